From an optimization exercise on the open Yosys and OpenROAD flow, aimed at small area, a short achievable clock period and few clock cycles; shortcuts taken in it are not production practice.
The RTL was checked by simulation tests, not by an equivalence proof against the original design.
The runs stand in the order in which they began. Some may have run side by side, so a run need not build on the results above it, and the first need not be the original design.
The series may have gaps, and a smaller design here may also do less where the tests do not look.

===== flow/design.v =====
`default_nettype none
package gpsc_pkg;
    localparam int MAX_ROWS  = 64;
    localparam int MAX_COLS  = 64;
    localparam int MAX_CELLS = 63;
    localparam int ROW_W = $clog2(MAX_ROWS);
    localparam int COL_W = $clog2(MAX_COLS);
    localparam int CNT_W = $clog2(MAX_CELLS + 1);
    localparam int DIV_NW = 48;
    localparam int DIV_DW = 24;
    localparam logic signed [31:0] SPAN_EMPTY_MIN = 32'sh7fffffff;
    localparam logic signed [31:0] SPAN_EMPTY_MAX = -32'sh7fffffff;
    localparam int                 SHORT_EDGE     = 16;
    typedef enum logic [1:0] {
        OP_CLEAR    = 2'd0,
        OP_ADD_EDGE = 2'd1,
        OP_EMIT     = 2'd2,
        OP_NONE     = 2'd3
    } t_op;
    typedef enum logic [1:0] {
        CFG_CELL_WIDTH = 2'd0,
        CFG_CELL_DEPTH = 2'd1,
        CFG_GRID_COLS  = 2'd2,
        CFG_GRID_ROWS  = 2'd3
    } t_cfg_idx;
endpackage
`default_nettype wire
`default_nettype none
import gpsc_pkg::*;
module gpsc_div (
    input  wire logic                     i_clk,
    input  wire logic                     i_rst_n,
    input  wire logic                     i_start,
    input  wire logic signed [gpsc_pkg::DIV_NW-1:0] i_dividend,
    input  wire logic signed [gpsc_pkg::DIV_DW-1:0] i_divisor,
    output logic                          o_done,
    output logic signed [gpsc_pkg::DIV_NW-1:0]      o_quotient
);
    localparam int STEP_W = $clog2(DIV_NW);
    logic              r_busy;
    logic              r_done;
    logic [STEP_W-1:0] r_cnt;
    logic [DIV_NW-1:0] r_q;
    logic [DIV_DW:0]   r_rem;
    logic [DIV_DW-1:0] r_dv;
    logic              r_neg;
    logic [DIV_DW:0]   w_trial;
    logic              w_fit;
    assign w_trial = {r_rem[DIV_DW-1:0], r_q[DIV_NW-1]};
    assign w_fit   = (w_trial >= {1'b0, r_dv});
    always_ff @(posedge i_clk) begin
        if (!i_rst_n) begin
            r_busy <= 1'b0;
            r_done <= 1'b0;
        end else begin
            r_done <= 1'b0;
            if (i_start) begin
                r_busy <= 1'b1;
            end else if (r_busy && (r_cnt == '0)) begin
                r_busy <= 1'b0;
                r_done <= 1'b1;
            end
        end
    end
    always_ff @(posedge i_clk) begin
        if (i_start) begin
            r_cnt <= STEP_W'(DIV_NW - 1);
            r_q   <= i_dividend[DIV_NW-1] ? DIV_NW'(-i_dividend) : i_dividend;
            r_dv  <= i_divisor[DIV_DW-1] ? DIV_DW'(-i_divisor) : i_divisor;
            r_rem <= '0;
            r_neg <= i_dividend[DIV_NW-1] ^ i_divisor[DIV_DW-1];
        end else if (r_busy) begin
            r_cnt <= r_cnt - STEP_W'(1);
            r_rem <= w_fit ? (w_trial - {1'b0, r_dv}) : w_trial;
            r_q   <= {r_q[DIV_NW-2:0], w_fit};
        end
    end
    assign o_done     = r_done;
    assign o_quotient = r_neg ? $signed(DIV_NW'(-r_q)) : $signed(r_q);
endmodule
`default_nettype wire
`default_nettype none
import gpsc_pkg::*;
module grid_polygon_span_cell_list (
    input  wire logic               i_clk,
    input  wire logic               i_rst_n,
    input  wire logic               i_in_valid,
    output logic                    o_in_stall,
    input  wire logic [1:0]         i_operation,
    input  wire logic signed [23:0] i_start_x,
    input  wire logic signed [23:0] i_start_z,
    input  wire logic signed [23:0] i_end_x,
    input  wire logic signed [23:0] i_end_z,
    output logic                    o_out_valid,
    input  wire logic               i_out_stall,
    output logic                    o_cell_valid,
    output logic [11:0]             o_cell_index,
    output logic                    o_list_last,
    input  wire logic               i_cfg_valid,
    output logic                    o_cfg_ready,
    input  wire logic [1:0]         i_cfg_index,
    input  wire logic [15:0]        i_cfg_data
);
    typedef enum logic [19:0] {
        S_IDLE  = 20'h00001,
        S_DX0   = 20'h00002,    
        S_DZ0   = 20'h00004,    
        S_DZ1   = 20'h00008,    
        S_TZM   = 20'h00010,    
        S_TZA   = 20'h00020,    
        S_LOOP  = 20'h00040,    
        S_SKM   = 20'h00080,    
        S_SKA   = 20'h00100,    
        S_TXM   = 20'h00200,    
        S_DTX   = 20'h00400,    
        S_DXR   = 20'h00800,    
        S_RD    = 20'h01000,    
        S_WR    = 20'h02000,    
        S_FIN   = 20'h04000,    
        S_DX1   = 20'h08000,    
        S_ERD   = 20'h10000,    
        S_ECLP  = 20'h20000,    
        S_ECELL = 20'h40000,    
        S_ETERM = 20'h80000     
    } t_state;
    t_state r_state;
    logic [15:0] r_cell_width;
    logic [15:0] r_cell_depth;
    logic [6:0]  r_grid_cols;
    logic [6:0]  r_grid_rows;
    logic signed [23:0] r_x0, r_z0, r_x1, r_z1;
    logic signed [24:0] r_mz, r_mz1;
    logic signed [31:0] r_tz;
    logic signed [31:0] r_lo, r_hi;
    logic signed [DIV_NW-1:0] r_tx;
    logic               r_final;
    logic               r_skdn;
    logic               r_div_go;
    logic signed [24:0] r_ma;
    logic signed [23:0] r_mb;
    logic signed [48:0] r_prod;
    logic signed [31:0] mem_min [MAX_ROWS];
    logic signed [31:0] mem_max [MAX_ROWS];
    logic [MAX_ROWS-1:0] r_vld;
    logic signed [31:0] r_rd_min, r_rd_max;
    logic               r_rd_vld;
    logic [ROW_W-1:0] r_ez;
    logic [11:0]      r_base;
    logic [COL_W-1:0] r_ex, r_ehi;
    logic [CNT_W-1:0] r_cnt;
    logic        r_ov;
    logic        r_ocv;
    logic [11:0] r_oidx;
    logic        r_olast;
    logic [15:0]        w_xl, w_zl;
    logic [6:0]         w_rows, w_cols;
    logic signed [24:0] w_dz;
    logic               w_up, w_dn, w_long, w_xpos;
    logic               w_in_grid;
    logic signed [31:0] w_z1_32, w_zl_32;
    logic signed [25:0] w_mz26, w_mz126, w_rows26, w_na, w_nb, w_n;
    logic signed [32:0] w_tzd;
    logic signed [24:0] w_xd, w_xs;
    logic signed [31:0] w_cur_min, w_cur_max, w_new_min, w_new_max;
    logic signed [31:0] w_elo, w_ehi, w_cmax;
    logic [6:0]         w_ez_n;
    logic [CNT_W:0]     w_cnt_n;
    logic               w_free;
    logic               w_oload;
    logic [ROW_W-1:0]   w_raddr;
    logic               w_div_state, w_div_start, w_div_done;
    logic signed [DIV_NW-1:0] w_div_n, w_div_q;
    logic signed [DIV_DW-1:0] w_div_d;
    logic signed [31:0] w_qsat;
    assign w_xl   = (r_cell_width == '0) ? 16'd1 : r_cell_width;
    assign w_zl   = (r_cell_depth == '0) ? 16'd1 : r_cell_depth;
    assign w_rows = (r_grid_rows > 7'(MAX_ROWS)) ? 7'(MAX_ROWS) : r_grid_rows;
    assign w_cols = (r_grid_cols > 7'(MAX_COLS)) ? 7'(MAX_COLS) : r_grid_cols;
    assign w_dz    = 25'(r_z1) - 25'(r_z0);
    assign w_up    = (r_z1 > r_z0);
    assign w_dn    = (r_z1 < r_z0);
    assign w_long  = (w_dz >= 25'sd16) || (w_dz <= -25'sd16);    
    assign w_xpos  = (r_x1 >= r_x0);
    assign w_z1_32 = 32'(r_z1);
    assign w_zl_32 = $signed({16'd0, w_zl});
    assign w_rows26  = $signed({19'd0, w_rows});
    assign w_mz26    = 26'(r_mz);
    assign w_mz126   = 26'(r_mz1);
    assign w_in_grid = !r_mz[24] && (w_mz26 < w_rows26);
    always_comb begin
        if (r_mz[24]) begin
            w_na = -w_mz26;
            w_nb = w_mz126 - w_mz26;
        end else begin
            w_na = w_mz26 - (w_rows26 - 26'sd1);
            w_nb = w_mz26 - w_mz126;
        end
        w_n = (w_nb < w_na) ? w_nb : w_na;
    end
    assign w_tzd = 33'(r_tz) - 33'(r_z0);
    assign w_xd  = 25'(r_x1) - 25'(r_x0);
    assign w_xs  = 25'(r_x0) + 25'(r_x1);
    assign w_raddr   = (r_state == S_ERD) ? r_ez : r_mz[ROW_W-1:0];
    assign w_cur_min = r_rd_vld ? r_rd_min : SPAN_EMPTY_MIN;
    assign w_cur_max = r_rd_vld ? r_rd_max : SPAN_EMPTY_MAX;
    assign w_new_min = (r_lo < w_cur_min) ? r_lo : w_cur_min;
    assign w_new_max = (r_hi > w_cur_max) ? r_hi : w_cur_max;
    assign w_cmax  = $signed({25'd0, w_cols}) - 32'sd1;
    assign w_elo   = (w_cur_min > 32'sd0) ? w_cur_min : 32'sd0;
    assign w_ehi   = (w_cur_max < w_cmax) ? w_cur_max : w_cmax;
    assign w_ez_n  = {1'b0, r_ez} + 7'd1;
    assign w_cnt_n = {1'b0, r_cnt} + (CNT_W+1)'(1);
    assign w_free  = !r_ov || !i_out_stall;
    assign w_oload = w_free && ((r_state == S_ECELL) || (r_state == S_ETERM));
    assign w_div_state = (r_state == S_DX0) || (r_state == S_DZ0) || (r_state == S_DZ1) ||
                         (r_state == S_DTX) || (r_state == S_DXR) || (r_state == S_DX1);
    assign w_div_start = w_div_state && !r_div_go;
    always_comb begin
        w_div_n = DIV_NW'(r_x0);
        w_div_d = $signed({8'd0, w_xl});
        unique case (r_state)
            S_DZ0: begin
                w_div_n = DIV_NW'(r_z0);
                w_div_d = $signed({8'd0, w_zl});
            end
            S_DZ1: begin
                w_div_n = DIV_NW'(r_z1);
                w_div_d = $signed({8'd0, w_zl});
            end
            S_DTX: begin
                w_div_n = r_prod[DIV_NW-1:0];
                w_div_d = DIV_DW'(w_dz >>> 4);
            end
            S_DXR: w_div_n = r_tx;
            S_DX1: w_div_n = DIV_NW'(r_x1);
            default: w_div_n = DIV_NW'(r_x0);
        endcase
    end
    gpsc_div u_div (
        .i_clk      (i_clk),
        .i_rst_n    (i_rst_n),
        .i_start    (w_div_start),
        .i_dividend (w_div_n),
        .i_divisor  (w_div_d),
        .o_done     (w_div_done),
        .o_quotient (w_div_q)
    );
    always_comb begin
        if (!w_div_q[DIV_NW-1] && (|w_div_q[DIV_NW-2:31])) begin
            w_qsat = 32'sh7fffffff;
        end else if (w_div_q[DIV_NW-1] && !(&w_div_q[DIV_NW-2:31])) begin
            w_qsat = 32'sh80000000;
        end else begin
            w_qsat = w_div_q[31:0];
        end
    end
    always_ff @(posedge i_clk) begin
        r_prod <= 49'(r_ma) * 49'(r_mb);
    end
    always_ff @(posedge i_clk) begin
        if (r_state == S_WR) begin
            mem_min[r_mz[ROW_W-1:0]] <= w_new_min;
            mem_max[r_mz[ROW_W-1:0]] <= w_new_max;
        end
        r_rd_min <= mem_min[w_raddr];
        r_rd_max <= mem_max[w_raddr];
    end
    always_ff @(posedge i_clk) begin
        if (!i_rst_n) begin
            r_state      <= S_IDLE;
            r_cell_width <= 16'd768;
            r_cell_depth <= 16'd768;
            r_grid_cols  <= 7'd16;
            r_grid_rows  <= 7'd16;
            r_vld        <= '0;
            r_rd_vld     <= 1'b0;
            r_ov         <= 1'b0;
            r_div_go     <= 1'b0;
        end else begin
            r_rd_vld <= r_vld[w_raddr];
            if (w_div_start) begin
                r_div_go <= 1'b1;
            end else if (w_div_done) begin
                r_div_go <= 1'b0;
            end
            if (w_oload) begin
                r_ov <= 1'b1;
            end else if (!i_out_stall) begin
                r_ov <= 1'b0;
            end
            if (i_cfg_valid) begin
                unique case (i_cfg_index)
                    CFG_CELL_WIDTH: r_cell_width <= i_cfg_data;
                    CFG_CELL_DEPTH: r_cell_depth <= i_cfg_data;
                    CFG_GRID_COLS:  r_grid_cols  <= i_cfg_data[6:0];
                    CFG_GRID_ROWS:  r_grid_rows  <= i_cfg_data[6:0];
                endcase
            end
            unique case (r_state)
                S_IDLE: begin
                    if (i_in_valid) begin
                        r_x0 <= i_start_x;
                        r_z0 <= i_start_z;
                        r_x1 <= i_end_x;
                        r_z1 <= i_end_z;
                        r_final <= 1'b0;
                        r_ez    <= '0;
                        r_base  <= '0;
                        r_cnt   <= '0;
                        unique case (i_operation)
                            OP_CLEAR:    r_vld <= '0;
                            OP_ADD_EDGE: r_state <= S_DX0;
                            OP_EMIT:     r_state <= (w_rows == '0) ? S_ETERM : S_ERD;
                            OP_NONE:     r_state <= S_IDLE;
                        endcase
                    end
                end
                S_DX0: begin
                    if (w_div_done) begin
                        r_lo    <= w_qsat;
                        r_hi    <= w_qsat;
                        r_state <= S_DZ0;
                    end
                end
                S_DZ0: begin
                    if (w_div_done) begin
                        r_mz    <= w_div_q[24:0];
                        r_state <= S_DZ1;
                    end
                end
                S_DZ1: begin
                    if (w_div_done) begin
                        r_mz1   <= w_div_q[24:0];
                        r_ma    <= r_mz;
                        r_mb    <= $signed({8'd0, w_zl});
                        r_state <= S_TZM;
                    end
                end
                S_TZM: r_state <= S_TZA;
                S_TZA: begin
                    if (w_up) begin
                        r_tz <= r_prod[31:0] + w_zl_32;
                    end else if (w_dn) begin
                        r_tz <= r_prod[31:0];
                    end else begin
                        r_tz <= 32'(r_z0);
                    end
                    r_state <= S_LOOP;
                end
                S_LOOP: begin
                    if (r_mz == r_mz1) begin
                        r_state <= S_FIN;
                    end else if (w_in_grid) begin
                        if ((w_up && (r_tz >= w_z1_32)) || (w_dn && (r_tz <= w_z1_32))) begin
                            r_state <= S_FIN;
                        end else if (w_long) begin
                            r_ma    <= 25'(w_tzd >>> 2);
                            r_mb    <= 24'(w_xd >>> 2);
                            r_state <= S_TXM;
                        end else begin
                            r_tx    <= DIV_NW'(w_xs >>> 1);
                            r_state <= S_DXR;
                        end
                    end else if ((r_mz[24] && !w_up) || (!r_mz[24] && w_up)) begin
                        r_state <= S_IDLE;
                    end else begin
                        r_skdn  <= !r_mz[24];
                        r_mz    <= r_mz[24] ? 25'(w_mz26 + w_n) : 25'(w_mz26 - w_n);
                        r_ma    <= 25'(w_n);
                        r_mb    <= $signed({8'd0, w_zl});
                        r_state <= S_SKM;
                    end
                end
                S_SKM: r_state <= S_SKA;
                S_SKA: begin
                    r_tz    <= r_skdn ? (r_tz - r_prod[31:0]) : (r_tz + r_prod[31:0]);
                    r_state <= S_LOOP;
                end
                S_TXM: r_state <= S_DTX;
                S_DTX: begin
                    if (w_div_done) begin
                        r_tx    <= w_div_q + DIV_NW'(r_x0);
                        r_state <= S_DXR;
                    end
                end
                S_DXR: begin
                    if (w_div_done) begin
                        if (w_xpos) begin
                            r_hi <= w_qsat;
                        end else begin
                            r_lo <= w_qsat;
                        end
                        r_state <= S_RD;
                    end
                end
                S_RD: r_state <= S_WR;
                S_WR: begin
                    r_vld[r_mz[ROW_W-1:0]] <= 1'b1;
                    if (r_final) begin
                        r_state <= S_IDLE;
                    end else begin
                        if (w_xpos) begin
                            r_lo <= r_hi;
                        end else begin
                            r_hi <= r_lo;
                        end
                        if (w_up) begin
                            r_mz <= r_mz + 25'sd1;
                            r_tz <= r_tz + w_zl_32;
                        end else begin
                            r_mz <= r_mz - 25'sd1;
                            r_tz <= r_tz - w_zl_32;
                        end
                        r_state <= S_LOOP;
                    end
                end
                S_FIN: r_state <= w_in_grid ? S_DX1 : S_IDLE;
                S_DX1: begin
                    if (w_div_done) begin
                        if (w_xpos) begin
                            r_hi <= w_qsat;
                        end else begin
                            r_lo <= w_qsat;
                        end
                        r_final <= 1'b1;
                        r_state <= S_RD;
                    end
                end
                S_ERD: r_state <= S_ECLP;
                S_ECLP: begin
                    if (w_elo > w_ehi) begin
                        if (w_ez_n >= w_rows) begin
                            r_state <= S_ETERM;
                        end else begin
                            r_ez    <= r_ez + ROW_W'(1);
                            r_base  <= r_base + 12'(w_cols);
                            r_state <= S_ERD;
                        end
                    end else begin
                        r_ex    <= w_elo[COL_W-1:0];
                        r_ehi   <= w_ehi[COL_W-1:0];
                        r_state <= S_ECELL;
                    end
                end
                S_ECELL: begin
                    if (w_free) begin
                        r_ocv   <= 1'b1;
                        r_oidx  <= r_base + 12'(r_ex);
                        r_olast <= 1'b0;
                        r_cnt   <= w_cnt_n[CNT_W-1:0];
                        if ((r_ex == r_ehi) || (w_cnt_n == (CNT_W+1)'(MAX_CELLS))) begin
                            if ((w_ez_n >= w_rows) || (w_cnt_n == (CNT_W+1)'(MAX_CELLS))) begin
                                r_state <= S_ETERM;
                            end else begin
                                r_ez    <= r_ez + ROW_W'(1);
                                r_base  <= r_base + 12'(w_cols);
                                r_state <= S_ERD;
                            end
                        end else begin
                            r_ex <= r_ex + COL_W'(1);
                        end
                    end
                end
                S_ETERM: begin
                    if (w_free) begin
                        r_ocv   <= 1'b0;
                        r_oidx  <= '0;
                        r_olast <= 1'b1;
                        r_state <= S_IDLE;
                    end
                end
                default: r_state <= S_IDLE;
            endcase
        end
    end
    assign o_in_stall   = (r_state != S_IDLE);
    assign o_cfg_ready  = 1'b1;
    assign o_out_valid  = r_ov;
    assign o_cell_valid = r_ocv;
    assign o_cell_index = r_oidx;
    assign o_list_last  = r_olast;
endmodule
`default_nettype wire

===== flow/constraint.sdc =====
create_clock -name core_clock -period 12.0 [get_ports {i_clk}]
set_input_delay 2.4000 -clock core_clock [delete_from_list [all_inputs] [get_ports {i_clk}]]
set_output_delay 2.4000 -clock core_clock [all_outputs]
set_load 0.01 [all_outputs]

===== flow/run.sh =====
#!/bin/bash
# synth_recipe.tcl (not shown) runs the flow's synth.tcl, then flattens the netlist and writes it again
# the make line also repeats each setting of config.mk as NAME=value (left out here)
make -C /OpenROAD-flow-scripts/flow DESIGN_CONFIG=/design/flow/config.mk WORK_HOME=/design/flow/orfs CLKGATE_MAP_FILE= SYNTH_SCRIPT=/design/flow/synth_recipe.tcl finish

===== flow/config.mk =====
export PLATFORM = sky130hd
export DESIGN_NAME = grid_polygon_span_cell_list
export DESIGN_NICKNAME = grid_polygon_span_cell_list
export VERILOG_FILES = /design/flow/design.v
export SDC_FILE = /design/flow/constraint.sdc
export NUM_CORES = 4
export LEC_CHECK = 0
export CAP_MARGIN = 20
export CORE_MARGIN = 2
export CORE_UTILIZATION = 40
export SLEW_MARGIN = 20

==> qor.csv, run 1 <==
stage,metric,value,unit
die,start_util,40.1,%
die,coreArea,0.590,mm^2
synthesis,synth.distinct_cells,99,
worst_hold_path,whs_path_depth,2,
global_route,antenna_found_initial,30,
layout,final_area,0.269,mm^2
layout,multi_input_area,0.0893,mm^2
setup_path,crit_fanout,3,
sta,worst_pin_slew,1.28,ns
layout,syn_to_final_growth,13.6,%
sta,clock_skew,0.0842,ns
global_route,grt_usage,23.9,%
placed_design,gp_congestion,0.936,
synthesis,synth_top_flop_cell,edfxtp_1,
route,postRouteAntennaNets,0,
die,die-area,0.598,mm^2
layout,layout_commonest_cell,edfxtp_1,
clock_tree,hold_buffers,0,
clock_tree,clock_path_buffers,4,
setup_path,critical_path.max_stage_delay,0.56,ns
synthesis,yosysSeqAreaShare,60.2,%
global_route,overflow,0,
status,outcome,timing/DRC/antenna clean,
synthesis,synth_async_sr_flop_share,0,%
placed_design,post-place-ws,-0.558,ns
setup_path,cp.arrival,12.51,ns
synthesis,synth_top_area_cell,edfxtp_1,
sta,fin_ws,0.397,ns
synthesis,synth.area.top_cells,"edfxtp_1 58%, mux4_2 9.9%, fa_1 5.4%, ha_1 3.7%, dfxtp_1 2.3%",
job,drv_cap,0,
synthesis,netlist_instances,16300,
global_route,grt_pass1_wl,1050000,um
setup_path,cp-start-kind,register,
sta,fin_crit,11.60,ns
sta,hold_viol_final,0,
synthesis,synth_edf_count,4559,
die,rows,282,
clock_tree,cts_tree,done,
clock_tree,clock_sinks,4836,
die,die_y,773,um
clock_tree,cts_root_buffer,clkbuf_16,
setup_path,slowest_stage,or4_4,
route,routed_via_density,5.90,
clock_tree,numCtsBuffers,520,
sta,relSlewSlack,14.1,%
route,wl_per_cell,29.2,um
synthesis,syn_avg_cell_area,14.5,um^2
synthesis,synth_top_area_share,57.8,%
sta,setup_viol,0,
synthesis,syn_area,0.237,mm^2
die,fp.dieW,773,um
layout,fillers,51400,
synthesis,yosys_warnings,2,
route,drc,0,
setup_path,end_kind,register,
clock_tree,path_clk_slew,0.07,ns
placed_design,post_dp_cell_area,0.252,mm^2
setup_path,critPathMostFrequentCell,a21oi_2,
global_route,grt_pass1_vias,146000,
layout,finalNetCount,18200,
clock_tree,htree_levels,6,
route,via_count,148000,
global_route,grt_max_degree,106,
layout,drive_gt1_share,16.2,%
route,dr.pass1.iters,6,
die,ios,138,
setup_path,crit_type,reg2reg,
synthesis,synth-seq-cells,4836,
placed_design,portBuffers,136,
clock_tree,insertion_delay,1.11,ns
placed_design,dp_hpwl,458000,um
setup_path,r2r_cells,54,
sta,period_share,96.7,%
sta,finalMaxSlewViolations,0,
sta,fmax,86.2,MHz
route,drt_wl_total,732000,um
layout,mostFrequentLayoutCells,"4,559 x edfxtp_1, 1,467 x nand2_1, 1,040 x mux4_2",
setup_path,cp.required,12.90,ns
layout,seqCellArea,0.142,mm^2
worst_hold_path,hp-class,reg2reg,
route,drt-initial-drc-count,16500,
[final cells by class]
type	instances	share of cell area (%)
Tap cell	7810	3.63
Sequential cell	4836	53.0
Multi-Input combinational cell	9625	33.2
Inverter	984	1.37
Clock buffer	670	5.15
Antenna cell	14	0.0130
Clock inverter	272	0.988
Timing Repair Buffer	806	2.63
[cell families (layout without fill, tap and decap cells)]
logic type / Yosys count / in the layout / share of synthesized area, %
AOI/OAI and AO/OA: 2852 / 2852 / 7.84
xor gates and xnor gates: 546 / 546 / 2.03
adders and majority gates: 1342 / 1342 / 9.10
buffers and inverters: 1846 / 2732 / 2.94
DFF: 4836 / 4836 / 60.2
muxes: 1150 / 1150 / 10.4
other: 2 / 18 / 0.00317
and+or+nand+nor: 3731 / 3731 / 7.54
[through the flow]
step                      utilization (%)  cells  setup TNS, ns  hold WS [ns]
final                                45.6  25000              0         0.465
after global routing                 45.6  25000        -0.0676         0.490
after CTS                            45.5  25000              0         0.467
after detailed placement             42.7  24000         -0.866         0.452
after global placement               42.7  24000         -0.960         0.441
after floorplan                         -  16300              0         0.431
[sequential cells by signal (all words and copies together) (netlist names), 32 cells and up]
signal	count
r_prod	48
r_vld	64
r_tz	32
r_hi	32
r_rd_max	32
mem_max	2048
r_rd_min	32
mem_min	2048
r_lo	32
u_div.r_q	48
r_tx	48
[timing repair]
action / CTS / global route
setup endpoints to repair: 2 / 7
setup buffers: 0 / 13
resized for setup: 11 / 85
pin swaps: 1 / 52
[cells in the mapped netlist, types with 24 or more instances]
master,number
a211oi_1,405
a21boi_0,33
a21o_1,137
a21oi_1,791
a22oi_1,85
a311oi_1,145
a31oi_1,202
and2_1,543
and3_1,77
buf_1,194
clkbuf_1,658
dfxtp_1,277
edfxtp_1,4559
fa_1,634
ha_1,708
inv_1,979
mux2i_1,101
mux4_2,1040
nand2_1,1473
nand2b_1,110
nand3_1,216
nand4_1,91
nor2_1,647
nor2b_1,122
nor3_1,150
nor4_1,59
o211ai_1,30
o21a_1,94
o21ai_0,525
o21bai_1,48
o31ai_1,54
o41ai_1,26
or2_2,40
or3_1,76
or4_1,24
xnor2_1,394
xor2_1,151
[worst max-delay path: cells and delay by family, from the launching register on]
kind	cells	cell delay (ns)
flops	1	0.34
fa+ha+maj	4	1.03
xor+xnor	2	0.43
compound gates	24	4.48
buf+inv	5	0.65
simple gates	19	4.53
[final timing paths]
path / startpoint / endpoint / slack (ns)
worst max-delay path: r_grid_rows[6] / r_mz[24] / 0.40
worst min-delay path: r_vld[10] / r_vld[10] / 0.47
worst max register to register: r_grid_rows[6] / r_mz[24] / 0.40
worst min register to register: r_vld[10] / r_vld[10] / 0.47
[metal layers]
layer  vias up  part of all wire, %  global-route usage [%]
met5         -               0.0062                       0
met3      1359                  7.9                    3.41
met2      6524                   47                    38.8
li1      62900                    -                       -
met4         6                  4.8                    9.82
met1     76900                   40                    32.4
Testbench counts, summed over its fixed seeds: cycles 341,826.
Power of run 1 is not shown: the default activity estimate is doubtful for this run.
==> run 2, diff against run 1 <==
==> flow/design.v (replaced) <==
`default_nettype none
package gpsc_pkg;
    localparam int MAX_ROWS  = 64;
    localparam int MAX_COLS  = 64;
    localparam int MAX_CELLS = 63;
    localparam int DIV_K = 3;
    typedef enum logic [1:0] {
        OP_CLEAR    = 2'd0,
        OP_ADD_EDGE = 2'd1,
        OP_EMIT     = 2'd2,
        OP_NONE     = 2'd3
    } t_op;
    typedef enum logic [1:0] {
        CFG_CELL_WIDTH = 2'd0,
        CFG_CELL_DEPTH = 2'd1,
        CFG_GRID_COLS  = 2'd2,
        CFG_GRID_ROWS  = 2'd3
    } t_cfg_idx;
endpackage
`default_nettype wire
`default_nettype none
import gpsc_pkg::*;
module gpsc_div #(
    parameter int RW = 16,    
    parameter int SW = 6,     
    parameter int K  = 3      
) (
    input  wire logic          i_clk,
    input  wire logic          i_load,
    input  wire logic [RW-1:0] i_rem,
    input  wire logic [SW-1:0] i_bits,
    input  wire logic [RW-1:0] i_d,
    output logic [SW-1:0]      o_bits,
    output logic [SW-1:0]      o_bits_nxt
);
    logic [RW-1:0] r_rem;
    logic [SW-1:0] r_bits;
    logic [RW-1:0] w_rem;
    logic [SW-1:0] w_bits;
    logic [RW:0]   w_t;
    always_comb begin
        w_rem  = r_rem;
        w_bits = r_bits;
        w_t    = '0;
        for (int i = 0; i < K; i++) begin
            w_t = {w_rem, w_bits[SW-1]};
            if (w_t >= {1'b0, i_d}) begin
                w_rem  = RW'(w_t - {1'b0, i_d});
                w_bits = {w_bits[SW-2:0], 1'b1};
            end else begin
                w_rem  = w_t[RW-1:0];
                w_bits = {w_bits[SW-2:0], 1'b0};
            end
        end
    end
    always_ff @(posedge i_clk) begin
        if (i_load) begin
            r_rem  <= i_rem;
            r_bits <= i_bits;
        end else begin
            r_rem  <= w_rem;
            r_bits <= w_bits;
        end
    end
    assign o_bits     = r_bits;
    assign o_bits_nxt = w_bits;
endmodule
`default_nettype wire
`default_nettype none
import gpsc_pkg::*;
module grid_polygon_span_cell_list (
    input  wire logic               i_clk,
    input  wire logic               i_rst_n,
    input  wire logic               i_in_valid,
    output logic                    o_in_stall,
    input  wire logic [1:0]         i_operation,
    input  wire logic signed [23:0] i_start_x,
    input  wire logic signed [23:0] i_start_z,
    input  wire logic signed [23:0] i_end_x,
    input  wire logic signed [23:0] i_end_z,
    output logic                    o_out_valid,
    input  wire logic               i_out_stall,
    output logic                    o_cell_valid,
    output logic [11:0]             o_cell_index,
    output logic                    o_list_last,
    input  wire logic               i_cfg_valid,
    output logic                    o_cfg_ready,
    input  wire logic [1:0]         i_cfg_index,
    input  wire logic [15:0]        i_cfg_data
);
    typedef enum logic [3:0] {
        S_IDLE  = 4'd0,
        S_SU0   = 4'd1,     
        S_SU1   = 4'd2,
        S_SU2   = 4'd3,     
        S_SU3   = 4'd4,
        S_SU4   = 4'd5,     
        S_LOOP  = 4'd6,     
        S_MUL   = 4'd7,     
        S_LDL   = 4'd8,     
        S_LDIV  = 4'd9,     
        S_TX    = 4'd10,    
        S_XLD   = 4'd11,    
        S_XS1   = 4'd12,
        S_XS2   = 4'd13,    
        S_EROW  = 4'd14,    
        S_ECELL = 4'd15     
    } t_state;
    t_state r_state;
    logic [15:0] r_xl, r_zl;
    logic [6:0]  r_cols, r_rows;
    logic signed [23:0] r_x0, r_z0, r_x1, r_z1;
    logic               r_up, r_dn, r_long, r_xpos;
    logic [20:0]        r_absD;
    logic [22:0]        r_absB;
    logic               r_sD, r_sB;
    logic signed [7:0]  r_x0q, r_x1q, r_m1;
    logic signed [7:0]  r_m;
    logic signed [7:0]  r_lo, r_hi;
    logic signed [23:0] r_tz;
    logic               r_tzv;
    logic signed [7:0]  r_cs;
    logic               r_csv;
    logic [21:0]        r_absA;
    logic               r_sQ;
    logic [44:0]        r_P;
    logic [2:0]         r_lcnt;
    logic               r_lsat;
    logic signed [25:0] r_xn;
    logic [6:0]          mem_lo [MAX_ROWS];
    logic [6:0]          mem_hp [MAX_ROWS];
    logic [MAX_ROWS-1:0] r_vld;
    logic [5:0]  r_er;
    logic [11:0] r_base;
    logic [6:0]  r_ex, r_ehp;
    logic [5:0]  r_cnt;
    logic        r_eterm;
    logic        r_ov;
    logic        r_ocv;
    logic [11:0] r_oidx;
    logic        r_olast;
    logic signed [25:0] w_xa, w_za;
    logic [25:0]        w_xabs, w_zabs;
    logic               w_xres, w_zres;
    logic signed [7:0]  w_xval, w_zval;
    logic               r_xres, r_zres;
    logic signed [7:0]  r_xval, r_zval;
    logic               w_xload, w_zload;
    logic [5:0]         w_xu_q, w_xu_qn, w_zu_q, w_zu_qn;
    logic signed [7:0]  w_xq_nxt, w_zq_nxt;
    logic signed [25:0] w_x0e, w_x1e, w_z0e, w_z1e;
    assign w_x0e = r_x0;
    assign w_x1e = r_x1;
    assign w_z0e = r_z0;
    assign w_z1e = r_z1;
    always_comb begin
        unique case (r_state)
            S_SU0:   w_xa = w_x0e;
            S_SU2:   w_xa = w_x1e;
            default: w_xa = r_xn;
        endcase
        w_za = (r_state == S_SU0) ? w_z0e : w_z1e;
    end
    assign w_xabs = w_xa[25] ? -w_xa : w_xa;
    assign w_zabs = w_za[25] ? -w_za : w_za;
    always_comb begin
        if (w_xa[25]) begin
            w_xres = 1'b1;
            w_xval = (w_xabs >= {10'd0, r_xl}) ? -8'sd1 : 8'sd0;
        end else if (w_xabs[25:6] >= {4'd0, r_xl}) begin
            w_xres = 1'b1;
            w_xval = 8'sd64;
        end else begin
            w_xres = 1'b0;
            w_xval = 8'sd0;
        end
        if (w_za[25]) begin
            w_zres = 1'b1;
            w_zval = (w_zabs >= {10'd0, r_zl}) ? -8'sd1 : 8'sd0;
        end else if (w_zabs[25:6] >= {4'd0, r_zl}) begin
            w_zres = 1'b1;
            w_zval = 8'sd64;
        end else begin
            w_zres = 1'b0;
            w_zval = 8'sd0;
        end
    end
    assign w_xload = (r_state == S_SU0) || (r_state == S_SU2) || (r_state == S_XLD);
    assign w_zload = (r_state == S_SU0) || (r_state == S_SU2);
    gpsc_div #(.RW(16), .SW(6), .K(DIV_K)) u_xdiv (
        .i_clk      (i_clk),
        .i_load     (w_xload),
        .i_rem      (w_xabs[21:6]),
        .i_bits     (w_xabs[5:0]),
        .i_d        (r_xl),
        .o_bits     (w_xu_q),
        .o_bits_nxt (w_xu_qn)
    );
    gpsc_div #(.RW(16), .SW(6), .K(DIV_K)) u_zdiv (
        .i_clk      (i_clk),
        .i_load     (w_zload),
        .i_rem      (w_zabs[21:6]),
        .i_bits     (w_zabs[5:0]),
        .i_d        (r_zl),
        .o_bits     (w_zu_q),
        .o_bits_nxt (w_zu_qn)
    );
    assign w_xq_nxt = r_xres ? r_xval : $signed({2'b00, w_xu_qn});
    assign w_zq_nxt = r_zres ? r_zval : $signed({2'b00, w_zu_qn});
    logic signed [24:0] w_e;
    logic signed [22:0] w_a;
    logic [21:0]        w_absA;
    logic [21:0]        w_mul_a;
    logic [22:0]        w_mul_b;
    logic [44:0]        w_prod;
    logic [22:0]        w_na;
    assign w_e    = r_tz - r_z0;
    assign w_a    = w_e >>> 2;
    assign w_na   = -w_a;
    assign w_absA = w_a[22] ? w_na[21:0] : w_a[21:0];
    logic [6:0] w_mup;
    assign w_mup   = r_m[6:0] + {6'd0, r_up};
    assign w_mul_a = (r_state == S_MUL) ? r_absA : {15'd0, w_mup};
    assign w_mul_b = (r_state == S_MUL) ? r_absB : {7'd0, r_zl};
    assign w_prod  = 45'(w_mul_a) * 45'(w_mul_b);
    logic        w_lsat, w_e6, w_e12, w_e18;
    logic [20:0] w_lrem;
    logic [23:0] w_lbits;
    logic [2:0]  w_lcnt;
    logic [23:0] w_lu_q, w_lu_qn;
    assign w_lsat = (r_P[44:24] >= r_absD);
    assign w_e6   = (r_P[44:27] == '0) && (r_P[26:6]  < r_absD);
    assign w_e12  = (r_P[44:33] == '0) && (r_P[32:12] < r_absD);
    assign w_e18  = (r_P[44:39] == '0) && (r_P[38:18] < r_absD);
    always_comb begin
        if (w_e6) begin
            w_lrem  = r_P[26:6];
            w_lbits = {r_P[5:0], 18'd0};
            w_lcnt  = 3'd2;
        end else if (w_e12) begin
            w_lrem  = r_P[32:12];
            w_lbits = {r_P[11:0], 12'd0};
            w_lcnt  = 3'd4;
        end else if (w_e18) begin
            w_lrem  = r_P[38:18];
            w_lbits = {r_P[17:0], 6'd0};
            w_lcnt  = 3'd6;
        end else begin
            w_lrem  = r_P[44:24];
            w_lbits = r_P[23:0];
            w_lcnt  = 3'd0;     
        end
    end
    gpsc_div #(.RW(21), .SW(24), .K(DIV_K)) u_ldiv (
        .i_clk      (i_clk),
        .i_load     (r_state == S_LDL),
        .i_rem      (w_lrem),
        .i_bits     (w_lbits),
        .i_d        (r_absD),
        .o_bits     (w_lu_q),
        .o_bits_nxt (w_lu_qn)
    );
    logic [23:0]        w_qm;
    logic signed [25:0] w_tx, w_txs;
    assign w_qm  = r_lsat ? 24'hffffff : w_lu_q;
    logic signed [25:0] w_qp, w_qs;
    logic signed [24:0] w_xs;
    assign w_qp  = $signed({2'b00, w_qm});
    assign w_qs  = r_sQ ? -w_qp : w_qp;
    assign w_tx  = w_x0e + w_qs;
    assign w_xs  = r_x0 + r_x1;
    assign w_txs = w_xs >>> 1;
    logic signed [24:0] w_dz, w_dx;
    logic signed [20:0] w_d, w_nd;
    logic signed [22:0] w_b, w_nb;
    assign w_dz = r_z1 - r_z0;
    assign w_dx = r_x1 - r_x0;
    assign w_d  = w_dz >>> 4;
    assign w_b  = w_dx >>> 2;
    assign w_nd = -w_d;
    assign w_nb = -w_b;
    logic w_ingrid, w_meq, w_away, w_tzfin;
    assign w_ingrid = !r_m[7] && (r_m[6:0] < r_rows);
    assign w_meq    = (r_m == r_m1);
    assign w_away   = r_m[7] ? !r_up : r_up;
    assign w_tzfin  = (r_up && (r_tz >= r_z1)) || (r_dn && (r_tz <= r_z1));
    logic [5:0]        w_raddr;
    logic [6:0]        w_rd_lo, w_rd_hp;
    logic              w_rd_vld;
    logic              w_wr;
    logic signed [7:0] w_wv;            
    logic signed [7:0] w_wlo, w_whi;
    logic [6:0]        w_nlo, w_nhp, w_mlo, w_mhp;
    assign w_raddr  = (r_state == S_EROW) ? r_er : r_m[5:0];
    assign w_rd_lo  = mem_lo[w_raddr];
    assign w_rd_hp  = mem_hp[w_raddr];
    assign w_rd_vld = r_vld[w_raddr];
    always_comb begin
        w_wr = 1'b0;
        w_wv = r_x1q;
        unique case (r_state)
            S_LOOP: begin
                if (w_meq || (w_ingrid && r_tzv && w_tzfin)) begin
                    w_wr = w_ingrid;
                    w_wv = r_x1q;
                end else if (w_ingrid && r_tzv && !r_long && r_csv) begin
                    w_wr = 1'b1;
                    w_wv = r_cs;
                end
            end
            S_XS2: begin
                w_wr = 1'b1;
                w_wv = w_xq_nxt;
            end
            default: ;
        endcase
        w_wlo = r_xpos ? r_lo : w_wv;
        w_whi = r_xpos ? w_wv : r_hi;
        w_nlo = w_wlo[7] ? 7'd0 : w_wlo[6:0];
        w_nhp = (w_whi >= 8'sd63) ? 7'd64 : 7'(w_whi + 8'sd1);
        w_mlo = (w_rd_vld && (w_rd_lo < w_nlo)) ? w_rd_lo : w_nlo;
        w_mhp = (w_rd_vld && (w_rd_hp > w_nhp)) ? w_rd_hp : w_nhp;
    end
    always_ff @(posedge i_clk) begin
        if (w_wr) begin
            mem_lo[r_m[5:0]] <= w_mlo;
            mem_hp[r_m[5:0]] <= w_mhp;
        end
    end
    logic       w_free;
    logic [6:0] w_ehp;
    logic       w_rowne;
    logic       w_lastrow;
    logic [5:0] w_cnt_n;
    assign w_free    = !r_ov || !i_out_stall;
    assign w_ehp     = (w_rd_hp < r_cols) ? w_rd_hp : r_cols;
    assign w_rowne   = w_rd_vld && (w_rd_lo < w_ehp);
    assign w_lastrow = ({1'b0, r_er} + 7'd1 >= r_rows);
    assign w_cnt_n   = r_cnt + 6'd1;
    always_ff @(posedge i_clk) begin
        if (!i_rst_n) begin
            r_state <= S_IDLE;
            r_xl    <= 16'd768;
            r_zl    <= 16'd768;
            r_cols  <= 7'd16;
            r_rows  <= 7'd16;
            r_vld   <= '0;
            r_ov    <= 1'b0;
        end else begin
            if (i_cfg_valid) begin
                unique case (i_cfg_index)
                    CFG_CELL_WIDTH: r_xl   <= (i_cfg_data == '0) ? 16'd1 : i_cfg_data;
                    CFG_CELL_DEPTH: r_zl   <= (i_cfg_data == '0) ? 16'd1 : i_cfg_data;
                    CFG_GRID_COLS:  r_cols <= (i_cfg_data[6:0] > 7'd64) ? 7'd64 : i_cfg_data[6:0];
                    CFG_GRID_ROWS:  r_rows <= (i_cfg_data[6:0] > 7'd64) ? 7'd64 : i_cfg_data[6:0];
                endcase
            end
            if (!i_out_stall) begin
                r_ov <= 1'b0;
            end
            if (w_wr) begin
                r_vld[r_m[5:0]] <= 1'b1;
            end
            unique case (r_state)
                S_IDLE: begin
                    if (i_in_valid) begin
                        r_x0   <= i_start_x;
                        r_z0   <= i_start_z;
                        r_x1   <= i_end_x;
                        r_z1   <= i_end_z;
                        r_er   <= '0;
                        r_base <= '0;
                        r_cnt  <= '0;
                        unique case (i_operation)
                            OP_CLEAR:    r_vld   <= '0;
                            OP_ADD_EDGE: r_state <= S_SU0;
                            OP_EMIT:     r_state <= S_EROW;
                            OP_NONE:     r_state <= S_IDLE;
                        endcase
                        r_eterm <= (r_rows == '0);
                    end
                end
                S_SU0: begin
                    r_up   <= (r_z1 > r_z0);
                    r_dn   <= (r_z1 < r_z0);
                    r_xpos <= (r_x1 >= r_x0);
                    r_long <= (w_dz >= 25'sd16) || (w_dz <= -25'sd16);
                    r_sD   <= w_d[20];
                    r_absD <= w_d[20] ? w_nd : w_d;
                    r_sB   <= w_b[22];
                    r_absB <= w_b[22] ? w_nb : w_b;
                    r_xres  <= w_xres;
                    r_xval  <= w_xval;
                    r_zres  <= w_zres;
                    r_zval  <= w_zval;
                    r_tzv   <= 1'b0;
                    r_csv   <= 1'b0;
                    r_state <= S_SU1;
                end
                S_SU1: r_state <= S_SU2;
                S_SU2: begin
                    r_x0q   <= w_xq_nxt;
                    r_lo    <= w_xq_nxt;
                    r_hi    <= w_xq_nxt;
                    r_m     <= w_zq_nxt;
                    r_xres  <= w_xres;
                    r_xval  <= w_xval;
                    r_zres  <= w_zres;
                    r_zval  <= w_zval;
                    r_state <= S_SU3;
                end
                S_SU3: r_state <= S_SU4;
                S_SU4: begin
                    r_x1q   <= w_xq_nxt;
                    r_m1    <= w_zq_nxt;
                    r_state <= S_LOOP;
                end
                S_LOOP: begin
                    if (w_meq) begin
                        r_state <= S_IDLE;
                    end else if (w_ingrid) begin
                        if (!r_tzv) begin
                            r_tz  <= 24'(w_prod[22:0]);
                            r_tzv <= 1'b1;
                        end else if (w_tzfin) begin
                            r_state <= S_IDLE;
                        end else if (r_long) begin
                            r_absA  <= w_absA;
                            r_sQ    <= w_a[22] ^ r_sB ^ r_sD;
                            r_state <= S_MUL;
                        end else if (r_csv) begin
                            r_lo <= r_cs;
                            r_hi <= r_cs;
                            if (r_up) begin
                                r_m  <= r_m + 8'sd1;
                                r_tz <= r_tz + 24'(r_zl);
                            end else begin
                                r_m  <= r_m - 8'sd1;
                                r_tz <= r_tz - 24'(r_zl);
                            end
                        end else begin
                            r_xn    <= w_txs;
                            r_state <= S_XLD;
                        end
                    end else if (w_away) begin
                        r_state <= S_IDLE;
                    end else if (r_m[7]) begin
                        r_m <= 8'sd0;
                    end else begin
                        r_m <= ($signed({1'b0, r_rows}) - 8'sd1 > r_m1) ?
                               $signed({1'b0, r_rows}) - 8'sd1 : r_m1;
                    end
                end
                S_MUL: begin
                    r_P     <= w_prod;
                    r_state <= S_LDL;
                end
                S_LDL: begin
                    r_lsat  <= w_lsat;
                    r_lcnt  <= w_lcnt;
                    r_state <= w_lsat ? S_TX : S_LDIV;
                end
                S_LDIV: begin
                    r_lcnt <= r_lcnt - 3'd1;
                    if (r_lcnt == 3'd1) begin
                        r_state <= S_TX;
                    end
                end
                S_TX: begin
                    r_xn    <= w_tx;
                    r_state <= S_XLD;
                end
                S_XLD: begin
                    r_xres  <= w_xres;
                    r_xval  <= w_xval;
                    r_state <= S_XS1;
                end
                S_XS1: r_state <= S_XS2;
                S_XS2: begin
                    if (!r_long) begin
                        r_cs  <= w_xq_nxt;
                        r_csv <= 1'b1;
                    end
                    r_lo <= w_xq_nxt;
                    r_hi <= w_xq_nxt;
                    if (r_up) begin
                        r_m  <= r_m + 8'sd1;
                        r_tz <= r_tz + 24'(r_zl);
                    end else begin
                        r_m  <= r_m - 8'sd1;
                        r_tz <= r_tz - 24'(r_zl);
                    end
                    r_state <= S_LOOP;
                end
                S_EROW: begin
                    if (r_eterm) begin
                        if (w_free) begin
                            r_ov    <= 1'b1;
                            r_ocv   <= 1'b0;
                            r_oidx  <= '0;
                            r_olast <= 1'b1;
                            r_state <= S_IDLE;
                        end
                    end else if (w_rowne) begin
                        if (w_free) begin
                            r_ov    <= 1'b1;
                            r_ocv   <= 1'b1;
                            r_oidx  <= r_base + 12'(w_rd_lo);
                            r_olast <= 1'b0;
                            r_cnt   <= w_cnt_n;
                            r_ex    <= w_rd_lo + 7'd1;
                            r_ehp   <= w_ehp;
                            if (w_cnt_n == 6'(MAX_CELLS)) begin
                                r_eterm <= 1'b1;
                            end else if (w_rd_lo + 7'd1 < w_ehp) begin
                                r_state <= S_ECELL;
                            end else begin
                                r_er    <= r_er + 6'd1;
                                r_base  <= r_base + 12'(r_cols);
                                r_eterm <= w_lastrow;
                            end
                        end
                    end else begin
                        r_er    <= r_er + 6'd1;
                        r_base  <= r_base + 12'(r_cols);
                        r_eterm <= w_lastrow;
                    end
                end
                S_ECELL: begin
                    if (w_free) begin
                        r_ov    <= 1'b1;
                        r_ocv   <= 1'b1;
                        r_oidx  <= r_base + 12'(r_ex);
                        r_olast <= 1'b0;
                        r_cnt   <= w_cnt_n;
                        r_ex    <= r_ex + 7'd1;
                        if (w_cnt_n == 6'(MAX_CELLS)) begin
                            r_eterm <= 1'b1;
                            r_state <= S_EROW;
                        end else if (r_ex + 7'd1 >= r_ehp) begin
                            r_er    <= r_er + 6'd1;
                            r_base  <= r_base + 12'(r_cols);
                            r_eterm <= w_lastrow;
                            r_state <= S_EROW;
                        end
                    end
                end
                default: r_state <= S_IDLE;
            endcase
        end
    end
    assign o_in_stall   = (r_state != S_IDLE);
    assign o_cfg_ready  = 1'b1;
    assign o_out_valid  = r_ov;
    assign o_cell_valid = r_ocv;
    assign o_cell_index = r_oidx;
    assign o_list_last  = r_olast;
endmodule
`default_nettype wire
==> run 2 against run 1 <==
  * Sequential share of layout area is 15 points lower
  * First-iteration DRC count shrank 60%
  * Highest routed layer unchanged
  * Setup slack improved by 0.44 ns
  * Final cell count is 48% lower
  * Wire length fell by 57%
  * Critical path depth is the same
  * Global-route usage is 0.21 points higher
  * Critical path type unchanged
  * Non-clock buffer count shrank 464
  * Register-to-register slack gained 0.44 ns
==> qor.csv, run 2 <==
stage,metric,value,unit,change
sta,relSlewSlack,24.7,%,was 14.1%
global_route,grt_usage,24.1,%,was 23.9%
clock_tree,cts_root_buffer,clkbuf_16,,unchanged
global_route,grt_max_degree,131,,was 106
synthesis,synth_comb_area_leader,adder cells,,was multiplexers
route,dr.pass1.iters,6,,unchanged
sta,period_share,93.0,%,was 96.7%
global_route,grt_pass1_wl,467000,um,"was 1,050,000 um"
sta,fmax,89.6,MHz,was 86.2 MHz
die,fp.dieW,505,um,was 773 um
layout,layout_commonest_cell,edfxtp_1,,unchanged
route,postRouteAntennaNets,0,,unchanged
placed_design,portBuffers,136,,unchanged
synthesis,syn_area,0.100,mm^2,was 0.237 mm^2
sta,hold_viol_final,0,,unchanged
clock_tree,cts_tree,done,,unchanged
global_route,grt_pass1_vias,72800,,"was 146,000"
synthesis,synth_async_sr_flop_share,0,%,unchanged
synthesis,synth_compound_area_share,11.5,%,was 7.84%
clock_tree,clock_sinks,1469,,"was 4,836"
layout,syn_to_final_growth,11.5,%,was 13.6%
die,coreArea,0.250,mm^2,was 0.590 mm^2
placed_design,dp_hpwl,228000,um,"was 458,000 um"
setup_path,r2r_end,mem_hp[36][3],,was r_mz[24]
sta,rsz0062_at_grt,false,,
die,rows,184,,was 282
route,drt-initial-drc-count,6672,,"was 16,500"
synthesis,synthXorXnorAreaFrac,3.99,%,was 2.03%
setup_path,r2r_cells,54,,unchanged
setup_path,crit_fanout,32,,was 3
setup_path,end_kind,register,,unchanged
sta,setup_viol,0,,unchanged
synthesis,synth_top_area_cell,edfxtp_1,,unchanged
placed_design,gp_congestion,0.944,,was 0.936
synthesis,yosys_warnings,3,,was 2
synthesis,synthSimpleGateAreaFrac,12.6,%,was 7.54%
setup_path,cp-startpoint,r_xl[1],,was r_grid_rows[6]
sta,finalMaxSlewViolations,0,,unchanged
setup_path,slowest_stage,or4_1,,was or4_4
die,die_y,505,um,was 773 um
setup_path,cp.arrival,11.68,ns,was 12.51 ns
synthesis,yosys.area_share.adder,17.9,%,was 9.10%
synthesis,synth_top_area_share,37.8,%,was 57.8%
placed_design,post_dp_cell_area,0.106,mm^2,was 0.252 mm^2
worst_hold_path,hold_path_startpoint,u_xdiv.r_bits[1],,was r_vld[10]
setup_path,crit-reg2reg-launch,r_xl[1],,was r_grid_rows[6]
worst_hold_path,hp-class,reg2reg,,unchanged
setup_path,cp-start-kind,register,,unchanged
synthesis,syn_avg_cell_area,10.8,um^2,was 14.5 um^2
synthesis,synth.most_common_cell,edfxtp_1,,unchanged
clock_tree,insertion_delay,0.89,ns,was 1.11 ns
setup_path,regToRegSetupSlack,0.84,ns,was 0.40 ns
global_route,antenna_found_initial,26,,was 30
layout,fillers,23400,,"was 51,400"
sta,fin_ws,0.842,ns,was 0.397 ns
sta,fin_crit,11.16,ns,was 11.60 ns
synthesis,muxShareOfSynthArea,7.23,%,was 10.4%
layout,drive_gt1_share,10.0,%,was 16.2%
route,wl_per_cell,24.3,um,was 29.2 um
die,start_util,40.1,%,about the same
sta,clock_skew,0.104,ns,was 0.0842 ns
sta,hold_ws,0.443,ns,was 0.465 ns
synthesis,synth_edf_count,1265,,"was 4,559"
clock_tree,clock_path_buffers,3,,was 4
route,drc,0,,unchanged
setup_path,cp.required,12.52,ns,was 12.90 ns
route,via_count,73700,,"was 148,000"
synthesis,yosysSeqAreaShare,41.9,%,was 60.2%
worst_hold_path,whs_path_depth,2,,unchanged
layout,final_area,0.112,mm^2,was 0.269 mm^2
placed_design,post-place-ws,0.823,ns,was -0.558 ns
synthesis,netlist_instances,9297,,"was 16,300"
die,ios,138,,unchanged
worst_hold_path,worstHoldEndpoint,u_xdiv.r_bits[4],,was r_vld[10]
sta,worst_pin_slew,1.10,ns,was 1.28 ns
synthesis,synth-seq-cells,1469,,"was 4,836"
synthesis,ys_top_cells_by_count,"1,265 x edfxtp_1, 1,130 x nand2_1, 788 x inv_1",,"was 4,559 x edfxtp_1, 1,473 x nand2_1, 1,040 x mux4_2"
route,drt_wl_total,313000,um,"was 732,000 um"
global_route,overflow,0,,unchanged
setup_path,crit_type,reg2reg,,unchanged
synthesis,synth.distinct_cells,116,,was 99
die,die-area,0.255,mm^2,was 0.598 mm^2
status,outcome,timing/DRC/antenna clean,,unchanged
synthesis,synth_top_flop_cell,edfxtp_1,,unchanged
route,routed_via_density,5.71,,was 5.90
layout,finalNetCount,10700,,"was 18,200"
clock_tree,hold_buffers,0,,unchanged
layout,utilization,44.7,%,was 45.6%
job,drv_cap,0,,unchanged
clock_tree,numCtsBuffers,164,,was 520
synthesis,synth.area.top_cells,"edfxtp_1 38%, ha_1 9.3%, fa_1 8.6%, mux4_2 5.0%, nand2_1 4.2%",,"was edfxtp_1 58%, mux4_2 9.9%, fa_1 5.4%, ha_1 3.7%, dfxtp_1 2.3%"
clock_tree,htree_levels,4,,was 6
setup_path,critical_path.max_stage_delay,0.52,ns,was 0.56 ns
clock_tree,path_clk_slew,0.06,ns,was 0.07 ns
layout,mostFrequentLayoutCells,"1,265 x edfxtp_1, 1,129 x nand2_1, 787 x inv_1",,"was 4,559 x edfxtp_1, 1,467 x nand2_1, 1,040 x mux4_2"
==> run 2: cell types whose count changed after synthesis, moves of 343 or more <==
cell,before,now
and2_1,543,86
clkbuf_1,658,280
a211oi_1,405,51
edfxtp_1,4559,1265
mux4_2,1040,221
nand2_1,1473,1130
==> run 2: worst max-delay path by stage <==
stage                               end  depth (start not counted)
after floorplan            mem_hp[0][3]                         51
after global placement    mem_hp[39][6]                         53
after detailed placement  mem_hp[26][5]                         52
after CTS                 mem_hp[33][5]                         52
after global routing      mem_hp[34][3]                         52
final                     mem_hp[36][3]                         54
==> run 2: kinds of logic after synthesis <==
group,count (synthesis)
AO/OA/AOI/OAI,1822
buffers and inverters,1188
XOR/XNOR,458
adder cells (fa/ha/maj),1178
multiplexers,422
AND/OR/NAND/NOR,2759
other,1
flip-flops,1469
==> run 2: stage by stage <==
| stage | std cells | TNS [ns] |
|---|---|---|
| 2_1_floorplan | 9297 | -159.70 |
| 5_1_grt | 12900 | 0 |
| 3_3_place_gp | 12600 | 0 |
| 3_5_place_dp | 12600 | 0 |
| 6_report | 12900 | 0 |
| 4_1_cts | 12900 | 0 |
==> run 2: area by class of cell <==
class | count | area (um^2) | share of cell area, %
Clock inverter | 101 | 1050 | 0.942
Clock buffer | 204 | 4410 | 3.94
Timing Repair Buffer | 342 | 3180 | 2.84
Antenna cell | 21 | 52.6 | 0.0469
Tap cell | 3348 | 4190 | 3.74
Multi-Input combinational cell | 6640 | 54100 | 48.3
Inverter | 792 | 2970 | 2.65
Sequential cell | 1469 | 42100 | 37.6
==> run 2: what timing repair did <==
action,4_1_cts,5_1_grt
resized for setup,0,7
setup buffers,0,1
endpoints found under the setup margin,0,448
==> run 2: routing by layer <==
layer | wire [um] | share of wire, % | vias to the layer above | track usage (%)
met5 | 54 | 0.017 | - | 0
met4 | 13700 | 4.4 | 8 | 9.99
met3 | 21900 | 7.0 | 540 | 3.97
met2 | 146000 | 47 | 2767 | 39.1
met1 | 131000 | 42 | 36900 | 31.9
li1 | - | - | 33500 | -
==> run 2: critical path, delay by kind of cell (launching register included) <==
kind                     cells  cell delay [ns]
AO/OA/AOI/OAI               30             5.61
AND/OR/NAND/NOR             10             1.71
adder cells (fa/ha/maj)      5             1.44
buffers and inverters        8             1.31
flip-flops                   1             0.38
multiplexers                 1             0.36
Testbench counts for the RTL of run 2, summed over its fixed seeds: cycles 27,842.
Power of run 2 is not shown: the default activity estimate is doubtful for this run.
==> run 3, diff against run 2 <==
==> flow/design.v (replaced) <==
`default_nettype none
package gpsc_pkg;
    localparam int MAX_ROWS  = 64;
    localparam int MAX_COLS  = 64;
    localparam int MAX_CELLS = 63;
    localparam int DIV_K = 2;
    typedef enum logic [1:0] {
        OP_CLEAR    = 2'd0,
        OP_ADD_EDGE = 2'd1,
        OP_EMIT     = 2'd2,
        OP_NONE     = 2'd3
    } t_op;
    typedef enum logic [1:0] {
        CFG_CELL_WIDTH = 2'd0,
        CFG_CELL_DEPTH = 2'd1,
        CFG_GRID_COLS  = 2'd2,
        CFG_GRID_ROWS  = 2'd3
    } t_cfg_idx;
endpackage
`default_nettype wire
`default_nettype none
import gpsc_pkg::*;
module gpsc_div #(
    parameter int RW = 16,    
    parameter int SW = 6,     
    parameter int K  = 3      
) (
    input  wire logic          i_clk,
    input  wire logic          i_load,
    input  wire logic [RW-1:0] i_rem,
    input  wire logic [SW-1:0] i_bits,
    input  wire logic [RW-1:0] i_d,
    output logic [SW-1:0]      o_bits,
    output logic [SW-1:0]      o_bits_nxt
);
    logic [RW-1:0] r_rem;
    logic [SW-1:0] r_bits;
    logic [RW-1:0] w_rem;
    logic [SW-1:0] w_bits;
    logic [RW:0]   w_t;
    always_comb begin
        w_rem  = r_rem;
        w_bits = r_bits;
        w_t    = '0;
        for (int i = 0; i < K; i++) begin
            w_t = {w_rem, w_bits[SW-1]};
            if (w_t >= {1'b0, i_d}) begin
                w_rem  = RW'(w_t - {1'b0, i_d});
                w_bits = {w_bits[SW-2:0], 1'b1};
            end else begin
                w_rem  = w_t[RW-1:0];
                w_bits = {w_bits[SW-2:0], 1'b0};
            end
        end
    end
    always_ff @(posedge i_clk) begin
        if (i_load) begin
            r_rem  <= i_rem;
            r_bits <= i_bits;
        end else begin
            r_rem  <= w_rem;
            r_bits <= w_bits;
        end
    end
    assign o_bits     = r_bits;
    assign o_bits_nxt = w_bits;
endmodule
`default_nettype wire
`default_nettype none
import gpsc_pkg::*;
module grid_polygon_span_cell_list (
    input  wire logic               i_clk,
    input  wire logic               i_rst_n,
    input  wire logic               i_in_valid,
    output logic                    o_in_stall,
    input  wire logic [1:0]         i_operation,
    input  wire logic signed [23:0] i_start_x,
    input  wire logic signed [23:0] i_start_z,
    input  wire logic signed [23:0] i_end_x,
    input  wire logic signed [23:0] i_end_z,
    output logic                    o_out_valid,
    input  wire logic               i_out_stall,
    output logic                    o_cell_valid,
    output logic [11:0]             o_cell_index,
    output logic                    o_list_last,
    input  wire logic               i_cfg_valid,
    output logic                    o_cfg_ready,
    input  wire logic [1:0]         i_cfg_index,
    input  wire logic [15:0]        i_cfg_data
);
    typedef enum logic [4:0] {
        S_IDLE  = 5'd0,
        S_SA    = 5'd1,     
        S_SA1   = 5'd2,
        S_SA2   = 5'd3,
        S_SB    = 5'd4,     
        S_SB1   = 5'd5,
        S_SB2   = 5'd6,
        S_SC    = 5'd7,     
        S_LOOP  = 5'd8,     
        S_XLD   = 5'd9,     
        S_XS1   = 5'd10,
        S_XS2   = 5'd11,
        S_XS3   = 5'd12,    
        S_EROW  = 5'd13,    
        S_ECELL = 5'd14     
    } t_state;
    t_state r_state, w_state_n;
    logic [15:0] r_xl, r_zl;
    logic [6:0]  r_cols, r_rows;
    logic signed [23:0] r_x0, r_z0, r_x1, r_z1;
    logic               r_miss;
    logic               r_memv;
    logic               r_up, r_dn, r_long, r_xpos;
    logic signed [24:0] r_dz;
    logic [20:0]        r_absD;
    logic [22:0]        r_absB;
    logic               r_sD, r_sB;
    logic signed [7:0]  r_x1q, r_m1;
    logic signed [7:0]  r_m;
    logic signed [7:0]  r_prev;        
    logic signed [24:0] r_E;
    logic               r_tzv, r_tzp;
    logic signed [7:0]  r_cs;
    logic               r_csv;
    logic [21:0]        r_absA;
    logic signed [25:0] r_xn;
    logic [5:0]         r_mrow, r_lrow, r_xrow, r_wrow;
    logic               r_mdone, r_msq;
    logic               r_lbusy, r_ldone, r_lsq, r_lsat;
    logic [3:0]         r_lcnt;
    logic               r_xbusy;
    logic [1:0]         r_xcnt;
    logic               r_wv;
    logic signed [7:0]  r_c;
    logic [2:0]         r_mcnt;
    logic               r_mtz;
    logic               r_mcin;
    logic [6:0]         r_mtB;
    logic signed [26:0] r_macc;
    logic [23:0]        r_mlow;
    logic [6:0]          mem_lo [MAX_ROWS];
    logic [6:0]          mem_hp [MAX_ROWS];
    logic [MAX_ROWS-1:0] r_vld;
    logic [5:0]  r_er;
    logic [11:0] r_base;
    logic [6:0]  r_ex, r_ehp;
    logic [5:0]  r_cnt;
    logic        r_eterm;
    logic        r_ov;
    logic        r_ocv;
    logic [11:0] r_oidx;
    logic        r_olast;
    logic signed [25:0] w_x0e, w_x1e, w_z0e, w_z1e;
    assign w_x0e = r_x0;
    assign w_x1e = r_x1;
    assign w_z0e = r_z0;
    assign w_z1e = r_z1;
    logic signed [25:0] w_xa, w_za;
    logic [25:0]        w_xs_a, w_xs_b, w_xsum, w_zs_a, w_zs_b, w_zsum;
    logic               w_xres, w_zres;
    logic signed [7:0]  w_xval, w_zval;
    logic               r_xres, r_zres;
    logic signed [7:0]  r_xval, r_zval;
    logic signed [25:0] w_tx;
    always_comb begin
        unique case (r_state)
            S_SA:    w_xa = w_x0e;
            S_SB:    w_xa = w_x1e;
            S_XLD:   w_xa = r_xn;
            default: w_xa = w_tx;
        endcase
        w_za = (r_state == S_SA) ? w_z0e : w_z1e;
    end
    assign w_xs_a = w_xa[25] ? w_xa : {6'd0, w_xa[25:6]};
    assign w_xs_b = w_xa[25] ? {10'd0, r_xl} : ~{10'd0, r_xl};
    assign w_xsum = w_xs_a + w_xs_b + {25'd0, !w_xa[25]};
    assign w_zs_a = w_za[25] ? w_za : {6'd0, w_za[25:6]};
    assign w_zs_b = w_za[25] ? {10'd0, r_zl} : ~{10'd0, r_zl};
    assign w_zsum = w_zs_a + w_zs_b + {25'd0, !w_za[25]};
    assign w_xres = w_xa[25] || !w_xsum[25];
    assign w_xval = !w_xa[25] ? 8'sd64 : ((w_xsum[25] || (w_xsum == '0)) ? -8'sd1 : 8'sd0);
    assign w_zres = w_za[25] || !w_zsum[25];
    assign w_zval = !w_za[25] ? 8'sd64 : ((w_zsum[25] || (w_zsum == '0)) ? -8'sd1 : 8'sd0);
    logic       w_xload;
    logic [5:0] w_xu_q, w_xu_qn;
    logic signed [7:0] w_xq_nxt;
    logic w_l2x;
    assign w_xload = (r_state == S_SA) || (r_state == S_SB) || (r_state == S_XLD) || w_l2x;
    gpsc_div #(.RW(16), .SW(6), .K(DIV_K)) u_xdiv (
        .i_clk      (i_clk),
        .i_load     (w_xload),
        .i_rem      (w_xa[21:6]),
        .i_bits     (w_xa[5:0]),
        .i_d        (r_xl),
        .o_bits     (w_xu_q),
        .o_bits_nxt (w_xu_qn)
    );
    assign w_xq_nxt = r_xres ? r_xval : $signed({2'b00, w_xu_qn});
    logic signed [24:0] w_dz, w_dx, w_xs;
    logic signed [20:0] w_d, w_nd;
    logic signed [22:0] w_b, w_nb;
    assign w_dz  = r_z1 - r_z0;
    assign w_dx  = r_x1 - r_x0;
    assign w_xs  = r_x0 + r_x1;
    assign w_d   = w_dz >>> 4;
    assign w_b   = w_dx >>> 2;
    assign w_nd  = -w_d;
    assign w_nb  = -w_b;
    logic signed [22:0] w_a, w_na;
    logic [21:0]        w_absA;
    logic signed [25:0] w_Ed;
    logic signed [24:0] w_Ebase, w_Eadd, w_zlx, w_V;
    logic               w_Esub;
    assign w_a    = r_E >>> 2;
    assign w_na   = -w_a;
    assign w_absA = w_a[22] ? w_na[21:0] : w_a[21:0];
    assign w_Ed   = r_E - r_dz;
    assign w_V     = {r_macc[0], r_mlow};
    assign w_Ebase = r_tzv ? r_E : w_V;
    assign w_Esub  = r_tzv && !r_up;
    assign w_zlx   = (r_tzv || r_up) ? ($signed({9'd0, r_zl}) ^ {25{w_Esub}}) : 25'sd0;
    assign w_Eadd  = w_Ebase + w_zlx + $signed({24'd0, w_Esub});
    logic w_ingrid, w_meq, w_away, w_tzfin;
    assign w_ingrid = !r_m[7] && (r_m[6:0] < r_rows);
    assign w_meq    = (r_m == r_m1);
    assign w_away   = r_m[7] ? !r_up : r_up;
    assign w_tzfin  = (r_up && !w_Ed[25]) || (r_dn && (w_Ed[25] || (w_Ed == '0)));
    logic w_lp, w_lp_fin, w_lp_run, w_lp_wait, w_lp_e0, w_lp_tzl, w_lp_cross;
    logic w_lp_short, w_lp_sdiv, w_lp_away, w_lp_skip, w_step;
    logic w_pe, w_mfree, w_m2l, w_lp_done, w_lp_xgo;
    assign w_lp       = (r_state == S_LOOP);
    assign w_lp_fin   = w_lp && (w_meq || (w_ingrid && r_tzv && w_tzfin));
    assign w_lp_run   = w_lp && !w_meq && w_ingrid;
    assign w_lp_wait  = w_lp_run && !r_tzv && (r_mcnt != 3'd0);
    assign w_lp_e0    = w_lp_run && !r_tzv && (r_mcnt == 3'd0) && r_tzp;
    assign w_lp_tzl   = w_lp_run && !r_tzv && (r_mcnt == 3'd0) && !r_tzp;
    assign w_lp_cross = w_lp_run && r_tzv && !w_tzfin && r_long;
    assign w_lp_short = w_lp_run && r_tzv && !w_tzfin && !r_long && r_csv;
    assign w_lp_sdiv  = w_lp_run && r_tzv && !w_tzfin && !r_long && !r_csv;
    assign w_lp_away  = w_lp && !w_meq && !w_ingrid && w_away;
    assign w_lp_skip  = w_lp && !w_meq && !w_ingrid && !w_away;
    assign w_pe       = (r_mcnt == 3'd0) && !r_mdone && !r_lbusy && !r_ldone && !r_xbusy && !r_wv;
    assign w_mfree    = (r_mcnt == 3'd0) && (!r_mdone || w_m2l);
    assign w_lp_done  = (w_lp_fin || w_lp_away) && w_pe;
    assign w_lp_xgo   = w_lp_cross && w_mfree;
    assign w_step     = w_lp_short || w_lp_xgo;
    logic w_acc, w_acc_edge, w_hit;
    assign w_acc      = (r_state == S_IDLE) && i_in_valid;
    assign w_acc_edge = w_acc && (i_operation == OP_ADD_EDGE);
    assign w_hit      = r_memv && (i_start_x == r_x1) && (i_start_z == r_z1);
    logic               w_ml_tz, w_ml_x;
    logic [6:0]         w_ml_B;
    logic [23:0]        w_ml_z0;
    logic [21:0]        w_mA;
    logic [23:0]        w_mB;
    logic [1:0]         w_midx;
    logic [2:0]         w_mneg;
    logic [5:0]         w_mchunk;
    logic [27:0]        w_mpp;
    logic signed [29:0] w_msum;
    logic [46:0]        w_P;
    assign w_ml_tz = (w_acc_edge && w_hit) || ((r_state == S_SB) && r_miss) || w_lp_tzl;
    assign w_ml_x  = w_lp_xgo;
    always_comb begin
        if (r_state == S_IDLE) begin
            w_ml_B  = r_m1[6:0];
            w_ml_z0 = i_start_z;
        end else if (r_state == S_SB) begin
            w_ml_B  = w_zq_nxt[6:0];
            w_ml_z0 = r_z0;
        end else begin
            w_ml_B  = r_m[6:0];
            w_ml_z0 = r_z0;
        end
    end
    assign w_mA     = r_mtz ? {6'd0, r_zl} : r_absA;
    assign w_mB     = r_mtz ? {17'd0, r_mtB} : {1'b0, r_absB};
    assign w_mneg   = -r_mcnt;
    assign w_midx   = w_mneg[1:0];
    always_comb begin
        unique case (w_midx)
            2'd0:    w_mchunk = w_mB[5:0];
            2'd1:    w_mchunk = w_mB[11:6];
            2'd2:    w_mchunk = w_mB[17:12];
            default: w_mchunk = w_mB[23:18];
        endcase
    end
    assign w_mpp  = {6'd0, w_mA} * {22'd0, w_mchunk};
    assign w_msum = r_macc + $signed({2'b00, w_mpp}) + $signed({29'd0, r_mcin});
    assign w_P    = {r_macc[22:0], r_mlow};
    always_ff @(posedge i_clk) begin
        if (!i_rst_n) begin
            r_mcnt  <= 3'd0;
            r_mdone <= 1'b0;
        end else begin
            if (w_ml_tz || w_ml_x) begin
                r_mcnt <= 3'd4;
            end else if (r_mcnt != 3'd0) begin
                r_mcnt <= r_mcnt - 3'd1;
            end
            if ((r_mcnt == 3'd1) && !r_mtz) begin
                r_mdone <= 1'b1;
            end else if (w_m2l) begin
                r_mdone <= 1'b0;
            end
        end
    end
    always_ff @(posedge i_clk) begin
        if (w_ml_tz) begin
            r_mtz  <= 1'b1;
            r_mtB  <= w_ml_B;
            r_macc <= ~{{3{w_ml_z0[23]}}, w_ml_z0};
            r_mcin <= 1'b1;
        end else if (w_ml_x) begin
            r_mtz  <= 1'b0;
            r_macc <= '0;
            r_mcin <= 1'b0;
        end else if (r_mcnt != 3'd0) begin
            r_mlow <= {w_msum[5:0], r_mlow[23:6]};
            r_macc <= {{3{w_msum[29]}}, w_msum[29:6]};
            r_mcin <= 1'b0;
        end
    end
    logic        w_lsat, w_e4, w_e8, w_e12, w_e16;
    logic [20:0] w_lrem, w_ld;
    logic [23:0] w_lbits;
    logic [3:0]  w_lcnt;
    logic [23:0] w_lu_q, w_lu_qn;
    logic        w_lz, w_lload;
    logic signed [7:0] w_zq_nxt;
    assign w_lsat = (w_P[44:24] >= r_absD);
    assign w_e4   = (w_P[44:25] == '0) && (w_P[24:4]  < r_absD);
    assign w_e8   = (w_P[44:29] == '0) && (w_P[28:8]  < r_absD);
    assign w_e12  = (w_P[44:33] == '0) && (w_P[32:12] < r_absD);
    assign w_e16  = (w_P[44:37] == '0) && (w_P[36:16] < r_absD);
    assign w_lz    = (r_state == S_SA) || (r_state == S_SA1) || (r_state == S_SA2) ||
                     (r_state == S_SB) || (r_state == S_SB1) || (r_state == S_SB2) ||
                     (r_state == S_SC);
    assign w_ld    = w_lz ? {5'd0, r_zl} : r_absD;
    assign w_lload = (r_state == S_SA) || (r_state == S_SB) || w_m2l;
    always_comb begin
        if (w_lz) begin
            w_lrem  = {5'd0, w_za[21:6]};
            w_lbits = {w_za[5:0], 18'd0};
            w_lcnt  = 4'd0;
        end else if (w_e4) begin
            w_lrem  = w_P[24:4];
            w_lbits = {w_P[3:0], 20'd0};
            w_lcnt  = 4'd2;
        end else if (w_e8) begin
            w_lrem  = w_P[28:8];
            w_lbits = {w_P[7:0], 16'd0};
            w_lcnt  = 4'd4;
        end else if (w_e12) begin
            w_lrem  = w_P[32:12];
            w_lbits = {w_P[11:0], 12'd0};
            w_lcnt  = 4'd6;
        end else if (w_e16) begin
            w_lrem  = w_P[36:16];
            w_lbits = {w_P[15:0], 8'd0};
            w_lcnt  = 4'd8;
        end else begin
            w_lrem  = w_P[44:24];
            w_lbits = w_P[23:0];
            w_lcnt  = 4'd12;
        end
    end
    gpsc_div #(.RW(21), .SW(24), .K(DIV_K)) u_ldiv (
        .i_clk      (i_clk),
        .i_load     (w_lload),
        .i_rem      (w_lrem),
        .i_bits     (w_lbits),
        .i_d        (w_ld),
        .o_bits     (w_lu_q),
        .o_bits_nxt (w_lu_qn)
    );
    assign w_zq_nxt = r_zres ? r_zval : $signed({2'b00, w_lu_qn[5:0]});
    logic [23:0] w_qm;
    logic [25:0] w_qx;
    assign w_qm = r_lsat ? 24'hffffff : w_lu_q;
    assign w_qx = {2'b00, w_qm} ^ {26{r_lsq}};
    assign w_tx = w_x0e + $signed(w_qx) + $signed({25'd0, r_lsq});
    logic w_xfin;
    assign w_xfin = r_xbusy && (r_xcnt == 2'd1);
    assign w_l2x  = r_ldone && (!r_xbusy || w_xfin);
    assign w_m2l  = r_mdone && (!r_lbusy && (!r_ldone || w_l2x));
    always_ff @(posedge i_clk) begin
        if (!i_rst_n) begin
            r_lbusy <= 1'b0;
            r_ldone <= 1'b0;
            r_xbusy <= 1'b0;
            r_wv    <= 1'b0;
        end else begin
            if (w_m2l) begin
                r_lbusy <= !w_lsat;
                r_ldone <= w_lsat;
            end else begin
                if (r_lbusy && (r_lcnt == 4'd1)) begin
                    r_lbusy <= 1'b0;
                    r_ldone <= 1'b1;
                end else if (w_l2x) begin
                    r_ldone <= 1'b0;
                end
            end
            if (w_l2x) begin
                r_xbusy <= 1'b1;
            end else if (w_xfin) begin
                r_xbusy <= 1'b0;
            end
            r_wv <= w_xfin;
        end
    end
    always_ff @(posedge i_clk) begin
        if (w_ml_x) begin
            r_mrow <= r_m[5:0];
            r_msq  <= w_a[22] ^ r_sB ^ r_sD;
        end
        if (w_m2l) begin
            r_lrow <= r_mrow;
            r_lsq  <= r_msq;
            r_lsat <= w_lsat;
            r_lcnt <= w_lcnt;
        end else if (r_lbusy) begin
            r_lcnt <= r_lcnt - 4'd1;
        end
        if (w_l2x) begin
            r_xrow <= r_lrow;
            r_xcnt <= w_xres ? 2'd1 : 2'd3;
        end else if (r_xbusy) begin
            r_xcnt <= r_xcnt - 2'd1;
        end
        if (w_xfin) begin
            r_wrow <= r_xrow;
            r_c    <= w_xq_nxt;
        end
    end
    logic [5:0]        w_raddr;
    logic [6:0]        w_rd_lo, w_rd_hp;
    logic              w_rd_vld;
    logic              w_wr;
    logic signed [7:0] w_wv;            
    logic signed [7:0] w_wlo, w_whi;
    logic [6:0]        w_nlo, w_nhp, w_mlo, w_mhp;
    logic [5:0] w_waddr;
    assign w_waddr  = r_wv ? r_wrow : r_m[5:0];
    assign w_raddr  = (r_state == S_EROW) ? r_er : w_waddr;
    assign w_rd_lo  = mem_lo[w_raddr];
    assign w_rd_hp  = mem_hp[w_raddr];
    assign w_rd_vld = r_vld[w_raddr];
    assign w_wr  = (w_lp_done && w_lp_fin && w_ingrid) || w_lp_short || r_wv;
    assign w_wv  = r_wv ? r_c : (w_lp_fin ? r_x1q : r_cs);
    assign w_wlo = r_xpos ? r_prev : w_wv;
    assign w_whi = r_xpos ? w_wv : r_prev;
    assign w_nlo = w_wlo[7] ? 7'd0 : w_wlo[6:0];
    assign w_nhp = (w_whi >= 8'sd63) ? 7'd64 : 7'(w_whi + 8'sd1);
    assign w_mlo = (w_rd_vld && (w_rd_lo < w_nlo)) ? w_rd_lo : w_nlo;
    assign w_mhp = (w_rd_vld && (w_rd_hp > w_nhp)) ? w_rd_hp : w_nhp;
    always_ff @(posedge i_clk) begin
        if (w_wr) begin
            mem_lo[w_waddr] <= w_mlo;
            mem_hp[w_waddr] <= w_mhp;
        end
    end
    logic       w_free;
    logic [6:0] w_ehp;
    logic       w_rowne;
    logic       w_lastrow;
    logic [5:0] w_cnt_n;
    logic       w_er_cell, w_ec_cell, w_cell, w_term, w_cap;
    logic       w_er_more, w_ec_more, w_nextrow;
    assign w_free    = !r_ov || !i_out_stall;
    assign w_ehp     = (w_rd_hp < r_cols) ? w_rd_hp : r_cols;
    assign w_rowne   = w_rd_vld && (w_rd_lo < w_ehp);
    assign w_lastrow = ({1'b0, r_er} + 7'd1 >= r_rows);
    assign w_cnt_n   = r_cnt + 6'd1;
    assign w_cap     = (w_cnt_n == 6'(MAX_CELLS));
    assign w_er_cell = (r_state == S_EROW) && !r_eterm && w_rowne && w_free;
    assign w_ec_cell = (r_state == S_ECELL) && w_free;
    assign w_cell    = w_er_cell || w_ec_cell;
    assign w_term    = (r_state == S_EROW) && r_eterm && w_free;
    assign w_er_more = (w_rd_lo + 7'd1 < w_ehp);
    assign w_ec_more = (r_ex + 7'd1 < r_ehp);
    assign w_nextrow = ((r_state == S_EROW) && !r_eterm && !w_rowne) ||
                       (w_er_cell && !w_cap && !w_er_more) ||
                       (w_ec_cell && !w_cap && !w_ec_more);
    always_comb begin
        w_state_n = r_state;
        unique case (r_state)
            S_IDLE: begin
                if (w_acc) begin
                    unique case (i_operation)
                        OP_ADD_EDGE: w_state_n = w_hit ? S_SB : S_SA;
                        OP_EMIT:     w_state_n = S_EROW;
                        default:     w_state_n = S_IDLE;
                    endcase
                end
            end
            S_SA:    w_state_n = S_SA1;
            S_SA1:   w_state_n = S_SA2;
            S_SA2:   w_state_n = S_SB;
            S_SB:    w_state_n = S_SB1;
            S_SB1:   w_state_n = S_SB2;
            S_SB2:   w_state_n = S_SC;
            S_SC:    w_state_n = S_LOOP;
            S_LOOP: begin
                if (w_lp_done)      w_state_n = S_IDLE;
                else if (w_lp_sdiv) w_state_n = S_XLD;
            end
            S_XLD:   w_state_n = S_XS1;
            S_XS1:   w_state_n = S_XS2;
            S_XS2:   w_state_n = S_XS3;
            S_XS3:   w_state_n = S_LOOP;
            S_EROW: begin
                if (w_term)                                w_state_n = S_IDLE;
                else if (w_er_cell && !w_cap && w_er_more) w_state_n = S_ECELL;
            end
            S_ECELL: if (w_ec_cell && (w_cap || !w_ec_more)) w_state_n = S_EROW;
            default: w_state_n = S_IDLE;
        endcase
    end
    always_ff @(posedge i_clk) begin
        if (!i_rst_n) begin
            r_state <= S_IDLE;
            r_xl    <= 16'd768;
            r_zl    <= 16'd768;
            r_cols  <= 7'd16;
            r_rows  <= 7'd16;
            r_vld   <= '0;
            r_ov    <= 1'b0;
            r_memv  <= 1'b0;
        end else begin
            r_state <= w_state_n;
            if (i_cfg_valid) begin
                unique case (i_cfg_index)
                    CFG_CELL_WIDTH: r_xl   <= (i_cfg_data == '0) ? 16'd1 : i_cfg_data;
                    CFG_CELL_DEPTH: r_zl   <= (i_cfg_data == '0) ? 16'd1 : i_cfg_data;
                    CFG_GRID_COLS:  r_cols <= (i_cfg_data[6:0] > 7'd64) ? 7'd64 : i_cfg_data[6:0];
                    CFG_GRID_ROWS:  r_rows <= (i_cfg_data[6:0] > 7'd64) ? 7'd64 : i_cfg_data[6:0];
                endcase
            end
            if (i_cfg_valid || w_acc_edge) begin
                r_memv <= 1'b0;
            end else if (r_state == S_SC) begin
                r_memv <= 1'b1;
            end
            if (w_acc && (i_operation == OP_CLEAR)) begin
                r_vld <= '0;
            end else if (w_wr) begin
                r_vld[w_waddr] <= 1'b1;
            end
            if (w_cell || w_term) begin
                r_ov <= 1'b1;
            end else if (!i_out_stall) begin
                r_ov <= 1'b0;
            end
        end
    end
    always_ff @(posedge i_clk) begin
        if (w_acc) begin
            r_x0    <= i_start_x;
            r_z0    <= i_start_z;
            r_x1    <= i_end_x;
            r_z1    <= i_end_z;
            r_miss  <= !w_hit;
        end
        if (r_state == S_SB) begin
            r_up   <= !w_dz[24] && (w_dz != '0);
            r_dn   <= w_dz[24];
            r_xpos <= !w_dx[24];
            r_dz   <= w_dz;
            r_long <= w_dz[24] ? ((w_dz[23:4] != '1) || (w_dz[3:0] == '0)) :
                                 (w_dz[23:4] != '0);
            r_sD   <= w_d[20];
            r_absD <= w_d[20] ? w_nd : w_d;
            r_sB   <= w_b[22];
            r_absB <= w_b[22] ? w_nb : w_b;
            r_xn   <= w_xs >>> 1;
        end
        if (w_xload) begin
            r_xres <= w_xres;
            r_xval <= w_xval;
        end
        if ((r_state == S_SA) || (r_state == S_SB)) begin
            r_zres <= w_zres;
            r_zval <= w_zval;
        end
        if (r_state == S_SC) begin
            r_x1q <= w_xq_nxt;
            r_m1  <= w_zq_nxt;
        end
        if (w_acc_edge && w_hit) begin
            r_m <= r_m1;
        end else if ((r_state == S_SB) && r_miss) begin
            r_m <= w_zq_nxt;
        end else if (w_step) begin
            r_m <= r_up ? r_m + 8'sd1 : r_m - 8'sd1;
        end else if (w_lp_skip) begin
            r_m <= r_m[7] ? 8'sd0 :
                   (($signed({1'b0, r_rows}) - 8'sd1 > r_m1) ? $signed({1'b0, r_rows}) - 8'sd1 : r_m1);
        end
        if (w_acc_edge && w_hit) begin
            r_prev <= r_x1q;
        end else if ((r_state == S_SB) && r_miss) begin
            r_prev <= w_xq_nxt;
        end else if (w_lp_short) begin
            r_prev <= r_cs;
        end else if (r_wv) begin
            r_prev <= r_c;
        end
        if (w_lp_e0 || w_step) begin
            r_E <= w_Eadd;
        end
        if (w_acc_edge) begin
            r_tzv <= 1'b0;
        end else if (w_lp_e0) begin
            r_tzv <= 1'b1;
        end
        if (w_ml_tz) begin
            r_tzp <= 1'b1;
        end else if (w_ml_x || w_lp_skip) begin
            r_tzp <= 1'b0;
        end
        if (w_acc_edge) begin
            r_csv <= 1'b0;
        end else if (r_state == S_XS3) begin
            r_csv <= 1'b1;
        end
        if (r_state == S_XS3) begin
            r_cs <= w_xq_nxt;
        end
        if (w_lp_xgo) begin
            r_absA <= w_absA;
        end
        if (w_acc) begin
            r_er    <= '0;
            r_base  <= '0;
            r_cnt   <= '0;
            r_eterm <= (r_rows == '0);
        end else begin
            if (w_nextrow) begin
                r_er    <= r_er + 6'd1;
                r_base  <= r_base + 12'(r_cols);
                r_eterm <= w_lastrow;
            end else if (w_cell && w_cap) begin
                r_eterm <= 1'b1;
            end
            if (w_cell) begin
                r_cnt <= w_cnt_n;
            end
        end
        if (w_er_cell) begin
            r_ex  <= w_rd_lo + 7'd1;
            r_ehp <= w_ehp;
        end else if (w_ec_cell) begin
            r_ex  <= r_ex + 7'd1;
        end
        if (w_cell || w_term) begin
            r_ocv   <= !w_term;
            r_olast <= w_term;
        end
        if (w_term) begin
            r_oidx <= '0;
        end else if (w_er_cell) begin
            r_oidx <= r_base + 12'(w_rd_lo);
        end else if (w_ec_cell) begin
            r_oidx <= r_oidx + 12'd1;
        end
    end
    assign o_in_stall   = (r_state != S_IDLE);
    assign o_cfg_ready  = 1'b1;
    assign o_out_valid  = r_ov;
    assign o_cell_valid = r_ocv;
    assign o_cell_index = r_oidx;
    assign o_list_last  = r_olast;
endmodule
`default_nettype wire
--- a/flow/config.mk
+++ b/flow/config.mk
@@ -5,7 +5,9 @@
 export SDC_FILE = /design/flow/constraint.sdc
 export NUM_CORES = 4
 export LEC_CHECK = 0
+export ABC_CLOCK_PERIOD_IN_PS = 4500
 export CAP_MARGIN = 20
 export CORE_MARGIN = 2
-export CORE_UTILIZATION = 40
+export CORE_UTILIZATION = 55
+export SETUP_SLACK_MARGIN = 5
 export SLEW_MARGIN = 20
==> run 3 against run 2 <==
  * Sequential share of layout area up 3.1 points
  * Non-clock buffer count up 343
  * Count of clock-buffer cells in the layout up 6
  * Hold slack worse by 0.051 ns
  * Wire length down 0.74%
  * Register-to-register slack better by 3.3 ns
  * Synthesized area down 12%
  * Synthesized cell count down 17%
  * Via count down 7.1%
==> qor.csv, run 3 <==
stage,metric,value,unit,change
job,drv_cap,0,,unchanged
clock_tree,cts_root_buffer,clkbuf_16,,unchanged
synthesis,synth_top_flop_cell,edfxtp_1,,unchanged
global_route,grt_pass1_vias,64000,,"was 72,800"
layout,syn_to_final_growth,20.9,%,was 11.5%
global_route,grt_usage,35.9,%,was 24.1%
synthesis,synth.area.top_cells,"edfxtp_1 44%, ha_1 7.4%, mux4_2 6.1%, dfxtp_1 5.2%, mux2i_1 3.2%",,"was edfxtp_1 38%, ha_1 9.3%, fa_1 8.6%, mux4_2 5.0%, nand2_1 4.2%"
layout,stdcell_count,10600,,"was 12,900"
setup_path,cp-startpoint,r_mcnt[0],,was r_xl[1]
route,postRouteAntennaNets,0,,unchanged
synthesis,syn_avg_cell_area,11.5,um^2,was 10.8 um^2
sta,period_share,65.1,%,was 93.0%
die,rows,147,,was 184
setup_path,critical_path.max_stage_delay,0.71,ns,was 0.52 ns
clock_tree,clock_path_buffers,3,,unchanged
sta,setup_viol,0,,unchanged
synthesis,ys_top_cells_by_count,"1,295 x edfxtp_1, 697 x nor2_1, 563 x nand2_1",,"was 1,265 x edfxtp_1, 1,130 x nand2_1, 788 x inv_1"
sta,worst_pin_slew,1.19,ns,was 1.10 ns
synthesis,yosys.area_share.adder,9.56,%,was 17.9%
setup_path,crit_fanout,6,,was 32
sta,fin_crit,7.82,ns,was 11.16 ns
synthesis,synth_top_area_share,43.9,%,was 37.8%
die,coreArea,0.160,mm^2,was 0.250 mm^2
sta,hold_viol_final,0,,unchanged
layout,drive_gt1_share,19.8,%,was 10.0%
status,outcome,timing/DRC/antenna clean,,unchanged
clock_tree,clock_sinks,1527,,"was 1,469"
clock_tree,path_clk_slew,0.06,ns,about the same
placed_design,post-place-cells,9869,,"was 12,600"
sta,relSlewSlack,20.5,%,was 24.7%
clock_tree,hold_buffers,0,,unchanged
sta,clock_skew,0.0641,ns,was 0.104 ns
clock_tree,htree_levels,4,,unchanged
layout,layout_commonest_cell,edfxtp_1,,unchanged
synthesis,synth_edf_count,1295,,"was 1,265"
synthesis,synth.most_common_cell,edfxtp_1,,unchanged
setup_path,crit_type,reg2reg,,unchanged
setup_path,cp-start-kind,register,,unchanged
synthesis,yosysSeqAreaShare,49.1,%,was 41.9%
synthesis,synth_async_sr_flop_share,0,%,unchanged
synthesis,synthXorXnorAreaFrac,4.11,%,was 3.99%
global_route,grt_max_degree,117,,was 131
setup_path,end_kind,register,,unchanged
route,wl_per_cell,29.4,um,was 24.3 um
placed_design,gp_congestion,0.950,,was 0.944
sta,finalMaxSlewViolations,0,,unchanged
route,drt-initial-drc-count,9181,,"was 6,672"
route,routed_via_density,6.48,,was 5.71
route,via_count,68500,,"was 73,700"
setup_path,cp.arrival,8.37,ns,was 11.68 ns
die,ios,138,,unchanged
die,fp.dieW,406,um,was 505 um
die,die_y,406,um,was 505 um
placed_design,dp_hpwl,200000,um,"was 228,000 um"
synthesis,muxShareOfSynthArea,10.5,%,was 7.23%
synthesis,syn_area,0.0887,mm^2,was 0.100 mm^2
clock_tree,numCtsBuffers,163,,was 164
setup_path,cpLargestDelayFamily,compound AO/OA/AOI/OAI gates,,unchanged
die,start_util,55.3,%,was 40.1%
synthesis,yosys_warnings,3,,unchanged
sta,fin_setup_tns,0,ns,unchanged
synthesis,synth_compound_area_share,12.4,%,was 11.5%
synthesis,synth-seq-cells,1527,,"was 1,469"
layout,finalNetCount,9015,,"was 10,700"
synthesis,synthSimpleGateAreaFrac,10.9,%,was 12.6%
global_route,antenna_found_initial,17,,was 26
die,die-area,0.164,mm^2,was 0.255 mm^2
route,drt_wl_total,311000,um,"was 313,000 um"
global_route,grt_pass1_wl,431000,um,"was 467,000 um"
sta,fmax,128,MHz,was 89.6 MHz
sta,rsz0062_at_grt,true,,was false
setup_path,regToRegSetupSlack,4.18,ns,was 0.84 ns
route,drc,0,,unchanged
layout,fillers,12100,,"was 23,400"
synthesis,synth_comb_area_leader,compound AO/OA/AOI/OAI gates,,was adder cells
clock_tree,insertion_delay,0.86,ns,was 0.89 ns
worst_hold_path,hp-class,reg2reg,,unchanged
worst_hold_path,hold_path_startpoint,r_lrow[5],,was u_xdiv.r_bits[1]
setup_path,slowest_stage,a222oi_1,,was or4_1
placed_design,portBuffers,136,,unchanged
route,dr.pass1.iters,8,,was 6
setup_path,crit_buf_inv,5,,was 8
synthesis,synth_top_area_cell,edfxtp_1,,unchanged
layout,mostFrequentLayoutCells,"1,295 x edfxtp_1, 633 x nor2_1, 549 x nand2_1",,"was 1,265 x edfxtp_1, 1,129 x nand2_1, 787 x inv_1"
setup_path,critPathMostFrequentCell,fa_1,,
global_route,overflow,0,,unchanged
setup_path,crit-reg2reg-launch,r_mcnt[0],,was r_xl[1]
setup_path,cp.required,12.56,ns,was 12.52 ns
synthesis,synth.distinct_cells,93,,was 116
synthesis,netlist_instances,7717,,"was 9,297"
clock_tree,cts_tree,done,,unchanged
==> run 3: changes by cell type after synthesis, sizes merged, moves of 70 or more <==
cell | before | now
mux2i | 101 | 283
nand2 | 1130 | 563
ha | 744 | 521
a211oi | 51 | 186
and3 | 196 | 63
o21ai | 397 | 303
a21oi | 586 | 501
fa | 434 | 98
inv | 789 | 464
nor2 | 627 | 697
==> run 3: worst register-to-register path: cells and delay by family (launching register included) <==
family          cells  cell delay, ns
compound gates     11            3.03
xor+xnor            2            0.31
fa+ha+maj           6            2.43
buf+inv             5            0.41
flops               1            0.40
simple gates        6            0.94
==> run 3: final timing paths <==
kind / end / cells after the start
setup / recovery: r_macc[21] / 30
hold / removal: r_xrow[5] / 0
setup reg to reg: r_macc[21] / 30
hold reg to reg: r_xrow[5] / 0
==> run 3: what timing repair did <==
| action | CTS | global route |
|---|---|---|
| pin swaps | 140 | 154 |
| hold endpoints to repair | 0 | 0 |
| cloned | 60 | 40 |
| gates resized for setup | 426 | 334 |
| setup buffers | 209 | 89 |
| setup endpoints to repair | 1031 | 1027 |
==> run 3: stage by stage <==
stage               utilization (%)  setup slack [ns]  cell area (um^2)  hold WS, ns
CTS                            65.0              4.25            104000        0.392
floorplan                         -              4.10             89200        0.400
detailed placement             58.3              2.60             93500        0.405
finish                         66.8              4.18            107000        0.392
global route                   66.8              3.96            107000        0.412
global placement               58.3              2.76             93500        0.401
==> run 3: metal layers <==
metal | global-route usage [%] | wire [um]
met1 | 53.2 | 130000
met3 | 8.84 | 39400
met4 | 10.6 | 9740
met2 | 52.0 | 132000
met5 | 0 | 75
==> run 3: layout make-up <==
type	count	area, um^2	area share, %
antenna	6	15.0	0.0140
clock buffer	210	4380	4.08
clock inverter	93	1080	1.01
inverter	466	1770	1.65
multi-input combinational	5431	45400	42.4
sequential	1527	43600	40.6
tap	2160	2700	2.52
timing repair buffer	685	8280	7.73
timing repair inverter	1	5.00	0.00467
==> run 3: cells by family (layout without fill, tap and decap cells) <==
kind of cell             Yosys count  after routing
AO/OA/AOI/OAI                   1682           1687
XOR/XNOR                         416            416
adder cells (fa/ha/maj)          619            619
buffers and inverters            778           1455
flip-flops                      1527           1527
multiplexers                     617            630
other                              1              7
AND/OR/NAND/NOR                 2077           2078
Testbench counts for the RTL of run 3, summed over its fixed seeds: cycles 27,820.
Power of run 3 is not shown: the default activity estimate is doubtful for this run.
==> run 4, diff against run 3 <==
--- a/flow/design.v
+++ b/flow/design.v
@@ -90,13 +90,12 @@
 );
     typedef enum logic [4:0] {
         S_IDLE  = 5'd0,
-        S_SA    = 5'd1,     
-        S_SA1   = 5'd2,
-        S_SA2   = 5'd3,
-        S_SB    = 5'd4,     
-        S_SB1   = 5'd5,
-        S_SB2   = 5'd6,
-        S_SC    = 5'd7,     
+        S_B1    = 5'd1,     
+        S_B2    = 5'd2,
+        S_B3    = 5'd3,     
+        S_A1    = 5'd4,
+        S_A2    = 5'd5,
+        S_A3    = 5'd6,     
         S_LOOP  = 5'd8,     
         S_XLD   = 5'd9,     
         S_XS1   = 5'd10,
@@ -143,7 +142,6 @@
     logic [6:0]          mem_hp [MAX_ROWS];
     logic [MAX_ROWS-1:0] r_vld;
     logic [5:0]  r_er;
-    logic [11:0] r_base;
     logic [6:0]  r_ex, r_ehp;
     logic [5:0]  r_cnt;
     logic        r_eterm;
@@ -151,7 +149,9 @@
     logic        r_ocv;
     logic [11:0] r_oidx;
     logic        r_olast;
-    logic signed [25:0] w_x0e, w_x1e, w_z0e, w_z1e;
+    logic signed [25:0] w_x0e, w_x1e, w_z0e, w_z1e, w_ix1e, w_iz1e;
+    assign w_ix1e = i_end_x;
+    assign w_iz1e = i_end_z;
     assign w_x0e = r_x0;
     assign w_x1e = r_x1;
     assign w_z0e = r_z0;
@@ -165,12 +165,12 @@
     logic signed [25:0] w_tx;
     always_comb begin
         unique case (r_state)
-            S_SA:    w_xa = w_x0e;
-            S_SB:    w_xa = w_x1e;
+            S_IDLE:  w_xa = w_ix1e;
+            S_B3:    w_xa = w_x0e;
             S_XLD:   w_xa = r_xn;
             default: w_xa = w_tx;
         endcase
-        w_za = (r_state == S_SA) ? w_z0e : w_z1e;
+        w_za = (r_state == S_IDLE) ? w_iz1e : w_z0e;
     end
     assign w_xs_a = w_xa[25] ? w_xa : {6'd0, w_xa[25:6]};
     assign w_xs_b = w_xa[25] ? {10'd0, r_xl} : ~{10'd0, r_xl};
@@ -186,7 +186,7 @@
     logic [5:0] w_xu_q, w_xu_qn;
     logic signed [7:0] w_xq_nxt;
     logic w_l2x;
-    assign w_xload = (r_state == S_SA) || (r_state == S_SB) || (r_state == S_XLD) || w_l2x;
+    assign w_xload = w_acc_edge || ((r_state == S_B3) && r_miss) || (r_state == S_XLD) || w_l2x;
     gpsc_div #(.RW(16), .SW(6), .K(DIV_K)) u_xdiv (
         .i_clk      (i_clk),
         .i_load     (w_xload),
@@ -216,7 +216,7 @@
     assign w_na   = -w_a;
     assign w_absA = w_a[22] ? w_na[21:0] : w_a[21:0];
     assign w_Ed   = r_E - r_dz;
-    assign w_V     = {r_macc[0], r_mlow};
+    assign w_V     = {r_macc[12:0], r_mlow[23:12]};
     assign w_Ebase = r_tzv ? r_E : w_V;
     assign w_Esub  = r_tzv && !r_up;
     assign w_zlx   = (r_tzv || r_up) ? ($signed({9'd0, r_zl}) ^ {25{w_Esub}}) : 25'sd0;
@@ -233,7 +233,8 @@
     assign w_lp_fin   = w_lp && (w_meq || (w_ingrid && r_tzv && w_tzfin));
     assign w_lp_run   = w_lp && !w_meq && w_ingrid;
     assign w_lp_wait  = w_lp_run && !r_tzv && (r_mcnt != 3'd0);
-    assign w_lp_e0    = w_lp_run && !r_tzv && (r_mcnt == 3'd0) && r_tzp;
+    assign w_lp_e0    = (w_lp_run && !r_tzv && (r_mcnt == 3'd0) && r_tzp) ||
+                        ((r_state == S_B3) && !r_miss && w_ingrid);
     assign w_lp_tzl   = w_lp_run && !r_tzv && (r_mcnt == 3'd0) && !r_tzp;
     assign w_lp_cross = w_lp_run && r_tzv && !w_tzfin && r_long;
     assign w_lp_short = w_lp_run && r_tzv && !w_tzfin && !r_long && r_csv;
@@ -260,13 +261,13 @@
     logic [27:0]        w_mpp;
     logic signed [29:0] w_msum;
     logic [46:0]        w_P;
-    assign w_ml_tz = (w_acc_edge && w_hit) || ((r_state == S_SB) && r_miss) || w_lp_tzl;
+    assign w_ml_tz = (w_acc_edge && w_hit) || (r_state == S_A3) || w_lp_tzl;
     assign w_ml_x  = w_lp_xgo;
     always_comb begin
         if (r_state == S_IDLE) begin
             w_ml_B  = r_m1[6:0];
             w_ml_z0 = i_start_z;
-        end else if (r_state == S_SB) begin
+        end else if (r_state == S_A3) begin
             w_ml_B  = w_zq_nxt[6:0];
             w_ml_z0 = r_z0;
         end else begin
@@ -275,7 +276,7 @@
         end
     end
     assign w_mA     = r_mtz ? {6'd0, r_zl} : r_absA;
-    assign w_mB     = r_mtz ? {17'd0, r_mtB} : {1'b0, r_absB};
+    assign w_mB     = r_mtz ? {5'd0, r_mtB, 12'd0} : {1'b0, r_absB};
     assign w_mneg   = -r_mcnt;
     assign w_midx   = w_mneg[1:0];
     always_comb begin
@@ -294,7 +295,9 @@
             r_mcnt  <= 3'd0;
             r_mdone <= 1'b0;
         end else begin
-            if (w_ml_tz || w_ml_x) begin
+            if (w_ml_tz) begin
+                r_mcnt <= 3'd2;
+            end else if (w_ml_x) begin
                 r_mcnt <= 3'd4;
             end else if (r_mcnt != 3'd0) begin
                 r_mcnt <= r_mcnt - 3'd1;
@@ -334,11 +337,10 @@
     assign w_e8   = (w_P[44:29] == '0) && (w_P[28:8]  < r_absD);
     assign w_e12  = (w_P[44:33] == '0) && (w_P[32:12] < r_absD);
     assign w_e16  = (w_P[44:37] == '0) && (w_P[36:16] < r_absD);
-    assign w_lz    = (r_state == S_SA) || (r_state == S_SA1) || (r_state == S_SA2) ||
-                     (r_state == S_SB) || (r_state == S_SB1) || (r_state == S_SB2) ||
-                     (r_state == S_SC);
-    assign w_ld    = w_lz ? {5'd0, r_zl} : r_absD;
-    assign w_lload = (r_state == S_SA) || (r_state == S_SB) || w_m2l;
+    logic r_lz;
+    assign w_lz    = !w_m2l;
+    assign w_ld    = r_lz ? {5'd0, r_zl} : r_absD;
+    assign w_lload = w_acc_edge || ((r_state == S_B3) && r_miss) || w_m2l;
     always_comb begin
         if (w_lz) begin
             w_lrem  = {5'd0, w_za[21:6]};
@@ -408,7 +410,7 @@
             end else if (w_xfin) begin
                 r_xbusy <= 1'b0;
             end
-            r_wv <= w_xfin;
+            r_wv <= w_xfin || w_lp_short;
         end
     end
     always_ff @(posedge i_clk) begin
@@ -433,6 +435,9 @@
         if (w_xfin) begin
             r_wrow <= r_xrow;
             r_c    <= w_xq_nxt;
+        end else if (w_lp_short) begin
+            r_wrow <= r_m[5:0];
+            r_c    <= r_cs;
         end
     end
     logic [5:0]        w_raddr;
@@ -448,8 +453,8 @@
     assign w_rd_lo  = mem_lo[w_raddr];
     assign w_rd_hp  = mem_hp[w_raddr];
     assign w_rd_vld = r_vld[w_raddr];
-    assign w_wr  = (w_lp_done && w_lp_fin && w_ingrid) || w_lp_short || r_wv;
-    assign w_wv  = r_wv ? r_c : (w_lp_fin ? r_x1q : r_cs);
+    assign w_wr  = (w_lp_done && w_lp_fin && w_ingrid) || r_wv;
+    assign w_wv  = r_wv ? r_c : r_x1q;
     assign w_wlo = r_xpos ? r_prev : w_wv;
     assign w_whi = r_xpos ? w_wv : r_prev;
     assign w_nlo = w_wlo[7] ? 7'd0 : w_wlo[6:0];
@@ -472,7 +477,33 @@
     assign w_free    = !r_ov || !i_out_stall;
     assign w_ehp     = (w_rd_hp < r_cols) ? w_rd_hp : r_cols;
     assign w_rowne   = w_rd_vld && (w_rd_lo < w_ehp);
-    assign w_lastrow = ({1'b0, r_er} + 7'd1 >= r_rows);
+    logic [63:0] w_above;
+    logic [7:0]  w_gany;
+    logic [2:0]  w_gidx [8];
+    logic [2:0]  w_gsel;
+    logic [5:0]  w_nxt;
+    logic        w_nxt_any;
+    logic [12:0] w_rowbase;
+    always_comb begin
+        for (int i = 0; i < 64; i++) begin
+            w_above[i] = r_vld[i] && (6'(i) > r_er);
+        end
+        for (int g = 0; g < 8; g++) begin
+            w_gany[g] = |w_above[8*g +: 8];
+            w_gidx[g] = 3'd7;
+            for (int j = 6; j >= 0; j--) begin
+                if (w_above[8*g + j]) w_gidx[g] = 3'(j);
+            end
+        end
+        w_gsel = 3'd7;
+        for (int g = 6; g >= 0; g--) begin
+            if (w_gany[g]) w_gsel = 3'(g);
+        end
+        w_nxt     = {w_gsel, w_gidx[w_gsel]};
+        w_nxt_any = |w_gany;
+    end
+    assign w_lastrow = !w_nxt_any || ({1'b0, w_nxt} >= r_rows);
+    assign w_rowbase = r_er * r_cols;
     assign w_cnt_n   = r_cnt + 6'd1;
     assign w_cap     = (w_cnt_n == 6'(MAX_CELLS));
     assign w_er_cell = (r_state == S_EROW) && !r_eterm && w_rowne && w_free;
@@ -490,19 +521,18 @@
             S_IDLE: begin
                 if (w_acc) begin
                     unique case (i_operation)
-                        OP_ADD_EDGE: w_state_n = w_hit ? S_SB : S_SA;
+                        OP_ADD_EDGE: w_state_n = S_B1;
                         OP_EMIT:     w_state_n = S_EROW;
                         default:     w_state_n = S_IDLE;
                     endcase
                 end
             end
-            S_SA:    w_state_n = S_SA1;
-            S_SA1:   w_state_n = S_SA2;
-            S_SA2:   w_state_n = S_SB;
-            S_SB:    w_state_n = S_SB1;
-            S_SB1:   w_state_n = S_SB2;
-            S_SB2:   w_state_n = S_SC;
-            S_SC:    w_state_n = S_LOOP;
+            S_B1:    w_state_n = S_B2;
+            S_B2:    w_state_n = S_B3;
+            S_B3:    w_state_n = r_miss ? S_A1 : S_LOOP;
+            S_A1:    w_state_n = S_A2;
+            S_A2:    w_state_n = S_A3;
+            S_A3:    w_state_n = S_LOOP;
             S_LOOP: begin
                 if (w_lp_done)      w_state_n = S_IDLE;
                 else if (w_lp_sdiv) w_state_n = S_XLD;
@@ -541,7 +571,7 @@
             end
             if (i_cfg_valid || w_acc_edge) begin
                 r_memv <= 1'b0;
-            end else if (r_state == S_SC) begin
+            end else if (r_state == S_B3) begin
                 r_memv <= 1'b1;
             end
             if (w_acc && (i_operation == OP_CLEAR)) begin
@@ -564,7 +594,7 @@
             r_z1    <= i_end_z;
             r_miss  <= !w_hit;
         end
-        if (r_state == S_SB) begin
+        if (r_state == S_B1) begin
             r_up   <= !w_dz[24] && (w_dz != '0);
             r_dn   <= w_dz[24];
             r_xpos <= !w_dx[24];
@@ -581,17 +611,22 @@
             r_xres <= w_xres;
             r_xval <= w_xval;
         end
-        if ((r_state == S_SA) || (r_state == S_SB)) begin
+        if (w_acc_edge || (r_state == S_B3)) begin
             r_zres <= w_zres;
             r_zval <= w_zval;
         end
-        if (r_state == S_SC) begin
+        if (w_acc_edge) begin
+            r_lz <= 1'b1;
+        end else if (r_state == S_LOOP) begin
+            r_lz <= 1'b0;
+        end
+        if (r_state == S_B3) begin
             r_x1q <= w_xq_nxt;
             r_m1  <= w_zq_nxt;
         end
         if (w_acc_edge && w_hit) begin
             r_m <= r_m1;
-        end else if ((r_state == S_SB) && r_miss) begin
+        end else if (r_state == S_A3) begin
             r_m <= w_zq_nxt;
         end else if (w_step) begin
             r_m <= r_up ? r_m + 8'sd1 : r_m - 8'sd1;
@@ -601,10 +636,8 @@
         end
         if (w_acc_edge && w_hit) begin
             r_prev <= r_x1q;
-        end else if ((r_state == S_SB) && r_miss) begin
+        end else if (r_state == S_A3) begin
             r_prev <= w_xq_nxt;
-        end else if (w_lp_short) begin
-            r_prev <= r_cs;
         end else if (r_wv) begin
             r_prev <= r_c;
         end
@@ -634,13 +667,11 @@
         end
         if (w_acc) begin
             r_er    <= '0;
-            r_base  <= '0;
             r_cnt   <= '0;
             r_eterm <= (r_rows == '0);
         end else begin
             if (w_nextrow) begin
-                r_er    <= r_er + 6'd1;
-                r_base  <= r_base + 12'(r_cols);
+                r_er    <= w_nxt;
                 r_eterm <= w_lastrow;
             end else if (w_cell && w_cap) begin
                 r_eterm <= 1'b1;
@@ -662,7 +693,7 @@
         if (w_term) begin
             r_oidx <= '0;
         end else if (w_er_cell) begin
-            r_oidx <= r_base + 12'(w_rd_lo);
+            r_oidx <= w_rowbase[11:0] + 12'(w_rd_lo);
         end else if (w_ec_cell) begin
             r_oidx <= r_oidx + 12'd1;
         end
==> run 4 against run 3 <==
  * Synthesized area increased by 1.6%
  * Sequential cell count down 11
  * Critical path type unchanged
  * Synthesized cell count increased by 3.4%
  * Final cell count down 0.20%
  * Clock skew down 0.014 ns
  * Global-route usage down 0.34 points
  * Sequential share of layout area up 1.6 points
  * Core utilization shrank 3.8 points
  * Non-clock buffer count shrank 255
  * Count of clock-buffer cells in the layout is 16 lower
  * Critical path depth grew 2
==> qor.csv, run 4 <==
stage,metric,value,unit,change
route,drt_wl_total,304000,um,"was 311,000 um"
synthesis,ys_top_cells_by_count,"1,295 x edfxtp_1, 760 x nor2_1, 629 x nand2_1",,"was 1,295 x edfxtp_1, 697 x nor2_1, 563 x nand2_1"
status,outcome,timing/DRC/antenna clean,,unchanged
sta,period_share,59.8,%,was 65.1%
layout,utilization,63.1,%,was 66.8%
synthesis,synth.distinct_cells,112,,was 93
clock_tree,htree_levels,4,,unchanged
synthesis,yosys.area_share.adder,10.0,%,was 9.56%
setup_path,crit_type,reg2reg,,unchanged
synthesis,synth.most_common_cell,edfxtp_1,,unchanged
synthesis,muxShareOfSynthArea,9.16,%,was 10.5%
synthesis,synthSimpleGateAreaFrac,11.7,%,was 10.9%
setup_path,cp.required,12.56,ns,about the same
clock_tree,cts_root_buffer,clkbuf_16,,unchanged
placed_design,post-place-cells,10100,,"was 9,869"
synthesis,syn_avg_cell_area,11.3,um^2,was 11.5 um^2
sta,relSlewSlack,18.7,%,was 20.5%
layout,layout_commonest_cell,edfxtp_1,,unchanged
synthesis,yosys_warnings,5,,was 3
synthesis,synth-seq-cells,1516,,"was 1,527"
global_route,antenna_found_initial,21,,was 17
clock_tree,insertion_delay,0.83,ns,was 0.86 ns
die,rows,148,,was 147
die,coreArea,0.163,mm^2,was 0.160 mm^2
sta,fmax,139,MHz,was 128 MHz
route,via_count,68400,,"was 68,500"
placed_design,post-place-ws,2.70,ns,was 2.60 ns
synthesis,synth_async_sr_flop_share,0,%,unchanged
worst_hold_path,hold_path_startpoint,r_mrow[4],,was r_lrow[5]
synthesis,yosysSeqAreaShare,48.1,%,was 49.1%
clock_tree,numCtsBuffers,161,,was 163
worst_hold_path,hp-class,reg2reg,,unchanged
sta,fin_setup_tns,0,ns,unchanged
sta,rsz0062_at_grt,true,,unchanged
placed_design,portBuffers,136,,unchanged
layout,stdcell_count,10600,,about the same
die,fp.dieW,409,um,was 406 um
synthesis,synth_top_area_share,43.2,%,was 43.9%
synthesis,synth_comb_area_leader,compound AO/OA/AOI/OAI gates,,unchanged
die,die-area,0.167,mm^2,was 0.164 mm^2
global_route,grt_usage,35.5,%,was 35.9%
die,die_y,409,um,was 406 um
setup_path,r2r_cells,32,,was 30
global_route,grt_max_degree,79,,was 117
clock_tree,clock_path_buffers,3,,unchanged
route,dr.pass1.iters,8,,unchanged
global_route,overflow,0,,unchanged
setup_path,cp-startpoint,r_absB[14],,was r_mcnt[0]
setup_path,regToRegSetupSlack,4.82,ns,was 4.18 ns
setup_path,slowest_stage,fa_1,,was a222oi_1
setup_path,crit_fanout,8,,was 6
sta,worst_pin_slew,1.22,ns,was 1.19 ns
worst_hold_path,worstHoldEndpoint,r_lrow[4],,was r_xrow[5]
global_route,grt_pass1_vias,64000,,about the same
clock_tree,cts_tree,done,,unchanged
clock_tree,path_clk_slew,0.06,ns,about the same
synthesis,synth_edf_count,1295,,unchanged
layout,drive_gt1_share,14.7,%,was 19.8%
setup_path,cp-start-kind,register,,unchanged
setup_path,r2r_end,r_macc[25],,was r_macc[21]
route,drc,0,,unchanged
synthesis,synthXorXnorAreaFrac,4.25,%,was 4.11%
sta,hold_viol_final,0,,unchanged
setup_path,end_kind,register,,unchanged
layout,syn_to_final_growth,14.0,%,was 20.9%
worst_hold_path,whs_path_depth,0,,unchanged
job,drv_cap,0,,unchanged
placed_design,gp_congestion,0.999,,was 0.950
clock_tree,clock_sinks,1516,,"was 1,527"
setup_path,cp.arrival,7.74,ns,was 8.37 ns
synthesis,synth.area.top_cells,"edfxtp_1 43%, ha_1 7.4%, mux4_2 5.9%, dfxtp_1 4.9%, nor2_1 3.2%",,"was edfxtp_1 44%, ha_1 7.4%, mux4_2 6.1%, dfxtp_1 5.2%, mux2i_1 3.2%"
synthesis,synth_top_area_cell,edfxtp_1,,unchanged
layout,mostFrequentLayoutCells,"1,295 x edfxtp_1, 691 x nor2_1, 617 x nand2_1",,"was 1,295 x edfxtp_1, 633 x nor2_1, 549 x nand2_1"
route,routed_via_density,6.48,,about the same
setup_path,crit-reg2reg-launch,r_absB[14],,was r_mcnt[0]
sta,fin_ws,4.82,ns,was 4.18 ns
synthesis,syn_area,0.0901,mm^2,was 0.0887 mm^2
die,start_util,55.3,%,about the same
placed_design,dp_hpwl,212000,um,"was 200,000 um"
setup_path,critical_path.max_stage_delay,0.57,ns,was 0.71 ns
sta,setup_viol,0,,unchanged
sta,clock_skew,0.0505,ns,was 0.0641 ns
route,wl_per_cell,28.8,um,was 29.4 um
die,ios,138,,unchanged
synthesis,synth_top_flop_cell,edfxtp_1,,unchanged
sta,fin_crit,7.18,ns,was 7.82 ns
layout,finalNetCount,9017,,"was 9,015"
route,drt-initial-drc-count,8866,,"was 9,181"
global_route,grt_pass1_wl,437000,um,"was 431,000 um"
sta,finalMaxSlewViolations,0,,unchanged
synthesis,synth_compound_area_share,13.1,%,was 12.4%
synthesis,netlist_instances,7979,,"was 7,717"
route,postRouteAntennaNets,0,,unchanged
run 4: cell types whose count changed in the layout (fill, tap and decap cells not counted), sizes merged, moves of 50 or more:
| cell | delta |
|---|---|
| nor2 | +66 |
| buf | -237 |
| mux2i | -89 |
| nor2b | -66 |
| nand2 | +66 |
| xor2 | +50 |
run 4: timing repair:
action                                  in CTS  in global routing
hold buffers                                 0                  0
gates resized for setup                    158                181
endpoints found under the setup margin    1043               1040
setup buffers                               79                 41
cloned                                      11                  9
pin swaps                                   74                 92
run 4: routing by layer:
layer,wire (um),global-route usage [%],vias to the layer above,share of wire (%)
li1,-,-,30200,-
met1,132000,54.2,34100,43
met2,126000,49.3,3638,41
met3,37200,9.73,486,12
met4,8770,10.1,14,2.9
met5,73,0,-,0.024
run 4: area by class of cell:
cell class | count | area (um^2)
antenna | 4 | 10.0
clock buffer | 194 | 4270
clock inverter | 103 | 1190
fill | 12700 | 60100
inverter | 476 | 1820
multi-input combinational | 5658 | 44900
sequential | 1516 | 43300
tap | 2175 | 2720
timing repair buffer | 430 | 4360
timing repair inverter | 2 | 17.5
run 4: cells by family (layout without fill, tap and decap cells):
kind of cell / Yosys count / after routing
adders and majority gates: 651 / 651
and+or+nand+nor: 2248 / 2248
muxes: 510 / 511
DFF: 1516 / 1516
other: 1 / 5
buffers and inverters: 806 / 1205
xor gates and xnor gates: 437 / 437
AOI/OAI and AO/OA: 1810 / 1810
run 4: critical path, delay by kind of cell (launching register included):
family | cells | cell delay, ns
DFF | 1 | 0.52
adders and majority gates | 5 | 2.16
xor gates and xnor gates | 2 | 0.26
AOI/OAI and AO/OA | 13 | 2.17
and+or+nand+nor | 7 | 1.21
buffers and inverters | 5 | 0.55
run 4: worst max path at each step:
| stage | to | slack [ns] |
|---|---|---|
| after floorplan | r_macc[25] | 5.00 |
| after global placement | r_cnt[4] | 2.78 |
| after detailed placement | r_cnt[4] | 2.70 |
| after CTS | r_macc[20] | 4.95 |
| after global routing | r_macc[25] | 4.60 |
| final | r_macc[25] | 4.82 |
run 4: stage by stage:
| stage | hold slack [ns] | instance area [um^2] |
|---|---|---|
| global placement | 0.401 | 94200 |
| CTS | 0.413 | 101000 |
| global route | 0.420 | 103000 |
| detailed placement | 0.405 | 94300 |
| floorplan | 0.400 | 90200 |
| finish | 0.418 | 103000 |
Testbench counts for the RTL of run 4, summed over its fixed seeds: cycles 24,674.
Power of run 4 is not shown: the default activity estimate is doubtful for this run.
==> run 5, diff against run 4 <==
--- a/flow/design.v
+++ b/flow/design.v
@@ -163,14 +163,18 @@
     logic               r_xres, r_zres;
     logic signed [7:0]  r_xval, r_zval;
     logic signed [25:0] w_tx;
+    logic w_rdy;
     always_comb begin
-        unique case (r_state)
-            S_IDLE:  w_xa = w_ix1e;
-            S_B3:    w_xa = w_x0e;
-            S_XLD:   w_xa = r_xn;
-            default: w_xa = w_tx;
-        endcase
-        w_za = (r_state == S_IDLE) ? w_iz1e : w_z0e;
+        if (w_rdy) begin
+            w_xa = w_ix1e;
+        end else begin
+            unique case (r_state)
+                S_B3:    w_xa = w_x0e;
+                S_XLD:   w_xa = r_xn;
+                default: w_xa = w_tx;
+            endcase
+        end
+        w_za = w_rdy ? w_iz1e : w_z0e;
     end
     assign w_xs_a = w_xa[25] ? w_xa : {6'd0, w_xa[25:6]};
     assign w_xs_b = w_xa[25] ? {10'd0, r_xl} : ~{10'd0, r_xl};
@@ -247,7 +251,8 @@
     assign w_lp_xgo   = w_lp_cross && w_mfree;
     assign w_step     = w_lp_short || w_lp_xgo;
     logic w_acc, w_acc_edge, w_hit;
-    assign w_acc      = (r_state == S_IDLE) && i_in_valid;
+    assign w_rdy      = (r_state == S_IDLE) || w_lp_done;
+    assign w_acc      = w_rdy && i_in_valid;
     assign w_acc_edge = w_acc && (i_operation == OP_ADD_EDGE);
     assign w_hit      = r_memv && (i_start_x == r_x1) && (i_start_z == r_z1);
     logic               w_ml_tz, w_ml_x;
@@ -255,16 +260,14 @@
     logic [23:0]        w_ml_z0;
     logic [21:0]        w_mA;
     logic [23:0]        w_mB;
-    logic [1:0]         w_midx;
-    logic [2:0]         w_mneg;
-    logic [5:0]         w_mchunk;
-    logic [27:0]        w_mpp;
-    logic signed [29:0] w_msum;
+    logic [11:0]        w_mchunk;
+    logic [33:0]        w_mpp;
+    logic signed [35:0] w_msum;
     logic [46:0]        w_P;
     assign w_ml_tz = (w_acc_edge && w_hit) || (r_state == S_A3) || w_lp_tzl;
     assign w_ml_x  = w_lp_xgo;
     always_comb begin
-        if (r_state == S_IDLE) begin
+        if (w_rdy) begin
             w_ml_B  = r_m1[6:0];
             w_ml_z0 = i_start_z;
         end else if (r_state == S_A3) begin
@@ -277,18 +280,9 @@
     end
     assign w_mA     = r_mtz ? {6'd0, r_zl} : r_absA;
     assign w_mB     = r_mtz ? {5'd0, r_mtB, 12'd0} : {1'b0, r_absB};
-    assign w_mneg   = -r_mcnt;
-    assign w_midx   = w_mneg[1:0];
-    always_comb begin
-        unique case (w_midx)
-            2'd0:    w_mchunk = w_mB[5:0];
-            2'd1:    w_mchunk = w_mB[11:6];
-            2'd2:    w_mchunk = w_mB[17:12];
-            default: w_mchunk = w_mB[23:18];
-        endcase
-    end
-    assign w_mpp  = {6'd0, w_mA} * {22'd0, w_mchunk};
-    assign w_msum = r_macc + $signed({2'b00, w_mpp}) + $signed({29'd0, r_mcin});
+    assign w_mchunk = r_mcnt[1] ? w_mB[11:0] : w_mB[23:12];
+    assign w_mpp  = {12'd0, w_mA} * {22'd0, w_mchunk};
+    assign w_msum = r_macc + $signed({2'b00, w_mpp}) + $signed({35'd0, r_mcin});
     assign w_P    = {r_macc[22:0], r_mlow};
     always_ff @(posedge i_clk) begin
         if (!i_rst_n) begin
@@ -296,9 +290,9 @@
             r_mdone <= 1'b0;
         end else begin
             if (w_ml_tz) begin
-                r_mcnt <= 3'd2;
+                r_mcnt <= 3'd1;
             end else if (w_ml_x) begin
-                r_mcnt <= 3'd4;
+                r_mcnt <= 3'd2;
             end else if (r_mcnt != 3'd0) begin
                 r_mcnt <= r_mcnt - 3'd1;
             end
@@ -320,8 +314,8 @@
             r_macc <= '0;
             r_mcin <= 1'b0;
         end else if (r_mcnt != 3'd0) begin
-            r_mlow <= {w_msum[5:0], r_mlow[23:6]};
-            r_macc <= {{3{w_msum[29]}}, w_msum[29:6]};
+            r_mlow <= {w_msum[11:0], r_mlow[23:12]};
+            r_macc <= {{3{w_msum[35]}}, w_msum[35:12]};
             r_mcin <= 1'b0;
         end
     end
@@ -518,15 +512,7 @@
     always_comb begin
         w_state_n = r_state;
         unique case (r_state)
-            S_IDLE: begin
-                if (w_acc) begin
-                    unique case (i_operation)
-                        OP_ADD_EDGE: w_state_n = S_B1;
-                        OP_EMIT:     w_state_n = S_EROW;
-                        default:     w_state_n = S_IDLE;
-                    endcase
-                end
-            end
+            S_IDLE: ;
             S_B1:    w_state_n = S_B2;
             S_B2:    w_state_n = S_B3;
             S_B3:    w_state_n = r_miss ? S_A1 : S_LOOP;
@@ -548,6 +534,13 @@
             S_ECELL: if (w_ec_cell && (w_cap || !w_ec_more)) w_state_n = S_EROW;
             default: w_state_n = S_IDLE;
         endcase
+        if (w_acc) begin
+            unique case (i_operation)
+                OP_ADD_EDGE: w_state_n = S_B1;
+                OP_EMIT:     w_state_n = S_EROW;
+                default:     w_state_n = S_IDLE;
+            endcase
+        end
     end
     always_ff @(posedge i_clk) begin
         if (!i_rst_n) begin
@@ -698,7 +691,7 @@
             r_oidx <= r_oidx + 12'd1;
         end
     end
-    assign o_in_stall   = (r_state != S_IDLE);
+    assign o_in_stall   = !w_rdy;
     assign o_cfg_ready  = 1'b1;
     assign o_out_valid  = r_ov;
     assign o_cell_valid = r_ocv;
--- a/flow/config.mk
+++ b/flow/config.mk
@@ -8,6 +8,6 @@
 export ABC_CLOCK_PERIOD_IN_PS = 4500
 export CAP_MARGIN = 20
 export CORE_MARGIN = 2
-export CORE_UTILIZATION = 55
+export CORE_UTILIZATION = 70
 export SETUP_SLACK_MARGIN = 5
 export SLEW_MARGIN = 20
==> run 5 against run 4 <==
  * The run now fails in 5_1_grt
  * Synthesized cell count up 6.5%
  * Synthesized area up 4.6%
==> qor.csv, run 5 <==
stage,metric,value,unit,change
synthesis,synth_async_sr_flop_share,0,%,unchanged
clock_tree,clock_sinks,1516,,unchanged
status,firstError,[ERROR GRT-0232] Routing congestion too high. Check the congestion heatmap in the GUI.,,
placed_design,portBuffers,136,,unchanged
synthesis,yosysSeqAreaShare,46.0,%,was 48.1%
die,fp.dieW,371,um,was 409 um
clock_tree,numCtsBuffers,154,,was 161
die,ios,138,,unchanged
synthesis,synth_top_flop_cell,edfxtp_1,,unchanged
die,rows,134,,was 148
synthesis,yosys_warnings,5,,unchanged
placed_design,gp_congestion,1.03,,was 0.999
global_route,overflow,159,,
clock_tree,clock_path_buffers,3,,unchanged
synthesis,synth.area.top_cells,"edfxtp_1 41%, ha_1 7.6%, mux4_2 5.7%, fa_1 5.1%, dfxtp_1 4.7%",,"was edfxtp_1 43%, ha_1 7.4%, mux4_2 5.9%, dfxtp_1 4.9%, nor2_1 3.2%"
synthesis,synth-seq-cells,1516,,unchanged
clock_tree,hold_buffers,0,,unchanged
clock_tree,htree_levels,4,,unchanged
status,stop_stage,5_1_grt,,
die,start_util,70.6,%,was 55.3%
synthesis,ys_top_cells_by_count,"1,295 x edfxtp_1, 825 x nand2_1, 653 x nor2_1",,"was 1,295 x edfxtp_1, 760 x nor2_1, 629 x nand2_1"
die,die_y,371,um,was 409 um
synthesis,synth_top_area_cell,edfxtp_1,,unchanged
synthesis,syn_area,0.0942,mm^2,was 0.0901 mm^2
synthesis,synth_edf_count,1295,,unchanged
global_route,grt_max_degree,67,,
global_route,grt_usage,70.4,%,
synthesis,netlist_instances,8499,,"was 7,979"
synthesis,synth.most_common_cell,edfxtp_1,,unchanged
placed_design,dp_hpwl,236000,um,"was 212,000 um"
status,outcome,stopped before the end,,was timing/DRC/antenna clean
synthesis,synth.distinct_cells,96,,was 112
synthesis,synth_top_area_share,41.3,%,was 43.2%
synthesis,syn_avg_cell_area,11.1,um^2,was 11.3 um^2
clock_tree,cts_root_buffer,clkbuf_16,,unchanged
-- run 5: cell families after synthesis --
logic type,Yosys count,synth area share [%]
compound gates,1844,12.4
buf+inv,958,3.92
simple gates,2337,11.4
fa+ha+maj,811,12.7
flops,1516,46.0
xor+xnor,444,4.13
mux,588,9.56
other cells,1,0.00398
-- run 5: through the flow --
step                      std cells  utilization, %  hold WS, ns  setup WS [ns]  cell area, um^2
after global placement        10300            74.0        0.404           2.30            98800
after CTS                     10800            81.1        0.388           3.66           108000
after detailed placement      10300            74.1        0.407           2.14            98800
after floorplan                8499               -        0.400           4.15            95200
-- run 5: how the worst max path moves through the flow --
stage                           from            to  slack [ns]  cells past startpoint
after floorplan           r_state[3]  mem_lo[0][1]        4.15                     21
after global placement       r_E[24]     r_zval[6]        2.30                     33
after detailed placement     r_E[24]     r_zval[6]        2.14                     30
after CTS                  r_mcnt[1]    r_macc[25]        3.66                     34
-- run 5: layer usage --
metal | overflow | track usage, %
met1 | 9 | 73.8
met2 | 67 | 87.4
met3 | 9 | 51.4
met4 | 74 | 66.1
met5 | 0 | 28.0
-- run 5: what timing repair did --
item                                    4_1_cts
endpoints found under the setup margin     1259
setup buffers                               192
resized for setup                           491
pin swaps                                   192
cloned                                       31
Testbench counts for the RTL of run 5, summed over its fixed seeds: cycles 22,072.
==> run 6, diff against run 5 <==
--- a/flow/config.mk
+++ b/flow/config.mk
@@ -8,6 +8,6 @@
 export ABC_CLOCK_PERIOD_IN_PS = 4500
 export CAP_MARGIN = 20
 export CORE_MARGIN = 2
-export CORE_UTILIZATION = 70
+export CORE_UTILIZATION = 55
 export SETUP_SLACK_MARGIN = 5
 export SLEW_MARGIN = 20
==> run 6 against run 5 <==
  * The run now finishes clean
  * Synthesized cell count stayed put
  * Synthesized area stayed put
==> qor.csv, run 6 <==
stage,metric,value,unit,change
synthesis,ys_top_cells_by_count,"1,295 x edfxtp_1, 825 x nand2_1, 653 x nor2_1",,unchanged
placed_design,gp_congestion,0.994,,was 1.03
sta,worst_pin_slew,1.23,ns,
die,ios,138,,unchanged
die,start_util,55.5,%,was 70.6%
synthesis,synth-seq-cells,1516,,unchanged
sta,fmax,123,MHz,
global_route,grt_max_degree,123,,
route,wl_per_cell,28.2,um,
clock_tree,path_clk_slew,0.06,ns,
setup_path,critPathMostFrequentCell,fa_1,,
synthesis,synth.most_common_cell,edfxtp_1,,unchanged
sta,fin_crit,8.15,ns,
worst_hold_path,hp-class,reg2reg,,
sta,hold_viol_final,0,,
clock_tree,clock_path_buffers,3,,unchanged
clock_tree,hold_buffers,0,,unchanged
sta,finalMaxSlewViolations,0,,
route,postRouteAntennaNets,0,,
sta,relSlewSlack,17.3,%,
setup_path,cp.required,12.64,ns,
setup_path,crit_type,reg2reg,,
synthesis,yosysSeqAreaShare,46.0,%,unchanged
synthesis,synth_top_flop_cell,edfxtp_1,,unchanged
die,coreArea,0.170,mm^2,
die,fp.dieW,418,um,was 371 um
setup_path,cp-start-kind,register,,
synthesis,netlist_instances,8499,,unchanged
route,via_count,72000,,
sta,fin_setup_tns,0,ns,
die,die_y,418,um,was 371 um
clock_tree,clock_sinks,1516,,unchanged
layout,syn_to_final_growth,18.7,%,
clock_tree,htree_levels,4,,unchanged
setup_path,r2r_cells,35,,
route,dr.pass1.iters,6,,
synthesis,synth.area.top_cells,"edfxtp_1 41%, ha_1 7.6%, mux4_2 5.7%, fa_1 5.1%, dfxtp_1 4.7%",,unchanged
clock_tree,cts_root_buffer,clkbuf_16,,unchanged
sta,rsz0062_at_grt,true,,
global_route,antenna_found_initial,5,,
setup_path,slowest_stage,fa_2,,
global_route,grt_pass1_wl,464000,um,
route,drt_wl_total,321000,um,
setup_path,cp.arrival,8.79,ns,
placed_design,portBuffers,136,,unchanged
synthesis,synth.distinct_cells,96,,unchanged
job,drv_cap,0,,
clock_tree,cts_tree,done,,
synthesis,syn_avg_cell_area,11.1,um^2,unchanged
setup_path,crit_fanout,6,,
status,outcome,timing/DRC/antenna clean,,was stopped before the end
global_route,grt_pass1_vias,69800,,
route,drc,0,,
global_route,overflow,0,,
clock_tree,insertion_delay,0.85,ns,
synthesis,synth_async_sr_flop_share,0,%,unchanged
setup_path,critical_path.max_stage_delay,0.55,ns,
sta,setup_viol,0,,
synthesis,yosys_warnings,5,,unchanged
layout,finalNetCount,9956,,
setup_path,end_kind,register,,
synthesis,synth_top_area_cell,edfxtp_1,,unchanged
synthesis,syn_area,0.0942,mm^2,unchanged
layout,drive_gt1_share,18.9,%,
route,routed_via_density,6.33,,
route,drt-initial-drc-count,7289,,
sta,clock_skew,0.0777,ns,
synthesis,synth_top_area_share,41.3,%,unchanged
global_route,grt_usage,36.1,%,
synthesis,synth_edf_count,1295,,unchanged
die,rows,151,,was 134
sta,period_share,67.9,%,
worst_hold_path,whs_path_depth,0,,
die,die-area,0.175,mm^2,
layout,layout_commonest_cell,edfxtp_1,,
clock_tree,numCtsBuffers,161,,was 154
layout,mostFrequentLayoutCells,"1,295 x edfxtp_1, 785 x nand2_1, 607 x nor2_1",,
placed_design,dp_hpwl,223000,um,"was 236,000 um"
==> run 6: through the flow <==
stage / hold slack [ns] / instances / setup slack [ns] / area [um^2] / utilization, %
2_1_floorplan: 0.400 / 8499 / 4.15 / 95200 / -
3_3_place_gp: 0.407 / 10700 / 2.35 / 99200 / 58.4
3_5_place_dp: 0.407 / 10700 / 2.29 / 99200 / 58.4
4_1_cts: 0.425 / 11200 / 3.85 / 109000 / 64.3
5_1_grt: 0.438 / 11400 / 3.52 / 112000 / 65.8
6_report: 0.421 / 11400 / 3.85 / 112000 / 65.8
==> run 6: cell type report <==
cell class / count / area (um^2)
Sequential cell: 1516 / 43300
Timing Repair inverter: 1 / 8.76
Timing Repair Buffer: 707 / 7270
Clock buffer: 224 / 4460
Fill cell: 13000 / 58000
Clock inverter: 68 / 851
Inverter: 602 / 2300
Antenna cell: 2 / 5.00
Tap cell: 2218 / 2780
Multi-Input combinational cell: 6035 / 50800
==> run 6: repair_timing <==
action	in CTS	in global routing
pin swaps	173	196
endpoints found under the setup margin	1051	261
cloned	34	7
resized for setup	450	273
setup buffers	235	136
hold endpoints to repair	0	0
==> run 6: worst paths after layout <==
kind	start	end	slack, ns
worst max-delay path	r_mtz	r_macc[25]	3.85
worst min-delay path	r_lrow[1]	r_xrow[1]	0.42
worst max register to register	r_mtz	r_macc[25]	3.85
worst min register to register	r_lrow[1]	r_xrow[1]	0.42
==> run 6: critical path, delay by kind of cell (launching register included) <==
kind / cells / cell delay [ns]
AOI/OAI and AO/OA: 16 / 2.68
xor gates and xnor gates: 1 / 0.15
adders and majority gates: 7 / 3.04
buffers and inverters: 6 / 0.71
DFF: 1 / 0.39
and+or+nand+nor: 5 / 0.97
==> run 6: metal layers <==
layer | up-vias | wire [um] | GRT usage, %
met5 | - | 0 | 0
met4 | 0 | 23400 | 22.8
met3 | 759 | 22300 | 5.21
met2 | 3136 | 152000 | 58.4
met1 | 35900 | 123000 | 45.7
li1 | 32200 | - | -
==> run 6: cells by family after synthesis <==
| group | Yosys count | share of synthesized area (%) |
|---|---|---|
| AO/OA/AOI/OAI | 1844 | 12.4 |
| XOR/XNOR | 444 | 4.13 |
| flip-flops | 1516 | 46.0 |
| AND/OR/NAND/NOR | 2337 | 11.4 |
| other | 1 | 0.00398 |
| adder cells (fa/ha/maj) | 811 | 12.7 |
| multiplexers | 588 | 9.56 |
| buffers and inverters | 958 | 3.92 |
Power of run 6 is not shown: the default activity estimate is doubtful for this run.
==> run 7, diff against run 6 <==
--- a/flow/design.v
+++ b/flow/design.v
@@ -123,7 +123,6 @@
     logic signed [7:0]  r_cs;
     logic               r_csv;
     logic [21:0]        r_absA;
-    logic signed [25:0] r_xn;
     logic [5:0]         r_mrow, r_lrow, r_xrow, r_wrow;
     logic               r_mdone, r_msq;
     logic               r_lbusy, r_ldone, r_lsq, r_lsat;
@@ -164,13 +163,14 @@
     logic signed [7:0]  r_xval, r_zval;
     logic signed [25:0] w_tx;
     logic w_rdy;
+    logic signed [25:0] w_txs;     
     always_comb begin
         if (w_rdy) begin
             w_xa = w_ix1e;
         end else begin
             unique case (r_state)
                 S_B3:    w_xa = w_x0e;
-                S_XLD:   w_xa = r_xn;
+                S_XLD:   w_xa = w_txs;
                 default: w_xa = w_tx;
             endcase
         end
@@ -207,6 +207,7 @@
     assign w_dz  = r_z1 - r_z0;
     assign w_dx  = r_x1 - r_x0;
     assign w_xs  = r_x0 + r_x1;
+    assign w_txs = w_xs >>> 1;
     assign w_d   = w_dz >>> 4;
     assign w_b   = w_dx >>> 2;
     assign w_nd  = -w_d;
@@ -598,7 +599,6 @@
             r_absD <= w_d[20] ? w_nd : w_d;
             r_sB   <= w_b[22];
             r_absB <= w_b[22] ? w_nb : w_b;
-            r_xn   <= w_xs >>> 1;
         end
         if (w_xload) begin
             r_xres <= w_xres;
--- a/flow/config.mk
+++ b/flow/config.mk
@@ -9,5 +9,7 @@
 export CAP_MARGIN = 20
 export CORE_MARGIN = 2
 export CORE_UTILIZATION = 55
+export CTS_BUF_LIST = sky130_fd_sc_hd__clkbuf_8
+export CTS_CLUSTER_SIZE = 30
 export SETUP_SLACK_MARGIN = 5
 export SLEW_MARGIN = 20
==> run 7 against run 6 <==
  * Hold slack got worse by 0.0030 ns
  * Final cell count increased by 0.98%
  * Critical endpoint is now r_macc[22]
  * Critical path type unchanged
  * Critical path depth decreased by 2
  * Core utilization decreased by 0.93 points
  * Global-route usage increased by 0.68 points
  * Count of clock-buffer cells in the layout increased by 65
==> qor.csv, run 7 <==
stage,metric,value,unit,change
sta,hold_viol_final,0,,unchanged
clock_tree,insertion_delay,1.09,ns,was 0.85 ns
synthesis,synth_edf_count,1271,,"was 1,295"
route,via_count,74000,,"was 72,000"
setup_path,critPathMostFrequentCell,fa_1,,unchanged
synthesis,yosys_warnings,5,,unchanged
route,postRouteAntennaNets,0,,unchanged
die,die-area,0.174,mm^2,was 0.175 mm^2
synthesis,synth_top_area_share,40.8,%,was 41.3%
placed_design,dp_hpwl,229000,um,"was 223,000 um"
layout,finalNetCount,10000,,"was 9,956"
sta,fin_setup_tns,0,ns,unchanged
synthesis,syn_area,0.0936,mm^2,was 0.0942 mm^2
die,fp.dieW,417,um,was 418 um
route,wl_per_cell,28.5,um,was 28.2 um
setup_path,crit_fanout,8,,was 6
route,routed_via_density,6.44,,was 6.33
die,start_util,55.3,%,was 55.5%
synthesis,ys_top_cells_by_count,"1,271 x edfxtp_1, 863 x nand2_1, 641 x nor2_1",,"was 1,295 x edfxtp_1, 825 x nand2_1, 653 x nor2_1"
synthesis,synthSimpleGateAreaFrac,11.7,%,was 11.4%
synthesis,synth-seq-cells,1492,,"was 1,516"
route,drt-initial-drc-count,9874,,"was 7,289"
layout,utilization,64.9,%,was 65.8%
synthesis,syn_avg_cell_area,11.0,um^2,was 11.1 um^2
layout,syn_to_final_growth,17.3,%,was 18.7%
global_route,grt_max_degree,95,,was 123
global_route,antenna_found_initial,22,,was 5
global_route,grt_pass1_wl,468000,um,"was 464,000 um"
setup_path,end_kind,register,,unchanged
placed_design,post-place-ws,2.64,ns,was 2.29 ns
layout,mostFrequentLayoutCells,"1,271 x edfxtp_1, 832 x nand2_1, 648 x inv_1",,"was 1,295 x edfxtp_1, 785 x nand2_1, 607 x nor2_1"
synthesis,synth.most_common_cell,edfxtp_1,,unchanged
die,ios,138,,unchanged
setup_path,crit_type,reg2reg,,unchanged
global_route,grt_usage,36.8,%,was 36.1%
sta,period_share,68.9,%,was 67.9%
clock_tree,cts_root_buffer,clkbuf_8,,was clkbuf_16
sta,rsz0062_at_grt,true,,unchanged
sta,fin_ws,3.73,ns,was 3.85 ns
global_route,grt_pass1_vias,70100,,"was 69,800"
route,drc,0,,unchanged
clock_tree,path_clk_slew,0.07,ns,was 0.06 ns
sta,fin_crit,8.27,ns,was 8.15 ns
job,drv_cap,0,,unchanged
synthesis,muxShareOfSynthArea,8.95,%,was 9.56%
clock_tree,numCtsBuffers,274,,was 161
synthesis,synth.area.top_cells,"edfxtp_1 41%, ha_1 7.7%, mux4_2 5.8%, fa_1 5.1%, dfxtp_1 4.7%",,"was edfxtp_1 41%, ha_1 7.6%, mux4_2 5.7%, fa_1 5.1%, dfxtp_1 4.7%"
sta,relSlewSlack,16.8,%,was 17.3%
sta,setup_viol,0,,unchanged
synthesis,synth_compound_area_share,13.0,%,was 12.4%
sta,fmax,121,MHz,was 123 MHz
global_route,overflow,0,,unchanged
sta,worst_pin_slew,1.24,ns,was 1.23 ns
synthesis,synthXorXnorAreaFrac,4.14,%,was 4.13%
setup_path,cp.required,12.79,ns,was 12.64 ns
die,coreArea,0.169,mm^2,was 0.170 mm^2
clock_tree,clock_path_buffers,4,,was 3
layout,layout_commonest_cell,edfxtp_1,,unchanged
worst_hold_path,hp-class,reg2reg,,unchanged
synthesis,synth_comb_area_leader,compound AO/OA/AOI/OAI gates,,was adder cells
synthesis,synth_top_area_cell,edfxtp_1,,unchanged
route,dr.pass1.iters,8,,was 6
setup_path,slowest_stage,fa_1,,was fa_2
layout,drive_gt1_share,19.1,%,was 18.9%
synthesis,yosys.area_share.adder,12.8,%,was 12.7%
synthesis,yosysSeqAreaShare,45.5,%,was 46.0%
setup_path,critical_path.max_stage_delay,0.56,ns,was 0.55 ns
route,drt_wl_total,328000,um,"was 321,000 um"
setup_path,cp-start-kind,register,,unchanged
synthesis,synth_async_sr_flop_share,0,%,unchanged
die,die_y,417,um,was 418 um
clock_tree,htree_levels,5,,was 4
sta,clock_skew,0.0976,ns,was 0.0777 ns
sta,finalMaxSlewViolations,0,,unchanged
setup_path,cp.arrival,9.06,ns,was 8.79 ns
status,outcome,timing/DRC/antenna clean,,unchanged
placed_design,gp_congestion,0.999,,was 0.994
synthesis,netlist_instances,8499,,unchanged
clock_tree,cts_tree,done,,unchanged
synthesis,synth.distinct_cells,101,,was 96
clock_tree,clock_sinks,1492,,"was 1,516"
die,rows,151,,unchanged
synthesis,synth_top_flop_cell,edfxtp_1,,unchanged
placed_design,portBuffers,136,,unchanged
run 7: cell type report:
| cell class | count | area (um^2) |
|---|---|---|
| flip-flops and latches | 1492 | 42600 |
| clock buffers | 289 | 3980 |
| fillers | 13200 | 59400 |
| diodes | 13 | 32.5 |
| clock inverters | 163 | 918 |
| multi-input cells | 6044 | 50700 |
| well taps | 2218 | 2780 |
| repair buffers | 661 | 6420 |
| inverters | 598 | 2310 |
| repair inverters | 6 | 82.6 |
run 7: final timing paths:
path,slack [ns],from,cells past startpoint,to
min,0.42,r_lrow[4],0,r_xrow[4]
max,3.73,r_mcnt[1],33,r_macc[22]
min reg2reg,0.42,r_lrow[4],0,r_xrow[4]
max reg2reg,3.73,r_mcnt[1],33,r_macc[22]
run 7: critical path: cells and delay by family (launching register included):
family / cells / cell delay [ns]
simple gates: 8 / 1.37
fa+ha+maj: 7 / 3.14
flops: 1 / 0.36
compound gates: 10 / 2.12
xor+xnor: 2 / 0.23
buf+inv: 6 / 0.75
run 7: logic make-up after synthesis:
family,count (synthesis)
AND/OR/NAND/NOR,2377
AO/OA/AOI/OAI,1883
flip-flops,1492
buffers and inverters,964
adder cells (fa/ha/maj),812
multiplexers,527
XOR/XNOR,443
other,1
run 7: metrics by stage:
stage | cell area, um^2 | hold WS [ns] | cells
3_5_place_dp | 98500 | 0.406 | 10700
3_3_place_gp | 98500 | 0.406 | 10700
2_1_floorplan | 94500 | 0.400 | 8499
6_report | 110000 | 0.418 | 11500
5_1_grt | 110000 | 0.422 | 11500
4_1_cts | 107000 | 0.419 | 11300
run 7: routing by layer:
layer | GRT usage [%] | up-vias | wire [um]
met5 | 0 | - | 332
met4 | 15.1 | 20 | 15400
met3 | 9.34 | 879 | 37700
met2 | 53.9 | 4107 | 142000
met1 | 52.2 | 36700 | 132000
li1 | - | 32300 | -
run 7: repair_timing:
action | CTS | global route
hold buffers | 0 | 0
setup endpoints to repair | 1141 | 956
setup buffers | 185 | 118
cloned | 25 | 5
pin swaps | 145 | 193
resized for setup | 453 | 333
Testbench counts for the RTL of run 7, summed over its fixed seeds: cycles 22,072.
Power of run 7 is not shown: the default activity estimate is doubtful for this run.
==> run 8, diff against run 7 <==
--- a/flow/design.v
+++ b/flow/design.v
@@ -122,7 +122,8 @@
     logic               r_tzv, r_tzp;
     logic signed [7:0]  r_cs;
     logic               r_csv;
-    logic [21:0]        r_absA;
+    logic [21:0]        r_mA;
+    logic [23:0]        r_mB;
     logic [5:0]         r_mrow, r_lrow, r_xrow, r_wrow;
     logic               r_mdone, r_msq;
     logic               r_lbusy, r_ldone, r_lsq, r_lsat;
@@ -134,7 +135,6 @@
     logic [2:0]         r_mcnt;
     logic               r_mtz;
     logic               r_mcin;
-    logic [6:0]         r_mtB;
     logic signed [26:0] r_macc;
     logic [23:0]        r_mlow;
     logic [6:0]          mem_lo [MAX_ROWS];
@@ -259,11 +259,8 @@
     logic               w_ml_tz, w_ml_x;
     logic [6:0]         w_ml_B;
     logic [23:0]        w_ml_z0;
-    logic [21:0]        w_mA;
-    logic [23:0]        w_mB;
-    logic [11:0]        w_mchunk;
-    logic [33:0]        w_mpp;
-    logic signed [35:0] w_msum;
+    logic [27:0]        w_mpp;
+    logic signed [29:0] w_msum;
     logic [46:0]        w_P;
     assign w_ml_tz = (w_acc_edge && w_hit) || (r_state == S_A3) || w_lp_tzl;
     assign w_ml_x  = w_lp_xgo;
@@ -279,11 +276,8 @@
             w_ml_z0 = r_z0;
         end
     end
-    assign w_mA     = r_mtz ? {6'd0, r_zl} : r_absA;
-    assign w_mB     = r_mtz ? {5'd0, r_mtB, 12'd0} : {1'b0, r_absB};
-    assign w_mchunk = r_mcnt[1] ? w_mB[11:0] : w_mB[23:12];
-    assign w_mpp  = {12'd0, w_mA} * {22'd0, w_mchunk};
-    assign w_msum = r_macc + $signed({2'b00, w_mpp}) + $signed({35'd0, r_mcin});
+    assign w_mpp  = {6'd0, r_mA} * {22'd0, r_mB[5:0]};
+    assign w_msum = r_macc + $signed({2'b00, w_mpp}) + $signed({29'd0, r_mcin});
     assign w_P    = {r_macc[22:0], r_mlow};
     always_ff @(posedge i_clk) begin
         if (!i_rst_n) begin
@@ -291,9 +285,9 @@
             r_mdone <= 1'b0;
         end else begin
             if (w_ml_tz) begin
-                r_mcnt <= 3'd1;
-            end else if (w_ml_x) begin
                 r_mcnt <= 3'd2;
+            end else if (w_ml_x) begin
+                r_mcnt <= 3'd4;
             end else if (r_mcnt != 3'd0) begin
                 r_mcnt <= r_mcnt - 3'd1;
             end
@@ -307,16 +301,20 @@
     always_ff @(posedge i_clk) begin
         if (w_ml_tz) begin
             r_mtz  <= 1'b1;
-            r_mtB  <= w_ml_B;
+            r_mA   <= {6'd0, r_zl};
+            r_mB   <= {17'd0, w_ml_B};
             r_macc <= ~{{3{w_ml_z0[23]}}, w_ml_z0};
             r_mcin <= 1'b1;
         end else if (w_ml_x) begin
             r_mtz  <= 1'b0;
+            r_mA   <= w_absA;
+            r_mB   <= {1'b0, r_absB};
             r_macc <= '0;
             r_mcin <= 1'b0;
         end else if (r_mcnt != 3'd0) begin
-            r_mlow <= {w_msum[11:0], r_mlow[23:12]};
-            r_macc <= {{3{w_msum[35]}}, w_msum[35:12]};
+            r_mB   <= {6'd0, r_mB[23:6]};
+            r_mlow <= {w_msum[5:0], r_mlow[23:6]};
+            r_macc <= {{3{w_msum[29]}}, w_msum[29:6]};
             r_mcin <= 1'b0;
         end
     end
@@ -655,9 +653,6 @@
         if (r_state == S_XS3) begin
             r_cs <= w_xq_nxt;
         end
-        if (w_lp_xgo) begin
-            r_absA <= w_absA;
-        end
         if (w_acc) begin
             r_er    <= '0;
             r_cnt   <= '0;
--- a/flow/config.mk
+++ b/flow/config.mk
@@ -9,7 +9,5 @@
 export CAP_MARGIN = 20
 export CORE_MARGIN = 2
 export CORE_UTILIZATION = 55
-export CTS_BUF_LIST = sky130_fd_sc_hd__clkbuf_8
-export CTS_CLUSTER_SIZE = 30
 export SETUP_SLACK_MARGIN = 5
 export SLEW_MARGIN = 20
==> run 8 against run 7 <==
  * Still clean
  * Count of clock-buffer cells in the layout decreased by 80
  * Sequential cell count increased by 16
  * Register-to-register slack improved by 0.66 ns
  * Setup slack improved by 0.66 ns
  * Maximum frequency increased by 8.7%
  * Clock skew decreased by 0.046 ns
  * Via count decreased by 7.1%
  * Sequential share of layout area increased by 2.6 points
  * Wire length decreased by 4.1%
  * Core utilization decreased by 0.41 points
  * Final cell count decreased by 7.1%
  * Synthesized cell count decreased by 6.4%
  * Critical endpoint is now r_xval[5]
  * Largest cell class unchanged
==> qor.csv, run 8 <==
stage,metric,value,unit,change
layout,finalNetCount,9129,,"was 10,000"
die,coreArea,0.161,mm^2,was 0.169 mm^2
global_route,grt_pass1_vias,65600,,"was 70,100"
setup_path,critPathMostFrequentCell,a21oi_2,,was fa_1
route,postRouteAntennaNets,0,,unchanged
sta,finalMaxSlewViolations,0,,unchanged
route,wl_per_cell,29.4,um,was 28.5 um
sta,fin_setup_tns,0,ns,unchanged
synthesis,yosys_warnings,5,,unchanged
synthesis,synth_compound_area_share,13.5,%,was 13.0%
status,outcome,timing/DRC/antenna clean,,unchanged
synthesis,ys_top_cells_by_count,"1,265 x edfxtp_1, 767 x nand2_1, 609 x nor2_1",,"was 1,271 x edfxtp_1, 863 x nand2_1, 641 x nor2_1"
synthesis,synth.most_common_cell,edfxtp_1,,unchanged
die,die_y,406,um,was 417 um
synthesis,syn_avg_cell_area,11.2,um^2,was 11.0 um^2
placed_design,portBuffers,136,,unchanged
synthesis,synth_top_flop_cell,edfxtp_1,,unchanged
die,die-area,0.165,mm^2,was 0.174 mm^2
sta,rsz0062_at_grt,true,,unchanged
synthesis,synth_comb_area_leader,compound AO/OA/AOI/OAI gates,,unchanged
sta,setup_viol,0,,unchanged
route,drc,0,,unchanged
global_route,antenna_found_initial,19,,was 22
synthesis,synth_top_area_share,42.6,%,was 40.8%
die,ios,138,,unchanged
synthesis,synth.distinct_cells,105,,was 101
setup_path,crit_fanout,25,,was 8
clock_tree,htree_levels,4,,was 5
global_route,overflow,0,,unchanged
sta,fmax,131,MHz,was 121 MHz
setup_path,cp-start-kind,register,,unchanged
layout,mostFrequentLayoutCells,"1,265 x edfxtp_1, 747 x nand2_1, 574 x nor2_1",,"was 1,271 x edfxtp_1, 832 x nand2_1, 648 x inv_1"
sta,relSlewSlack,13.8,%,was 16.8%
synthesis,synth_top_area_cell,edfxtp_1,,unchanged
setup_path,critical_path.max_stage_delay,0.52,ns,was 0.56 ns
synthesis,muxShareOfSynthArea,9.12,%,was 8.95%
synthesis,synth.area.top_cells,"edfxtp_1 43%, ha_1 7.4%, mux4_2 6.1%, dfxtp_1 5.5%, nand2_1 3.2%",,"was edfxtp_1 41%, ha_1 7.7%, mux4_2 5.8%, fa_1 5.1%, dfxtp_1 4.7%"
sta,period_share,63.4,%,was 68.9%
sta,worst_pin_slew,1.28,ns,was 1.24 ns
layout,syn_to_final_growth,16.4,%,was 17.3%
clock_tree,hold_buffers,0,,unchanged
synthesis,yosys.area_share.adder,10.1,%,was 12.8%
job,drv_cap,0,,unchanged
setup_path,crit_type,reg2reg,,unchanged
synthesis,synthSimpleGateAreaFrac,11.2,%,was 11.7%
synthesis,yosysSeqAreaShare,48.1,%,was 45.5%
layout,layout_commonest_cell,edfxtp_1,,unchanged
global_route,grt_usage,37.4,%,was 36.8%
synthesis,synth_async_sr_flop_share,0,%,unchanged
route,routed_via_density,6.44,,about the same
placed_design,gp_congestion,1.09,,was 0.999
sta,fin_crit,7.61,ns,was 8.27 ns
placed_design,dp_hpwl,219000,um,"was 229,000 um"
clock_tree,numCtsBuffers,162,,was 274
clock_tree,cts_tree,done,,unchanged
sta,clock_skew,0.0514,ns,was 0.0976 ns
die,start_util,55.4,%,was 55.3%
clock_tree,cts_root_buffer,clkbuf_16,,was clkbuf_8
setup_path,end_kind,register,,unchanged
clock_tree,clock_path_buffers,3,,was 4
route,drt-initial-drc-count,7400,,"was 9,874"
layout,drive_gt1_share,16.7,%,was 19.1%
synthesis,synth-seq-cells,1508,,"was 1,492"
synthesis,synthXorXnorAreaFrac,4.06,%,was 4.14%
global_route,grt_max_degree,106,,was 95
worst_hold_path,hp-class,reg2reg,,unchanged
global_route,grt_pass1_wl,449000,um,"was 468,000 um"
die,fp.dieW,406,um,was 417 um
synthesis,synth_edf_count,1265,,"was 1,271"
route,dr.pass1.iters,9,,was 8
setup_path,cp.arrival,8.24,ns,was 9.06 ns
clock_tree,path_clk_slew,0.07,ns,about the same
route,drt_wl_total,314000,um,"was 328,000 um"
sta,hold_viol_final,0,,unchanged
clock_tree,clock_sinks,1508,,"was 1,492"
synthesis,netlist_instances,7959,,"was 8,499"
setup_path,cp.required,12.64,ns,was 12.79 ns
die,rows,147,,was 151
setup_path,slowest_stage,or4_1,,was fa_1
clock_tree,insertion_delay,0.83,ns,was 1.09 ns
synthesis,syn_area,0.0891,mm^2,was 0.0936 mm^2
route,via_count,68800,,"was 74,000"
-- run 8: area by class of cell --
cell class | count | area, um^2
fill | 12500 | 57100
clock inverter | 95 | 1060
clock buffer | 209 | 4400
timing repair inverter | 1 | 6.26
tap | 2160 | 2700
inverter | 499 | 1900
sequential | 1508 | 42900
multi-input combinational | 5590 | 44800
timing repair buffer | 596 | 5910
antenna | 12 | 30.0
-- run 8: worst paths after layout --
path                                start         to  slack, ns  depth (start not counted)
worst max-delay path                r_lsq  r_xval[5]       4.39                         30
worst min-delay path            r_mrow[0]  r_lrow[0]       0.42                          0
worst max register to register      r_lsq  r_xval[5]       4.39                         30
worst min register to register  r_mrow[0]  r_lrow[0]       0.42                          0
-- run 8: worst max-delay path: cells and delay by family, from the launching register on --
| family | cells | cell delay, ns |
|---|---|---|
| adders and majority gates | 2 | 0.75 |
| DFF | 1 | 0.41 |
| buffers and inverters | 1 | 0.21 |
| AOI/OAI and AO/OA | 20 | 4.27 |
| and+or+nand+nor | 5 | 1.10 |
| xor gates and xnor gates | 2 | 0.60 |
-- run 8: logic make-up after synthesis --
kind of cell | Yosys count
adders and majority gates | 650
and+or+nand+nor | 2166
buffers and inverters | 862
muxes | 500
AOI/OAI and AO/OA | 1859
xor gates and xnor gates | 413
other | 1
DFF | 1508
-- run 8: stage by stage --
stage               hold slack (ns)  utilization, %  instance area, um^2  setup WS, ns  instances
finish                        0.416            64.5               104000          4.39      10700
global route                  0.427            64.5               104000          4.09      10700
CTS                           0.415            63.2               102000          4.32      10500
detailed placement            0.405            58.1                93400          2.77      10100
global placement              0.403            58.1                93400          2.70      10100
floorplan                     0.400               -                89400          4.41       7959
-- run 8: repair_timing --
item                        CTS  global route
pin swaps                    96           159
gates resized for setup     295           226
setup endpoints to repair  1085           708
setup buffers               141           121
gates cloned                 16             7
-- run 8: layer usage --
layer,part of all wire (%),wire [um],vias to the layer above,GRT usage [%]
met5,0.037,117,-,0
met4,8.3,26000,18,25.3
met3,8.2,25800,995,7.63
met2,46,145000,3389,59.4
met1,37,117000,34000,46.1
li1,-,-,30400,-
Testbench counts for the RTL of run 8, summed over its fixed seeds: cycles 23,777.
Power of run 8 is not shown: the default activity estimate is doubtful for this run.
==> run 9, diff against run 8 <==
--- a/flow/design.v
+++ b/flow/design.v
@@ -137,8 +137,7 @@
     logic               r_mcin;
     logic signed [26:0] r_macc;
     logic [23:0]        r_mlow;
-    logic [6:0]          mem_lo [MAX_ROWS];
-    logic [6:0]          mem_hp [MAX_ROWS];
+    logic [12:0]         mem_c [MAX_ROWS];
     logic [MAX_ROWS-1:0] r_vld;
     logic [5:0]  r_er;
     logic [6:0]  r_ex, r_ehp;
@@ -443,8 +442,12 @@
     logic [5:0] w_waddr;
     assign w_waddr  = r_wv ? r_wrow : r_m[5:0];
     assign w_raddr  = (r_state == S_EROW) ? r_er : w_waddr;
-    assign w_rd_lo  = mem_lo[w_raddr];
-    assign w_rd_hp  = mem_hp[w_raddr];
+    logic [12:0] w_rd_c, w_wr_c;
+    assign w_rd_c   = mem_c[w_raddr];
+    assign w_rd_lo  = !w_rd_c[12] ? {1'b0, w_rd_c[11:6]} :
+                      (!w_rd_c[11] ? 7'd64 : {1'b0, w_rd_c[5:0]});
+    assign w_rd_hp  = !w_rd_c[12] ? {1'b0, w_rd_c[5:0]} :
+                      (!w_rd_c[11] ? w_rd_c[6:0] : 7'd64);
     assign w_rd_vld = r_vld[w_raddr];
     assign w_wr  = (w_lp_done && w_lp_fin && w_ingrid) || r_wv;
     assign w_wv  = r_wv ? r_c : r_x1q;
@@ -454,10 +457,11 @@
     assign w_nhp = (w_whi >= 8'sd63) ? 7'd64 : 7'(w_whi + 8'sd1);
     assign w_mlo = (w_rd_vld && (w_rd_lo < w_nlo)) ? w_rd_lo : w_nlo;
     assign w_mhp = (w_rd_vld && (w_rd_hp > w_nhp)) ? w_rd_hp : w_nhp;
+    assign w_wr_c = w_mlo[6] ? {2'b10, 4'd0, w_mhp} :
+                    (w_mhp[6] ? {2'b11, 5'd0, w_mlo[5:0]} : {1'b0, w_mlo[5:0], w_mhp[5:0]});
     always_ff @(posedge i_clk) begin
         if (w_wr) begin
-            mem_lo[w_waddr] <= w_mlo;
-            mem_hp[w_waddr] <= w_mhp;
+            mem_c[w_waddr] <= w_wr_c;
         end
     end
     logic       w_free;
==> run 9 against run 8 <==
  * Synthesized area shrank 1.8%
  * Setup slack lost 0.0083 ns
  * Clock skew grew 0.032 ns
  * Non-clock buffer count shrank 103
  * Sequential share of layout area shrank 0.64 points
==> qor.csv, run 9 <==
stage,metric,value,unit,change
layout,mostFrequentLayoutCells,"1,201 x edfxtp_1, 817 x nand2_1, 535 x nor2_1",,"was 1,265 x edfxtp_1, 747 x nand2_1, 574 x nor2_1"
sta,relSlewSlack,14.9,%,was 13.8%
clock_tree,cts_tree,done,,unchanged
sta,fin_crit,7.61,ns,about the same
synthesis,synth_edf_count,1201,,"was 1,265"
sta,clock_skew,0.0832,ns,was 0.0514 ns
clock_tree,path_clk_slew,0.06,ns,was 0.07 ns
die,ios,138,,unchanged
clock_tree,htree_levels,4,,unchanged
synthesis,synth.distinct_cells,111,,was 105
clock_tree,cts_root_buffer,clkbuf_16,,unchanged
sta,setup_viol,0,,unchanged
global_route,grt_pass1_vias,64000,,"was 65,600"
sta,finalMaxSlewViolations,0,,unchanged
synthesis,netlist_instances,7911,,"was 7,959"
placed_design,portBuffers,136,,unchanged
clock_tree,clock_sinks,1444,,"was 1,508"
route,drt-initial-drc-count,8236,,"was 7,400"
clock_tree,clock_path_buffers,3,,unchanged
worst_hold_path,whs_path_depth,0,,unchanged
setup_path,regToRegSetupSlack,4.39,ns,about the same
route,drc,0,,unchanged
die,die_y,403,um,was 406 um
synthesis,synth.most_common_cell,edfxtp_1,,unchanged
route,wl_per_cell,28.7,um,was 29.4 um
route,routed_via_density,6.48,,was 6.44
synthesis,synth_top_flop_cell,edfxtp_1,,unchanged
setup_path,r2r_end,r_xval[5],,unchanged
die,rows,146,,was 147
layout,largest_register_ffs,832,,
setup_path,end_kind,register,,unchanged
route,postRouteAntennaNets,0,,unchanged
clock_tree,hold_buffers,0,,unchanged
synthesis,synth-seq-cells,1444,,"was 1,508"
synthesis,yosys_warnings,5,,unchanged
worst_hold_path,worstHoldEndpoint,r_lrow[1],,was r_lrow[0]
synthesis,syn_avg_cell_area,11.1,um^2,was 11.2 um^2
sta,period_share,63.5,%,was 63.4%
setup_path,slowest_stage,or4_4,,was or4_1
clock_tree,numCtsBuffers,154,,was 162
job,drv_cap,0,,unchanged
setup_path,crit_type,reg2reg,,unchanged
clock_tree,insertion_delay,0.85,ns,was 0.83 ns
layout,finalNetCount,9001,,"was 9,129"
global_route,grt_pass1_wl,434000,um,"was 449,000 um"
global_route,antenna_found_initial,17,,was 19
die,start_util,55.3,%,was 55.4%
layout,syn_to_final_growth,15.0,%,was 16.4%
setup_path,crit-reg2reg-launch,r_E[0],,was r_lsq
die,die-area,0.162,mm^2,was 0.165 mm^2
sta,fmax,131,MHz,about the same
status,outcome,timing/DRC/antenna clean,,unchanged
global_route,grt_max_degree,81,,was 106
synthesis,yosysSeqAreaShare,46.8,%,was 48.1%
worst_hold_path,hp-class,reg2reg,,unchanged
die,coreArea,0.158,mm^2,was 0.161 mm^2
synthesis,synth_top_area_share,41.2,%,was 42.6%
setup_path,cp.arrival,8.27,ns,was 8.24 ns
setup_path,critical_path.max_stage_delay,0.61,ns,was 0.52 ns
placed_design,dp_hpwl,210000,um,"was 219,000 um"
placed_design,gp_congestion,1.03,,was 1.09
layout,utilization,63.6,%,was 64.5%
sta,worst_pin_slew,1.27,ns,was 1.28 ns
setup_path,cp-start-kind,register,,unchanged
global_route,overflow,0,,unchanged
sta,hold_viol_final,0,,unchanged
sta,fin_setup_tns,0,ns,unchanged
layout,fillers,12500,,about the same
route,via_count,67500,,"was 68,800"
layout,layout_commonest_cell,edfxtp_1,,unchanged
layout,drive_gt1_share,15.4,%,was 16.7%
setup_path,cp.required,12.65,ns,was 12.64 ns
layout,regMostFlops,mem_c,,
synthesis,synth_top_area_cell,edfxtp_1,,unchanged
global_route,grt_usage,36.3,%,was 37.4%
route,drt_wl_total,300000,um,"was 314,000 um"
synthesis,ys_top_cells_by_count,"1,201 x edfxtp_1, 828 x nand2_1, 558 x nor2_1",,"was 1,265 x edfxtp_1, 767 x nand2_1, 609 x nor2_1"
setup_path,cp-startpoint,r_E[0],,was r_lsq
setup_path,crit_fanout,8,,was 25
die,fp.dieW,403,um,was 406 um
sta,hold_ws,0.388,ns,was 0.416 ns
sta,rsz0062_at_grt,true,,unchanged
synthesis,synth_async_sr_flop_share,0,%,unchanged
route,dr.pass1.iters,6,,was 9
synthesis,syn_area,0.0874,mm^2,was 0.0891 mm^2
setup_path,r2r_cells,33,,was 30
worst_hold_path,hold_path_startpoint,r_mrow[1],,was r_mrow[0]
synthesis,synth.area.top_cells,"edfxtp_1 41%, ha_1 7.6%, mux4_2 5.8%, dfxtp_1 5.6%, nand2_1 3.6%",,"was edfxtp_1 43%, ha_1 7.4%, mux4_2 6.1%, dfxtp_1 5.5%, nand2_1 3.2%"
-- run 9: cell types whose count changed after synthesis, sizes merged, moves of 22 or more --
cell / before / now
mux2: 51 / 83
o21ai: 402 / 458
nor2b: 124 / 102
edfxtp: 1265 / 1201
a31oi: 122 / 47
mux2i: 208 / 266
a311oi: 30 / 2
nor2: 609 / 558
clkbuf: 251 / 223
nand2: 767 / 828
a21boi: 58 / 83
a211oi: 182 / 125
-- run 9: what timing repair did --
action | CTS | global route
cloned | 22 | 7
setup buffers | 98 | 77
endpoints found under the setup margin | 1027 | 947
gates resized for setup | 210 | 216
pin swaps | 50 | 74
-- run 9: kinds of logic (layout without fill, tap and decap cells) --
kind of cell | Yosys count | after routing | synth area share, %
flip-flops | 1444 | 1444 | 46.8
AO/OA/AOI/OAI | 1799 | 1800 | 13.3
multiplexers | 573 | 576 | 9.93
XOR/XNOR | 426 | 426 | 4.27
adder cells (fa/ha/maj) | 650 | 650 | 10.3
other | 1 | 3 | 0.00429
AND/OR/NAND/NOR | 2192 | 2195 | 11.6
buffers and inverters | 826 | 1263 | 3.82
-- run 9: metrics by stage --
step                      worst slack, ns  std cells  cell area, um^2
final                                4.39      10400           101000
after global routing                 4.16      10400           101000
after CTS                            4.44      10300            98900
after detailed placement             2.45       9941            91500
after global placement               2.57       9939            91500
after floorplan                      4.83       7911            87700
-- run 9: worst max-delay path, delay by kind of cell, from the launching register on --
| family | cells | cell delay (ns) |
|---|---|---|
| buf+inv | 4 | 0.39 |
| simple gates | 7 | 1.52 |
| flops | 1 | 0.38 |
| mux | 1 | 0.34 |
| compound gates | 18 | 3.90 |
| fa+ha+maj | 3 | 0.89 |
-- run 9: final cells by class --
class / instances / area [um^2] / share of cell area (%)
Tap cell: 2072 / 2590 / 2.58
Timing Repair inverter: 1 / 8.76 / 0.00871
Antenna cell: 2 / 5.00 / 0.00498
Multi-Input combinational cell: 5648 / 44900 / 44.6
Clock inverter: 93 / 1190 / 1.18
Inverter: 488 / 1870 / 1.86
Timing Repair Buffer: 493 / 5020 / 5.00
Sequential cell: 1444 / 40900 / 40.7
Clock buffer: 188 / 4040 / 4.02
-- run 9: routing by layer --
layer  GRT usage, %  routed length (um)  part of all wire [%]
met1           53.8              128000                    43
met2           53.2              129000                    43
met3           8.00               32500                    11
met4           11.1               10200                   3.4
met5              0                  75                 0.025
-- run 9: worst max path at each step --
| stage | slack [ns] | endpoint | cells past startpoint |
|---|---|---|---|
| 4_1_cts | 4.44 | r_xval[5] | 33 |
| 3_3_place_gp | 2.57 | r_eterm | 27 |
| 2_1_floorplan | 4.83 | r_xval[5] | 36 |
| 6_report | 4.39 | r_xval[5] | 33 |
| 5_1_grt | 4.16 | r_xval[5] | 33 |
| 3_5_place_dp | 2.45 | r_eterm | 27 |
Testbench counts for the RTL of run 9, summed over its fixed seeds: cycles 23,777.
Power of run 9 is not shown: the default activity estimate is doubtful for this run.
==> run 10, diff against run 9 <==
--- a/flow/design.v
+++ b/flow/design.v
@@ -127,6 +127,9 @@
     logic [5:0]         r_mrow, r_lrow, r_xrow, r_wrow;
     logic               r_mdone, r_msq;
     logic               r_lbusy, r_ldone, r_lsq, r_lsat;
+    logic               r_ltx;           
+    logic signed [25:0] r_tx;
+    logic [5:0]         r_trow;
     logic [3:0]         r_lcnt;
     logic               r_xbusy;
     logic [1:0]         r_xcnt;
@@ -170,7 +173,7 @@
             unique case (r_state)
                 S_B3:    w_xa = w_x0e;
                 S_XLD:   w_xa = w_txs;
-                default: w_xa = w_tx;
+                default: w_xa = r_tx;
             endcase
         end
         w_za = w_rdy ? w_iz1e : w_z0e;
@@ -245,7 +248,8 @@
     assign w_lp_sdiv  = w_lp_run && r_tzv && !w_tzfin && !r_long && !r_csv;
     assign w_lp_away  = w_lp && !w_meq && !w_ingrid && w_away;
     assign w_lp_skip  = w_lp && !w_meq && !w_ingrid && !w_away;
-    assign w_pe       = (r_mcnt == 3'd0) && !r_mdone && !r_lbusy && !r_ldone && !r_xbusy && !r_wv;
+    assign w_pe       = (r_mcnt == 3'd0) && !r_mdone && !r_lbusy && !r_ldone && !r_ltx &&
+                        !r_xbusy && !r_wv;
     assign w_mfree    = (r_mcnt == 3'd0) && (!r_mdone || w_m2l);
     assign w_lp_done  = (w_lp_fin || w_lp_away) && w_pe;
     assign w_lp_xgo   = w_lp_cross && w_mfree;
@@ -377,12 +381,15 @@
     assign w_tx = w_x0e + $signed(w_qx) + $signed({25'd0, r_lsq});
     logic w_xfin;
     assign w_xfin = r_xbusy && (r_xcnt == 2'd1);
-    assign w_l2x  = r_ldone && (!r_xbusy || w_xfin);
-    assign w_m2l  = r_mdone && (!r_lbusy && (!r_ldone || w_l2x));
+    logic w_ltx;
+    assign w_l2x  = r_ltx && (!r_xbusy || w_xfin);
+    assign w_ltx  = r_ldone && (!r_ltx || w_l2x);
+    assign w_m2l  = r_mdone && (!r_lbusy && (!r_ldone || w_ltx));
     always_ff @(posedge i_clk) begin
         if (!i_rst_n) begin
             r_lbusy <= 1'b0;
             r_ldone <= 1'b0;
+            r_ltx   <= 1'b0;
             r_xbusy <= 1'b0;
             r_wv    <= 1'b0;
         end else begin
@@ -393,10 +400,15 @@
                 if (r_lbusy && (r_lcnt == 4'd1)) begin
                     r_lbusy <= 1'b0;
                     r_ldone <= 1'b1;
-                end else if (w_l2x) begin
+                end else if (w_ltx) begin
                     r_ldone <= 1'b0;
                 end
             end
+            if (w_ltx) begin
+                r_ltx <= 1'b1;
+            end else if (w_l2x) begin
+                r_ltx <= 1'b0;
+            end
             if (w_l2x) begin
                 r_xbusy <= 1'b1;
             end else if (w_xfin) begin
@@ -418,8 +430,12 @@
         end else if (r_lbusy) begin
             r_lcnt <= r_lcnt - 4'd1;
         end
+        if (w_ltx) begin
+            r_tx   <= w_tx;
+            r_trow <= r_lrow;
+        end
         if (w_l2x) begin
-            r_xrow <= r_lrow;
+            r_xrow <= r_trow;
             r_xcnt <= w_xres ? 2'd1 : 2'd3;
         end else if (r_xbusy) begin
             r_xcnt <= r_xcnt - 2'd1;
==> run 10 against run 9 <==
  * Non-clock buffer count up 33
  * Sequential cell count grew 33
  * Setup slack got worse by 0.072 ns
  * First-iteration DRC count down 2.2%
==> qor.csv, run 10 <==
stage,metric,value,unit,change
setup_path,end_kind,register,,unchanged
synthesis,netlist_instances,8106,,"was 7,911"
setup_path,critPathMostFrequentCell,buf_4,,
synthesis,synth_top_flop_cell,edfxtp_1,,unchanged
layout,layout_commonest_cell,edfxtp_1,,unchanged
sta,clock_skew,0.0660,ns,was 0.0832 ns
layout,syn_to_final_growth,16.2,%,was 15.0%
die,coreArea,0.160,mm^2,was 0.158 mm^2
synthesis,synth_top_area_share,41.9,%,was 41.2%
layout,finalNetCount,9232,,"was 9,001"
setup_path,crit-reg2reg-launch,r_E[0],,unchanged
synthesis,syn_avg_cell_area,10.9,um^2,was 11.1 um^2
synthesis,synth_edf_count,1233,,"was 1,201"
sta,relSlewSlack,10.4,%,was 14.9%
setup_path,cp.required,12.67,ns,was 12.65 ns
synthesis,synth_top_area_cell,edfxtp_1,,unchanged
clock_tree,clock_sinks,1477,,"was 1,444"
clock_tree,path_clk_slew,0.06,ns,about the same
setup_path,r2r_end,r_xval[5],,unchanged
layout,drive_gt1_share,15.6,%,was 15.4%
sta,rsz0062_at_grt,true,,unchanged
worst_hold_path,hp-class,reg2reg,,unchanged
sta,fin_crit,7.69,ns,was 7.61 ns
setup_path,r2r_cells,33,,unchanged
route,dr.pass1.iters,6,,unchanged
clock_tree,cts_tree,done,,unchanged
synthesis,synth_async_sr_flop_share,0,%,unchanged
setup_path,crit_type,reg2reg,,unchanged
setup_path,cp-start-kind,register,,unchanged
global_route,grt_pass1_vias,64500,,"was 64,000"
die,ios,138,,unchanged
layout,largest_register_ffs,832,,unchanged
clock_tree,clock_path_buffers,3,,unchanged
global_route,overflow,0,,unchanged
layout,fillers,12700,,"was 12,500"
global_route,grt_usage,35.6,%,was 36.3%
job,drv_cap,0,,unchanged
die,die-area,0.164,mm^2,was 0.162 mm^2
die,fp.dieW,405,um,was 403 um
route,postRouteAntennaNets,0,,unchanged
clock_tree,hold_buffers,0,,unchanged
die,rows,147,,was 146
layout,mostFrequentLayoutCells,"1,233 x edfxtp_1, 880 x nand2_1, 586 x nor2_1",,"was 1,201 x edfxtp_1, 817 x nand2_1, 535 x nor2_1"
global_route,antenna_found_initial,13,,was 17
clock_tree,insertion_delay,0.85,ns,about the same
synthesis,syn_area,0.0884,mm^2,was 0.0874 mm^2
layout,regMostFlops,mem_c,,unchanged
setup_path,regToRegSetupSlack,4.31,ns,was 4.39 ns
route,via_count,68600,,"was 67,500"
synthesis,synth.distinct_cells,98,,was 111
synthesis,synth-seq-cells,1477,,"was 1,444"
setup_path,endpoint,r_xval[5],,unchanged
route,wl_per_cell,27.8,um,was 28.7 um
placed_design,gp_congestion,0.973,,was 1.03
worst_hold_path,hold_path_startpoint,r_lrow[3],,was r_mrow[1]
route,drc,0,,unchanged
setup_path,cp.arrival,8.36,ns,was 8.27 ns
sta,hold_viol_final,0,,unchanged
synthesis,yosysSeqAreaShare,47.4,%,was 46.8%
sta,setup_viol,0,,unchanged
sta,fin_setup_tns,0,ns,unchanged
sta,period_share,64.1,%,was 63.5%
synthesis,ys_top_cells_by_count,"1,233 x edfxtp_1, 889 x nand2_1, 640 x nor2_1",,"was 1,201 x edfxtp_1, 828 x nand2_1, 558 x nor2_1"
synthesis,yosys_warnings,5,,unchanged
global_route,grt_pass1_wl,428000,um,"was 434,000 um"
setup_path,slowest_stage,or4_4,,unchanged
die,start_util,55.2,%,was 55.3%
sta,worst_pin_slew,1.34,ns,was 1.27 ns
clock_tree,numCtsBuffers,161,,was 154
synthesis,synth.most_common_cell,edfxtp_1,,unchanged
route,routed_via_density,6.37,,was 6.48
placed_design,portBuffers,136,,unchanged
placed_design,dp_hpwl,207000,um,"was 210,000 um"
clock_tree,cts_root_buffer,clkbuf_16,,unchanged
status,outcome,timing/DRC/antenna clean,,unchanged
setup_path,crit_fanout,6,,was 8
setup_path,critical_path.max_stage_delay,0.44,ns,was 0.61 ns
sta,fmax,130,MHz,was 131 MHz
clock_tree,htree_levels,4,,unchanged
sta,finalMaxSlewViolations,0,,unchanged
die,die_y,405,um,was 403 um
global_route,grt_max_degree,101,,was 81
route,drt-initial-drc-count,8057,,"was 8,236"
synthesis,synth.area.top_cells,"edfxtp_1 42%, ha_1 7.5%, mux4_2 5.7%, dfxtp_1 5.5%, nand2_1 3.8%",,"was edfxtp_1 41%, ha_1 7.6%, mux4_2 5.8%, dfxtp_1 5.6%, nand2_1 3.6%"
setup_path,cp-startpoint,r_E[0],,unchanged
route,drt_wl_total,299000,um,"was 300,000 um"
[run 10: cell count changes after synthesis, moves of 30 or more]
cell and change:
edfxtp_1 +32, nand2_1 +61, mux2i_1 -56, a31oi_1 +37
and3_1 +30, mux2_2 -31, nor2_1 +82, xnor2_1 -45
[run 10: worst min-delay path by stage]
stage / cells past startpoint / to / slack [ns]
floorplan: 0 / r_lrow[0] / 0.40
global placement: 0 / r_lsq / 0.40
detailed placement: 0 / r_trow[3] / 0.40
CTS: 0 / r_trow[3] / 0.42
global route: 0 / r_xrow[0] / 0.42
finish: 0 / r_trow[3] / 0.42
[run 10: kinds of logic after synthesis]
logic type	count (synthesis)	share of synthesized area, %
other	1	0.00424
buffers and inverters	863	3.90
flip-flops	1477	47.4
adder cells (fa/ha/maj)	650	10.2
AND/OR/NAND/NOR	2377	12.3
XOR/XNOR	401	3.97
AO/OA/AOI/OAI	1855	13.5
multiplexers	482	8.72
[run 10: worst max-delay path: cells and delay by family (launching register included)]
family | cells | cell delay (ns)
adder cells (fa/ha/maj) | 3 | 0.96
multiplexers | 2 | 0.40
AO/OA/AOI/OAI | 15 | 3.27
flip-flops | 1 | 0.38
buffers and inverters | 6 | 0.73
AND/OR/NAND/NOR | 7 | 1.75
[run 10: cell type report]
cell class | instances | area, um^2 | share of cell area, %
Timing Repair Buffer | 526 | 5300 | 5.16
Clock buffer | 219 | 4480 | 4.36
Tap cell | 2160 | 2700 | 2.63
Antenna cell | 5 | 12.5 | 0.0122
Sequential cell | 1477 | 41900 | 40.8
Clock inverter | 76 | 918 | 0.894
Inverter | 521 | 1980 | 1.93
Timing Repair inverter | 1 | 8.76 | 0.00853
Multi-Input combinational cell | 5773 | 45400 | 44.2
[run 10: through the flow]
stage	instance area [um^2]	instances	worst slack [ns]	util (%)	hold WS (ns)
5_1_grt	103000	10800	4.01	64.1	0.424
4_1_cts	101000	10700	4.41	62.9	0.419
3_3_place_gp	92600	10200	2.69	57.8	0.400
2_1_floorplan	88600	8106	5.00	-	0.400
6_report	103000	10800	4.31	64.1	0.418
3_5_place_dp	92600	10200	2.50	57.8	0.405
[run 10: what timing repair did]
action | CTS | global route
setup endpoints to repair | 1130 | 984
resized for setup | 281 | 264
pin swaps | 92 | 138
setup buffers | 131 | 79
hold endpoints to repair | 0 | 0
cloned | 22 | 12
[run 10: routing by layer]
| metal | vias to the layer above | part of all wire, % | global-route usage, % |
|---|---|---|---|
| met5 | - | 0.016 | 0 |
| met4 | 8 | 3.8 | 12.3 |
| met3 | 518 | 11 | 9.42 |
| met2 | 3377 | 43 | 51.3 |
| met1 | 34000 | 42 | 51.8 |
| li1 | 30700 | - | - |
Testbench counts for the RTL of run 10, summed over its fixed seeds: cycles 24,446.
Power of run 10 is not shown: the default activity estimate is doubtful for this run.
==> run 11, diff against run 10 <==
--- a/flow/design.v
+++ b/flow/design.v
@@ -167,16 +167,14 @@
     logic w_rdy;
     logic signed [25:0] w_txs;     
     always_comb begin
-        if (w_rdy) begin
-            w_xa = w_ix1e;
-        end else begin
-            unique case (r_state)
-                S_B3:    w_xa = w_x0e;
-                S_XLD:   w_xa = w_txs;
-                default: w_xa = r_tx;
-            endcase
-        end
-        w_za = w_rdy ? w_iz1e : w_z0e;
+        unique case (r_state)
+            S_IDLE:  w_xa = w_ix1e;
+            S_LOOP:  w_xa = r_ltx ? r_tx : w_ix1e;
+            S_B3:    w_xa = w_x0e;
+            S_XLD:   w_xa = w_txs;
+            default: w_xa = r_tx;
+        endcase
+        w_za = (r_state == S_B3) ? w_z0e : w_iz1e;
     end
     assign w_xs_a = w_xa[25] ? w_xa : {6'd0, w_xa[25:6]};
     assign w_xs_b = w_xa[25] ? {10'd0, r_xl} : ~{10'd0, r_xl};
==> run 11 against run 10 <==
  * Still clean
  * Die area up 0.35%
  * Core utilization down 0.82 points
  * Final cell count up 1.8%
  * Sequential share of layout area up 0.47 points
  * Clock skew down 0.0029 ns
  * Synthesized area up 0.36%
  * Global-route usage up 2.2 points
  * Wire length up 5.0%
  * Non-clock buffer count down 49
  * Via count up 2.1%
  * Count of clock-buffer cells in the layout down 17
  * Setup slack better by 0.64 ns
  * Critical endpoint is now o_in_stall
==> qor.csv, run 11 <==
stage,metric,value,unit,change
sta,hold_viol_final,0,,unchanged
layout,largest_register_ffs,832,,unchanged
placed_design,gp_congestion,0.982,,was 0.973
route,via_count,70000,,"was 68,600"
setup_path,end_kind,primary output,,was register
sta,rsz0062_at_grt,true,,unchanged
route,dr.pass1.iters,9,,was 6
clock_tree,cts_root_buffer,clkbuf_16,,unchanged
layout,drive_gt1_share,13.2,%,was 15.6%
setup_path,critical_path.max_stage_delay,0.41,ns,was 0.44 ns
clock_tree,clock_path_buffers,3,,unchanged
setup_path,cp.required,9.60,ns,was 12.67 ns
status,outcome,timing/DRC/antenna clean,,unchanged
sta,relSlewSlack,12.4,%,was 10.4%
setup_path,crit_path_cell_trace,inv_1 -> ha_2 -> inv_2 -> fa_2 -> a21oi_2 -> nor2b_1 -> o21ai_2 -> a21oi_2 -> o311a_4 -> xor2_2 -> nor4_2 -> o2111a_1 -> nand4b_1 -> o211ai_1 -> nand3_4 -> nand2_4 -> buf_12 -> inv_4 -> buf_6,,
synthesis,synth_top_area_share,41.7,%,was 41.9%
synthesis,synth_top_flop_cell,edfxtp_1,,unchanged
layout,regMostFlops,mem_c,,unchanged
setup_path,r2r_cells,24,,was 33
synthesis,ys_top_cells_by_count,"1,233 x edfxtp_1, 899 x nand2_1, 645 x nor2_1",,"was 1,233 x edfxtp_1, 889 x nand2_1, 640 x nor2_1"
synthesis,yosysSeqAreaShare,47.2,%,was 47.4%
setup_path,cpLargestDelayFamily,compound AO/OA/AOI/OAI gates,,unchanged
global_route,overflow,0,,unchanged
setup_path,cp-start-kind,register,,unchanged
setup_path,crit_fanout,3,,was 6
global_route,grt_pass1_wl,454000,um,"was 428,000 um"
global_route,grt_max_degree,69,,was 101
sta,period_share,58.7,%,was 64.1%
sta,hold_ws,0.416,ns,was 0.418 ns
layout,mostFrequentLayoutCells,"1,233 x edfxtp_1, 889 x nand2_1, 568 x nor2_1",,"was 1,233 x edfxtp_1, 880 x nand2_1, 586 x nor2_1"
sta,finalMaxSlewViolations,0,,unchanged
setup_path,r2r_end,mem_c[29][8],,was r_xval[5]
clock_tree,insertion_delay,0.83,ns,was 0.85 ns
sta,clock_skew,0.0631,ns,was 0.0660 ns
die,fp.dieW,406,um,was 405 um
synthesis,synth.most_common_cell,edfxtp_1,,unchanged
setup_path,slowest_stage,edfxtp_1,,was or4_4
setup_path,crit-reg2reg-launch,r_m[0],,was r_E[0]
setup_path,critPathMostFrequentCell,a21oi_2,,was buf_4
layout,finalNetCount,9413,,"was 9,232"
setup_path,endpoint,o_in_stall,,was r_xval[5]
die,start_util,55.3,%,was 55.2%
global_route,grt_usage,37.8,%,was 35.6%
synthesis,synth.distinct_cells,101,,was 98
synthesis,yosys_warnings,5,,unchanged
route,drc,0,,unchanged
layout,stdcell_count,11000,,"was 10,800"
worst_hold_path,hold_path_startpoint,r_mrow[0],,was r_lrow[3]
setup_path,regToRegSetupSlack,5.06,ns,was 4.31 ns
die,ios,138,,unchanged
global_route,antenna_found_initial,14,,was 13
clock_tree,numCtsBuffers,161,,unchanged
die,coreArea,0.160,mm^2,about the same
synthesis,syn_area,0.0888,mm^2,was 0.0884 mm^2
clock_tree,hold_buffers,0,,unchanged
sta,fmax,142,MHz,was 130 MHz
die,rows,147,,unchanged
die,die_y,406,um,was 405 um
die,die-area,0.165,mm^2,was 0.164 mm^2
placed_design,dp_hpwl,221000,um,"was 207,000 um"
sta,fin_setup_tns,0,ns,unchanged
synthesis,synth_top_area_cell,edfxtp_1,,unchanged
layout,syn_to_final_growth,14.4,%,was 16.2%
clock_tree,clock_sinks,1477,,unchanged
layout,fillers,13000,,"was 12,700"
synthesis,synth_async_sr_flop_share,0,%,unchanged
global_route,grt_pass1_vias,67000,,"was 64,500"
layout,layout_commonest_cell,edfxtp_1,,unchanged
route,routed_via_density,6.39,,was 6.37
setup_path,crit_buf_inv,5,,was 6
synthesis,synth-seq-cells,1477,,unchanged
route,wl_per_cell,28.7,um,was 27.8 um
synthesis,netlist_instances,8361,,"was 8,106"
job,drv_cap,0,,unchanged
route,drt_wl_total,314000,um,"was 299,000 um"
worst_hold_path,hp-class,reg2reg,,unchanged
placed_design,post-place-cells,10500,,"was 10,200"
placed_design,portBuffers,136,,unchanged
clock_tree,path_clk_slew,0.06,ns,about the same
sta,fin_crit,7.04,ns,was 7.69 ns
synthesis,syn_avg_cell_area,10.6,um^2,was 10.9 um^2
setup_path,cp-startpoint,r_E[0],,unchanged
setup_path,cp_num_cells,19,,was 33
sta,setup_viol,0,,unchanged
setup_path,crit_type,reg2out,,was reg2reg
clock_tree,htree_levels,4,,unchanged
synthesis,synth.area.top_cells,"edfxtp_1 42%, ha_1 7.4%, dfxtp_1 5.5%, nand2_1 3.8%, mux4_2 3.7%",,"was edfxtp_1 42%, ha_1 7.5%, mux4_2 5.7%, dfxtp_1 5.5%, nand2_1 3.8%"
clock_tree,cts_tree,done,,unchanged
route,drt-initial-drc-count,8426,,"was 8,057"
setup_path,cp.arrival,4.64,ns,was 8.36 ns
sta,worst_pin_slew,1.30,ns,was 1.34 ns
route,postRouteAntennaNets,0,,unchanged
synthesis,synth_edf_count,1233,,unchanged
run 11: changes by cell type after synthesis, sizes merged, moves of 14 or more:
cell	change
a211oi	-50
a21oi	+63
mux4	-77
xnor2	+23
nand3	+51
nand3b	+14
and2	+49
o21ai	+30
mux2i	-14
a31oi	-20
nor3	+29
a222oi	+39
buf	+29
mux2	+45
run 11: worst min-delay path by stage:
stage / endpoint / slack, ns / cells past startpoint
global placement: r_lrow[5] / 0.40 / 0
detailed placement: r_xrow[0] / 0.41 / 0
floorplan: r_lrow[0] / 0.40 / 0
global route: r_lrow[4] / 0.42 / 0
CTS: r_trow[2] / 0.42 / 0
finish: r_lrow[0] / 0.42 / 0
run 11: per-layer routing:
metal | vias up | GRT usage, % | share of wire, %
met1 | 34300 | 48.6 | 38
met2 | 3530 | 58.7 | 45
met5 | - | 0 | 0.016
met4 | 8 | 23.3 | 7.2
li1 | 31300 | - | -
met3 | 819 | 7.77 | 9.4
run 11: per-stage QoR:
step / setup WS (ns) / area (um^2) / utilization, %
final: 4.96 / 102000 / 63.3
after global placement: 2.67 / 93000 / 58.0
after global routing: 4.85 / 102000 / 63.3
after floorplan: 4.91 / 88900 / -
after CTS: 4.97 / 100000 / 62.6
after detailed placement: 2.57 / 93200 / 58.1
run 11: worst reg2reg max path, delay by kind of cell, from the launching register on:
family          cells  cell delay [ns]
compound gates      7             1.56
mux                 4             1.51
buf+inv             6             1.43
simple gates        6             1.22
flops               1             0.51
fa+ha+maj           1             0.25
run 11: kinds of logic (layout without fill, tap and decap cells):
logic type	after synthesis	count (layout)	synth area share [%]
xor gates and xnor gates	411	411	4.06
adders and majority gates	647	647	10.1
DFF	1477	1477	47.2
AOI/OAI and AO/OA	1923	1924	13.9
buffers and inverters	876	1295	3.92
muxes	436	438	7.16
and+or+nand+nor	2590	2592	13.6
other	1	6	0.00423
run 11: layout make-up:
type / count / area [um^2] / area share (%)
tap: 2160 / 2700 / 2.66
timing repair inverter: 1 / 5.00 / 0.00493
sequential: 1477 / 41900 / 41.3
timing repair buffer: 477 / 4710 / 4.64
clock buffer: 202 / 4290 / 4.22
inverter: 515 / 1960 / 1.93
multi-input combinational: 6013 / 44900 / 44.2
antenna: 5 / 12.5 / 0.0123
clock inverter: 100 / 1020 / 1.01
run 11: what timing repair did:
action | CTS | global route
setup buffers | 81 | 73
resized for setup | 180 | 150
cloned | 19 | 0
pin swaps | 31 | 72
setup endpoints to repair | 953 | 865
Testbench counts for the RTL of run 11, summed over its fixed seeds: cycles 24,446.
Power of run 11 is not shown: the default activity estimate is doubtful for this run.
==> run 12, diff against run 11 <==
==> flow/design.v: back to that of run 9 <==
--- a/flow/config.mk
+++ b/flow/config.mk
@@ -8,6 +8,8 @@
 export ABC_CLOCK_PERIOD_IN_PS = 4500
 export CAP_MARGIN = 20
 export CORE_MARGIN = 2
-export CORE_UTILIZATION = 55
+export CORE_UTILIZATION = 58
+export CTS_BUF_LIST = sky130_fd_sc_hd__clkbuf_8
+export CTS_CLUSTER_SIZE = 30
 export SETUP_SLACK_MARGIN = 5
 export SLEW_MARGIN = 20
==> run 12 against run 11 <==
  * First-iteration DRC count down 2.3%
  * Critical path depth increased by 14
  * Synthesized area down 1.5%
  * Final cell count shrank 3.8%
  * Sequential share of layout area shrank 0.50 points
  * Still clean
  * Synthesized cell count decreased by 5.4%
  * Cell area shrank 1.2%
  * Core utilization increased by 3.7 points
  * Global-route usage down 0.23 points
  * Maximum frequency shrank 7.6%
==> qor.csv, run 12 <==
stage,metric,value,unit,change
status,outcome,timing/DRC/antenna clean,,unchanged
setup_path,slowest_stage,or4_4,,was edfxtp_1
die,die-area,0.154,mm^2,was 0.165 mm^2
clock_tree,numCtsBuffers,233,,was 161
synthesis,synth-seq-cells,1444,,"was 1,477"
layout,mostFrequentLayoutCells,"1,201 x edfxtp_1, 818 x nand2_1, 549 x inv_1",,"was 1,233 x edfxtp_1, 889 x nand2_1, 568 x nor2_1"
sta,finalMaxSlewViolations,0,,unchanged
synthesis,yosys_warnings,5,,unchanged
synthesis,netlist_instances,7911,,"was 8,361"
synthesis,syn_area,0.0874,mm^2,was 0.0888 mm^2
clock_tree,path_clk_slew,0.07,ns,was 0.06 ns
global_route,antenna_found_initial,15,,was 14
die,ios,138,,unchanged
clock_tree,cts_root_buffer,clkbuf_8,,was clkbuf_16
die,coreArea,0.150,mm^2,was 0.160 mm^2
route,routed_via_density,6.47,,was 6.39
clock_tree,insertion_delay,1.02,ns,was 0.83 ns
synthesis,synth.distinct_cells,111,,was 101
sta,rsz0062_at_grt,true,,unchanged
route,drt-initial-drc-count,8232,,"was 8,426"
setup_path,critPathMostFrequentCell,buf_12,,was a21oi_2
placed_design,gp_congestion,1.05,,was 0.982
job,drv_cap,0,,unchanged
synthesis,synth_top_flop_cell,edfxtp_1,,unchanged
global_route,grt_pass1_vias,64000,,"was 67,000"
global_route,overflow,0,,unchanged
clock_tree,clock_sinks,1444,,"was 1,477"
route,drt_wl_total,296000,um,"was 314,000 um"
sta,hold_viol_final,0,,unchanged
layout,finalNetCount,9083,,"was 9,413"
layout,syn_to_final_growth,14.7,%,was 14.4%
placed_design,post-place-ws,2.19,ns,was 2.57 ns
sta,clock_skew,0.0848,ns,was 0.0631 ns
global_route,grt_usage,37.5,%,was 37.8%
layout,fillers,11400,,"was 13,000"
sta,worst_pin_slew,1.27,ns,was 1.30 ns
die,start_util,58.4,%,was 55.3%
placed_design,post-place-cells,9852,,"was 10,500"
layout,largest_register_ffs,832,,unchanged
sta,period_share,63.5,%,was 58.7%
sta,fin_crit,7.62,ns,was 7.04 ns
route,wl_met3,35900,um,"was 29,600 um"
setup_path,crit_type,reg2reg,,was reg2out
route,drc,0,,unchanged
die,die_y,392,um,was 406 um
placed_design,post_dp_cell_area,0.0913,mm^2,was 0.0932 mm^2
setup_path,cp.required,12.84,ns,was 9.60 ns
sta,fin_ws,4.38,ns,was 4.96 ns
clock_tree,htree_levels,4,,unchanged
synthesis,synth_async_sr_flop_share,0,%,unchanged
setup_path,critical_path.max_stage_delay,0.48,ns,was 0.41 ns
synthesis,synth_top_area_share,41.2,%,was 41.7%
setup_path,cp-start-kind,register,,unchanged
sta,fmax,131,MHz,was 142 MHz
synthesis,synth.most_common_cell,edfxtp_1,,unchanged
worst_hold_path,hp-class,reg2reg,,unchanged
setup_path,end_kind,register,,was primary output
clock_tree,clock_path_buffers,3,,unchanged
global_route,grt_pass1_wl,424000,um,"was 454,000 um"
clock_tree,hold_buffers,0,,unchanged
layout,drive_gt1_share,16.5,%,was 13.2%
route,wl_per_cell,28.1,um,was 28.7 um
die,rows,142,,was 147
die,fp.dieW,392,um,was 406 um
layout,regMostFlops,mem_c,,unchanged
route,dr.max_layer_used,met5,,unchanged
placed_design,portBuffers,136,,unchanged
setup_path,crit_fanout,6,,was 3
placed_design,dp_hpwl,205000,um,"was 221,000 um"
layout,final_area,0.100,mm^2,was 0.102 mm^2
synthesis,synth.area.top_cells,"edfxtp_1 41%, ha_1 7.6%, mux4_2 5.8%, dfxtp_1 5.6%, nand2_1 3.6%",,"was edfxtp_1 42%, ha_1 7.4%, dfxtp_1 5.5%, nand2_1 3.8%, mux4_2 3.7%"
layout,layout_commonest_cell,edfxtp_1,,unchanged
sta,relSlewSlack,15.1,%,was 12.4%
setup_path,cp.arrival,8.46,ns,was 4.64 ns
route,wl_met1,124000,um,"was 120,000 um"
sta,setup_viol,0,,unchanged
layout,stdcell_count,10500,,"was 11,000"
route,wl_met2,124000,um,"was 142,000 um"
clock_tree,cts_tree,done,,unchanged
route,dr.pass1.iters,9,,unchanged
synthesis,synth_top_area_cell,edfxtp_1,,unchanged
synthesis,synth_edf_count,1201,,"was 1,233"
global_route,grt_max_degree,97,,was 69
synthesis,ys_top_cells_by_count,"1,201 x edfxtp_1, 828 x nand2_1, 558 x nor2_1",,"was 1,233 x edfxtp_1, 899 x nand2_1, 645 x nor2_1"
synthesis,syn_avg_cell_area,11.1,um^2,was 10.6 um^2
setup_path,regToRegSetupSlack,4.38,ns,was 5.06 ns
route,postRouteAntennaNets,0,,unchanged
sta,fin_setup_tns,0,ns,unchanged
synthesis,yosysSeqAreaShare,46.8,%,was 47.2%
route,via_count,68200,,"was 70,000"
==> run 12: changes by cell type after synthesis, sizes merged, moves of 33 or more <==
cell and change:
nand2 -71, mux4 +77, nor2 -87, nand3 -79
and3 -34, mux2i +72, a222oi -33, and2 -71
a211oi +38, a21oi -59
==> run 12: critical path: cells and delay by family (launching register included) <==
family / cells / cell delay [ns]
buf+inv: 8 / 0.87
compound gates: 13 / 2.81
flops: 1 / 0.40
simple gates: 6 / 1.80
fa+ha+maj: 3 / 0.94
mux: 3 / 0.64
==> run 12: final timing paths <==
path                  start         to  cells after the start
hold reg to reg   r_mrow[4]  r_lrow[4]                      0
setup reg to reg     r_E[0]  r_xval[5]                     33
setup / recovery     r_E[0]  r_xval[5]                     33
hold / removal    r_mrow[4]  r_lrow[4]                      0
==> run 12: cells by family (layout without fill, tap and decap cells) <==
| kind of cell | count (synthesis) | count (layout) | share of synthesized area (%) |
|---|---|---|---|
| xor gates and xnor gates | 426 | 426 | 4.27 |
| DFF | 1444 | 1444 | 46.8 |
| adders and majority gates | 650 | 650 | 10.3 |
| muxes | 573 | 576 | 9.93 |
| other | 1 | 8 | 0.00429 |
| buffers and inverters | 826 | 1413 | 3.82 |
| AOI/OAI and AO/OA | 1799 | 1799 | 13.3 |
| and+or+nand+nor | 2192 | 2198 | 11.6 |
==> run 12: layout make-up <==
cell class	instances	area, um^2	area share (%)
clock inverters	185	1360	1.35
well taps	2016	2520	2.51
flip-flops and latches	1444	40900	40.8
multi-input cells	5650	45100	45.0
repair inverters	4	35.0	0.0349
clock buffers	245	3370	3.36
repair buffers	491	5090	5.07
diodes	7	17.5	0.0175
inverters	488	1880	1.88
==> run 12: through the flow <==
step / utilization [%] / hold slack, ns
3_3_place_gp: 60.9 / 0.401
6_report: 67.0 / 0.420
5_1_grt: 67.0 / 0.428
4_1_cts: 65.7 / 0.418
2_1_floorplan: - / 0.400
3_5_place_dp: 60.9 / 0.405
==> run 12: timing repair <==
item                                    CTS  global route
cloned                                   27             9
pin swaps                                57            82
endpoints found under the setup margin  980           914
setup buffers                           117            88
gates resized for setup                 228           221
==> run 12: per-layer routing <==
layer  vias up  track usage, %
met1     33600            55.1
met5         -               0
met3       589            9.89
li1      30100               -
met4        10            13.5
met2      3850            53.5
Testbench counts for the RTL of run 12, summed over its fixed seeds: cycles 23,777.
Power of run 12 is not shown: the default activity estimate is doubtful for this run.
==> run 13, diff against run 12 <==
==> flow/design.v: back to that of run 11 <==
==> run 13 against run 12 <==
  * Sequential cell count increased by 33
  * Non-clock buffer count decreased by 55
  * Largest cell class unchanged
  * Critical path depth decreased by 16
  * Synthesized cell count increased by 5.7%
  * Count of clock-buffer cells in the layout increased by 12
  * Wire length increased by 6.3%
  * Die area increased by 1.5%
  * Hold slack got worse by 0.028 ns
  * Setup slack improved by 0.39 ns
==> qor.csv, run 13 <==
stage,metric,value,unit,change
status,outcome,timing/DRC/antenna clean,,unchanged
die,ios,138,,unchanged
clock_tree,cts_tree,done,,unchanged
setup_path,crit_fanout,2,,was 6
global_route,antenna_found_initial,12,,was 15
sta,clock_skew,0.0865,ns,was 0.0848 ns
die,coreArea,0.152,mm^2,was 0.150 mm^2
synthesis,synth_edf_count,1233,,"was 1,201"
route,drt_wl_total,315000,um,"was 296,000 um"
global_route,overflow,0,,unchanged
synthesis,ys_top_cells_by_count,"1,233 x edfxtp_1, 899 x nand2_1, 645 x nor2_1",,"was 1,201 x edfxtp_1, 828 x nand2_1, 558 x nor2_1"
synthesis,synth.area.top_cells,"edfxtp_1 42%, ha_1 7.4%, dfxtp_1 5.5%, nand2_1 3.8%, mux4_2 3.7%",,"was edfxtp_1 41%, ha_1 7.6%, mux4_2 5.8%, dfxtp_1 5.6%, nand2_1 3.6%"
route,drt-initial-drc-count,8537,,"was 8,232"
synthesis,syn_area,0.0888,mm^2,was 0.0874 mm^2
route,dr.pass1.iters,6,,was 9
die,die_y,395,um,was 392 um
clock_tree,insertion_delay,1.02,ns,about the same
clock_tree,numCtsBuffers,238,,was 233
route,routed_via_density,6.51,,was 6.47
synthesis,synth_top_flop_cell,edfxtp_1,,unchanged
route,wl_per_cell,28.8,um,was 28.1 um
setup_path,cp.required,9.60,ns,was 12.84 ns
synthesis,netlist_instances,8361,,"was 7,911"
synthesis,synth.distinct_cells,101,,was 111
layout,finalNetCount,9452,,"was 9,083"
synthesis,synth_async_sr_flop_share,0,%,unchanged
sta,finalMaxSlewViolations,0,,unchanged
sta,period_share,60.3,%,was 63.5%
synthesis,synth_top_area_cell,edfxtp_1,,unchanged
global_route,grt_max_degree,81,,was 97
sta,fin_crit,7.23,ns,was 7.62 ns
synthesis,yosys_warnings,5,,unchanged
layout,largest_register_ffs,832,,unchanged
global_route,grt_pass1_wl,454000,um,"was 424,000 um"
die,start_util,58.4,%,about the same
layout,fillers,11700,,"was 11,400"
clock_tree,cts_root_buffer,clkbuf_8,,unchanged
placed_design,dp_hpwl,219000,um,"was 205,000 um"
setup_path,end_kind,primary output,,was register
setup_path,cp-start-kind,register,,unchanged
route,postRouteAntennaNets,0,,unchanged
sta,relSlewSlack,6.51,%,was 15.1%
sta,setup_viol,0,,unchanged
synthesis,synth.most_common_cell,edfxtp_1,,unchanged
synthesis,yosysSeqAreaShare,47.2,%,was 46.8%
layout,syn_to_final_growth,13.7,%,was 14.7%
layout,layout_commonest_cell,edfxtp_1,,unchanged
clock_tree,path_clk_slew,0.07,ns,about the same
worst_hold_path,hp-class,reg2reg,,unchanged
synthesis,synth-seq-cells,1477,,"was 1,444"
job,drv_cap,0,,unchanged
sta,fin_setup_tns,0,ns,unchanged
placed_design,portBuffers,136,,unchanged
synthesis,synth_top_area_share,41.7,%,was 41.2%
sta,hold_viol_final,0,,unchanged
layout,drive_gt1_share,13.8,%,was 16.5%
setup_path,crit_type,reg2out,,was reg2reg
route,via_count,71200,,"was 68,200"
clock_tree,clock_path_buffers,3,,unchanged
synthesis,syn_avg_cell_area,10.6,um^2,was 11.1 um^2
clock_tree,hold_buffers,0,,unchanged
global_route,use_met1,50.3,%,was 55.1%
clock_tree,clock_sinks,1477,,"was 1,444"
die,rows,143,,was 142
global_route,grt_usage,39.5,%,was 37.5%
sta,fmax,138,MHz,was 131 MHz
placed_design,gp_congestion,0.996,,was 1.05
global_route,grt_pass1_vias,68300,,"was 64,000"
clock_tree,htree_levels,4,,unchanged
global_route,use_met3,8.96,%,was 9.89%
global_route,met2_usage,60.7,%,was 53.5%
setup_path,cp.arrival,4.83,ns,was 8.46 ns
layout,regMostFlops,mem_c,,unchanged
global_route,busiest_layer,met2,,was met1
die,fp.dieW,395,um,was 392 um
sta,rsz0062_at_grt,true,,unchanged
sta,worst_pin_slew,1.39,ns,was 1.27 ns
layout,mostFrequentLayoutCells,"1,233 x edfxtp_1, 892 x nand2_1, 578 x inv_1",,"was 1,201 x edfxtp_1, 818 x nand2_1, 549 x inv_1"
route,drc,0,,unchanged
die,die-area,0.156,mm^2,was 0.154 mm^2
sta,hold_ws,0.392,ns,was 0.420 ns
[run 13: changes by cell type after synthesis, moves of 31 or more]
cell	change
a211oi_1	-37
a21oi_1	+61
a222oi_1	+33
and2_1	+73
and3_1	+34
edfxtp_1	+32
mux2i_1	-71
mux4_2	-77
nand2_1	+71
nand3_1	+80
nor2_1	+87
nor3_1	+31
o22ai_1	+32
[run 13: final cells by class]
cell class | count | area (um^2) | area share [%]
clock inverter | 195 | 1320 | 1.31
clock buffer | 257 | 3540 | 3.51
tap | 2030 | 2540 | 2.52
inverter | 515 | 1960 | 1.94
multi-input combinational | 6016 | 45100 | 44.7
timing repair buffer | 436 | 4420 | 4.38
sequential | 1477 | 42000 | 41.6
antenna | 6 | 15.0 | 0.0149
timing repair inverter | 1 | 5.00 | 0.00496
[run 13: critical path, stage by stage (launching register included)]
cell	delay [ns]
edfxtp_1	0.39
inv_1	0.08
ha_2	0.18
inv_2	0.04
fa_2	0.39
nand3b_1	0.25
a31oi_1	0.22
nand4_1	0.17
a2111oi_4	0.25
nand4_1	0.15
nor4_2	0.29
o2111a_1	0.24
nand4b_1	0.32
o211ai_1	0.38
nand3_4	0.20
nand2_8	0.16
inv_4	0.04
buf_6	0.11
[run 13: worst paths after layout]
check / startpoint / endpoint / slack, ns / cells after the start
worst min-delay path: r_msq / r_lsq / 0.39 / 0
worst max-delay path: r_E[0] / o_in_stall / 4.77 / 17
worst min register to register: r_msq / r_lsq / 0.39 / 0
worst max register to register: r_m[2] / r_state[0] / 4.89 / 26
[run 13: through the flow]
stage	instance area [um^2]	std cells	setup slack (ns)	util, %
2_1_floorplan	88900	8361	4.91	-
5_1_grt	101000	10900	4.59	66.4
6_report	101000	10900	4.77	66.4
3_5_place_dp	92800	10300	2.80	61.1
4_1_cts	99300	10800	4.59	65.4
3_3_place_gp	92700	10300	2.90	61.0
[run 13: what timing repair did]
action / in CTS / in global routing
gates cloned: 21 / 6
pin swaps: 27 / 64
setup endpoints to repair: 950 / 785
setup buffers: 67 / 70
resized for setup: 173 / 186
[run 13: cell families (layout without fill, tap and decap cells)]
kind of cell | count (synthesis) | after routing | synth area share, %
buffers and inverters | 876 | 1404 | 3.92
other | 1 | 7 | 0.00423
flip-flops | 1477 | 1477 | 47.2
adder cells (fa/ha/maj) | 647 | 647 | 10.1
AND/OR/NAND/NOR | 2590 | 2594 | 13.6
XOR/XNOR | 411 | 411 | 4.06
multiplexers | 436 | 439 | 7.16
AO/OA/AOI/OAI | 1923 | 1924 | 13.9
[run 13: routing by layer]
layer	vias to the layer above	routed length (um)	share of wire (%)
met2	4026	140000	45
met3	969	32700	10
met1	34800	117000	37
li1	31400	-	-
met4	10	24100	7.7
met5	-	46	0.015
Testbench counts for the RTL of run 13, summed over its fixed seeds: cycles 24,446.
Power of run 13 is not shown: the default activity estimate is doubtful for this run.

[afterwards: timing with drivers on the ports]
The results above use ideal ports. As a check the final layouts listed here were re-extracted and re-timed, cells and wires unchanged. Step 1 sets driving cells, clkbuf_16 on the clock port and buf_2 on the other inputs (assumed; they add their load-dependent delay and slew). Step 2, shift: input delay + t, output delay - t, t = (earliest + latest rising clock arrival at the registers) / 2. This alone moves slack from input paths to output paths. Three values: ideal ports, drivers, drivers and shift; two values: the first two.
run | t, ns | setup slack, ns | hold slack, ns | worst setup path after step 2 | worst register clock-pin slew, ns
run 1 | 1.183 | 0.397 / 0.397 / 0.397 | 0.465 / 0.465 / 0.465 | register to register | 0.07 / 0.07
run 2 | 0.922 | 0.842 / 0.842 / 0.842 | 0.443 / 0.443 / 0.443 | register to register | 0.08 / 0.08
run 3 | 0.905 | 4.183 / 4.183 / 4.183 | 0.392 / 0.392 / 0.392 | register to register | 0.07 / 0.07
run 4 | 0.889 | 4.820 / 4.820 / 4.121 | 0.418 / 0.418 / 0.418 | input to register | 0.07 / 0.07
run 6 | 0.893 | 3.848 / 3.848 / 3.848 | 0.421 / 0.421 / 0.421 | register to register | 0.07 / 0.07
run 7 | 1.123 | 3.729 / 3.729 / 3.729 | 0.418 / 0.418 / 0.418 | register to register | 0.09 / 0.09
run 8 | 0.891 | 4.393 / 4.393 / 4.117 | 0.416 / 0.416 / 0.416 | input to register | 0.07 / 0.07
run 9 | 0.903 | 4.385 / 4.385 / 4.352 | 0.388 / 0.388 / 0.388 | input to register | 0.07 / 0.07
run 10 | 0.898 | 4.313 / 4.313 / 4.313 | 0.418 / 0.418 / 0.418 | register to register | 0.07 / 0.07
run 11 | 0.887 | 4.957 / 4.871 / 4.381 | 0.416 / 0.416 / 0.416 | input to register | 0.07 / 0.07
run 12 | 1.055 | 4.381 / 4.381 / 3.904 | 0.420 / 0.420 / 0.420 | input to register | 0.08 / 0.08
run 13 | 1.058 | 4.769 / 4.691 / 4.216 | 0.392 / 0.392 / 0.392 | input to register | 0.08 / 0.08
After both steps every run listed still meets setup and hold. For run 4, which loses most, drivers alone change the setup slack by 0.000 ns; drivers and shift together by -0.699 ns.
